From an optimization exercise on the open Yosys and OpenROAD flow, aimed at small area, a short achievable clock period and few clock cycles per item; shortcuts taken in it are not production practice. Where RTL was checked, it was by simulation tests only, not by an equivalence proof against the original. Runs are listed by start time; runs that overlapped did not see each other's results, and the first one shown may already differ from the original design. Some runs may be left out. An edit can pass the tests and still lose a function that they never use. Only the layout flow was run in runs 1 to 6, 10 to 14, 18 and 23; the RTL was not checked for function there. The flow treats the clock pin as an ideal source, which a real chip does not have. No activity file was given, so power comes from the tool's default toggle rates.

`flow/design.v`:
```
`timescale 1ns/1ps
`default_nettype none
package xoodoo_pkg;
        localparam int STATE_W = 384;
        localparam int LANE_W = 32;
        localparam int NUM_ROUNDS = 12;
        localparam logic [NUM_ROUNDS*12-1:0] ROUND_CONSTANTS = {
                12'h012, 12'h1A0, 12'h0F0, 12'h380,
                12'h02C, 12'h060, 12'h014, 12'h120,
                12'h0D0, 12'h3C0, 12'h038, 12'h058
        };
endpackage
`default_nettype wire
`timescale 1ns/1ps
`default_nettype none
package cyclist_pkg;
        localparam int BLOCK_BYTES = 16;
        localparam logic [1:0] OP_INIT    = 2'd0;
        localparam logic [1:0] OP_ABSORB  = 2'd1;
        localparam logic [1:0] OP_SQUEEZE = 2'd2;
        localparam logic [7:0] CD_FIRST_ABSORB = 8'h01;
        localparam logic [7:0] PAD_BYTE = 8'h01;
endpackage
`default_nettype wire
`timescale 1ns/1ps
`default_nettype none
module xoodoo_round (
        input  logic [11:0]  rc,
        input  logic [383:0] state_in,
        output logic [383:0] state_out
);
        function automatic logic [31:0] rotl(input logic [31:0] a, input integer n);
                rotl = (a << n) | (a >> (32 - n));
        endfunction
        logic [3:0][31:0] p;
        logic [3:0][31:0] e;
        logic [11:0][31:0] theta;
        logic [11:0][31:0] rho_w;
        logic [11:0][31:0] chi;
        logic [11:0][31:0] rho_e;
        always_comb begin
                for (int x = 0; x < 4; x++) begin
                        p[x] = state_in[32*x +: 32] ^ state_in[32*(x+4) +: 32] ^ state_in[32*(x+8) +: 32];
                end
                for (int x = 0; x < 4; x++) begin
                        e[x] = rotl(p[(x + 3) % 4], 5) ^ rotl(p[(x + 3) % 4], 14);
                end
                for (int i = 0; i < 12; i++) begin
                        theta[i] = state_in[32*i +: 32] ^ e[i % 4];
                end
                for (int x = 0; x < 4; x++) begin
                        rho_w[x]     = theta[x];
                        rho_w[4 + x] = theta[4 + (x + 3) % 4];
                        rho_w[8 + x] = rotl(theta[8 + x], 11);
                end
                rho_w[0] = theta[0] ^ {20'h0, rc};
                for (int x = 0; x < 4; x++) begin
                        chi[x]     = rho_w[x]     ^ (~rho_w[4 + x] & rho_w[8 + x]);
                        chi[4 + x] = rho_w[4 + x] ^ (~rho_w[8 + x] & rho_w[x]);
                        chi[8 + x] = rho_w[8 + x] ^ (~rho_w[x]     & rho_w[4 + x]);
                end
                for (int x = 0; x < 4; x++) begin
                        rho_e[x]     = chi[x];
                        rho_e[4 + x] = rotl(chi[4 + x], 1);
                        rho_e[8 + x] = rotl(chi[8 + (x + 2) % 4], 8);
                end
                for (int i = 0; i < 12; i++) begin
                        state_out[32*i +: 32] = rho_e[i];
                end
        end
endmodule
`default_nettype wire
`timescale 1ns/1ps
`default_nettype none
module xoodoo_permute #(
        parameter int ROUNDS_PER_CYCLE = 2,
        parameter int GRP_W            = 3
) (
        input  logic [GRP_W-1:0] grp,
        input  logic [383:0]     state_in,
        output logic [383:0]     state_out
);
        logic [ROUNDS_PER_CYCLE:0][383:0]  stage;
        logic [ROUNDS_PER_CYCLE-1:0][11:0] rc;
        assign stage[0] = state_in;
        for (genvar k = 0; k < ROUNDS_PER_CYCLE; k++) begin : g_round
                assign rc[k] = xoodoo_pkg::ROUND_CONSTANTS[12*(int'(grp) * ROUNDS_PER_CYCLE + k) +: 12];
                xoodoo_round u_round (
                        .rc        (rc[k]),
                        .state_in  (stage[k]),
                        .state_out (stage[k+1])
                );
        end
        assign state_out = stage[ROUNDS_PER_CYCLE];
endmodule
`default_nettype wire
`timescale 1ns/1ps
`default_nettype none
module cyclist_state (
        input  logic         eph1,
        input  logic         rst,
        input  logic         clear_state,
        input  logic         use_perm,
        input  logic         absorb,
        input  logic [127:0] block,
        input  logic         first,
        input  logic         capture_digest,
        input  logic [383:0] perm_out,
        output logic [383:0] state,
        output logic [127:0] digest
);
        logic [383:0] base;
        logic [383:0] inj;
        logic [383:0] state_r;
        assign base = use_perm ? perm_out : state_r;
        always_comb begin
                inj = '0;
                if (absorb) begin
                        inj[127:0]   = block;
                        inj[135:128] = cyclist_pkg::PAD_BYTE;
                        inj[383:376] = first ? cyclist_pkg::CD_FIRST_ABSORB : 8'h00;
                end
        end
        always_ff @(posedge eph1) begin
                if (clear_state) begin
                        state_r <= '0;
                end else begin
                        state_r <= base ^ inj;
                end
        end
        always_ff @(posedge eph1) begin
                if (rst) begin
                        digest <= '0;
                end else if (capture_digest) begin
                        digest <= base[127:0];
                end
        end
        assign state = state_r;
endmodule
`default_nettype wire
`timescale 1ns/1ps
`default_nettype none
module cyclist_ctrl #(
        parameter int NUM_GROUPS = 6,
        parameter int GRP_W      = 3
) (
        input  logic             eph1,
        input  logic             rst,
        input  logic             start,
        input  logic [1:0]       op,
        output logic             clear_state,
        output logic             use_perm,
        output logic             absorb,
        output logic             first,
        output logic             capture_digest,
        output logic [GRP_W-1:0] grp,
        output logic             pad_in,
        output logic             busy,
        output logic             done
);
        localparam logic [GRP_W-1:0] LAST = GRP_W'(NUM_GROUPS - 1);
        logic             run;
        logic [GRP_W-1:0] cnt;
        logic             sqp;
        logic             phase_up;
        logic accept;
        logic last;
        logic acc_init;
        logic acc_absorb;
        logic acc_squeeze;
        assign accept      = start && !busy && !rst;
        assign last        = run && (cnt == LAST);
        assign acc_init    = accept && (op == cyclist_pkg::OP_INIT);
        assign acc_absorb  = accept && (op == cyclist_pkg::OP_ABSORB);
        assign acc_squeeze = accept && (op == cyclist_pkg::OP_SQUEEZE);
        assign grp    = run ? cnt : '0;
        assign pad_in = !run && phase_up;
        assign clear_state    = rst || acc_init;
        assign use_perm       = run || (acc_squeeze && phase_up);
        assign absorb         = acc_absorb;
        assign capture_digest = (acc_squeeze && (!phase_up || (NUM_GROUPS == 1))) ||
                                (last && sqp);
        always_ff @(posedge eph1) begin
                if (rst) begin
                        run      <= 1'b0;
                        cnt      <= '0;
                        sqp      <= 1'b0;
                        phase_up <= 1'b1;
                        first    <= 1'b1;
                        busy     <= 1'b0;
                        done     <= 1'b0;
                end else if (run && !last) begin
                        cnt <= cnt + 1'b1;
                        if (!sqp && (cnt + 1'b1 == LAST)) begin
                                busy <= 1'b0;
                                done <= 1'b1;
                        end else begin
                                busy <= 1'b1;
                                done <= 1'b0;
                        end
                end else if (last && sqp) begin
                        run  <= 1'b0;
                        sqp  <= 1'b0;
                        busy <= 1'b0;
                        done <= 1'b1;
                end else begin
                        run  <= 1'b0;
                        busy <= 1'b0;
                        done <= 1'b0;
                        if (accept) begin
                                case (op)
                                        cyclist_pkg::OP_INIT: begin
                                                phase_up <= 1'b1;
                                                first    <= 1'b1;
                                                done     <= 1'b1;
                                        end
                                        cyclist_pkg::OP_ABSORB: begin
                                                phase_up <= 1'b0;
                                                first    <= 1'b0;
                                                run      <= 1'b1;
                                                cnt      <= '0;
                                                sqp      <= 1'b0;
                                                busy     <= (NUM_GROUPS > 1);
                                                done     <= (NUM_GROUPS == 1);
                                        end
                                        cyclist_pkg::OP_SQUEEZE: begin
                                                phase_up <= 1'b1;
                                                if (!phase_up || (NUM_GROUPS == 1)) begin
                                                        done <= 1'b1;
                                                end else begin
                                                        run  <= 1'b1;
                                                        cnt  <= GRP_W'(1);
                                                        sqp  <= 1'b1;
                                                        busy <= 1'b1;
                                                end
                                        end
                                        default: begin
                                                done <= 1'b1;
                                        end
                                endcase
                        end
                end
        end
endmodule
`default_nettype wire
`timescale 1ns/1ps
`default_nettype none
module xoodyak_hash_top #(
        parameter int ROUNDS_PER_CYCLE = 2
) (
        input  logic         eph1,
        input  logic         rst,
        input  logic         start,
        input  logic [129:0] cmd,
        output logic         busy,
        output logic         done,
        output logic [127:0] digest
);
        localparam int NUM_GROUPS = xoodoo_pkg::NUM_ROUNDS / ROUNDS_PER_CYCLE;
        localparam int GRP_W      = (NUM_GROUPS > 1) ? $clog2(NUM_GROUPS) : 1;
        logic             clear_state;
        logic             use_perm;
        logic             absorb;
        logic             first;
        logic             capture_digest;
        logic [GRP_W-1:0] grp;
        logic             pad_in;
        logic [383:0] state;
        logic [383:0] perm_in;
        logic [383:0] perm_out;
        cyclist_ctrl #(
                .NUM_GROUPS (NUM_GROUPS),
                .GRP_W      (GRP_W)
        ) u_ctrl (
                .eph1           (eph1),
                .rst            (rst),
                .start          (start),
                .op             (cmd[129:128]),
                .clear_state    (clear_state),
                .use_perm       (use_perm),
                .absorb         (absorb),
                .first          (first),
                .capture_digest (capture_digest),
                .grp            (grp),
                .pad_in         (pad_in),
                .busy           (busy),
                .done           (done)
        );
        cyclist_state u_state (
                .eph1           (eph1),
                .rst            (rst),
                .clear_state    (clear_state),
                .use_perm       (use_perm),
                .absorb         (absorb),
                .block          (cmd[127:0]),
                .first          (first),
                .capture_digest (capture_digest),
                .perm_out       (perm_out),
                .state          (state),
                .digest         (digest)
        );
        assign perm_in = {state[383:1], state[0] ^ pad_in};
        xoodoo_permute #(
                .ROUNDS_PER_CYCLE (ROUNDS_PER_CYCLE),
                .GRP_W            (GRP_W)
        ) u_permute (
                .grp       (grp),
                .state_in  (perm_in),
                .state_out (perm_out)
        );
endmodule
`default_nettype wire
```
`flow/run.sh`:
```
#!/bin/bash
# synth_recipe.tcl (not shown) runs the flow's synth.tcl, then flattens the netlist and writes it again
# the make line also repeats each setting of config.mk as NAME=value (left out here)
make -C /OpenROAD-flow-scripts/flow DESIGN_CONFIG=/design/flow/config.mk WORK_HOME=/design/flow/orfs CLKGATE_MAP_FILE= SYNTH_SCRIPT=/design/flow/synth_recipe.tcl finish
```
`flow/config.mk`:
```
export PLATFORM = sky130hd
export DESIGN_NAME = xoodyak_hash_top
export DESIGN_NICKNAME = xoodyak_hash_top
export VERILOG_FILES = /design/flow/design.v
export SDC_FILE = /design/flow/constraint.sdc
export NUM_CORES = 4
export LEC_CHECK = 0
export CAP_MARGIN = 20
export CORE_MARGIN = 2
export CORE_UTILIZATION = 28
export PLACE_DENSITY = 0.5
export SLEW_MARGIN = 20
```
`flow/constraint.sdc`:
```
create_clock -name core_clock -period 10.0 [get_ports {eph1}]
set_input_delay 2.0000 -clock core_clock [delete_from_list [all_inputs] [get_ports {eph1}]]
set_output_delay 2.0000 -clock core_clock [all_outputs]
set_load 0.01 [all_outputs]
```
==> flow_summary.toml, run 1 <==
[setup_path]
crit_arrival_ps = 6970
path_class = "reg -> reg"
cp_max_fo = 7
crit_start = "u_state.state_r[150]"
r2r_end = "u_state.state_r[338]"
setup.worst_path.end = "u_state.state_r[338]"
critPathLaunchType = "flop"
r2r_start = "u_state.state_r[150]"
cp_data_required_time_ps = 10590
endpoint_kind = "flop"
rr_worst_depth = 9
rrSetupSlack_ps = 3620

[yosys]
synth_seq_cells = 521
async_reset_ff_share_pct = 0
synthDistinctLibCells = 80
postSynthAreaPerCell_um2 = 10.2
yosys_warnings = 3
synth_cells = 5953
synth_ff_type = "dfxtp_1"
synth_edf_count = 0
seq_area_frac_synth_pct = 17.2
synth_area_mm2 = 0.0605

[grt]
grt_pass1_wl_um = 544000
overflow = 0
grt_max_degree = 121
antenna_found_initial = 22
grt_usage_pct = 39.0
grt_pass1_vias = 48000

[routing]
drt-initial-drc-count = 7913
post_drt_via_cell_ratio = 5.93
vias = 54100
routedWlPerCell_um = 48.2
antenna_left = 0
drt-total-wl_um = 440000
drt_first_pass_iters = 6
drc = 0

[cells_and_area]
drive_above_1_share_pct = 10.6
fill_cells = 21700
area_growth_pct = 16.5
nets = 6351

[die]
core_area_mm2 = 0.215
die_area_mm2 = 0.220
die_x_um = 469
num_io_pins = 263
rows = 170
fp.dieH_um = 469
initial_core_util_pct = 28.2

[clock_tree]
cts_sinks = 521
cts_inserted_buffers = 80
postCtsSetupBuffers = 0
hold_buffers = 0
path_clk_slew_ps = 60
cts_max_path_buffers = 3
clock-root-buffer = "clkbuf_16"
cts_resized = 0
htreeDepth = 3
cts_tree = "built"
clock_latency_ps = 810

[timing]
worst_pin_slew_ps = 1270
fin_crit_sh_pct = 63.8
maxSlewHeadroom_pct = 14.8
min_period_ps = 6380
drv_slew = 0
rsz0062_at_grt = "false"
whs_ps = 460
finalClockSkew_ps = 63.2
setup_viol = 0
hold_viol_final = 0
setup_tns_ps = 0
fmax_ghz = 0.157

[min_path]
min_path_cells = 2
hp-class = "reg -> reg"

[status]
status = "timing/DRC/antenna clean"

[placement]
dp_hpwl_um = 369000
globalplace.congestion = 1.10
portBuffers = 262

[run]
drv_cap = 0
## final cells by class
class / instances / area [um^2] / area share, %
timing repair buffer: 453 / 4250 / 6.03
antenna: 18 / 45.0 / 0.0639
clock inverter: 31 / 327 / 0.464
inverter: 16 / 60.1 / 0.0853
sequential: 521 / 10400 / 14.8
multi-input combinational: 5129 / 49400 / 70.1
clock buffer: 115 / 2370 / 3.37
tap: 2838 / 3550 / 5.04
## sequential cells by signal (all words and copies together) (netlist names)
signal and flops:
u_ctrl.busy 1, u_ctrl.cnt 3, u_ctrl.done 1, u_ctrl.first 1
u_ctrl.phase_up 1, u_ctrl.run 1, u_ctrl.sqp 1, u_state.digest 128
u_state.state_r 384
## cell usage after synthesis (32+ instances only)
cell / number / area, um^2
xnor2_1: 781 / 6840
xnor3_1: 592 / 13300
dfxtp_1: 521 / 10400
nand3_1: 407 / 2040
nand2_1: 381 / 1430
nor2_1: 301 / 1130
xor2_1: 274 / 2400
clkbuf_1: 268 / 1010
o21ai_0: 264 / 1320
nand2b_1: 256 / 1600
nand4_1: 152 / 951
nor2b_1: 150 / 938
a21oi_1: 145 / 726
a211oi_1: 141 / 1060
xor3_1: 141 / 3350
xnor3_2: 119 / 2830
o22ai_1: 109 / 682
nor3_1: 88 / 440
or4_1: 86 / 646
a2111oi_0: 71 / 622
nor4_1: 62 / 388
xnor2_2: 62 / 1010
and3_1: 45 / 282
a31oi_1: 38 / 238
mux2i_1: 33 / 330
nor4b_1: 32 / 280
## layout by cell type (no fill, tap or decap), drive strengths merged, types with 20 or more instances in the layout
cell type	count
nand4	152
nor4b	32
xor2	301
nand2	381
xor3	156
nor3b	27
a31oi	38
dfxtp	521
and2	30
mux2i	33
nor2	305
xnor3	711
clkdlybuf4s50	261
or2	30
xnor2	852
buf	192
a2111oi	76
and3	45
a211oi	142
o21ai	268
nor3	88
or4	86
and4	29
clkbuf	115
nand3	407
o22ai	109
inv	20
a21oi	145
nor2b	154
nor4	62
nand2b	263
## cell families (layout without fill, tap and decap cells)
group / after synthesis / after routing / synth area share (%)
AO/OA/AOI/OAI: 880 / 880 / 9.30
AND/OR/NAND/NOR: 2167 / 2167 / 19.4
multiplexers: 45 / 45 / 0.770
XOR/XNOR: 2020 / 2020 / 51.0
adder cells (fa/ha/maj): 17 / 17 / 0.352
other: 0 / 18 / 0
flip-flops: 521 / 521 / 17.2
buffers and inverters: 303 / 615 / 1.89
## per-layer routing
metal	global-route usage, %	vias to the layer above	share of wire [%]	wire length [um]
met1	53.1	28200	43	187000
met4	22.9	6	7.2	31500
met2	55.8	3246	41	180000
met5	0	-	0.010	46
li1	-	22100	-	-
met3	9.34	572	9.3	40900
## worst min-delay path by stage
stage / endpoint / slack, ps / from
after floorplan: u_state.state_r[164] / 450 / u_state.state_r[164]
after global placement: u_state.digest[51] / 460 / u_state.digest[51]
after detailed placement: u_state.digest[51] / 450 / u_state.digest[51]
after CTS: u_state.digest[51] / 470 / u_state.digest[51]
after global routing: u_state.digest[9] / 480 / u_state.digest[9]
final: u_state.digest[4] / 460 / u_state.digest[4]
## worst max-delay path, cell delays in order (launching register included)
cell and delay (ps):
dfxtp_1 390, xnor3_1 1140, xnor3_1 550, xnor2_1 600
xor3_2 810, xnor3_1 580, xnor2_1 830, nand2_1 150
xnor2_1 900, o21ai_0 200
## stage by stage
| stage | setup WS (ps) | instance area, um^2 | utilization [%] | std cells |
|---|---|---|---|---|
| floorplan | 5580 | 60500 | - | 5953 |
| finish | 3620 | 70400 | 32.8 | 9121 |
| CTS | 3930 | 70300 | 32.8 | 9103 |
| global placement | 3660 | 67500 | 31.5 | 8955 |
| detailed placement | 3550 | 67600 | 31.5 | 8957 |
| global route | 3850 | 70400 | 32.8 | 9104 |
Power of run 1 is left out: the tool's default activity adds up to more than one toggle a clock period on the data nets, which glitch-free logic cannot reach.
==> inputs of run 2 (changes only) <==
--- a/flow/config.mk
+++ b/flow/config.mk
@@ -10,3 +10,4 @@
 export CORE_UTILIZATION = 28
 export PLACE_DENSITY = 0.5
+export SETUP_SLACK_MARGIN = 5
 export SLEW_MARGIN = 20
==> run 2 against run 1 <==
Net effect:
- register-to-register slack improved by 1100 ps
- highest routed layer unchanged
- first-iteration DRC count rose by 0.40%
- critical endpoint unchanged
- die area did not move
- still clean on timing, DRC and antenna
- flip-flop and latch count did not move
- routed wire length rose by 0.55%
- cell area rose by 5.1%
- cell count rose by 0.57%
==> flow_summary.toml, run 2 <==
[status]
status = "timing/DRC/antenna clean"

[timing]
setup_viol = 0
worst_pin_slew_ps = 1200
rsz0062_at_grt = "true"
fmax_ghz = 0.191
finalClockSkew_ps = 72.9
min_period_ps = 5250
maxSlewHeadroom_pct = 19.9
fin_crit_sh_pct = 52.5
setup_tns_ps = 0
hold_viol_final = 0
drv_slew = 0

[setup_path]
rrSetupSlack_ps = 4750
r2r_end = "u_state.state_r[338]"
slowest_delay_ps = 750
cp_slowest_cell = "xnor3_4"
endpoint_kind = "flop"
crit_arrival_ps = 5860
crit_start = "u_state.state_r[203]"
path_cells = "xnor3_4 -> xnor3_1 -> nor2b_1 -> xnor2_2 -> xnor3_4 -> xnor2_4 -> xor2_2 -> nand2_1 -> xnor2_2 -> o21ai_0"
r2r_start = "u_state.state_r[203]"
cp_data_required_time_ps = 10620
cp_max_fo = 6
path_class = "reg -> reg"
critPathLaunchType = "flop"
rr_worst_depth = 10

[yosys]
synthDistinctLibCells = 80
synth_seq_cells = 521
synth.area.top_cells = "xnor3_1, dfxtp_1, xnor2_1, xor3_1, xnor3_2"
ys_top_cells_by_count = "xnor2_1, xnor3_1, dfxtp_1"
yosys.area.top_type = "xnor3_1"
synth_cells = 5953
synth_area_mm2 = 0.0605
synth_top_area_share_pct = 22.1
synth_edf_count = 0
postSynthAreaPerCell_um2 = 10.2
yosys_warnings = 3
synth_ff_type = "dfxtp_1"
post-synth-top-count-cell = "xnor2_1"
async_reset_ff_share_pct = 0
seq_area_frac_synth_pct = 17.2

[clock_tree]
path_clk_slew_ps = 60
hold_buffers = 0
cts_max_path_buffers = 3
cts_inserted_buffers = 80
htreeDepth = 3
clock-root-buffer = "clkbuf_16"
cts_tree = "built"
cts_sinks = 521
clock_latency_ps = 810

[cells_and_area]
largest_registers = "u_state.state_r: 384 flops, u_state.digest: 128 flops, u_ctrl.cnt: 3 flops"
drive_above_1_share_pct = 17.4
area_growth_pct = 22.5
top_register = "u_state.state_r"
final_area_mm2 = 0.0741
largest_reg_flops = 384
nets = 6411
fill_cells = 21500
final_cell_mix = "xnor2_1, dfxtp_1, xnor3_1, nand3_1, nand2_1"
regArea_mm2 = 0.0105
finalNonFillerCells = 9173
final_common_cell = "xnor2_1"
multi_input_area_mm2 = 0.0523

[min_path]
hold_end = "u_state.digest[4]"
worstHoldStart = "u_state.digest[4]"
min_path_cells = 2
hp-class = "reg -> reg"

[placement]
portBuffers = 262
dpl_cell_area_mm2 = 0.0676
globalplace.congestion = 1.10
place_inst = 8957
dp_hpwl_um = 369000

[routing]
drt-total-wl_um = 442000
vias = 54600
routedWlPerCell_um = 48.2
post_drt_via_cell_ratio = 5.96
drt_first_pass_iters = 6
drc = 0
antenna_left = 0
drt-initial-drc-count = 7945

[grt]
grt_max_degree = 121
overflow = 0
grt_usage_pct = 39.2
grt_pass1_vias = 48400
antenna_found_initial = 23
grt_pass1_wl_um = 547000

[die]
die_area_mm2 = 0.220
core_area_mm2 = 0.215
initial_core_util_pct = 28.2
die_x_um = 469
fp.dieH_um = 469
rows = 170
num_io_pins = 263

[run]
drv_cap = 0
-- run 2: cell counts after synthesis --
No cell type changed its count.
-- run 2: critical path: cells and delay by family (launching register included) --
| family | cells | cell delay, ps |
|---|---|---|
| xor+xnor | 7 | 3810 |
| flops | 1 | 650 |
| compound gates | 1 | 180 |
| simple gates | 2 | 380 |
-- run 2: repair_timing --
item,4_1_cts,5_1_grt
resized for setup,394,159
pin swaps,22,29
setup endpoints to repair,503,191
gates cloned,2,0
setup buffers,23,35
-- run 2: stage by stage --
step           setup slack, ps  utilization (%)  hold slack, ps
6_report                  4750             34.5             460
4_1_cts                   4790             33.9             470
2_1_floorplan             5580                -             451
3_5_place_dp              3550             31.5             453
5_1_grt                   4840             34.5             479
3_3_place_gp              3660             31.5             457
-- run 2: cell type report --
| cell class | count | share of cell area [%] |
|---|---|---|
| inverters | 16 | 0.0862 |
| clock buffers | 115 | 3.21 |
| flip-flops and latches | 521 | 14.1 |
| repair buffers | 511 | 6.65 |
| clock inverters | 31 | 0.441 |
| well taps | 2838 | 4.79 |
| diodes | 10 | 0.0338 |
| multi-input cells | 5131 | 70.7 |
-- run 2: cell families after synthesis --
| kind of cell | synth area share, % |
|---|---|
| simple gates | 19.4 |
| xor+xnor | 51.0 |
| compound gates | 9.30 |
| flops | 17.2 |
| buf+inv | 1.89 |
| mux | 0.770 |
| fa+ha+maj | 0.352 |
-- run 2: worst max path at each step --
stage          depth (start not counted)                   end
3_3_place_gp                           9  u_state.state_r[230]
5_1_grt                               11   u_state.state_r[13]
2_1_floorplan                         11   u_state.state_r[52]
4_1_cts                                9  u_state.state_r[256]
3_5_place_dp                           9  u_state.state_r[230]
6_report                              10  u_state.state_r[338]
-- run 2: layer usage --
metal  routed length [um]  vias to the layer above  share of wire (%)  global-route usage (%)
met3                44000                      604                 10                    9.79
li1                     -                    22200                  -                       -
met5                   56                        -              0.013                       0
met2               181000                     3350                 41                    56.0
met4                32200                       10                7.3                    23.1
met1               185000                    28500                 42                    53.2
Power of run 2 is left out for the same reason.
==> inputs of run 3 (changes only) <==
--- a/flow/design.v
+++ b/flow/design.v
@@ -247,5 +247,5 @@
 `default_nettype none
 module xoodyak_hash_top #(
-        parameter int ROUNDS_PER_CYCLE = 2
+        parameter int ROUNDS_PER_CYCLE = 1
 ) (
         input  logic         eph1,
--- a/flow/config.mk
+++ b/flow/config.mk
@@ -10,4 +10,3 @@
 export CORE_UTILIZATION = 28
 export PLACE_DENSITY = 0.5
-export SETUP_SLACK_MARGIN = 5
 export SLEW_MARGIN = 20
==> run 3 against run 2 <==
Net effect:
- cell count is 40% lower
- die area down 43%
- clock skew is 44 ps lower
- non-clock buffer count shrank 224
- worst setup slack better by 130 ps
- highest routed layer is now met4
==> flow_summary.toml, run 3 <==
[grt]
grt_usage_pct = 24.3
grt_max_degree = 231
antenna_found_initial = 3
overflow = 0
grt_pass1_wl_um = 214000
grt_pass1_vias = 26600

[power]
power-per-cell-area_mw_per_mm2 = 373
share_comb_of_total_power_pct = 64.1
p_int_mw = 7.28
seqPwrFrac_pct = 17.3
switching_share_pct = 52.1
irDropWorstVdd_mv = 0.138
switchingPower_mw = 7.91
power_leakage_nw = 14.5
power_mw = 15.2
pwr-share-clk_pct = 18.6

[clock_tree]
clock-root-buffer = "clkbuf_16"
cts_resized = 0
cts_max_path_buffers = 3
clock_latency_ps = 650
postCtsSetupBuffers = 0
cts_tree = "built"
htreeDepth = 3
cts_sinks = 522
hold_buffers = 0
cts_inserted_buffers = 68
path_clk_slew_ps = 60

[die]
fp.dieH_um = 353
rows = 127
core_area_mm2 = 0.120
initial_core_util_pct = 28.3
num_io_pins = 263
die_x_um = 353
die_area_mm2 = 0.124

[setup_path]
endpoint_kind = "flop"
cp_slowest_cell = "buf_4"
rr_worst_depth = 8
crit_path_frequent_cell = "buf_4"
r2r_end = "u_state.state_r[48]"
path_class = "in -> reg"
cp_data_required_time_ps = 10510
path_cells = "clkdlybuf4s50_1 -> nor3b_2 -> a31o_4 -> buf_4 -> buf_4 -> and2_1 -> mux2i_1 -> xnor2_1 -> nor2_1"
crit_arrival_ps = 5630
crit_start = "start"
critPathLaunchType = "input pin"
rrSetupSlack_ps = 6370
slowest_delay_ps = 770
setup.worst_path.end = "u_state.state_r[48]"
r2r_start = "u_ctrl.busy"
cp_max_fo = 87

[status]
status = "timing/DRC/antenna clean"

[yosys]
synth_area_mm2 = 0.0341
synth_top_area_share_pct = 30.7
synth_edf_count = 0
yosys_warnings = 3
synth_cells = 3678
postSynthAreaPerCell_um2 = 9.26
seq_area_frac_synth_pct = 30.7
ys_top_cells_by_count = "dfxtp_1, nor2_1, a211oi_1"
yosys.area.top_type = "dfxtp_1"
async_reset_ff_share_pct = 0
synthDistinctLibCells = 54
synth_ff_type = "dfxtp_1"
synth_seq_cells = 522
synth.area.top_cells = "dfxtp_1, xor2_1, a211oi_1, xnor2_1, xnor3_1"
post-synth-top-count-cell = "dfxtp_1"

[placement]
dp_hpwl_um = 126000
portBuffers = 262
globalplace.congestion = 1.01
dp_slack_ps = 4330

[routing]
drt-initial-drc-count = 2741
drt_first_pass_iters = 7
antenna_left = 0
routedWlPerCell_um = 28.6
post_drt_via_cell_ratio = 5.20
drc = 0
drt-total-wl_um = 157000
vias = 28600

[cells_and_area]
utilization_pct = 33.8
final_cell_mix = "dfxtp_1, nor2_1, a211oi_1, xor2_1, xnor2_1"
diodes = 0
largest_reg_flops = 384
drive_above_1_share_pct = 7.46
final_common_cell = "dfxtp_1"
fill_cells = 12400
top_register = "u_state.state_r"
largest_registers = "u_state.state_r: 384 flops, u_state.digest: 128 flops, u_ctrl.cnt: 4 flops"
area_growth_pct = 19.4
nets = 3958

[timing]
rsz0062_at_grt = "false"
whs_ps = 490
fmax_ghz = 0.195
drv_slew = 0
setup_viol = 0
min_period_ps = 5120
finalClockSkew_ps = 29.1
fin_crit_sh_pct = 51.2
setup_tns_ps = 0
maxSlewHeadroom_pct = 26.3
worst_slack_ps = 4880
hold_viol_final = 0
worst_pin_slew_ps = 1100

[run]
drv_cap = 0

[min_path]
hp-class = "reg -> reg"
[run 3: how the worst min path moves through the flow]
stage               depth (start not counted)                 to               from  slack (ps)
finish                                      2         u_ctrl.sqp         u_ctrl.sqp         490
global route                                2  u_state.digest[5]  u_state.digest[5]         530
CTS                                         2         u_ctrl.sqp         u_ctrl.sqp         490
detailed placement                          2         u_ctrl.sqp         u_ctrl.sqp         480
global placement                            2         u_ctrl.sqp         u_ctrl.sqp         470
floorplan                                   2         u_ctrl.sqp         u_ctrl.sqp         440
[run 3: area by class of cell]
class | count | area (um^2) | share of cell area, %
tap | 1612 | 2020 | 4.96
sequential | 522 | 10500 | 25.7
timing repair buffer | 287 | 2820 | 6.94
clock inverter | 33 | 546 | 1.34
multi-input combinational | 2935 | 22800 | 56.2
clock buffer | 93 | 1970 | 4.84
inverter | 5 | 18.8 | 0.0462
[run 3: logic make-up after synthesis]
| group | Yosys count | share of synthesized area [%] |
|---|---|---|
| AO/OA/AOI/OAI | 914 | 19.0 |
| XOR/XNOR | 1052 | 35.4 |
| adder cells (fa/ha/maj) | 7 | 0.250 |
| buffers and inverters | 221 | 2.48 |
| flip-flops | 522 | 30.7 |
| multiplexers | 2 | 0.0588 |
| AND/OR/NAND/NOR | 960 | 12.1 |
[run 3: layer usage]
metal	track usage (%)	vias up	part of all wire (%)
li1	-	13200	-
met1	32.5	14100	43
met2	39.2	1079	46
met3	3.78	198	7.0
met4	9.79	0	4.3
met5	0	-	0
[run 3: power groups by stage]
stage / Clock, mW / Combinational, mW / Sequential [mW]
global placement: 0 / 9.45 / 2.66
floorplan: 0 / 5.97 / 2.48
detailed placement: 0 / 9.43 / 2.66
finish: 2.82 / 9.74 / 2.63
global route: 2.94 / 9.99 / 2.63
CTS: 2.86 / 9.52 / 2.62
[run 3: through the flow]
step | instances | cell area [um^2]
floorplan | 3678 | 34100
global placement | 5361 | 38100
detailed placement | 5361 | 38100
CTS | 5487 | 40700
global route | 5487 | 40700
finish | 5487 | 40700
[run 3: critical path: cells and delay by family]
kind            cells  cell delay (ps)
compound gates      1              540
xor+xnor            1              160
buf+inv             3             1930
mux                 1               90
simple gates        3              760
==> inputs of run 4 (changes only) <==
--- a/flow/design.v
+++ b/flow/design.v
@@ -247,5 +247,5 @@
 `default_nettype none
 module xoodyak_hash_top #(
-        parameter int ROUNDS_PER_CYCLE = 1
+        parameter int ROUNDS_PER_CYCLE = 2
 ) (
         input  logic         eph1,
==> flow/flow/run.sh (new file) <==
#!/bin/bash
set -o pipefail
bash standard.sh SETUP_SLACK_MARGIN=6.3 finish > flow_make.log 2>&1
==> flow/standard.sh (new file) <==
#!/bin/bash
# synth_recipe.tcl (not shown) runs the flow's synth.tcl, then flattens the netlist and writes it again
# the make line also repeats each setting of config.mk as NAME=value (left out here)
make -C /OpenROAD-flow-scripts/flow DESIGN_CONFIG=/design/flow/config.mk WORK_HOME=/design/flow/orfs CLKGATE_MAP_FILE= SYNTH_SCRIPT=/design/flow/synth_recipe.tcl "${@:-finish}"
removed: flow/run.sh
==> run 4 against run 3 <==
Net effect:
- fmax increased by 13%
- routed wire length increased to 3.3 times the previous value
- cell count increased by 100%
- synthesized cell count increased by 62%
- critical path depth increased by 4
- via count increased by 130%
- core utilization increased by 20 points
- worst setup slack improved by 580 ps
- first-iteration DRC count increased to 3.3 times the previous value
- cell area increased to 2.8 times the previous value
- register-to-register slack got worse by 910 ps
- worst hold slack got worse by 33 ps
- highest routed layer is now met5
==> flow_summary.toml, run 4 <==
[status]
status = "timing/DRC/antenna clean"

[yosys]
yosys_warnings = 3
synth_seq_cells = 521
synthDistinctLibCells = 80
synth_cells = 5953
synth_ff_type = "dfxtp_1"
synth_top_area_share_pct = 22.1
synth.area.top_cells = "xnor3_1, dfxtp_1, xnor2_1, xor3_1, xnor3_2"
synth_edf_count = 0
seq_area_frac_synth_pct = 17.2
postSynthAreaPerCell_um2 = 10.2
ys_top_cells_by_count = "xnor2_1, xnor3_1, dfxtp_1"
synth_area_mm2 = 0.0605
post-synth-top-count-cell = "xnor2_1"
yosys.area.top_type = "xnor3_1"
async_reset_ff_share_pct = 0

[setup_path]
setup.worst_path.end = "u_state.state_r[34]"
r2r_end = "u_state.state_r[34]"
critPathBufInv = 3
cp_data_required_time_ps = 10620
endpoint_kind = "flop"
cp_slowest_cell = "xnor2_4"
path_class = "reg -> reg"
cp_max_fo = 6
slowest_delay_ps = 740
rr_worst_depth = 13
rrSetupSlack_ps = 5460
crit_arrival_ps = 5160
path_cells = "xnor3_4 -> buf_8 -> xnor3_2 -> buf_6 -> buf_6 -> nand2b_4 -> xnor2_4 -> xnor3_4 -> xor2_4 -> xnor2_4 -> nor4b_2 -> a2111oi_4 -> nand3_1"
crit_start = "u_state.state_r[303]"
critPathLaunchType = "flop"
critical-path-top-delay-family = "XOR/XNOR gates"
path_depth = 13
r2r_start = "u_state.state_r[303]"

[grt]
antenna_found_initial = 46
grt_pass1_wl_um = 630000
grt_usage_pct = 44.8
grt_max_degree = 113
grt_pass1_vias = 59000
overflow = 0

[die]
fp.dieH_um = 469
initial_core_util_pct = 28.2
die_area_mm2 = 0.220
die_x_um = 469
num_io_pins = 263
rows = 170
core_area_mm2 = 0.215

[timing]
min_period_ps = 4540
setup_viol = 0
finalClockSkew_ps = 50.9
hold_viol_final = 0
rsz0062_at_grt = "true"
fmax_ghz = 0.221
drv_slew = 0
setup_tns_ps = 0
fin_crit_sh_pct = 45.4
maxSlewHeadroom_pct = 29.7
worst_pin_slew_ps = 1050

[clock_tree]
clock_latency_ps = 790
path_clk_slew_ps = 60
cts_sinks = 521
clock-root-buffer = "clkbuf_16"
cts_tree = "built"
cts_inserted_buffers = 82
htreeDepth = 3
cts_max_path_buffers = 3

[run]
drv_cap = 0

[cells_and_area]
multi_input_area_mm2 = 0.0686
area_growth_pct = 89.4
regArea_mm2 = 0.0111
nets = 8477
fill_cells = 18300
largest_reg_flops = 384
drive_above_1_share_pct = 64.2
top_register = "u_state.state_r"
final_common_cell = "buf_4"
largest_registers = "u_state.state_r: 384 flops, u_state.digest: 128 flops, u_ctrl.cnt: 3 flops"
final_cell_mix = "buf_4, buf_6, xnor3_2, xnor2_4, nand3_1"

[routing]
post_drt_via_cell_ratio = 5.91
vias = 66500
routedWlPerCell_um = 46.0
drt-total-wl_um = 517000
drt-initial-drc-count = 9125
drc = 0
antenna_left = 0
drt_first_pass_iters = 6

[min_path]
min_path_cells = 2
hp-class = "reg -> reg"

[placement]
portBuffers = 262
globalplace.congestion = 1.09
dp_hpwl_um = 374000
run 4: cell count changes after synthesis, sizes merged, moves of 113 or more:
cell,change
nand4,+151
xnor2,+349
xor3,+149
a211oi,-321
nand3,+397
nand2,+121
nand2b,+205
o21ai,+238
a2bb2oi,-113
nor2,-191
xnor3,+577
run 4: tightest hold or removal path, cell delays in order (launching register included):
cell and delay, ps:
dfxtp_1 300, nand2_1 50, a21oi_1 50
run 4: routing by layer:
layer / track usage (%) / wire [um] / vias to the layer above
met4: 34.9 / 54500 / 20
met5: 0 / 281 / -
met2: 62.1 / 203000 / 4609
li1: - / - / 26400
met1: 57.4 / 192000 / 34300
met3: 14.1 / 67500 / 1222
run 4: what timing repair did:
item / 4_1_cts / 5_1_grt
pin swaps: 1388 / 927
resized for setup: 3866 / 1253
hold buffers: 0 / 0
cloned: 30 / 12
hold endpoints to repair: 0 / 0
setup buffers: 1411 / 653
setup endpoints to repair: 592 / 525
run 4: cell type report:
cell class / instances / share of cell area, %
diodes: 16 / 0.0350
repair buffers: 2572 / 24.7
flip-flops and latches: 521 / 9.72
clock buffers: 114 / 2.05
inverters: 16 / 0.0852
clock inverters: 31 / 0.368
well taps: 2838 / 3.10
multi-input cells: 5134 / 59.9
run 4: worst min path at each step:
stage / end / slack (ps) / from
CTS: u_state.digest[9] / 460 / u_state.digest[9]
detailed placement: u_state.digest[51] / 450 / u_state.digest[51]
global route: u_state.digest[9] / 480 / u_state.digest[9]
finish: u_state.digest[9] / 460 / u_state.digest[9]
floorplan: u_state.state_r[164] / 450 / u_state.state_r[164]
global placement: u_state.digest[51] / 440 / u_state.digest[51]
run 4: logic make-up after synthesis:
family / after synthesis / share of synthesized area, %
AND/OR/NAND/NOR: 2167 / 19.4
XOR/XNOR: 2020 / 51.0
AO/OA/AOI/OAI: 880 / 9.30
flip-flops: 521 / 17.2
buffers and inverters: 303 / 1.89
multiplexers: 45 / 0.770
adder cells (fa/ha/maj): 17 / 0.352
run 4: through the flow:
step / hold slack (ps) / utilization [%] / worst slack, ps / area, um^2 / std cells
floorplan: 451 / - / 6220 / 61100 / 5953
global placement: 440 / 31.6 / 3510 / 67800 / 8969
detailed placement: 448 / 31.7 / 3820 / 68000 / 8974
CTS: 459 / 47.9 / 5620 / 103000 / 10600
global route: 481 / 53.4 / 5470 / 115000 / 11200
finish: 457 / 53.4 / 5460 / 115000 / 11200
Power of run 4 is not shown: default switching activity piles up to over one toggle a cycle in this logic, so the estimate is an artifact.
==> inputs of run 5 (changes only) <==
--- a/flow/design.v
+++ b/flow/design.v
@@ -247,5 +247,5 @@
 `default_nettype none
 module xoodyak_hash_top #(
-        parameter int ROUNDS_PER_CYCLE = 2
+        parameter int ROUNDS_PER_CYCLE = 1
 ) (
         input  logic         eph1,
==> flow/flow/run.sh (replaced) <==
#!/bin/bash
set -o pipefail
bash standard.sh SETUP_SLACK_MARGIN=6.8 finish > flow_make.log 2>&1
==> run 5 against run 4 <==
Net effect:
- first-iteration DRC count decreased by 55%
- area after synthesis decreased by 44%
- sequential share of layout area increased by 14 points
- critical endpoint is now u_state.state_r[328]
==> flow_summary.toml, run 5 <==
[yosys]
synth_area_mm2 = 0.0341
post-synth-top-count-cell = "dfxtp_1"
synth_top_area_share_pct = 30.7
yosys.area.top_type = "dfxtp_1"
ys_top_cells_by_count = "dfxtp_1, nor2_1, a211oi_1"
synth_edf_count = 0
synth.area.top_cells = "dfxtp_1, xor2_1, a211oi_1, xnor2_1, xnor3_1"
yosys_warnings = 3
synth_ff_type = "dfxtp_1"
async_reset_ff_share_pct = 0
synth_cells = 3678
postSynthAreaPerCell_um2 = 9.26
synth_seq_cells = 522
synthDistinctLibCells = 54
seq_area_frac_synth_pct = 30.7

[routing]
drt_first_pass_iters = 5
routedWlPerCell_um = 35.7
drc = 0
drt-initial-drc-count = 4123
post_drt_via_cell_ratio = 5.64
vias = 32100
antenna_left = 0
drt-total-wl_um = 203000

[placement]
portBuffers = 262
dp_slack_ps = 4480
globalplace.congestion = 1.03
dp_hpwl_um = 127000

[die]
initial_core_util_pct = 28.3
fp.dieH_um = 353
rows = 127
die_area_mm2 = 0.124
core_area_mm2 = 0.120
die_x_um = 353
num_io_pins = 263

[cells_and_area]
area_growth_pct = 33.1
top_register = "u_state.state_r"
drive_above_1_share_pct = 21.7
regArea_mm2 = 0.0105
multi_input_area_mm2 = 0.0244
largest_registers = "u_state.state_r: 384 flops, u_state.digest: 128 flops, u_ctrl.cnt: 4 flops"
utilization_pct = 37.7
fill_cells = 12200
largest_reg_flops = 384
nets = 4166
final_cell_mix = "nor2_1, dfxtp_1, a211oi_1, xor2_1, xnor2_1"
final_common_cell = "nor2_1"

[timing]
fmax_ghz = 0.295
worst_pin_slew_ps = 1230
hold_viol_final = 0
maxSlewHeadroom_pct = 17.5
drv_slew = 0
whs_ps = 469
fin_crit_sh_pct = 33.9
rsz0062_at_grt = "true"
setup_tns_ps = 0
worst_slack_ps = 6610
setup_viol = 0
finalClockSkew_ps = 52.8
min_period_ps = 3390

[status]
status = "timing/DRC/antenna clean"

[setup_path]
cp_data_required_time_ps = 10500
cp_max_fo = 3
path_cells = "xnor3_1 -> xnor2_2 -> xor2_1 -> nor2_1 -> xor2_1 -> a211oi_1"
crit_path_frequent_cell = "xor2_1"
path_class = "reg -> reg"
rrSetupSlack_ps = 6610
critical-path-top-delay-family = "XOR/XNOR gates"
critPathLaunchType = "flop"
crit_arrival_ps = 3890
endpoint_kind = "flop"
critPathBufInv = 0
slowest_delay_ps = 760
cp_slowest_cell = "xor2_1"

[clock_tree]
path_clk_slew_ps = 60
clock-root-buffer = "clkbuf_16"
cts_sinks = 522
htreeDepth = 3
clock_latency_ps = 680
cts_inserted_buffers = 69
cts_tree = "built"
cts_max_path_buffers = 3
hold_buffers = 0

[grt]
antenna_found_initial = 13
grt_usage_pct = 27.7
overflow = 0
met2_usage_pct = 42.7
grt_use_met3_pct = 4.71
grt-busiest-layer = "met2"
grt_pass1_vias = 28000
grt_pass1_wl_um = 240000
grt_use_met1_pct = 37.1
grt_max_degree = 61

[run]
drv_cap = 0

[power]
power-per-cell-area_mw_per_mm2 = 351
irDropWorstVdd_mv = 0.151
switchingPower_mw = 8.51
power_leakage_nw = 16.8
share_comb_of_total_power_pct = 66.4
p_int_mw = 7.43
seqPwrFrac_pct = 16.7
pwr-share-clk_pct = 16.9
switching_share_pct = 53.4

[min_path]
hp-class = "reg -> reg"
run 5: cell count changes after synthesis, sizes merged, moves of 151 or more:
cell,before,now
nand2b,263,58
o21ai,268,30
nand3,407,10
nand4,152,1
xnor3,711,134
nor2,305,496
xnor2,852,503
a211oi,142,463
run 5: final timing paths:
kind | start | to | depth (start not counted)
max | u_state.state_r[347] | u_state.state_r[328] | 6
min | u_ctrl.sqp | u_ctrl.sqp | 2
max reg2reg | u_state.state_r[347] | u_state.state_r[328] | 6
min reg2reg | u_ctrl.sqp | u_ctrl.sqp | 2
run 5: stage by stage:
step                      instance area (um^2)  std cells  power (mW)
after floorplan                          34700       3678        8.54
after global routing                     45300       5689        16.1
after detailed placement                 38300       5362        12.2
final                                    45300       5693        15.9
after CTS                                42300       5591        15.1
after global placement                   38300       5362        12.2
run 5: layout make-up:
| class | count | area share, % |
|---|---|---|
| flip-flops and latches | 522 | 23.2 |
| repair buffers | 473 | 13.2 |
| diodes | 4 | 0.0221 |
| clock buffers | 91 | 4.40 |
| well taps | 1612 | 4.45 |
| clock inverters | 30 | 0.806 |
| inverters | 5 | 0.0469 |
| multi-input cells | 2956 | 53.9 |
run 5: what timing repair did:
action / in CTS / in global routing
endpoints found under the setup margin: 642 / 444
setup buffers: 70 / 22
pin swaps: 21 / 121
cloned: 38 / 76
resized for setup: 737 / 233
run 5: routing by layer:
layer,up-vias,wire (um)
met5,-,118
met4,12,13200
met3,399,21100
met2,1960,88000
met1,16100,80600
li1,13600,-
run 5: worst register-to-register path: cells and delay by family (launching register included):
family / cells / cell delay [ps]
XOR/XNOR: 4 / 2340
AO/OA/AOI/OAI: 1 / 180
AND/OR/NAND/NOR: 1 / 160
flip-flops: 1 / 540
run 5: power groups by stage:
stage	combinational, mW	sequential [mW]	clock (mW)
2_1_floorplan	6.06	2.48	0
3_3_place_gp	9.52	2.67	0
3_5_place_dp	9.49	2.67	0
4_1_cts	9.74	2.63	2.70
5_1_grt	10.7	2.65	2.78
6_report	10.6	2.66	2.70
run 5: cells by family after synthesis:
logic type	count (synthesis)	share of synthesized area [%]
xor+xnor	1052	35.4
simple gates	960	12.1
compound gates	914	19.0
flops	522	30.7
buf+inv	221	2.48
fa+ha+maj	7	0.250
mux	2	0.0588
==> inputs of run 6 (changes only) <==
--- a/flow/design.v
+++ b/flow/design.v
@@ -100,5 +100,5 @@
         input  logic         eph1,
         input  logic         rst,
-        input  logic         clear_state,
+        input  logic         zero,
         input  logic         use_perm,
         input  logic         absorb,
@@ -113,5 +113,5 @@
         logic [383:0] inj;
         logic [383:0] state_r;
-        assign base = use_perm ? perm_out : state_r;
+        assign base = zero ? '0 : (use_perm ? perm_out : state_r);
         always_comb begin
                 inj = '0;
@@ -123,9 +123,5 @@
         end
         always_ff @(posedge eph1) begin
-                if (clear_state) begin
-                        state_r <= '0;
-                end else begin
-                        state_r <= base ^ inj;
-                end
+                state_r <= base ^ inj;
         end
         always_ff @(posedge eph1) begin
@@ -142,6 +138,6 @@
 `default_nettype none
 module cyclist_ctrl #(
-        parameter int NUM_GROUPS = 6,
-        parameter int GRP_W      = 3
+        parameter int NUM_GROUPS = 12,
+        parameter int GRP_W      = 4
 ) (
         input  logic             eph1,
@@ -149,5 +145,5 @@
         input  logic             start,
         input  logic [1:0]       op,
-        output logic             clear_state,
+        output logic             zero,
         output logic             use_perm,
         output logic             absorb,
@@ -174,11 +170,16 @@
         assign acc_absorb  = accept && (op == cyclist_pkg::OP_ABSORB);
         assign acc_squeeze = accept && (op == cyclist_pkg::OP_SQUEEZE);
-        assign grp    = run ? cnt : '0;
-        assign pad_in = !run && phase_up;
-        assign clear_state    = rst || acc_init;
-        assign use_perm       = run || (acc_squeeze && phase_up);
+        assign grp    = cnt;
+        assign pad_in = run && sqp && (cnt == '0);
+        assign use_perm       = run;
         assign absorb         = acc_absorb;
-        assign capture_digest = (acc_squeeze && (!phase_up || (NUM_GROUPS == 1))) ||
-                                (last && sqp);
+        assign capture_digest = (acc_squeeze && !phase_up) || (last && sqp);
+        always_ff @(posedge eph1) begin
+                if (rst) begin
+                        zero <= 1'b1;
+                end else begin
+                        zero <= acc_init;
+                end
+        end
         always_ff @(posedge eph1) begin
                 if (rst) begin
@@ -226,9 +227,9 @@
                                         cyclist_pkg::OP_SQUEEZE: begin
                                                 phase_up <= 1'b1;
-                                                if (!phase_up || (NUM_GROUPS == 1)) begin
+                                                if (!phase_up) begin
                                                         done <= 1'b1;
                                                 end else begin
                                                         run  <= 1'b1;
-                                                        cnt  <= GRP_W'(1);
+                                                        cnt  <= '0;
                                                         sqp  <= 1'b1;
                                                         busy <= 1'b1;
@@ -259,5 +260,5 @@
         localparam int NUM_GROUPS = xoodoo_pkg::NUM_ROUNDS / ROUNDS_PER_CYCLE;
         localparam int GRP_W      = (NUM_GROUPS > 1) ? $clog2(NUM_GROUPS) : 1;
-        logic             clear_state;
+        logic             zero;
         logic             use_perm;
         logic             absorb;
@@ -277,5 +278,5 @@
                 .start          (start),
                 .op             (cmd[129:128]),
-                .clear_state    (clear_state),
+                .zero           (zero),
                 .use_perm       (use_perm),
                 .absorb         (absorb),
@@ -290,5 +291,5 @@
                 .eph1           (eph1),
                 .rst            (rst),
-                .clear_state    (clear_state),
+                .zero           (zero),
                 .use_perm       (use_perm),
                 .absorb         (absorb),
==> run 6 against run 5 <==
Net effect:
- cell area fell by 3.7%
- global-route usage fell by 3.4 points
- flip-flop and latch count rose by 1
- sequential share of layout area rose by 0.91 points
- area after synthesis rose by 8.1%
- via count fell by 8.2%
- clock power fell by 1%
- power fell by 40%
- critical path type unchanged
==> flow_summary.toml, run 6 <==
[status]
status = "timing/DRC/antenna clean"

[die]
fp.dieH_um = 367
initial_core_util_pct = 28.1
die_area_mm2 = 0.134
rows = 133
core_area_mm2 = 0.131
die_x_um = 367
num_io_pins = 263

[timing]
maxSlewHeadroom_pct = 25.6
fmax_ghz = 0.312
drv_slew = 0
finalClockSkew_ps = 34.7
hold_viol_final = 0
setup_viol = 0
worst_pin_slew_ps = 1120
rsz0062_at_grt = "true"
fin_crit_sh_pct = 32.1
whs_ps = 443
min_period_ps = 3210
setup_tns_ps = 0

[setup_path]
r2r_end = "u_state.state_r[296]"
cp_data_required_time_ps = 10490
critical-path-top-delay-family = "XOR/XNOR gates"
critPathBufInv = 0
r2r_start = "u_state.state_r[315]"
path_depth = 5
cp_max_fo = 6
crit_start = "u_state.state_r[315]"
path_cells = "xnor3_1 -> xor3_1 -> nand2_1 -> xnor2_1 -> a211oi_1"
slowest_delay_ps = 840
cp_slowest_cell = "xnor2_1"
critPathLaunchType = "flop"
crit_arrival_ps = 3700
path_class = "reg -> reg"
endpoint_kind = "flop"
rr_worst_depth = 5
rrSetupSlack_ps = 6790
setup.worst_path.end = "u_state.state_r[296]"

[placement]
portBuffers = 262
place_inst = 5598
globalplace.congestion = 1.02
dpl_cell_area_mm2 = 0.0412
dp_hpwl_um = 130000

[cells_and_area]
largest_reg_flops = 384
utilization_pct = 33.3
drive_above_1_share_pct = 10.2
area_growth_pct = 18.6
top_register = "u_state.state_r"
fill_cells = 13400
final_cell_mix = "xnor2_1, dfxtp_1, nor2_1, nand2_1, o21ai_0"
finalNonFillerCells = 5750
multi_input_area_mm2 = 0.0259
nets = 4088
largest_registers = "u_state.state_r: 384 flops, u_state.digest: 128 flops, u_ctrl.cnt: 4 flops"
regArea_mm2 = 0.0105
final_common_cell = "xnor2_1"
final_area_mm2 = 0.0436

[grt]
antenna_found_initial = 4
grt_max_degree = 173
grt_use_met1_pct = 30.3
overflow = 0
grt_use_met3_pct = 3.75
met2_usage_pct = 39.2
grt_pass1_vias = 27400
grt_pass1_wl_um = 227000
grt-busiest-layer = "met2"
grt_usage_pct = 24.3

[power]
power-per-cell-area_mw_per_mm2 = 221
share_comb_of_total_power_pct = 47.7
power_leakage_nw = 17.9
p_int_mw = 5.56
switching_share_pct = 42.3
switchingPower_mw = 4.08
seqPwrFrac_pct = 24.6
pwr-share-clk_pct = 27.6
irDropWorstVdd_mv = 0.108

[clock_tree]
cts_max_path_buffers = 3
path_clk_slew_ps = 60
cts_sinks = 523
clock-root-buffer = "clkbuf_16"
cts_tree = "built"
clock_latency_ps = 650
htreeDepth = 3
cts_inserted_buffers = 68

[yosys]
post-synth-top-count-cell = "dfxtp_1"
synth_cells = 3725
yosys_warnings = 3
ys_top_cells_by_count = "dfxtp_1, xnor2_1, nor2_1"
synth_seq_cells = 523
synth_area_mm2 = 0.0368
postSynthAreaPerCell_um2 = 9.88
yosys-mux-area-fraction_pct = 0.275
synth_compound_area_share_pct = 11.3
seq_area_frac_synth_pct = 28.5
synth_comb_area_leader = "XOR/XNOR gates"
synth_edf_count = 0
synth_top_area_share_pct = 28.5
yosys.area.top_type = "dfxtp_1"
synth_ff_type = "dfxtp_1"
async_reset_ff_share_pct = 0
synthDistinctLibCells = 50
yosys.area_share.simple_pct = 14.8
synth_xor_area_share_pct = 42.9
synth.area.top_cells = "dfxtp_1, xnor3_1, xnor2_1, xor3_1, xor2_1"
synthAdderAreaFrac_pct = 0.408

[routing]
drt_first_pass_iters = 5
vias = 29500
drc = 0
post_drt_via_cell_ratio = 5.12
drt-total-wl_um = 168000
drt-initial-drc-count = 2863
antenna_left = 0
routedWlPerCell_um = 29.2

[min_path]
hp-class = "reg -> reg"
worstHoldStart = "u_state.digest[80]"

[run]
drv_cap = 0
[run 6: cell types whose count changed after synthesis, moves of 116 or more]
cell / before / now
o22ai_1: 116 / 0
nand2_1: 259 / 393
xnor3_1: 129 / 254
o21ai_0: 30 / 346
xnor2_1: 388 / 518
a21oi_1: 145 / 19
a211oi_1: 462 / 143
xor2_1: 404 / 253
[run 6: final cells by class]
type,count,share of cell area (%)
multi-input combinational,3034,59.3
clock inverter,24,0.823
timing repair buffer,306,6.01
sequential,523,24.1
inverter,10,0.0860
tap,1755,5.03
clock buffer,95,4.58
antenna,3,0.0172
[run 6: cell families after synthesis]
kind of cell,count (synthesis)
compound gates,654
simple gates,1188
flops,523
fa+ha+maj,12
mux,10
xor+xnor,1165
buf+inv,173
[run 6: timing repair]
item | 4_1_cts | 5_1_grt
cloned | 12 | 0
pin swaps | 5 | 3
setup buffers | 16 | 2
hold buffers | 0 | 0
gates resized for setup | 659 | 25
setup endpoints to repair | 426 | 71
[run 6: through the flow]
step           total power, mW  setup WS (ps)
6_report                  9.64           6790
4_1_cts                   9.57           6780
3_3_place_gp              6.83           4800
3_5_place_dp              6.84           4740
2_1_floorplan             5.23           6800
5_1_grt                   9.96           6780
[run 6: worst min path at each step]
| stage | to | cells past startpoint |
|---|---|---|
| after global placement | u_state.digest[50] | 2 |
| after CTS | u_state.digest[80] | 2 |
| after detailed placement | u_state.digest[80] | 2 |
| final | u_state.digest[80] | 2 |
| after floorplan | u_state.state_r[376] | 2 |
| after global routing | u_state.digest[64] | 2 |
[run 6: power by group through the flow]
| stage | combinational (mW) | clock (mW) | sequential [mW] |
|---|---|---|---|
| after floorplan | 2.93 | 0 | 2.31 |
| after global placement | 4.42 | 0 | 2.41 |
| after detailed placement | 4.43 | 0 | 2.41 |
| after CTS | 4.50 | 2.71 | 2.37 |
| after global routing | 4.79 | 2.80 | 2.37 |
| final | 4.60 | 2.66 | 2.37 |
[run 6: layer usage]
metal,part of all wire [%],up-vias
met1,40,14500
met2,46,1205
met3,7.1,294
met4,7.2,2
met5,0.0077,-
li1,-,13500
[run 6: worst reg2reg max path, cell delays in order, from the launching register on]
cell,delay (ps)
dfxtp_1,530
xnor3_1,730
xor3_1,640
nand2_1,130
xnor2_1,840
a211oi_1,190
==> inputs of run 7 (changes only) <==
--- a/flow/design.v
+++ b/flow/design.v
@@ -33,5 +33,4 @@
                 rotl = (a << n) | (a >> (32 - n));
         endfunction
-        logic [3:0][31:0] p;
         logic [3:0][31:0] e;
         logic [11:0][31:0] theta;
@@ -39,11 +38,9 @@
         logic [11:0][31:0] chi;
         logic [11:0][31:0] rho_e;
+        xoodoo_theta_effect u_effect (
+                .state_in (state_in),
+                .effect   (e)
+        );
         always_comb begin
-                for (int x = 0; x < 4; x++) begin
-                        p[x] = state_in[32*x +: 32] ^ state_in[32*(x+4) +: 32] ^ state_in[32*(x+8) +: 32];
-                end
-                for (int x = 0; x < 4; x++) begin
-                        e[x] = rotl(p[(x + 3) % 4], 5) ^ rotl(p[(x + 3) % 4], 14);
-                end
                 for (int i = 0; i < 12; i++) begin
                         theta[i] = state_in[32*i +: 32] ^ e[i % 4];
@@ -69,4 +66,21 @@
                 end
         end
+endmodule
+module xoodoo_theta_effect (
+        input  logic [383:0]      state_in,
+        output logic [3:0][31:0]  effect
+);
+        function automatic logic [31:0] rotl(input logic [31:0] a, input integer n);
+                rotl = (a << n) | (a >> (32 - n));
+        endfunction
+        logic [3:0][31:0] p;
+        always_comb begin
+                for (int x = 0; x < 4; x++) begin
+                        p[x] = state_in[32*x +: 32] ^ state_in[32*(x+4) +: 32] ^ state_in[32*(x+8) +: 32];
+                end
+                for (int x = 0; x < 4; x++) begin
+                        effect[x] = rotl(p[(x + 3) % 4], 5) ^ rotl(p[(x + 3) % 4], 14);
+                end
+        end
 endmodule
 `default_nettype wire
--- a/flow/config.mk
+++ b/flow/config.mk
@@ -11,2 +11,4 @@
 export PLACE_DENSITY = 0.5
 export SLEW_MARGIN = 20
+export SYNTH_HIERARCHICAL = 1
+export SYNTH_MINIMUM_KEEP_SIZE = 0
==> run 7 against run 6 <==
Net effect:
- still clean
- critical path depth increased by 3
- core utilization increased by 0.73 points
- power increased by 2.2%
- worst setup slack got worse by 1.7 ps
- flip-flop and latch count unchanged
- synthesized cell count decreased by 3.6%
- fmax about the same
- non-clock buffer count increased by 11
- global-route usage decreased by 0.64 points
==> flow_summary.toml, run 7 <==
[die]
fp.dieH_um = 355
die_area_mm2 = 0.126
rows = 128
die_x_um = 355
core_area_mm2 = 0.122
num_io_pins = 263
initial_core_util_pct = 28.3

[clock_tree]
clock-root-buffer = "clkbuf_16"
cts_sinks = 523
cts_tree = "built"
cts_max_path_buffers = 3
hold_buffers = 0
cts_inserted_buffers = 68
clock_latency_ps = 660
htreeDepth = 3
path_clk_slew_ps = 60

[grt]
grt-busiest-layer = "met2"
overflow = 0
met2_usage_pct = 38.2
grt_usage_pct = 23.6
grt_use_met3_pct = 3.59
grt_pass1_wl_um = 206000
grt_max_degree = 157
antenna_found_initial = 6
grt_pass1_vias = 25200
grt_use_met1_pct = 31.0

[routing]
drt-initial-drc-count = 2222
drc = 0
routedWlPerCell_um = 27.6
vias = 25600
post_drt_via_cell_ratio = 4.64
drt_first_pass_iters = 5
antenna_left = 0
drt-total-wl_um = 152000

[timing]
drv_slew = 0
maxSlewHeadroom_pct = 25.6
worst_pin_slew_ps = 1110
fin_crit_sh_pct = 32.1
setup_tns_ps = 0
setup_viol = 0
finalClockSkew_ps = 32.8
fmax_ghz = 0.311
min_period_ps = 3210
whs_ps = 479
hold_viol_final = 0
rsz0062_at_grt = "true"

[yosys]
synthDistinctLibCells = 51
yosys.area.top_type = "dfxtp_1"
synth_ff_type = "dfxtp_1"
async_reset_ff_share_pct = 0
synth_top_area_share_pct = 30.3
synth_seq_cells = 523
synth_cells = 3592
ys_top_cells_by_count = "xnor2_1, dfxtp_1, nor2b_1"
synth.area.top_cells = "dfxtp_1, xnor2_1, mux2i_1, nor2b_1, xnor3_2"
synth_edf_count = 0
postSynthAreaPerCell_um2 = 9.63
yosys_warnings = 10
post-synth-top-count-cell = "xnor2_1"
seq_area_frac_synth_pct = 30.3
synth_area_mm2 = 0.0346

[status]
status = "timing/DRC/antenna clean"

[placement]
globalplace.congestion = 1.03
dp_hpwl_um = 121000
portBuffers = 262

[cells_and_area]
fill_cells = 12600
drive_above_1_share_pct = 14.2
final_common_cell = "xnor2_1"
top_register = "u_state.state_r"
final_cell_mix = "xnor2_1, nor2b_1, dfxtp_1, nor2_1, mux2i_1"
largest_reg_flops = 384
nets = 3988
largest_registers = "u_state.state_r: 384 flops, u_state.digest: 128 flops, u_ctrl.cnt: 4 flops"
area_growth_pct = 20.4

[setup_path]
critPathLaunchType = "flop"
crit_arrival_ps = 3730
path_class = "reg -> reg"
endpoint_kind = "flop"
slowest_delay_ps = 710
path_cells = "xnor3_1 -> xor2_1 -> xnor2_1 -> nor2b_1 -> xnor2_1 -> mux2i_1 -> o22ai_1 -> nor2b_1"
cp_data_required_time_ps = 10520
cp_slowest_cell = "xor2_1"
cp_max_fo = 3

[power]
power-per-cell-area_mw_per_mm2 = 237
irDropWorstVdd_mv = 0.125
power_leakage_nw = 13.6

[min_path]
hp-class = "reg -> reg"

[run]
drv_cap = 0
-- run 7: cell families (layout without fill, tap and decap cells) --
group | after synthesis | in the layout | synth area share [%]
AO/OA/AOI/OAI | 156 | 157 | 2.92
buffers and inverters | 283 | 576 | 4.27
other | 1 | 5 | 0.0108
XOR/XNOR | 1155 | 1155 | 35.2
flip-flops | 523 | 523 | 30.3
multiplexers | 386 | 386 | 11.2
adder cells (fa/ha/maj) | 15 | 15 | 0.543
AND/OR/NAND/NOR | 1073 | 1078 | 15.6
-- run 7: metrics by stage --
step / setup WS (ps) / utilization, % / std cells / power, mW / instance area, um^2
CTS: 6800 / 33.8 / 5511 / 9.78 / 41300
global placement: 4900 / 31.5 / 5353 / 7.06 / 38500
finish: 6790 / 34.1 / 5520 / 9.86 / 41600
global route: 6740 / 34.1 / 5519 / 10.1 / 41600
floorplan: 6700 / - / 3594 / 5.31 / 34600
detailed placement: 4820 / 31.5 / 5353 / 7.04 / 38500
-- run 7: final timing paths --
path                       startpoint                   to  slack [ps]  cells after the start
hold reg to reg         u_ctrl.cnt[0]        u_ctrl.cnt[0]         480                      1
setup / recovery  u_state.state_r[45]  u_state.digest[114]        6790                      8
setup reg to reg  u_state.state_r[45]  u_state.digest[114]        6790                      8
hold / removal          u_ctrl.cnt[0]        u_ctrl.cnt[0]         480                      1
-- run 7: what timing repair did --
action	in CTS	in global routing
pin swaps	5	4
setup buffers	20	7
gates resized for setup	649	41
endpoints found under the setup margin	387	90
gates cloned	15	0
-- run 7: where the power goes --
| part | leakage (nW) | internal, mW | switching [mW] |
|---|---|---|---|
| Combinational | 8.16 | 1.90 | 2.99 |
| Clock | 1.14 | 1.56 | 1.06 |
| Sequential | 4.25 | 2.17 | 0.166 |
| Total | 13.6 | 5.64 | 4.22 |
-- run 7: final cells by class --
type                       count  area [um^2]  share of cell area, %
sequential                   523        10500                   25.3
clock buffer                  96         2010                   4.83
tap                         1625         2030                   4.89
multi-input combinational   2794        23300                   56.0
timing repair buffer         317         2900                   6.96
antenna                        2         5.00                 0.0120
clock inverter                27          329                  0.791
inverter                     136          513                   1.23
-- run 7: per-layer routing --
layer	share of wire (%)	vias to the layer above
met3	6.1	201
met4	5.1	2
met2	45	779
met5	0.0079	-
li1	-	12000
met1	43	12600
-- run 7: critical path, delay by kind of cell, from the launching register on --
kind,cells,cell delay (ps)
DFF,1,430
muxes,1,210
AOI/OAI and AO/OA,1,110
and+or+nand+nor,2,410
xor gates and xnor gates,4,1910
-- run 7: per-module statistics from Yosys, one instance, submodules excluded, excerpt --
module               area (um^2)  flops+latches  cells inside
xoodoo_round                9280              0          1152
cyclist_state              20200            512          2066
xoodoo_theta_effect         4120              0           256
xoodyak_hash_top            8.76              0             1
Testbench counts for the RTL of run 7, summed over its fixed seeds: cycles 37,489, blocks 2,884.
==> inputs of run 8 (changes only) <==
==> flow/flow/run.sh (replaced) <==
#!/bin/bash
set -o pipefail
bash standard.sh SETUP_SLACK_MARGIN=6.8 "BUFFER_PORTS_ARGS=-buffer_cell sky130_fd_sc_hd__buf_1" finish > flow_make.log 2>&1
--- a/flow/config.mk
+++ b/flow/config.mk
@@ -9,4 +9,5 @@
 export CORE_MARGIN = 2
 export CORE_UTILIZATION = 28
+export CTS_CLUSTER_SIZE = 20
 export PLACE_DENSITY = 0.5
 export SLEW_MARGIN = 20
==> run 8 against run 7 <==
Net effect:
- synthesized cell count unchanged
- worst setup slack got worse by 39 ps
- power rose by 0.59%
- count of clock-buffer cells in the layout grew 5
- critical endpoint is now u_state.state_r[58]
- largest power group unchanged
- highest routed layer unchanged
==> flow_summary.toml, run 8 <==
[status]
status = "timing/DRC/antenna clean"

[routing]
drt-total-wl_um = 154000
post_drt_via_cell_ratio = 4.66
vias = 25700
drc = 0
antenna_left = 0
drt-initial-drc-count = 2051
drt_first_pass_iters = 5
routedWlPerCell_um = 27.9

[grt]
grt_use_met3_pct = 4.04
grt_pass1_vias = 24500
grt-busiest-layer = "met2"
grt_max_degree = 84
met2_usage_pct = 37.8
overflow = 0
grt_usage_pct = 23.6
antenna_found_initial = 6
grt_pass1_wl_um = 205000
grt_use_met1_pct = 31.2

[placement]
portBuffers = 262
dp_hpwl_um = 123000
globalplace.congestion = 1.00
dp_slack_ps = 4910

[setup_path]
rrSetupSlack_ps = 6750
critPathLaunchType = "flop"
crit_start = "u_state.state_r[245]"
rr_worst_depth = 8
path_class = "reg -> reg"
cp_data_required_time_ps = 10580
cp_max_fo = 3
endpoint_kind = "flop"
crit_arrival_ps = 3830
r2r_end = "u_state.state_r[58]"
r2r_start = "u_state.state_r[245]"
setup.worst_path.end = "u_state.state_r[58]"

[cells_and_area]
final_common_cell = "xnor2_1"
largest_reg_flops = 384
nets = 3975
drive_above_1_share_pct = 11.1
final_cell_mix = "xnor2_1, dfxtp_1, nor2b_1, nor2_1, mux2i_1"
top_register = "u_state.state_r"
area_growth_pct = 16.7
utilization_pct = 33.0
largest_registers = "u_state.state_r: 384 flops, u_state.digest: 128 flops, u_ctrl.cnt: 4 flops"

[die]
fp.dieH_um = 355
core_area_mm2 = 0.122
rows = 128
die_area_mm2 = 0.126
initial_core_util_pct = 28.3
die_x_um = 355
num_io_pins = 263

[yosys]
ys_top_cells_by_count = "xnor2_1, dfxtp_1, nor2b_1"
synth_seq_cells = 523
synth.area.top_cells = "dfxtp_1, xnor2_1, mux2i_1, nor2b_1, xnor3_2"
async_reset_ff_share_pct = 0
synth_area_mm2 = 0.0346
synth_ff_type = "dfxtp_1"
synthDistinctLibCells = 51
seq_area_frac_synth_pct = 30.3
synth_top_area_share_pct = 30.3
synth_edf_count = 0
yosys_warnings = 10
postSynthAreaPerCell_um2 = 9.63
yosys.area.top_type = "dfxtp_1"
post-synth-top-count-cell = "xnor2_1"
synth_cells = 3592

[timing]
setup_tns_ps = 0
hold_viol_final = 0
min_period_ps = 3250
finalClockSkew_ps = 33.6
worst_slack_ps = 6750
worst_pin_slew_ps = 1070
rsz0062_at_grt = "true"
whs_ps = 511
maxSlewHeadroom_pct = 28.3
drv_slew = 0
setup_viol = 0
fin_crit_sh_pct = 32.5
fmax_ghz = 0.308

[power]
power_leakage_nw = 12.7
power-per-cell-area_mw_per_mm2 = 246
irDropWorstVdd_mv = 0.114

[clock_tree]
cts_max_path_buffers = 3
cts_inserted_buffers = 71
htreeDepth = 3
clock_latency_ps = 660
path_clk_slew_ps = 60
cts_sinks = 523
clock-root-buffer = "clkbuf_16"
cts_tree = "built"

[min_path]
hp-class = "reg -> reg"

[run]
drv_cap = 0
[run 8: changes by cell type in the layout (fill, tap and decap cells not counted), sizes merged]
| cell | change |
|---|---|
| bufinv | -1 |
| buf | +105 |
| and2 | +2 |
| clkdlybuf4s50 | -128 |
| bufbuf | -1 |
| dlygate4sd2 | -2 |
| clkinvlp | +1 |
| clkdlybuf4s15 | -1 |
| nand2b | -2 |
| clkinv | -1 |
| inv | +3 |
| clkbuf | +17 |
| diode | -1 |
| o21ai | -1 |
[run 8: power by group]
part,leakage [nW],switching (mW),internal (mW)
Sequential,4.23,0.173,2.18
Combinational,7.27,3.04,1.88
Clock,1.15,1.07,1.57
Total,12.7,4.28,5.63
[run 8: final cells by class]
| cell class | count | area [um^2] |
|---|---|---|
| antenna | 1 | 2.50 |
| clock buffer | 101 | 2060 |
| clock inverter | 29 | 309 |
| fill | 12800 | 81800 |
| inverter | 136 | 513 |
| multi-input combinational | 2793 | 23300 |
| sequential | 523 | 10500 |
| tap | 1625 | 2030 |
| timing repair buffer | 302 | 1600 |
[run 8: worst min path at each step]
stage / to / start / slack [ps] / depth (start not counted)
global placement: u_ctrl.sqp / u_ctrl.phase_up / 520 / 2
global route: u_ctrl.sqp / u_ctrl.phase_up / 550 / 2
detailed placement: u_ctrl.sqp / u_ctrl.phase_up / 510 / 2
CTS: u_ctrl.sqp / u_ctrl.phase_up / 510 / 2
floorplan: u_state.state_r[376] / u_ctrl.first / 470 / 2
finish: u_ctrl.sqp / u_ctrl.phase_up / 510 / 2
[run 8: modules after synthesis, one instance, submodules excluded, a selection]
module / times used / flops+latches / cells inside / cell area, um^2
xoodoo_theta_effect: 1 / 0 / 256 / 4120
cyclist_state: 1 / 512 / 2066 / 20200
xoodoo_round: 1 / 0 / 1152 / 9280
xoodyak_hash_top: 1 / 0 / 1 / 8.76
[run 8: cell families after synthesis]
| group | count (synthesis) | synth area share, % |
|---|---|---|
| XOR/XNOR | 1155 | 35.2 |
| AND/OR/NAND/NOR | 1073 | 15.6 |
| flip-flops | 523 | 30.3 |
| multiplexers | 386 | 11.2 |
| buffers and inverters | 283 | 4.27 |
| AO/OA/AOI/OAI | 156 | 2.92 |
| adder cells (fa/ha/maj) | 15 | 0.543 |
| other | 1 | 0.0108 |
[run 8: through the flow]
step	std cells	area, um^2	total power [mW]
2_1_floorplan	3594	34600	5.31
3_3_place_gp	5356	36800	7.07
3_5_place_dp	5356	36900	7.04
4_1_cts	5502	39900	9.81
5_1_grt	5509	40300	10.2
6_report	5510	40300	9.91
[run 8: worst max-delay path: stages, from the launching register on]
cell and delay, ps:
dfxtp_1 440, xnor3_2 560, xor2_1 630, xnor2_1 320
nor2b_1 220, xnor2_1 430, mux2i_1 250, nor2_1 170
xnor2_1 130
[run 8: timing repair]
action                                  CTS  global route
setup buffers                            10             4
cloned                                    6             3
pin swaps                                 6             4
endpoints found under the setup margin  337           188
resized for setup                       118            58
hold buffers                              0             0
[run 8: routing by layer]
metal	routed length, um	vias to the layer above	part of all wire (%)
met4	7410	4	4.8
met3	10000	205	6.5
met1	66700	12600	43
met5	24	-	0.016
met2	69800	859	45
li1	-	12000	-
==> inputs of run 9 (changes only) <==
==> flow/flow/run.sh (replaced) <==
#!/bin/bash
set -o pipefail
bash standard.sh SETUP_SLACK_MARGIN=7.3 "BUFFER_PORTS_ARGS=-buffer_cell sky130_fd_sc_hd__buf_1" finish > flow_make.log 2>&1
==> run 9 against run 8 <==
Net effect:
- power is 10% higher
- cell area increased by 25%
- fmax up 3.4%
- sequential share of layout area decreased by 4.8 points
- register-to-register slack improved by 280 ps
- via count is 6.9% higher
- sequential power hardly changed
- area after synthesis did not move
- critical path type is now reg -> out
- largest power group unchanged
- highest routed layer unchanged
==> flow_summary.toml, run 9 <==
[yosys]
post-synth-top-count-cell = "xnor2_1"
async_reset_ff_share_pct = 0
synth.area.top_cells = "dfxtp_1, xnor2_1, mux2i_1, nor2b_1, xnor3_2"
seq_area_frac_synth_pct = 30.3
postSynthAreaPerCell_um2 = 9.63
synth_seq_cells = 523
synth_area_mm2 = 0.0346
synthDistinctLibCells = 51
synth_edf_count = 0
yosys.area.top_type = "dfxtp_1"
synth_cells = 3592
synth_top_area_share_pct = 30.3
ys_top_cells_by_count = "xnor2_1, dfxtp_1, nor2b_1"
yosys_warnings = 10
synth_ff_type = "dfxtp_1"

[min_path]
min_path_cells = 2
worstHoldStart = "u_ctrl.phase_up"
hold_end = "u_ctrl.sqp"
hp-class = "reg -> reg"

[cells_and_area]
final_cell_mix = "xnor2_1, nor2b_1, nor2_1, mux2i_1, dfxtp_1"
top_register = "u_state.state_r"
fill_cells = 11700
nets = 4152
drive_above_1_share_pct = 35.4
largest_reg_flops = 384
largest_registers = "u_state.state_r: 384 flops, u_state.digest: 128 flops, u_ctrl.cnt: 4 flops"
area_growth_pct = 46.1
multi_input_area_mm2 = 0.0294
final_common_cell = "xnor2_1"
regArea_mm2 = 0.0107

[clock_tree]
cts_inserted_buffers = 68
clock_latency_ps = 650
cts_tree = "built"
clock-root-buffer = "clkbuf_16"
cts_sinks = 523
htreeDepth = 3
cts_max_path_buffers = 3
path_clk_slew_ps = 60

[setup_path]
r2r_end = "u_state.state_r[376]"
cp_max_fo = 2
critical-path-top-delay-family = "flip-flops"
crit_start = "u_state.digest[69]"
critPathLaunchType = "flop"
path_class = "reg -> out"
cp_data_required_time_ps = 8000
rr_worst_depth = 9
rrSetupSlack_ps = 7030
endpoint_kind = "primary output"
r2r_start = "u_state.state_r[258]"
critPathBufInv = 1
cp_slowest_cell = "dfxtp_4"
path_cells = "buf_6"
crit_arrival_ps = 1140
slowest_delay_ps = 380

[routing]
drt_first_pass_iters = 7
topRoutingLayerUsed = "met5"
antenna_left = 0
vias = 27400
post_drt_via_cell_ratio = 4.83
routedWlPerCell_um = 29.9
drt-initial-drc-count = 2654
drt-total-wl_um = 170000
met2WireLength_um = 76600
drc = 0
wl_met1_um = 72400
met3_length_um = 12700

[grt]
grt_pass1_vias = 26300
grt_usage_pct = 26.0
antenna_found_initial = 5
grt_pass1_wl_um = 224000
grt_max_degree = 112
overflow = 0

[timing]
finalClockSkew_ps = 22.9
drv_slew = 0
fmax_ghz = 0.318
setup_tns_ps = 0
worst_pin_slew_ps = 1020
min_period_ps = 3140
worst_slack_ps = 6860
hold_viol_final = 0
setup_viol = 0
fin_crit_sh_pct = 31.4
maxSlewHeadroom_pct = 31.7
rsz0062_at_grt = "true"

[die]
die_area_mm2 = 0.126
initial_core_util_pct = 28.3
num_io_pins = 263
core_area_mm2 = 0.122
rows = 128
fp.dieH_um = 355
die_x_um = 355

[placement]
portBuffers = 262
dp_hpwl_um = 122000
globalplace.congestion = 1.05
dp_slack_ps = 5110

[power]
power_leakage_nw = 16.9
irDropWorstVdd_mv = 0.127
power-per-cell-area_mw_per_mm2 = 217

[status]
status = "timing/DRC/antenna clean"

[run]
drv_cap = 0
[run 9: cell count changes in the layout (fill, tap and decap cells not counted), moves of 110 or more]
| cell | change |
|---|---|
| nand2_1 | -113 |
| xor2_1 | -111 |
| buf_6 | +154 |
| dfxtp_2 | +143 |
| dfxtp_1 | -150 |
| xnor2_1 | -182 |
| o22ai_1 | -110 |
[run 9: cell families after synthesis]
logic type               synth area share [%]
adder cells (fa/ha/maj)                 0.543
multiplexers                             11.2
AND/OR/NAND/NOR                          15.6
flip-flops                               30.3
other                                  0.0108
XOR/XNOR                                 35.2
buffers and inverters                    4.27
AO/OA/AOI/OAI                            2.92
[run 9: cell type report]
type	count	area share (%)
Timing Repair Buffer	477	10.8
Tap cell	1625	4.03
Antenna cell	1	0.00496
Inverter	136	1.04
Sequential cell	523	21.2
Clock inverter	30	0.649
Multi-Input combinational cell	2798	58.3
Clock buffer	91	3.99
[run 9: layer usage]
layer  vias to the layer above  track usage, %
met5                         -               0
met4                         2            10.8
met3                       247            4.85
li1                      12300               -
met2                      1063            40.9
met1                     13800            34.9
[run 9: where the power goes]
group / leakage [nW] / total (mW) / internal [mW] / switching [mW]
sequential: 4.31 / 2.36 / 2.17 / 0.188
clock: 1.14 / 2.65 / 1.57 / 1.08
combinational: 11.4 / 5.94 / 2.48 / 3.46
total: 16.9 / 10.9 / 6.23 / 4.72
[run 9: worst min-delay path: cells and delay by family, from the launching register on]
kind	cells	cell delay, ps
flip-flops	1	340
AND/OR/NAND/NOR	1	80
AO/OA/AOI/OAI	1	60
[run 9: metrics by stage]
step                      area (um^2)  cells  hold WS (ps)  power, mW  utilization (%)
after global placement          36900   5354           512       7.06             30.2
final                           50500   5681           513       10.9             41.3
after CTS                       47500   5622           514       10.5             38.9
after detailed placement        36900   5354           512       7.02             30.2
after floorplan                 34700   3594           468       5.31                -
after global routing            50500   5680           561       11.2             41.3
[run 9: Yosys stat by module, one instance, submodules excluded, excerpt]
module	flops+latches	times used
xoodoo_theta_effect	0	1
cyclist_state	512	1
xoodoo_round	0	1
xoodyak_hash_top	0	1
[run 9: worst max path at each step]
stage	to	cells past startpoint
2_1_floorplan	u_state.digest[10]	7
3_3_place_gp	u_state.digest[48]	8
3_5_place_dp	u_state.digest[41]	8
4_1_cts	digest[99]	1
5_1_grt	u_state.digest[42]	11
6_report	digest[69]	1
[run 9: repair_timing]
item	4_1_cts	5_1_grt
setup buffers	96	51
cloned	51	7
hold buffers	0	0
endpoints found under the setup margin	566	432
pin swaps	116	126
gates resized for setup	1171	391
==> inputs of run 10 (changes only) <==
--- a/flow/design.v
+++ b/flow/design.v
@@ -124,8 +124,10 @@
         output logic [127:0] digest
 );
+        logic [383:0] hold;
         logic [383:0] base;
         logic [383:0] inj;
         logic [383:0] state_r;
-        assign base = zero ? '0 : (use_perm ? perm_out : state_r);
+        assign hold = zero ? '0 : state_r;
+        assign base = use_perm ? perm_out : hold;
         always_comb begin
                 inj = '0;
==> flow/flow/run.sh (replaced) <==
#!/bin/bash
set -o pipefail
bash standard.sh SETUP_SLACK_MARGIN=6.8 "BUFFER_PORTS_ARGS=-buffer_cell sky130_fd_sc_hd__buf_1" finish > flow_make.log 2>&1
==> run 10 against run 9 <==
Net effect:
- worst setup slack worse by 140 ps
- core utilization down 8.3 points
- sequential share of layout area up 11 points
- die area down 0.49%
- flip-flop and latch count unchanged
- via count down 14%
==> flow_summary.toml, run 10 <==
[cells_and_area]
largest_registers = "u_state.state_r: 384 flops, u_state.digest: 128 flops, u_ctrl.cnt: 4 flops"
largest_reg_flops = 384
fill_cells = 12400
area_growth_pct = 16.9
utilization_pct = 33.0
top_register = "u_state.state_r"
final_cell_mix = "xnor2_1, nor2b_1, xor2_1, dfxtp_1, and2_1"
final_common_cell = "xnor2_1"
nets = 3465
drive_above_1_share_pct = 17.0
final_area_mm2 = 0.0402

[grt]
grt_pass1_vias = 23000
grt_usage_pct = 22.9
grt_pass1_wl_um = 197000
overflow = 0
antenna_found_initial = 11
grt_max_degree = 184

[timing]
worst_slack_ps = 6720
finalClockSkew_ps = 33.6
fmax_ghz = 0.305
fin_crit_sh_pct = 32.8
rsz0062_at_grt = "true"
hold_viol_final = 0
drv_slew = 0
setup_tns_ps = 0
worst_pin_slew_ps = 1120
setup_viol = 0
maxSlewHeadroom_pct = 25.5
min_period_ps = 3280

[placement]
globalplace.congestion = 0.982
portBuffers = 262
dp_slack_ps = 4940
dpl_cell_area_mm2 = 0.0370
dp_hpwl_um = 116000

[die]
fp.dieH_um = 355
rows = 128
die_x_um = 355
num_io_pins = 263
core_area_mm2 = 0.122
die_area_mm2 = 0.126
initial_core_util_pct = 28.2

[routing]
vias = 23600
drc = 0
drt-total-wl_um = 147000
antenna_left = 0
drt_first_pass_iters = 5
routedWlPerCell_um = 29.4
post_drt_via_cell_ratio = 4.73
drt-initial-drc-count = 2340

[status]
status = "timing/DRC/antenna clean"

[setup_path]
rrSetupSlack_ps = 6720
cp_data_required_time_ps = 10420
endpoint_kind = "flop"
crit_arrival_ps = 3700
cp_max_fo = 3
path_class = "reg -> reg"
critPathLaunchType = "flop"

[yosys]
async_reset_ff_share_pct = 0
synth_edf_count = 254
post-synth-top-count-cell = "xnor2_1"
synth_top_area_share_pct = 22.2
seq_area_frac_synth_pct = 37.8
synth_ff_type = "dfxtp_1"
yosys.area.top_type = "edfxtp_1"
postSynthAreaPerCell_um2 = 11.3
ys_top_cells_by_count = "xnor2_1, nor2b_1, xor2_1"
synthDistinctLibCells = 54
synth.area.top_cells = "edfxtp_1, xnor2_1, dfxtp_1, xor2_1, xnor3_2"
yosys_warnings = 10
synth_cells = 3053
synth_area_mm2 = 0.0344
synth_seq_cells = 523

[clock_tree]
htreeDepth = 3
cts_max_path_buffers = 3
cts_inserted_buffers = 70
path_clk_slew_ps = 60
cts_sinks = 523
clock_latency_ps = 650
cts_tree = "built"
clock-root-buffer = "clkbuf_16"

[min_path]
hp-class = "reg -> reg"

[run]
drv_cap = 0
run 10: cell types whose count changed in the layout (fill, tap and decap cells not counted), sizes merged, moves of 129 or more:
| cell | change |
|---|---|
| dfxtp | -254 |
| edfxtp | +254 |
| a22oi | +129 |
| mux2i | -384 |
| nor2 | -255 |
| buf | -192 |
| and2 | +252 |
run 10: per-stage QoR:
stage | hold slack, ps | cells
6_report | 481 | 4996
5_1_grt | 500 | 4993
4_1_cts | 484 | 4989
3_5_place_dp | 477 | 4848
3_3_place_gp | 472 | 4848
2_1_floorplan | 465 | 3055
run 10: timing repair:
item | in CTS | in global routing
gates cloned | 7 | 1
hold buffers | 0 | 0
gates resized for setup | 81 | 44
endpoints found under the setup margin | 471 | 253
pin swaps | 4 | 4
setup buffers | 11 | 3
run 10: path summary, 6_finish.rpt:
check                            start  depth (start not counted)                    to
hold reg to reg      u_state.digest[4]                          2     u_state.digest[4]
setup / recovery  u_state.state_r[230]                          6  u_state.state_r[339]
setup reg to reg  u_state.state_r[230]                          6  u_state.state_r[339]
hold / removal       u_state.digest[4]                          2     u_state.digest[4]
run 10: per-layer routing:
metal  global-route usage, %  vias to the layer above  share of wire [%]
li1                        -                    10700                  -
met1                    32.1                    11800                 45
met2                    35.3                      938                 44
met3                    3.64                      200                6.8
met4                    9.13                        4                4.6
met5                       0                        -              0.021
run 10: cells by family (layout without fill, tap and decap cells):
group | Yosys count | in the layout | share of synthesized area [%]
fa+ha+maj | 15 | 15 | 0.546
other cells | 1 | 6 | 0.0109
compound gates | 286 | 286 | 9.06
buf+inv | 127 | 438 | 1.89
xor+xnor | 1155 | 1155 | 35.4
mux | 2 | 2 | 0.0582
flops | 523 | 523 | 37.8
simple gates | 944 | 946 | 15.2
run 10: critical path, stage by stage (launching register included):
cell and delay (ps):
edfxtp_1 450, xnor3_2 520, xor2_1 670, xnor3_2 440, nand2_1 80, xnor2_1 470
and2_1 420
run 10: cell type report:
type                       count  area, um^2  share of cell area [%]
timing repair inverter         1        5.00                  0.0124
clock inverter                15         180                   0.448
clock buffer                 108        2210                    5.51
antenna                        3        7.51                  0.0187
inverter                       9        40.0                  0.0996
sequential                   523       13000                    32.4
tap                         1625        2030                    5.06
timing repair buffer         305        1630                    4.06
multi-input combinational   2407       21100                    52.4
run 10: Yosys stat by module (local to each module, per instance), excerpt:
| module | cells inside | area (um^2) | copies in the design |
|---|---|---|---|
| xoodoo_round | 1152 | 9280 | 1 |
| cyclist_state | 1527 | 20000 | 1 |
| xoodoo_theta_effect | 256 | 4120 | 1 |
| xoodyak_hash_top | 1 | 8.76 | 1 |
Power of run 10 is not shown: the default activity estimate is doubtful for this run.
==> inputs of run 11 (changes only) <==
--- a/flow/design.v
+++ b/flow/design.v
@@ -264,5 +264,5 @@
 `default_nettype none
 module xoodyak_hash_top #(
-        parameter int ROUNDS_PER_CYCLE = 1
+        parameter int ROUNDS_PER_CYCLE = 2
 ) (
         input  logic         eph1,
==> flow/flow/run.sh (replaced) <==
#!/bin/bash
set -o pipefail
bash standard.sh SETUP_SLACK_MARGIN=5.6 "BUFFER_PORTS_ARGS=-buffer_cell sky130_fd_sc_hd__buf_1" finish > flow_make.log 2>&1
==> run 11 against run 10 <==
Net effect:
- cell area increased by 140%
- synthesized cell count increased by 45%
- via count increased by 80%
- first-iteration DRC count increased by 80%
- core utilization increased by 24 points
- worst hold slack got worse by 0.72 ps
- cell count increased by 70%
- fmax decreased by 31%
- critical path depth increased by 10
- highest routed layer unchanged
==> flow_summary.toml, run 11 <==
[clock_tree]
clock-root-buffer = "clkbuf_16"
clock_latency_ps = 760
cts_sinks = 522
htreeDepth = 3
cts_tree = "built"
cts_max_path_buffers = 3
cts_inserted_buffers = 76
hold_buffers = 0
path_clk_slew_ps = 60

[grt]
grt_pass1_vias = 39700
overflow = 0
grt_usage_pct = 41.6
grt_max_degree = 119
antenna_found_initial = 29
grt_pass1_wl_um = 451000

[die]
core_area_mm2 = 0.169
die_area_mm2 = 0.173
initial_core_util_pct = 28.2
rows = 151
fp.dieH_um = 416
num_io_pins = 263
die_x_um = 416

[cells_and_area]
area_growth_pct = 102
final_area_mm2 = 0.0964
drive_above_1_share_pct = 67.3
largest_reg_flops = 384
nets = 6337
final_common_cell = "buf_4"
largest_registers = "u_state.state_r: 384 flops, u_state.digest: 128 flops, u_ctrl.cnt: 3 flops"
final_cell_mix = "buf_4, xnor2_4, xnor2_2, buf_12, nor2b_4"
top_register = "u_state.state_r"

[timing]
fin_crit_sh_pct = 47.2
fmax_ghz = 0.212
worst_pin_slew_ps = 1080
hold_viol_final = 0
min_period_ps = 4720
finalClockSkew_ps = 56.4
setup_tns_ps = 0
worst_slack_ps = 5280
maxSlewHeadroom_pct = 28.1
drv_slew = 0
rsz0062_at_grt = "true"
setup_viol = 0

[yosys]
yosys.area.top_type = "xnor2_1"
yosys_warnings = 10
synth_top_area_share_pct = 26.5
synth_seq_cells = 522
post-synth-top-count-cell = "xnor2_1"
async_reset_ff_share_pct = 0
postSynthAreaPerCell_um2 = 10.7
ys_top_cells_by_count = "xnor2_1, nor2b_1, xor2_1"
synth_cells = 4440
synth_area_mm2 = 0.0476
synth_ff_type = "dfxtp_1"
synthDistinctLibCells = 46
synth.area.top_cells = "xnor2_1, edfxtp_1, dfxtp_1, xnor3_2, nor2b_1"
synth_edf_count = 254
seq_area_frac_synth_pct = 27.3

[setup_path]
critical-path-top-delay-family = "XOR/XNOR gates"
endpoint_kind = "flop"
cp_data_required_time_ps = 10630
path_class = "reg -> reg"
critPathBufInv = 4
slowest_delay_ps = 670
crit_arrival_ps = 5350
cp_slowest_cell = "xnor3_4"
critPathLaunchType = "flop"
crit_path_frequent_cell = "xnor2_4"
cp_max_fo = 3
path_cells = "xnor3_4 -> buf_12 -> xor2_4 -> buf_6 -> buf_6 -> xnor2_4 -> nor2b_4 -> xnor2_4 -> xnor3_4 -> xor2_4 -> buf_12 -> xnor2_4 -> nor2b_4 -> xnor2_4 -> a22oi_2 -> xor2_1"

[status]
status = "timing/DRC/antenna clean"

[min_path]
hp-class = "reg -> reg"

[placement]
dp_slack_ps = 3220
dp_hpwl_um = 313000
dpl_cell_area_mm2 = 0.0527
portBuffers = 262
globalplace.congestion = 1.09

[routing]
drc = 0
drt-initial-drc-count = 4221
routedWlPerCell_um = 43.3
antenna_left = 0
drt-total-wl_um = 368000
post_drt_via_cell_ratio = 5.02
drt_first_pass_iters = 5
vias = 42600

[run]
drv_cap = 0
run 11: changes by cell type after synthesis, moves of 3 or more:
cell / before / now
xnor2_1: 721 / 1441
nor3b_1: 1 / 4
xnor3_2: 107 / 214
nand2_1: 150 / 158
xor2_1: 294 / 459
nor2b_1: 361 / 722
ha_1: 15 / 12
nor2_2: 13 / 25
xnor3_1: 33 / 66
run 11: what timing repair did:
action / CTS / global route
setup endpoints to repair: 512 / 495
pin swaps: 662 / 766
setup buffers: 786 / 564
gates resized for setup: 2568 / 1189
run 11: layer usage:
layer | GRT usage [%] | up-vias | part of all wire, %
met5 | 0 | - | 0.019
met4 | 30.2 | 10 | 10
met3 | 9.31 | 661 | 8.4
met2 | 61.7 | 1898 | 42
met1 | 53.1 | 22100 | 39
li1 | - | 17900 | -
run 11: per-stage QoR:
stage | cells | util (%) | hold WS [ps]
6_report | 8493 | 57.0 | 481
3_3_place_gp | 6980 | 31.1 | 474
3_5_place_dp | 6982 | 31.2 | 476
5_1_grt | 8485 | 57.0 | 512
2_1_floorplan | 4449 | - | 465
4_1_cts | 7910 | 49.4 | 484
run 11: Yosys stat by module (local to each module, per instance), a selection:
module,flip-flops and latches,cell area (um^2)
cyclist_state,512,20000
xoodoo_round,0,9280
xoodoo_theta_effect,0,4120
xoodyak_hash_top,0,8.76
run 11: cell type report:
cell class | instances | area, um^2
sequential | 522 | 13100
fill | 13800 | 72700
antenna | 19 | 47.5
clock inverter | 29 | 322
timing repair buffer | 1781 | 18900
clock buffer | 113 | 2370
inverter | 9 | 40.0
multi-input combinational | 3802 | 58800
tap | 2218 | 2780
run 11: worst paths after layout:
| kind | start | endpoint | slack, ps | cells after the start |
|---|---|---|---|---|
| max | u_state.state_r[358] | u_state.state_r[69] | 5280 | 16 |
| min | u_state.digest[23] | u_state.digest[23] | 480 | 2 |
| max reg2reg | u_state.state_r[358] | u_state.state_r[69] | 5280 | 16 |
| min reg2reg | u_state.digest[23] | u_state.digest[23] | 480 | 2 |
run 11: tightest hold or removal path: cells and delay by family (launching register included):
| family | cells | cell delay [ps] |
|---|---|---|
| DFF | 1 | 300 |
| AOI/OAI and AO/OA | 1 | 50 |
| and+or+nand+nor | 1 | 80 |
run 11: kinds of logic (layout without fill, tap and decap cells):
kind of cell             after synthesis  after routing  share of synthesized area (%)
adder cells (fa/ha/maj)               12             12                          0.315
AO/OA/AOI/OAI                        280            280                           6.42
multiplexers                           2              2                         0.0447
other                                  1             29                        0.00787
flip-flops                           522            522                           27.3
buffers and inverters                125           1932                           1.33
AND/OR/NAND/NOR                     1318           1318                           15.9
XOR/XNOR                            2180           2180                           48.7
Power of run 11 is left out: the tool's default activity adds up to more than one toggle a clock period on the data nets, which glitch-free logic cannot reach.
==> inputs of run 12 (changes only) <==
--- a/flow/design.v
+++ b/flow/design.v
@@ -176,82 +176,77 @@
         logic             sqp;
         logic             phase_up;
+        logic             sq_ready;
+        logic             sq_last;
+        logic             run_n;
+        logic [GRP_W-1:0] cnt_n;
+        logic             sqp_n;
+        logic             phase_up_n;
+        logic             first_n;
+        logic             busy_n;
+        logic             done_n;
         logic accept;
         logic last;
-        logic acc_init;
-        logic acc_absorb;
-        logic acc_squeeze;
-        assign accept      = start && !busy && !rst;
-        assign last        = run && (cnt == LAST);
-        assign acc_init    = accept && (op == cyclist_pkg::OP_INIT);
-        assign acc_absorb  = accept && (op == cyclist_pkg::OP_ABSORB);
-        assign acc_squeeze = accept && (op == cyclist_pkg::OP_SQUEEZE);
+        assign accept = start && !busy;
+        assign last   = run && (cnt == LAST);
         assign grp    = cnt;
         assign pad_in = run && sqp && (cnt == '0);
         assign use_perm       = run;
-        assign absorb         = acc_absorb;
-        assign capture_digest = (acc_squeeze && !phase_up) || (last && sqp);
-        always_ff @(posedge eph1) begin
-                if (rst) begin
-                        zero <= 1'b1;
-                end else begin
-                        zero <= acc_init;
-                end
-        end
-        always_ff @(posedge eph1) begin
-                if (rst) begin
-                        run      <= 1'b0;
-                        cnt      <= '0;
-                        sqp      <= 1'b0;
-                        phase_up <= 1'b1;
-                        first    <= 1'b1;
-                        busy     <= 1'b0;
-                        done     <= 1'b0;
-                end else if (run && !last) begin
-                        cnt <= cnt + 1'b1;
+        assign absorb         = accept && (op == cyclist_pkg::OP_ABSORB);
+        assign capture_digest = (start && sq_ready && (op == cyclist_pkg::OP_SQUEEZE)) || sq_last;
+        always_comb begin
+                run_n      = run;
+                cnt_n      = cnt;
+                sqp_n      = sqp;
+                phase_up_n = phase_up;
+                first_n    = first;
+                busy_n     = busy;
+                done_n     = done;
+                if (run && !last) begin
+                        cnt_n = cnt + 1'b1;
                         if (!sqp && (cnt + 1'b1 == LAST)) begin
-                                busy <= 1'b0;
-                                done <= 1'b1;
+                                busy_n = 1'b0;
+                                done_n = 1'b1;
                         end else begin
-                                busy <= 1'b1;
-                                done <= 1'b0;
+                                busy_n = 1'b1;
+                                done_n = 1'b0;
                         end
                 end else if (last && sqp) begin
-                        run  <= 1'b0;
-                        sqp  <= 1'b0;
-                        busy <= 1'b0;
-                        done <= 1'b1;
+                        run_n  = 1'b0;
+                        sqp_n  = 1'b0;
+                        busy_n = 1'b0;
+                        done_n = 1'b1;
                 end else begin
-                        run  <= 1'b0;
-                        busy <= 1'b0;
-                        done <= 1'b0;
+                        run_n  = 1'b0;
+                        busy_n = 1'b0;
+                        done_n = 1'b0;
                         if (accept) begin
                                 case (op)
                                         cyclist_pkg::OP_INIT: begin
-                                                phase_up <= 1'b1;
-                                                first    <= 1'b1;
-                                                done     <= 1'b1;
+                                                phase_up_n = 1'b1;
+                                                first_n    = 1'b1;
+                                                done_n     = 1'b1;
                                         end
                                         cyclist_pkg::OP_ABSORB: begin
-                                                phase_up <= 1'b0;
-                                                first    <= 1'b0;
-                                                run      <= 1'b1;
-                                                cnt      <= '0;
-                                                sqp      <= 1'b0;
-                                                busy     <= (NUM_GROUPS > 1);
-                                                done     <= (NUM_GROUPS == 1);
+                                                phase_up_n = 1'b0;
+                                                first_n    = 1'b0;
+                                                run_n      = 1'b1;
+                                                cnt_n      = '0;
+                                                sqp_n      = 1'b0;
+                                                busy_n     = (NUM_GROUPS > 1);
+                                                done_n     = (NUM_GROUPS == 1);
                                         end
                                         cyclist_pkg::OP_SQUEEZE: begin
-                                                phase_up <= 1'b1;
+                                                phase_up_n = 1'b1;
                                                 if (!phase_up) begin
-                                                        done <= 1'b1;
+                                                        done_n = 1'b1;
                                                 end else begin
-                                                        run  <= 1'b1;
-                                                        cnt  <= '0;
-                                                        sqp  <= 1'b1;
-                                                        busy <= 1'b1;
+                                                        run_n  = 1'b1;
+                                                        cnt_n  = '0;
+                                                        sqp_n  = 1'b1;
+                                                        busy_n = 1'b1;
                                                 end
                                         end
                                         default: begin
-                                                done <= 1'b1;
+                                                done_n = 1'b1;
                                         end
                                 endcase
@@ -259,4 +254,29 @@
                 end
         end
+        always_ff @(posedge eph1) begin
+                if (rst) begin
+                        zero     <= 1'b1;
+                        run      <= 1'b0;
+                        cnt      <= '0;
+                        sqp      <= 1'b0;
+                        phase_up <= 1'b1;
+                        first    <= 1'b1;
+                        busy     <= 1'b0;
+                        done     <= 1'b0;
+                        sq_ready <= 1'b0;
+                        sq_last  <= 1'b0;
+                end else begin
+                        zero     <= accept && (op == cyclist_pkg::OP_INIT);
+                        run      <= run_n;
+                        cnt      <= cnt_n;
+                        sqp      <= sqp_n;
+                        phase_up <= phase_up_n;
+                        first    <= first_n;
+                        busy     <= busy_n;
+                        done     <= done_n;
+                        sq_ready <= !busy_n && !phase_up_n;
+                        sq_last  <= run_n && sqp_n && (cnt_n == LAST);
+                end
+        end
 endmodule
 `default_nettype wire
@@ -264,5 +284,5 @@
 `default_nettype none
 module xoodyak_hash_top #(
-        parameter int ROUNDS_PER_CYCLE = 2
+        parameter int ROUNDS_PER_CYCLE = 1
 ) (
         input  logic         eph1,
==> flow/flow/run.sh (replaced) <==
#!/bin/bash
set -o pipefail
bash standard.sh SETUP_SLACK_MARGIN=6.8 "BUFFER_PORTS_ARGS=-buffer_cell sky130_fd_sc_hd__buf_1" finish > flow_make.log 2>&1
==> run 12 against run 11 <==
Net effect:
- worst setup slack improved by 1400 ps
- synthesized cell count fell by 31%
- clock skew fell by 23 ps
- core utilization fell by 24 points
- cell count fell by 41%
- routed wire length fell by 61%
- via count fell by 45%
- die area fell by 27%
- critical endpoint is now u_state.state_r[288]
- area after synthesis fell by 27%
- still clean
- fmax rose by 41%
- highest routed layer is now met4
- global-route usage fell by 19 points
==> flow_summary.toml, run 12 <==
[setup_path]
endpoint_kind = "flop"
crit_path_frequent_cell = "xnor2_1"
critPathLaunchType = "flop"
slowest_delay_ps = 840
critical-path-top-delay-family = "XOR/XNOR gates"
path_cells = "xnor3_2 -> xor2_1 -> xnor2_1 -> nor2b_1 -> xnor2_1 -> and2_1"
critPathBufInv = 0
crit_arrival_ps = 3840
cp_slowest_cell = "xnor2_1"
cp_data_required_time_ps = 10490
cp_max_fo = 3
path_class = "reg -> reg"

[timing]
min_period_ps = 3350
fmax_ghz = 0.299
fin_crit_sh_pct = 33.5
setup_tns_ps = 0
worst_pin_slew_ps = 1160
finalClockSkew_ps = 33.4
hold_viol_final = 0
drv_slew = 0
rsz0062_at_grt = "false"
maxSlewHeadroom_pct = 22.4
setup_viol = 0

[yosys]
synth_seq_cells = 525
synth_area_mm2 = 0.0346
synth_ff_type = "dfxtp_1"
post-synth-top-count-cell = "xnor2_1"
synth_top_area_share_pct = 22.1
synth_cells = 3069
synthDistinctLibCells = 56
postSynthAreaPerCell_um2 = 11.3
async_reset_ff_share_pct = 0
synth.area.top_cells = "edfxtp_1, xnor2_1, dfxtp_1, xor2_1, xnor3_2"
yosys_warnings = 10
yosys.area.top_type = "edfxtp_1"
ys_top_cells_by_count = "xnor2_1, nor2b_1, xor2_1"
seq_area_frac_synth_pct = 37.8
synth_edf_count = 254

[clock_tree]
cts_inserted_buffers = 68
htreeDepth = 3
cts_max_path_buffers = 3
cts_sinks = 525
path_clk_slew_ps = 60
hold_buffers = 0
clock_latency_ps = 650
clock-root-buffer = "clkbuf_16"
cts_tree = "built"

[cells_and_area]
area_growth_pct = 16.2
largest_reg_flops = 384
drive_above_1_share_pct = 17.5
utilization_pct = 32.9
top_register = "u_state.state_r"
final_common_cell = "xnor2_1"
largest_registers = "u_state.state_r: 384 flops, u_state.digest: 128 flops, u_ctrl.cnt: 4 flops"
nets = 3465
final_cell_mix = "xnor2_1, nor2b_1, xor2_1, dfxtp_1"

[grt]
overflow = 0
antenna_found_initial = 8
grt_max_degree = 206
grt_pass1_vias = 22500
grt_pass1_wl_um = 191000
grt_usage_pct = 22.1

[die]
rows = 128
die_area_mm2 = 0.126
core_area_mm2 = 0.122
die_x_um = 355
fp.dieH_um = 355
initial_core_util_pct = 28.3
num_io_pins = 263

[routing]
routedWlPerCell_um = 28.7
antenna_left = 0
drt-initial-drc-count = 2600
vias = 23600
drt_first_pass_iters = 5
drt-total-wl_um = 144000
drc = 0
post_drt_via_cell_ratio = 4.71

[placement]
globalplace.congestion = 0.987
dp_hpwl_um = 115000
portBuffers = 262

[run]
drv_cap = 0

[status]
status = "timing/DRC/antenna clean"

[min_path]
hp-class = "reg -> reg"
-- run 12: cell count changes after synthesis, moves of 4 or more --
cell / change
nor2_1: +5
xnor3_2: -107
xnor2_1: -719
xor2_1: -165
nor2b_1: -360
nand2_1: -11
nor2_2: -12
xnor3_1: -33
mux2i_1: +6
ha_1: +4
-- run 12: area by class of cell --
| type | instances | area (um^2) |
|---|---|---|
| Inverter | 13 | 67.6 |
| Multi-Input combinational cell | 2416 | 21200 |
| Sequential cell | 525 | 13100 |
| Timing Repair Buffer | 292 | 1450 |
| Tap cell | 1625 | 2030 |
| Fill cell | 12500 | 82000 |
| Clock inverter | 34 | 260 |
| Clock buffer | 90 | 2050 |
| Antenna cell | 8 | 20.0 |
-- run 12: worst paths after layout --
kind | startpoint | endpoint | slack [ps] | depth (start not counted)
setup / recovery | u_state.state_r[42] | u_state.state_r[288] | 6650 | 6
hold / removal | u_state.digest[21] | u_state.digest[21] | 480 | 2
setup reg to reg | u_state.state_r[42] | u_state.state_r[288] | 6650 | 6
hold reg to reg | u_state.digest[21] | u_state.digest[21] | 480 | 2
-- run 12: through the flow --
stage	worst slack, ps	cells	hold WS, ps	cell area (um^2)
2_1_floorplan	5000	3071	464	34600
3_3_place_gp	5250	4861	473	37200
3_5_place_dp	5170	4861	479	37200
4_1_cts	6790	4991	485	39800
5_1_grt	6800	4995	492	40100
6_report	6650	5003	483	40200
-- run 12: routing by layer --
metal  GRT usage (%)  vias up  share of wire (%)
li1                -    10700                  -
met1            31.0    11800                 44
met2            34.4      922                 44
met3            3.24      176                7.2
met4            8.19        0                4.2
met5               0        -                  0
-- run 12: cell families after synthesis --
group	after synthesis	synth area share [%]
fa+ha+maj	16	0.579
xor+xnor	1156	35.2
other cells	1	0.0108
compound gates	292	9.13
mux	7	0.203
buf+inv	132	1.96
flops	525	37.8
simple gates	940	15.1
-- run 12: timing repair --
| action | in CTS | in global routing |
|---|---|---|
| gates resized for setup | 80 | 63 |
| setup endpoints to repair | 244 | 179 |
| cloned | 2 | 2 |
| pin swaps | 4 | 6 |
| setup buffers | 4 | 2 |
-- run 12: modules after synthesis, one instance, submodules excluded, excerpt --
module / copies in the design / cells inside
xoodyak_hash_top: 1 / 1
xoodoo_round: 1 / 1152
cyclist_state: 1 / 1527
xoodoo_theta_effect: 1 / 256
-- run 12: tightest hold or removal path, cell delays in order, from the launching register on --
cell      delay, ps
dfxtp_1         300
nor2_1           80
a211oi_1         50
Power of run 12 is left out for the same reason.
==> inputs of run 13 (changes only) <==
==> flow/design.v: back to that of run 10 <==
--- a/flow/config.mk
+++ b/flow/config.mk
@@ -8,7 +8,6 @@
 export CAP_MARGIN = 20
 export CORE_MARGIN = 2
-export CORE_UTILIZATION = 28
-export CTS_CLUSTER_SIZE = 20
-export PLACE_DENSITY = 0.5
+export CORE_UTILIZATION = 55
+export PLACE_DENSITY = 0.65
 export SLEW_MARGIN = 20
 export SYNTH_HIERARCHICAL = 1
==> run 13 against run 12 <==
Net effect:
- worst hold slack about the same
- worst setup slack improved by 22 ps
- routed wire length down 3.8%
- non-clock buffer count is 14 higher
- first-iteration DRC count is 24% higher
- count of clock-buffer cells in the layout decreased by 8
- cell count fell by 16%
- critical path type unchanged
- core utilization up 30 points
- flip-flop and latch count down 2
- critical path depth did not move
- global-route usage up 20 points
- sequential share of layout area rose by 1.0 points
- highest routed layer unchanged
==> flow_summary.toml, run 13 <==
[routing]
drc = 0
routedWlPerCell_um = 32.9
drt_first_pass_iters = 6
vias = 24700
drt-total-wl_um = 138000
post_drt_via_cell_ratio = 5.89
antenna_left = 0
drt-initial-drc-count = 3219

[timing]
setup_tns_ps = 0
min_period_ps = 3330
whs_ps = 484
worst_pin_slew_ps = 1160
hold_viol_final = 0
worst_slack_ps = 6670
setup_viol = 0
drv_slew = 0
finalClockSkew_ps = 31.3
fin_crit_sh_pct = 33.3
fmax_ghz = 0.300
rsz0062_at_grt = "true"
maxSlewHeadroom_pct = 21.8

[cells_and_area]
largest_registers = "u_state.state_r: 384 flops, u_state.digest: 128 flops, u_ctrl.cnt: 4 flops"
multi_input_area_mm2 = 0.0210
nets = 3454
final_common_cell = "xnor2_1"
fill_cells = 4999
area_growth_pct = 12.8
final_cell_mix = "xnor2_1, nor2b_1, xor2_1, dfxtp_1, and2_1"
largest_reg_flops = 384
regArea_mm2 = 0.0130
finalNonFillerCells = 4194
top_register = "u_state.state_r"
drive_above_1_share_pct = 15.6

[grt]
met2_usage_pct = 63.7
antenna_found_initial = 8
grt_pass1_vias = 23600
overflow = 0
grt_usage_pct = 42.3
grt-busiest-layer = "met2"
grt_use_met3_pct = 5.61
grt_pass1_wl_um = 185000
grt_max_degree = 155
grt_use_met1_pct = 58.1

[clock_tree]
clock-root-buffer = "clkbuf_16"
cts_max_path_buffers = 3
path_clk_slew_ps = 60
htreeDepth = 2
hold_buffers = 0
cts_tree = "built"
cts_sinks = 523
clock_latency_ps = 650
cts_inserted_buffers = 58

[setup_path]
cp_data_required_time_ps = 10380
path_class = "reg -> reg"
cp_max_fo = 3
cp_slowest_cell = "xor2_1"
critPathLaunchType = "flop"
crit_path_frequent_cell = "xnor2_1"
path_cells = "xnor3_2 -> xor2_1 -> xnor2_1 -> nor2b_1 -> xnor2_1 -> and2_1"
crit_arrival_ps = 3710
endpoint_kind = "flop"
slowest_delay_ps = 750

[run]
drv_cap = 0

[die]
initial_core_util_pct = 55.6
fp.dieH_um = 254
die_x_um = 254
num_io_pins = 263
die_area_mm2 = 0.0646
core_area_mm2 = 0.0618
rows = 91

[yosys]
seq_area_frac_synth_pct = 37.8
synth_cells = 3053
ys_top_cells_by_count = "xnor2_1, nor2b_1, xor2_1"
yosys.area.top_type = "edfxtp_1"
yosys_warnings = 10
synthDistinctLibCells = 54
synth_area_mm2 = 0.0344
post-synth-top-count-cell = "xnor2_1"
synth_edf_count = 254
synth_ff_type = "dfxtp_1"
synth_top_area_share_pct = 22.2
async_reset_ff_share_pct = 0
synth_seq_cells = 523
postSynthAreaPerCell_um2 = 11.3
synth.area.top_cells = "edfxtp_1, xnor2_1, dfxtp_1, xor2_1, xnor3_2"

[min_path]
hp-class = "reg -> reg"

[placement]
dp_slack_ps = 4970
place_inst = 4059
dp_hpwl_um = 108000
globalplace.congestion = 1.05
portBuffers = 262

[status]
status = "timing/DRC/antenna clean"
run 13: cell count changes in the layout (fill, tap and decap cells not counted), sizes merged, moves of 4 or more:
cell,delta
buf,+36
clkbuf,-31
clkinv,-10
diode,-6
mux2i,-5
nand3,+5
inv,-4
run 13: worst paths after layout:
kind	startpoint	endpoint	slack (ps)	cells after the start
max	u_state.state_r[112]	u_state.state_r[381]	6670	6
min	u_state.digest[28]	u_state.digest[28]	480	2
max reg2reg	u_state.state_r[112]	u_state.state_r[381]	6670	6
min reg2reg	u_state.digest[28]	u_state.digest[28]	480	2
run 13: timing repair:
action,in CTS,in global routing
resized for setup,48,27
setup buffers,12,4
cloned,5,3
setup endpoints to repair,470,102
pin swaps,3,2
run 13: Yosys stat by module, one instance, submodules excluded, a selection:
module,times used,cells
xoodoo_round,1,1152
cyclist_state,1,1527
xoodyak_hash_top,1,1
xoodoo_theta_effect,1,256
run 13: per-stage QoR:
stage	area, um^2	util [%]
4_1_cts	38600	62.4
6_report	38800	62.7
3_5_place_dp	36000	58.3
3_3_place_gp	36000	58.3
2_1_floorplan	34500	-
5_1_grt	38800	62.7
run 13: critical path, delay by kind of cell (launching register included):
family | cells | cell delay [ps]
xor gates and xnor gates | 4 | 1840
DFF | 1 | 510
and+or+nand+nor | 2 | 700
run 13: final cells by class:
type,instances,share of cell area [%]
multi-input combinational,2408,54.2
sequential,523,33.6
clock buffer,82,4.70
timing repair buffer,306,4.15
tap,837,2.70
clock inverter,27,0.574
inverter,9,0.103
antenna,2,0.0129
run 13: cell families (layout without fill, tap and decap cells):
family	Yosys count	in the layout	synth area share [%]
simple gates	944	947	15.2
other cells	1	5	0.0109
buf+inv	127	424	1.89
xor+xnor	1155	1155	35.4
compound gates	286	286	9.06
mux	2	2	0.0582
fa+ha+maj	15	15	0.546
flops	523	523	37.8
run 13: per-layer routing:
metal	vias to the layer above	share of wire (%)
met5	-	0
met4	0	7.2
met3	261	9.5
met2	1456	43
met1	12400	40
li1	10600	-
Power of run 13 is left out for the same reason.
==> inputs of run 14 (changes only) <==
==> flow/flow/run.sh (replaced) <==
#!/bin/bash
set -o pipefail
bash standard.sh SETUP_SLACK_MARGIN=6.5 "BUFFER_PORTS_ARGS=-buffer_cell sky130_fd_sc_hd__buf_1" finish > flow_make.log 2>&1
--- a/flow/config.mk
+++ b/flow/config.mk
@@ -8,6 +8,7 @@
 export CAP_MARGIN = 20
 export CORE_MARGIN = 2
-export CORE_UTILIZATION = 55
-export PLACE_DENSITY = 0.65
+export CORE_UTILIZATION = 28
+export CTS_CLUSTER_SIZE = 20
+export PLACE_DENSITY = 0.5
 export SLEW_MARGIN = 20
 export SYNTH_HIERARCHICAL = 1
==> run 14 against run 13 <==
Net effect:
- via count down 5.2%
- die area up 95%
- synthesized cell count unchanged
- clock skew up 11 ps
- worst hold slack better by 0.73 ps
- global-route usage down 20 points
- critical path depth unchanged
- cell area up 2.2%
- routed wire length up 5.3%
- area after synthesis unchanged
==> flow_summary.toml, run 14 <==
[clock_tree]
cts_tree = "built"
cts_sinks = 523
clock_latency_ps = 650
cts_inserted_buffers = 70
htreeDepth = 3
clock-root-buffer = "clkbuf_16"
hold_buffers = 0
path_clk_slew_ps = 60
cts_max_path_buffers = 3

[setup_path]
path_cells = "xnor3_2 -> xor2_1 -> xor2_1 -> nand2_1 -> xnor2_1 -> and2_1"
cp_max_fo = 3
critPathLaunchType = "flop"
slowest_delay_ps = 830
crit_arrival_ps = 3980
cp_slowest_cell = "xor2_1"
cp_data_required_time_ps = 10430
crit_path_frequent_cell = "xor2_1"
path_class = "reg -> reg"
endpoint_kind = "flop"
rrSetupSlack_ps = 6450

[die]
fp.dieH_um = 355
core_area_mm2 = 0.122
die_x_um = 355
die_area_mm2 = 0.126
rows = 128
num_io_pins = 263
initial_core_util_pct = 28.2

[yosys]
synth_ff_type = "dfxtp_1"
yosys.area.top_type = "edfxtp_1"
ys_top_cells_by_count = "xnor2_1, nor2b_1, xor2_1"
synth.area.top_cells = "edfxtp_1, xnor2_1, dfxtp_1, xor2_1, xnor3_2"
synth_cells = 3053
synthDistinctLibCells = 54
seq_area_frac_synth_pct = 37.8
synth_edf_count = 254
yosys_warnings = 10
postSynthAreaPerCell_um2 = 11.3
synth_seq_cells = 523
async_reset_ff_share_pct = 0
synth_top_area_share_pct = 22.2
post-synth-top-count-cell = "xnor2_1"
synth_area_mm2 = 0.0344

[min_path]
hp-class = "reg -> reg"

[grt]
antenna_found_initial = 6
overflow = 0
grt_pass1_wl_um = 192000
grt_usage_pct = 22.3
grt_pass1_vias = 22700
grt_max_degree = 193

[timing]
worst_pin_slew_ps = 1150
rsz0062_at_grt = "false"
finalClockSkew_ps = 42.7
maxSlewHeadroom_pct = 23.0
setup_viol = 0
fmax_ghz = 0.282
fin_crit_sh_pct = 35.5
min_period_ps = 3550
hold_viol_final = 0
drv_slew = 0
setup_tns_ps = 0

[routing]
drt-total-wl_um = 145000
post_drt_via_cell_ratio = 4.70
antenna_left = 0
drc = 0
drt_first_pass_iters = 6
drt-initial-drc-count = 2297
vias = 23400
routedWlPerCell_um = 29.1

[cells_and_area]
nets = 3452
final_cell_mix = "xnor2_1, nor2b_1, xor2_1, dfxtp_1, buf_1"
largest_registers = "u_state.state_r: 384 flops, u_state.digest: 128 flops, u_ctrl.cnt: 4 flops"
final_common_cell = "xnor2_1"
fill_cells = 12500
top_register = "u_state.state_r"
area_growth_pct = 15.2
largest_reg_flops = 384
drive_above_1_share_pct = 14.1

[status]
status = "timing/DRC/antenna clean"

[placement]
dp_hpwl_um = 116000
portBuffers = 262
globalplace.congestion = 1.01

[run]
drv_cap = 0
run 14: cell count changes in the layout (fill, tap and decap cells not counted), sizes merged:
cell	before	now
inv	15	13
bufinv	2	1
and2	259	258
clkinv	15	10
clkinvlp	4	2
clkbuf	93	111
bufbuf	1	0
diode	2	5
buf	294	290
run 14: per-layer routing:
layer / GRT usage [%] / routed length (um) / vias up
met5: 0 / 20 / -
met4: 9.33 / 6750 / 2
met3: 4.06 / 11000 / 177
met2: 34.4 / 63800 / 939
met1: 30.7 / 63800 / 11700
li1: - / - / 10600
run 14: repair_timing:
item | in CTS | in global routing
setup buffers | 7 | 2
pin swaps | 3 | 2
setup endpoints to repair | 293 | 167
resized for setup | 18 | 13
cloned | 1 | 3
run 14: critical path, delay by kind of cell, from the launching register on:
kind,cells,cell delay (ps)
simple gates,2,500
flops,1,730
xor+xnor,4,2100
run 14: worst paths after layout:
path / from / to / cells after the start
setup / recovery: u_state.state_r[348] / u_state.state_r[338] / 6
hold / removal: u_state.digest[3] / u_state.digest[3] / 2
setup reg to reg: u_state.state_r[348] / u_state.state_r[338] / 6
hold reg to reg: u_state.digest[3] / u_state.digest[3] / 2
run 14: logic make-up (layout without fill, tap and decap cells):
family	count (synthesis)	count (layout)	synth area share, %
AOI/OAI and AO/OA	286	286	9.06
xor gates and xnor gates	1155	1155	35.4
adders and majority gates	15	15	0.546
buffers and inverters	127	427	1.89
DFF	523	523	37.8
muxes	2	2	0.0582
other	1	8	0.0109
and+or+nand+nor	944	946	15.2
run 14: per-module statistics from Yosys (local to each module, per instance), a selection:
module | cell area [um^2] | copies in the design
xoodoo_theta_effect | 4120 | 1
cyclist_state | 20000 | 1
xoodyak_hash_top | 8.76 | 1
xoodoo_round | 9280 | 1
run 14: stage by stage:
step	util, %	instance area (um^2)	worst slack (ps)	std cells	hold WS (ps)
global placement	30.4	37000	5140	4844	473
global route	32.5	39600	6500	4982	504
floorplan	-	34400	5000	3055	465
CTS	32.4	39500	6510	4977	485
finish	32.5	39600	6450	4987	484
detailed placement	30.4	37000	5110	4844	477
run 14: final cells by class:
class / count / area, um^2 / share of cell area, %
flip-flops and latches: 523 / 13000 / 32.8
well taps: 1625 / 2030 / 5.13
multi-input cells: 2407 / 20800 / 52.5
clock buffers: 108 / 2230 / 5.61
clock inverters: 17 / 114 / 0.287
inverters: 9 / 40.0 / 0.101
repair buffers: 293 / 1370 / 3.46
diodes: 5 / 12.5 / 0.0316
Power of run 14 is not shown: the default activity estimate is doubtful for this run.
==> inputs of run 15 (changes only) <==
--- a/flow/design.v
+++ b/flow/design.v
@@ -114,20 +114,19 @@
         input  logic         eph1,
         input  logic         rst,
-        input  logic         zero,
         input  logic         use_perm,
+        input  logic         hold_state,
         input  logic         absorb,
         input  logic [127:0] block,
         input  logic         first,
         input  logic         capture_digest,
+        input  logic         hold_digest,
         input  logic [383:0] perm_out,
         output logic [383:0] state,
         output logic [127:0] digest
 );
-        logic [383:0] hold;
         logic [383:0] base;
         logic [383:0] inj;
         logic [383:0] state_r;
-        assign hold = zero ? '0 : state_r;
-        assign base = use_perm ? perm_out : hold;
+        assign base = ({384{use_perm}} & perm_out) | ({384{hold_state}} & state_r);
         always_comb begin
                 inj = '0;
@@ -142,9 +141,5 @@
         end
         always_ff @(posedge eph1) begin
-                if (rst) begin
-                        digest <= '0;
-                end else if (capture_digest) begin
-                        digest <= base[127:0];
-                end
+                digest <= ({128{capture_digest}} & base[127:0]) | ({128{hold_digest}} & digest);
         end
         assign state = state_r;
@@ -161,9 +156,10 @@
         input  logic             start,
         input  logic [1:0]       op,
-        output logic             zero,
         output logic             use_perm,
+        output logic             hold_state,
         output logic             absorb,
         output logic             first,
         output logic             capture_digest,
+        output logic             hold_digest,
         output logic [GRP_W-1:0] grp,
         output logic             pad_in,
@@ -176,82 +172,78 @@
         logic             sqp;
         logic             phase_up;
+        logic             sq_ready;
+        logic             sq_last;
+        logic             run_n;
+        logic [GRP_W-1:0] cnt_n;
+        logic             sqp_n;
+        logic             phase_up_n;
+        logic             first_n;
+        logic             busy_n;
+        logic             done_n;
         logic accept;
         logic last;
-        logic acc_init;
-        logic acc_absorb;
-        logic acc_squeeze;
-        assign accept      = start && !busy && !rst;
-        assign last        = run && (cnt == LAST);
-        assign acc_init    = accept && (op == cyclist_pkg::OP_INIT);
-        assign acc_absorb  = accept && (op == cyclist_pkg::OP_ABSORB);
-        assign acc_squeeze = accept && (op == cyclist_pkg::OP_SQUEEZE);
+        assign accept = start && !busy;
+        assign last   = run && (cnt == LAST);
         assign grp    = cnt;
         assign pad_in = run && sqp && (cnt == '0);
         assign use_perm       = run;
-        assign absorb         = acc_absorb;
-        assign capture_digest = (acc_squeeze && !phase_up) || (last && sqp);
-        always_ff @(posedge eph1) begin
-                if (rst) begin
-                        zero <= 1'b1;
-                end else begin
-                        zero <= acc_init;
-                end
-        end
-        always_ff @(posedge eph1) begin
-                if (rst) begin
-                        run      <= 1'b0;
-                        cnt      <= '0;
-                        sqp      <= 1'b0;
-                        phase_up <= 1'b1;
-                        first    <= 1'b1;
-                        busy     <= 1'b0;
-                        done     <= 1'b0;
-                end else if (run && !last) begin
-                        cnt <= cnt + 1'b1;
+        assign absorb         = accept && (op == cyclist_pkg::OP_ABSORB);
+        assign capture_digest = !rst && ((start && sq_ready && (op == cyclist_pkg::OP_SQUEEZE)) || sq_last);
+        assign hold_digest    = !rst && !((start && sq_ready && (op == cyclist_pkg::OP_SQUEEZE)) || sq_last);
+        always_comb begin
+                run_n      = run;
+                cnt_n      = cnt;
+                sqp_n      = sqp;
+                phase_up_n = phase_up;
+                first_n    = first;
+                busy_n     = busy;
+                done_n     = done;
+                if (run && !last) begin
+                        cnt_n = cnt + 1'b1;
                         if (!sqp && (cnt + 1'b1 == LAST)) begin
-                                busy <= 1'b0;
-                                done <= 1'b1;
+                                busy_n = 1'b0;
+                                done_n = 1'b1;
                         end else begin
-                                busy <= 1'b1;
-                                done <= 1'b0;
+                                busy_n = 1'b1;
+                                done_n = 1'b0;
                         end
                 end else if (last && sqp) begin
-                        run  <= 1'b0;
-                        sqp  <= 1'b0;
-                        busy <= 1'b0;
-                        done <= 1'b1;
+                        run_n  = 1'b0;
+                        sqp_n  = 1'b0;
+                        busy_n = 1'b0;
+                        done_n = 1'b1;
                 end else begin
-                        run  <= 1'b0;
-                        busy <= 1'b0;
-                        done <= 1'b0;
+                        run_n  = 1'b0;
+                        busy_n = 1'b0;
+                        done_n = 1'b0;
                         if (accept) begin
                                 case (op)
                                         cyclist_pkg::OP_INIT: begin
-                                                phase_up <= 1'b1;
-                                                first    <= 1'b1;
-                                                done     <= 1'b1;
+                                                phase_up_n = 1'b1;
+                                                first_n    = 1'b1;
+                                                done_n     = 1'b1;
                                         end
                                         cyclist_pkg::OP_ABSORB: begin
-                                                phase_up <= 1'b0;
-                                                first    <= 1'b0;
-                                                run      <= 1'b1;
-                                                cnt      <= '0;
-                                                sqp      <= 1'b0;
-                                                busy     <= (NUM_GROUPS > 1);
-                                                done     <= (NUM_GROUPS == 1);
+                                                phase_up_n = 1'b0;
+                                                first_n    = 1'b0;
+                                                run_n      = 1'b1;
+                                                cnt_n      = '0;
+                                                sqp_n      = 1'b0;
+                                                busy_n     = (NUM_GROUPS > 1);
+                                                done_n     = (NUM_GROUPS == 1);
                                         end
                                         cyclist_pkg::OP_SQUEEZE: begin
-                                                phase_up <= 1'b1;
+                                                phase_up_n = 1'b1;
                                                 if (!phase_up) begin
-                                                        done <= 1'b1;
+                                                        done_n = 1'b1;
                                                 end else begin
-                                                        run  <= 1'b1;
-                                                        cnt  <= '0;
-                                                        sqp  <= 1'b1;
-                                                        busy <= 1'b1;
+                                                        run_n  = 1'b1;
+                                                        cnt_n  = '0;
+                                                        sqp_n  = 1'b1;
+                                                        busy_n = 1'b1;
                                                 end
                                         end
                                         default: begin
-                                                done <= 1'b1;
+                                                done_n = 1'b1;
                                         end
                                 endcase
@@ -259,4 +251,29 @@
                 end
         end
+        always_ff @(posedge eph1) begin
+                if (rst) begin
+                        hold_state <= 1'b0;
+                        run      <= 1'b0;
+                        cnt      <= '0;
+                        sqp      <= 1'b0;
+                        phase_up <= 1'b1;
+                        first    <= 1'b1;
+                        busy     <= 1'b0;
+                        done     <= 1'b0;
+                        sq_ready <= 1'b0;
+                        sq_last  <= 1'b0;
+                end else begin
+                        hold_state <= !run_n && !(accept && (op == cyclist_pkg::OP_INIT));
+                        run      <= run_n;
+                        cnt      <= cnt_n;
+                        sqp      <= sqp_n;
+                        phase_up <= phase_up_n;
+                        first    <= first_n;
+                        busy     <= busy_n;
+                        done     <= done_n;
+                        sq_ready <= !busy_n && !phase_up_n;
+                        sq_last  <= run_n && sqp_n && (cnt_n == LAST);
+                end
+        end
 endmodule
 `default_nettype wire
@@ -276,5 +293,6 @@
         localparam int NUM_GROUPS = xoodoo_pkg::NUM_ROUNDS / ROUNDS_PER_CYCLE;
         localparam int GRP_W      = (NUM_GROUPS > 1) ? $clog2(NUM_GROUPS) : 1;
-        logic             zero;
+        logic             hold_state;
+        logic             hold_digest;
         logic             use_perm;
         logic             absorb;
@@ -294,9 +312,10 @@
                 .start          (start),
                 .op             (cmd[129:128]),
-                .zero           (zero),
                 .use_perm       (use_perm),
+                .hold_state     (hold_state),
                 .absorb         (absorb),
                 .first          (first),
                 .capture_digest (capture_digest),
+                .hold_digest    (hold_digest),
                 .grp            (grp),
                 .pad_in         (pad_in),
@@ -307,10 +326,11 @@
                 .eph1           (eph1),
                 .rst            (rst),
-                .zero           (zero),
                 .use_perm       (use_perm),
+                .hold_state     (hold_state),
                 .absorb         (absorb),
                 .block          (cmd[127:0]),
                 .first          (first),
                 .capture_digest (capture_digest),
+                .hold_digest    (hold_digest),
                 .perm_out       (perm_out),
                 .state          (state),
==> flow/flow/run.sh (replaced) <==
#!/bin/bash
set -o pipefail
bash standard.sh SETUP_SLACK_MARGIN=6.8 "BUFFER_PORTS_ARGS=-buffer_cell sky130_fd_sc_hd__buf_1" finish > flow_make.log 2>&1
==> run 15 against run 14 <==
Net effect:
- cell area is 6.7% lower
- via count hardly changed
- sequential share of layout area is 4.4 points lower
- worst setup slack better by 130 ps
- core utilization is 0.39 points higher
- highest routed layer unchanged
- synthesized cell count is 3.2% lower
- critical path type unchanged
- die area is 7.9% lower
- non-clock buffer count is 8 higher
- register-to-register slack better by 130 ps
- global-route usage is 1.5 points higher
==> flow_summary.toml, run 15 <==
[routing]
drt-total-wl_um = 142000
met2WireLength_um = 62400
routedWlPerCell_um = 29.9
met3_length_um = 10400
post_drt_via_cell_ratio = 4.93
drc = 0
topRoutingLayerUsed = "met5"
wl_met1_um = 61600
drt_first_pass_iters = 8
antenna_left = 0
vias = 23400
drt-initial-drc-count = 2513

[setup_path]
cp_max_fo = 3
slowest_delay_ps = 710
rrSetupSlack_ps = 6580
crit_arrival_ps = 3980
rr_worst_depth = 6
path_cells = "xnor3_2 -> xor2_1 -> xor2_1 -> nand2_1 -> xnor2_1 -> a22o_1"
critPathBufInv = 0
r2r_end = "u_state.state_r[338]"
path_class = "reg -> reg"
cp_data_required_time_ps = 10560
crit_start = "u_state.state_r[348]"
crit_path_frequent_cell = "xor2_1"
cp_slowest_cell = "dfxtp_1"
r2r_start = "u_state.state_r[348]"
critPathLaunchType = "flop"
endpoint_kind = "flop"
critical-path-top-delay-family = "XOR/XNOR gates"

[cells_and_area]
drive_above_1_share_pct = 11.5
final_cell_mix = "xnor2_1, dfxtp_1, a22o_1, nor2b_1, buf_1"
final_common_cell = "xnor2_1"
diodes = 0
nets = 3348
largest_reg_flops = 384
area_growth_pct = 16.9
finalNonFillerCells = 4748
largest_registers = "u_state.state_r: 384 flops, u_state.digest: 128 flops, u_ctrl.cnt: 4 flops"
top_register = "u_state.state_r"

[timing]
drv_slew = 0
hold_viol_final = 0
setup_tns_ps = 0
worst_pin_slew_ps = 1060
fmax_ghz = 0.293
finalClockSkew_ps = 30.2
min_period_ps = 3420
maxSlewHeadroom_pct = 28.9
setup_viol = 0
rsz0062_at_grt = "true"
fin_crit_sh_pct = 34.2

[clock_tree]
clock-root-buffer = "clkbuf_16"
cts_max_path_buffers = 3
htreeDepth = 3
cts_sinks = 525
path_clk_slew_ps = 60
clock_latency_ps = 640
cts_inserted_buffers = 69
cts_tree = "built"

[yosys]
synth_compound_area_share_pct = 15.0
async_reset_ff_share_pct = 0
synth_comb_area_leader = "XOR/XNOR gates"
synth_top_area_share_pct = 33.2
yosys_warnings = 10
synth_ff_type = "dfxtp_1"
yosys-mux-area-fraction_pct = 0.127
seq_area_frac_synth_pct = 33.2
synth_cells = 2955
synth_area_mm2 = 0.0316
post-synth-top-count-cell = "xnor2_1"
yosys.area.top_type = "dfxtp_1"
synthAdderAreaFrac_pct = 0.633
synth.area.top_cells = "dfxtp_1, xnor2_1, a22o_1, xnor3_2, nor2b_1"
synth_seq_cells = 525
postSynthAreaPerCell_um2 = 10.7
ys_top_cells_by_count = "xnor2_1, dfxtp_1, a22o_1"
yosys.area_share.simple_pct = 9.98
synthDistinctLibCells = 55
synth_edf_count = 0
synth_xor_area_share_pct = 38.5

[placement]
portBuffers = 262
globalplace.congestion = 0.986
place_inst = 4601
dp_hpwl_um = 112000

[die]
core_area_mm2 = 0.112
initial_core_util_pct = 28.2
rows = 123
fp.dieH_um = 340
num_io_pins = 263
die_x_um = 340
die_area_mm2 = 0.116

[grt]
overflow = 0
grt_pass1_vias = 22500
antenna_found_initial = 9
grt_pass1_wl_um = 190000
grt_max_degree = 164
grt_usage_pct = 23.8

[min_path]
worstHoldStart = "u_state.digest[127]"
hold_end = "u_state.digest[127]"
min_path_cells = 2
hp-class = "reg -> reg"

[status]
status = "timing/DRC/antenna clean"

[run]
drv_cap = 0
==> run 15: changes by cell type after synthesis, moves of 31 or more <==
| cell | before | now |
|---|---|---|
| edfxtp_1 | 254 | 0 |
| xnor2_1 | 721 | 848 |
| and2_1 | 256 | 5 |
| nor2_1 | 136 | 11 |
| a211oi_2 | 99 | 1 |
| a22oi_1 | 33 | 2 |
| buf_2 | 17 | 70 |
| xor2_1 | 294 | 167 |
| dfxtp_1 | 269 | 525 |
| a22o_1 | 0 | 508 |
| a22oi_2 | 97 | 1 |
==> run 15: worst min-delay path, stage by stage (launching register included) <==
cell and delay, ps:
dfxtp_1 330, nand2_1 50, o21ai_0 60
==> run 15: repair_timing <==
item,CTS,global route
hold buffers,0,0
setup endpoints to repair,241,167
gates cloned,7,0
setup buffers,15,5
pin swaps,6,2
gates resized for setup,59,47
==> run 15: cell type report <==
cell class	count	area, um^2
tap	1500	1880
inverter	13	52.6
multi-input combinational	2289	20600
clock buffer	94	1990
fill	11700	75400
timing repair buffer	301	1550
clock inverter	26	372
sequential	525	10500
==> run 15: through the flow <==
step / setup slack [ps] / area, um^2 / hold WS, ps / util (%)
6_report: 6580 / 37000 / 479 / 32.9
5_1_grt: 6790 / 37000 / 495 / 32.9
3_3_place_gp: 5340 / 33900 / 453 / 30.2
3_5_place_dp: 5290 / 33900 / 469 / 30.2
2_1_floorplan: 6770 / 31700 / 464 / -
4_1_cts: 6760 / 36800 / 482 / 32.7
==> run 15: cells by family (layout without fill, tap and decap cells) <==
family,after synthesis,in the layout
buf+inv,147,434
compound gates,547,547
other cells,1,3
simple gates,560,564
xor+xnor,1155,1155
fa+ha+maj,16,16
flops,525,525
mux,4,4
==> run 15: worst max-delay path by stage <==
stage | slack, ps | cells past startpoint | to
final | 6580 | 6 | u_state.state_r[338]
after global routing | 6790 | 7 | u_state.digest[0]
after CTS | 6760 | 12 | u_state.digest[78]
after detailed placement | 5290 | 7 | u_state.digest[78]
after global placement | 5340 | 7 | u_state.digest[69]
after floorplan | 6770 | 7 | u_state.state_r[100]
==> run 15: per-layer routing <==
metal / up-vias / global-route usage [%]
met5: - / 0
met1: 11700 / 32.2
met4: 4 / 11.0
li1: 10600 / -
met2: 921 / 36.8
met3: 217 / 4.28
==> run 15: Yosys stat by module (local to each module, per instance), a selection <==
module | copies in the design | flip-flops and latches | cells | area, um^2
cyclist_state | 1 | 512 | 1413 | 17100
xoodoo_theta_effect | 1 | 0 | 256 | 4120
xoodoo_round | 1 | 0 | 1152 | 9280
xoodyak_hash_top | 1 | 0 | 1 | 8.76
Testbench counts for the RTL of run 15, summed over its fixed seeds: cycles 37,489, blocks 2,884.
Power of run 15 is not shown: the default activity estimate is doubtful for this run.
==> inputs of run 16 (changes only) <==
--- a/flow/config.mk
+++ b/flow/config.mk
@@ -9,5 +9,5 @@
 export CORE_MARGIN = 2
 export CORE_UTILIZATION = 28
-export CTS_CLUSTER_SIZE = 20
+export CTS_BUF_LIST = sky130_fd_sc_hd__clkbuf_8
 export PLACE_DENSITY = 0.5
 export SLEW_MARGIN = 20
==> run 16 against run 15 <==
Net effect:
- area after synthesis did not move
- non-clock buffer count is 38 higher
- cell area grew 3.1%
- via count up 2.4%
- first-iteration DRC count rose by 1.7%
- fmax increased by 3.5%
- synthesized cell count unchanged
- routed wire length up 0.66%
- worst setup slack better by 120 ps
- register-to-register slack improved by 120 ps
- flip-flop and latch count unchanged
==> flow_summary.toml, run 16 <==
[grt]
grt_max_degree = 164
grt_usage_pct = 23.8
overflow = 0
grt_pass1_vias = 23000
grt_pass1_wl_um = 191000
antenna_found_initial = 7

[yosys]
yosys.area.top_type = "dfxtp_1"
synth_edf_count = 0
synth_compound_area_share_pct = 15.0
synth.area.top_cells = "dfxtp_1, xnor2_1, a22o_1, xnor3_2, nor2b_1"
synth_area_mm2 = 0.0316
synth_top_area_share_pct = 33.2
yosys_warnings = 10
postSynthAreaPerCell_um2 = 10.7
synth_cells = 2955
ys_top_cells_by_count = "xnor2_1, dfxtp_1, a22o_1"
synth_comb_area_leader = "XOR/XNOR gates"
synth_seq_cells = 525
yosys.area_share.simple_pct = 9.98
seq_area_frac_synth_pct = 33.2
synthDistinctLibCells = 55
async_reset_ff_share_pct = 0
synth_xor_area_share_pct = 38.5
synth_ff_type = "dfxtp_1"
yosys-mux-area-fraction_pct = 0.127
post-synth-top-count-cell = "xnor2_1"
synthAdderAreaFrac_pct = 0.633

[cells_and_area]
final_cell_mix = "xnor2_1, a22o_1, dfxtp_1, nor2b_1, xor2_1"
drive_above_1_share_pct = 19.9
fill_cells = 11600
multi_input_area_mm2 = 0.0206
nets = 3419
final_common_cell = "xnor2_1"
largest_registers = "u_state.state_r: 384 flops, u_state.digest: 128 flops, u_ctrl.cnt: 4 flops"
area_growth_pct = 20.5
top_register = "u_state.state_r"
regArea_mm2 = 0.0107
largest_reg_flops = 384
final_area_mm2 = 0.0381

[clock_tree]
clock-root-buffer = "clkbuf_8"
cts_inserted_buffers = 101
path_clk_slew_ps = 60
htreeDepth = 3
hold_buffers = 0
cts_tree = "built"
cts_sinks = 525
cts_max_path_buffers = 3
clock_latency_ps = 770

[die]
core_area_mm2 = 0.112
fp.dieH_um = 340
num_io_pins = 263
rows = 123
die_x_um = 340
die_area_mm2 = 0.116
initial_core_util_pct = 28.2

[timing]
hold_viol_final = 0
setup_viol = 0
rsz0062_at_grt = "true"
worst_slack_ps = 6700
fin_crit_sh_pct = 33.0
worst_pin_slew_ps = 1070
min_period_ps = 3300
maxSlewHeadroom_pct = 28.0
finalClockSkew_ps = 34.5
fmax_ghz = 0.303
setup_tns_ps = 0
whs_ps = 471
drv_slew = 0

[routing]
drc = 0
post_drt_via_cell_ratio = 4.94
routedWlPerCell_um = 29.5
antenna_left = 0
vias = 24000
drt-total-wl_um = 143000
drt_first_pass_iters = 5
drt-initial-drc-count = 2556

[status]
status = "timing/DRC/antenna clean"

[placement]
portBuffers = 262
dpl_cell_area_mm2 = 0.0339
dp_hpwl_um = 112000
globalplace.congestion = 0.986
dp_slack_ps = 5290

[setup_path]
crit_arrival_ps = 3990
critPathLaunchType = "flop"
endpoint_kind = "flop"
cp_max_fo = 3
cp_data_required_time_ps = 10690
path_class = "reg -> reg"

[run]
drv_cap = 0

[min_path]
hp-class = "reg -> reg"
run 16: critical path, cell delays in order (launching register included):
cell and delay [ps]:
dfxtp_1 680, xnor3_2 410, xor2_1 450, xor2_1 660
nand2_1 150, xnor2_1 620, a22o_1 250
run 16: repair_timing:
item,4_1_cts,5_1_grt
gates resized for setup,440,26
cloned,4,1
setup endpoints to repair,337,323
pin swaps,5,1
setup buffers,50,11
run 16: area by class of cell:
type / count / area share [%]
multi-input combinational: 2290 / 54.0
sequential: 525 / 28.1
timing repair buffer: 339 / 6.98
tap: 1500 / 4.92
clock buffer: 136 / 4.91
clock inverter: 46 / 0.975
inverter: 13 / 0.138
antenna: 2 / 0.0131
run 16: stage by stage:
step | std cells | util (%)
finish | 4851 | 33.9
global route | 4850 | 33.9
CTS | 4837 | 33.7
detailed placement | 4601 | 30.2
global placement | 4601 | 30.2
floorplan | 2957 | -
run 16: cell families after synthesis:
| family | after synthesis |
|---|---|
| adders and majority gates | 16 |
| DFF | 525 |
| and+or+nand+nor | 560 |
| AOI/OAI and AO/OA | 547 |
| xor gates and xnor gates | 1155 |
| buffers and inverters | 147 |
| other | 1 |
| muxes | 4 |
run 16: routing by layer:
metal | vias up | track usage [%] | wire (um)
li1 | 10700 | - | -
met1 | 11900 | 32.4 | 61600
met2 | 1052 | 36.9 | 62900
met3 | 238 | 4.09 | 11100
met4 | 6 | 10.6 | 7310
met5 | - | 0 | 43
run 16: per-module statistics from Yosys, one instance, submodules excluded, excerpt:
| module | flops+latches | area (um^2) | cells |
|---|---|---|---|
| xoodoo_theta_effect | 0 | 4120 | 256 |
| xoodoo_round | 0 | 9280 | 1152 |
| xoodyak_hash_top | 0 | 8.76 | 1 |
| cyclist_state | 512 | 17100 | 1413 |
run 16: worst paths after layout:
kind                             start                    to  slack (ps)  depth (start not counted)
setup / recovery  u_state.state_r[348]  u_state.state_r[338]        6700                          6
hold reg to reg    u_state.digest[127]   u_state.digest[127]         470                          2
hold / removal     u_state.digest[127]   u_state.digest[127]         470                          2
setup reg to reg  u_state.state_r[348]  u_state.state_r[338]        6700                          6
Power of run 16 is not shown: the default activity estimate is doubtful for this run.
==> inputs of run 17 (changes only) <==
==> flow/flow/run.sh (replaced) <==
#!/bin/bash
set -o pipefail
bash standard.sh SETUP_SLACK_MARGIN=7.0 "BUFFER_PORTS_ARGS=-buffer_cell sky130_fd_sc_hd__buf_1" finish > flow_make.log 2>&1
--- a/flow/config.mk
+++ b/flow/config.mk
@@ -9,5 +9,5 @@
 export CORE_MARGIN = 2
 export CORE_UTILIZATION = 28
-export CTS_BUF_LIST = sky130_fd_sc_hd__clkbuf_8
+export CTS_CLUSTER_SIZE = 20
 export PLACE_DENSITY = 0.5
 export SLEW_MARGIN = 20
==> run 17 against run 16 <==
Net effect:
- still clean on timing, DRC and antenna
- synthesized cell count is the same
- non-clock buffer count grew 29
- cell area grew 3.1%
- first-iteration DRC count shrank 6.2%
- critical endpoint is now u_state.state_r[270]
==> flow_summary.toml, run 17 <==
[cells_and_area]
nets = 3415
final_common_cell = "xnor2_1"
top_register = "u_state.state_r"
drive_above_1_share_pct = 22.2
area_growth_pct = 24.2
final_cell_mix = "xnor2_1, a22o_1, dfxtp_1, nor2b_1, nand2_1"
largest_registers = "u_state.state_r: 384 flops, u_state.digest: 128 flops, u_ctrl.cnt: 4 flops"
largest_reg_flops = 384

[setup_path]
crit_start = "u_state.state_r[129]"
cp_max_fo = 3
critical-path-top-delay-family = "XOR/XNOR gates"
cp_slowest_cell = "xnor2_1"
slowest_delay_ps = 760
endpoint_kind = "flop"
r2r_start = "u_state.state_r[129]"
critPathLaunchType = "flop"
crit_arrival_ps = 3720
crit_path_frequent_cell = "xnor2_1"
critPathBufInv = 0
path_cells = "xnor3_2 -> xor2_1 -> xnor2_1 -> nor2b_1 -> xnor2_1 -> a22o_1"
path_class = "reg -> reg"
cp_data_required_time_ps = 10580

[run]
drv_cap = 0

[die]
num_io_pins = 263
die_area_mm2 = 0.116
core_area_mm2 = 0.112
rows = 123
initial_core_util_pct = 28.2
die_x_um = 340
fp.dieH_um = 340

[yosys]
synth_area_mm2 = 0.0316
yosys.area.top_type = "dfxtp_1"
post-synth-top-count-cell = "xnor2_1"
synth_ff_type = "dfxtp_1"
async_reset_ff_share_pct = 0
synth.area.top_cells = "dfxtp_1, xnor2_1, a22o_1, xnor3_2, nor2b_1"
synth_cells = 2955
postSynthAreaPerCell_um2 = 10.7
ys_top_cells_by_count = "xnor2_1, dfxtp_1, a22o_1"
seq_area_frac_synth_pct = 33.2
synth_seq_cells = 525
synth_edf_count = 0
synth_top_area_share_pct = 33.2
synthDistinctLibCells = 55
yosys_warnings = 10

[routing]
drt-total-wl_um = 145000
post_drt_via_cell_ratio = 4.94
drt-initial-drc-count = 2397
routedWlPerCell_um = 30.1
drc = 0
vias = 23800
drt_first_pass_iters = 5
antenna_left = 0

[grt]
overflow = 0
antenna_found_initial = 6
grt_max_degree = 167
grt_pass1_wl_um = 193000
grt_pass1_vias = 23100
grt_usage_pct = 24.2

[min_path]
hp-class = "reg -> reg"
worstHoldStart = "u_state.digest[127]"

[timing]
setup_viol = 0
worst_pin_slew_ps = 1000
setup_tns_ps = 0
fin_crit_sh_pct = 31.4
hold_viol_final = 0
finalClockSkew_ps = 52.5
rsz0062_at_grt = "true"
fmax_ghz = 0.318
drv_slew = 0
min_period_ps = 3140
maxSlewHeadroom_pct = 33.2

[placement]
portBuffers = 262
dp_hpwl_um = 114000
globalplace.congestion = 1.03

[clock_tree]
clock_latency_ps = 660
cts_sinks = 525
cts_max_path_buffers = 3
cts_tree = "built"
htreeDepth = 3
clock-root-buffer = "clkbuf_16"
path_clk_slew_ps = 60
hold_buffers = 0
cts_inserted_buffers = 67

[status]
status = "timing/DRC/antenna clean"
-- run 17: logic make-up after synthesis --
| logic type | count (synthesis) | synth area share (%) |
|---|---|---|
| AOI/OAI and AO/OA | 547 | 15.0 |
| DFF | 525 | 33.2 |
| other | 1 | 0.0119 |
| and+or+nand+nor | 560 | 9.98 |
| buffers and inverters | 147 | 2.50 |
| muxes | 4 | 0.127 |
| xor gates and xnor gates | 1155 | 38.5 |
| adders and majority gates | 16 | 0.633 |
-- run 17: cell type report --
class                   instances  area, um^2
clock buffers                  92        1930
well taps                    1500        1880
clock inverters                29         394
flip-flops and latches        525       10700
inverters                      13        75.1
fillers                     11400       73100
repair buffers                368        3000
diodes                          2        5.00
multi-input cells            2291       21300
-- run 17: layer usage --
layer	vias to the layer above	global-route usage, %	wire length [um]
met4	10	12.8	8940
met3	247	3.89	9690
li1	10700	-	-
met2	896	38.6	65500
met1	12000	31.3	61000
met5	-	0	63
-- run 17: modules after synthesis (local to each module, per instance), a selection --
module	cell area, um^2	times used	flip-flops and latches
xoodyak_hash_top	8.76	1	0
xoodoo_round	9280	1	0
cyclist_state	17100	1	512
xoodoo_theta_effect	4120	1	0
-- run 17: path summary, 6_finish.rpt --
check | slack, ps | endpoint | cells after the start
worst min register to register | 480 | u_state.digest[127] | 2
worst min-delay path | 480 | u_state.digest[127] | 2
worst max register to register | 6860 | u_state.state_r[270] | 6
worst max-delay path | 6860 | u_state.state_r[270] | 6
-- run 17: timing repair --
item | 4_1_cts | 5_1_grt
cloned | 5 | 5
setup buffers | 69 | 13
resized for setup | 513 | 47
pin swaps | 10 | 8
setup endpoints to repair | 417 | 317
-- run 17: stage by stage --
step	cells	instance area, um^2	hold slack, ps	setup slack [ps]	utilization [%]
2_1_floorplan	2957	32000	464	6910	-
3_3_place_gp	4605	34000	462	5260	30.3
3_5_place_dp	4605	34000	470	5230	30.3
4_1_cts	4800	38800	487	6840	34.6
5_1_grt	4818	39300	498	6870	35.0
6_report	4820	39300	478	6860	35.0
-- run 17: worst reg2reg max path: cells and delay by family (launching register included) --
family / cells / cell delay (ps)
xor+xnor: 4 / 2270
simple gates: 1 / 150
compound gates: 1 / 270
flops: 1 / 390
Power of run 17 is not shown: the default activity estimate is doubtful for this run.
==> inputs of run 18 (changes only) <==
--- a/flow/design.v
+++ b/flow/design.v
@@ -173,5 +173,8 @@
         logic             phase_up;
         logic             sq_ready;
+        logic             hold_r;
         logic             sq_last;
+        logic             up_ready;
+        logic             spec;
         logic             run_n;
         logic [GRP_W-1:0] cnt_n;
@@ -185,10 +188,14 @@
         assign accept = start && !busy;
         assign last   = run && (cnt == LAST);
-        assign grp    = cnt;
-        assign pad_in = run && sqp && (cnt == '0);
-        assign use_perm       = run;
+        assign grp    = run ? cnt : '0;
+        assign pad_in = (!run && phase_up) || (run && sqp && (cnt == '0));
+        assign spec   = start && up_ready && (op == cyclist_pkg::OP_SQUEEZE);
+        assign use_perm       = run || spec;
+        assign hold_state     = hold_r && !spec;
         assign absorb         = accept && (op == cyclist_pkg::OP_ABSORB);
-        assign capture_digest = !rst && ((start && sq_ready && (op == cyclist_pkg::OP_SQUEEZE)) || sq_last);
-        assign hold_digest    = !rst && !((start && sq_ready && (op == cyclist_pkg::OP_SQUEEZE)) || sq_last);
+        assign capture_digest = !rst && ((start && sq_ready && (op == cyclist_pkg::OP_SQUEEZE)) || sq_last ||
+                                         (spec && (NUM_GROUPS == 1)));
+        assign hold_digest    = !rst && !((start && sq_ready && (op == cyclist_pkg::OP_SQUEEZE)) || sq_last ||
+                                          (spec && (NUM_GROUPS == 1)));
         always_comb begin
                 run_n      = run;
@@ -237,4 +244,10 @@
                                                 if (!phase_up) begin
                                                         done_n = 1'b1;
+                                                end else if (up_ready) begin
+                                                        run_n  = (NUM_GROUPS > 1);
+                                                        cnt_n  = GRP_W'(1);
+                                                        sqp_n  = (NUM_GROUPS > 1);
+                                                        busy_n = (NUM_GROUPS > 1);
+                                                        done_n = (NUM_GROUPS == 1);
                                                 end else begin
                                                         run_n  = 1'b1;
@@ -253,5 +266,6 @@
         always_ff @(posedge eph1) begin
                 if (rst) begin
-                        hold_state <= 1'b0;
+                        hold_r   <= 1'b0;
+                        up_ready <= 1'b0;
                         run      <= 1'b0;
                         cnt      <= '0;
@@ -264,5 +278,6 @@
                         sq_last  <= 1'b0;
                 end else begin
-                        hold_state <= !run_n && !(accept && (op == cyclist_pkg::OP_INIT));
+                        hold_r   <= !run_n && !(accept && (op == cyclist_pkg::OP_INIT));
+                        up_ready <= !busy_n && phase_up_n && !run_n && !(accept && (op == cyclist_pkg::OP_INIT));
                         run      <= run_n;
                         cnt      <= cnt_n;
==> flow/flow/run.sh (replaced) <==
#!/bin/bash
set -o pipefail
F=$(pwd)/flow
bash standard.sh SETUP_SLACK_MARGIN=7.0 "BUFFER_PORTS_ARGS=-buffer_cell sky130_fd_sc_hd__buf_1" \
  PRE_CTS_TCL=$F/pre_cts.tcl POST_GLOBAL_ROUTE_TCL=$F/post_grt.tcl finish > flow_make.log 2>&1
==> flow/flow/keep_out_bufs.tcl (new file) <==
# Output port paths cannot reach the repair's setup margin (their delay is
# fixed by the output delay), so keep the repair from upsizing their buffers
# and rebuffering their nets; POST_GLOBAL_ROUTE releases them again.
proc my_out_buffers_dont_touch { flag } {
  set n 0
  foreach bterm [[ord::get_db_block] getBTerms] {
    if {[$bterm getIoType] != "OUTPUT"} { continue }
    set net [$bterm getNet]
    if {$net == "NULL"} { continue }
    foreach iterm [$net getITerms] {
      if {![$iterm isOutputSignal]} { continue }
      set inst [$iterm getInst]
      $inst setDoNotTouch $flag
      incr n
      foreach in_iterm [$inst getITerms] {
        if {[$in_iterm isInputSignal] && [$in_iterm getNet] != "NULL"} {
          [$in_iterm getNet] setDoNotTouch $flag
        }
      }
    }
  }
  puts "bench flow: dont_touch $flag on $n output buffers"
}
==> flow/flow/post_grt.tcl (new file) <==
source [file join [file dirname [info script]] keep_out_bufs.tcl]
my_out_buffers_dont_touch 0
==> flow/flow/pre_cts.tcl (new file) <==
source [file join [file dirname [info script]] keep_out_bufs.tcl]
my_out_buffers_dont_touch 1
==> run 18 against run 17 <==
Net effect:
- fmax shrank 1.9%
- via count up 1.6%
- core utilization up 0.098 points
- clock skew is 11 ps lower
- area after synthesis rose by 0.16%
- critical path depth fell by 5
- largest cell class unchanged
==> flow_summary.toml, run 18 <==
[yosys]
async_reset_ff_share_pct = 0
yosys.area.top_type = "dfxtp_1"
synth_ff_type = "dfxtp_1"
seq_area_frac_synth_pct = 33.2
postSynthAreaPerCell_um2 = 10.7
synth_edf_count = 0
synthDistinctLibCells = 51
synth_area_mm2 = 0.0317
yosys_warnings = 10
synth_top_area_share_pct = 33.2
post-synth-top-count-cell = "xnor2_1"
ys_top_cells_by_count = "xnor2_1, dfxtp_1, a22o_1"
synth_cells = 2972
synth.area.top_cells = "dfxtp_1, xnor2_1, a22o_1, xnor3_2, nor2b_1"
synth_seq_cells = 526

[die]
initial_core_util_pct = 28.2
die_area_mm2 = 0.116
fp.dieH_um = 340
rows = 123
core_area_mm2 = 0.112
die_x_um = 340
num_io_pins = 263

[cells_and_area]
drive_above_1_share_pct = 18.9
fill_cells = 11500
top_register = "u_state.state_r"
final_cell_mix = "xnor2_1, a22o_1, dfxtp_1, nor2b_1, buf_1"
nets = 3416
largest_registers = "u_state.state_r: 384 flops, u_state.digest: 128 flops, u_ctrl.cnt: 4 flops"
area_growth_pct = 24.3
final_common_cell = "xnor2_1"
largest_reg_flops = 384

[setup_path]
crit_arrival_ps = 1210
cp_slowest_cell = "dfxtp_4"
crit_start = "u_state.digest[27]"
r2r_start = "u_state.state_r[140]"
rr_worst_depth = 7
cp_data_required_time_ps = 8000
path_class = "reg -> out"
setup.worst_path.end = "digest[27]"
cp_max_fo = 2
path_depth = 1
r2r_end = "u_state.digest[81]"
endpoint_kind = "primary output"
critical-path-top-delay-family = "flip-flops"
path_cells = "buf_1"
critPathLaunchType = "flop"
critPathBufInv = 1
rrSetupSlack_ps = 6860
slowest_delay_ps = 400

[grt]
antenna_found_initial = 4
grt_pass1_wl_um = 201000
grt_usage_pct = 25.4
grt_max_degree = 74
grt_pass1_vias = 23400
overflow = 0

[placement]
globalplace.congestion = 1.02
portBuffers = 262
dp_hpwl_um = 115000

[timing]
fin_crit_sh_pct = 32.1
setup_tns_ps = 0
maxSlewHeadroom_pct = 24.2
setup_viol = 0
finalClockSkew_ps = 41.1
drv_slew = 0
hold_viol_final = 0
min_period_ps = 3210
fmax_ghz = 0.312
worst_pin_slew_ps = 1130

[routing]
vias = 24200
routedWlPerCell_um = 31.6
drt-total-wl_um = 152000
post_drt_via_cell_ratio = 5.02
drt-initial-drc-count = 2281
antenna_left = 0
drc = 0
drt_first_pass_iters = 7

[min_path]
hp-class = "reg -> reg"
min_path_cells = 2

[clock_tree]
cts_inserted_buffers = 68
hold_buffers = 0
cts_resized = 308
clock_latency_ps = 660
cts_sinks = 526
postCtsSetupBuffers = 26
path_clk_slew_ps = 60
cts_tree = "built"

[run]
drv_cap = 0

[status]
status = "timing/DRC/antenna clean"
==> run 18: cell types whose count changed after synthesis, sizes merged, moves of 3 or more <==
| cell | previous run | this run |
|---|---|---|
| and2 | 5 | 8 |
| nor2b | 363 | 366 |
| nand2b | 3 | 6 |
| nand3 | 3 | 7 |
==> run 18: cell families after synthesis <==
kind of cell | synth area share, %
compound gates | 14.9
buf+inv | 2.50
mux | 0.126
xor+xnor | 38.5
flops | 33.2
simple gates | 10.2
other cells | 0.0118
fa+ha+maj | 0.592
==> run 18: layer usage <==
| layer | wire [um] | global-route usage (%) |
|---|---|---|
| met4 | 9410 | 14.3 |
| met1 | 65100 | 33.8 |
| met3 | 12100 | 5.34 |
| met5 | 0 | 0 |
| met2 | 65600 | 38.1 |
==> run 18: Yosys stat by module, one instance, submodules excluded, excerpt <==
module | flops+latches | times used | area [um^2]
xoodoo_theta_effect | 0 | 1 | 4120
cyclist_state | 512 | 1 | 17100
xoodyak_hash_top | 0 | 1 | 8.76
xoodoo_round | 0 | 1 | 9280
==> run 18: per-stage QoR <==
step	utilization (%)	hold WS, ps	instances	setup WS [ps]	instance area (um^2)
floorplan	-	460	2974	6730	32100
global placement	30.3	458	4621	4500	34100
detailed placement	30.3	460	4621	4400	34100
CTS	34.3	462	4796	6740	38500
finish	35.1	456	4821	6790	39400
==> run 18: worst min path at each step <==
stage | endpoint | start | slack (ps)
floorplan | u_state.state_r[376] | u_ctrl.first | 460
global placement | u_state.digest[127] | u_state.digest[127] | 460
detailed placement | u_state.digest[127] | u_state.digest[127] | 460
CTS | u_state.digest[127] | u_state.digest[127] | 460
finish | u_state.digest[127] | u_state.digest[127] | 460
==> run 18: area by class of cell <==
cell class                 count  area [um^2]  area share, %
inverter                      14         81.3          0.206
multi-input combinational   2304        21700           55.0
clock inverter                27          378          0.959
antenna                        1         2.50        0.00635
clock buffer                  95         1970           4.99
timing repair buffer         354         2720           6.90
tap                         1500         1880           4.76
sequential                   526        10700           27.2
Power of run 18 is not shown: default switching activity piles up to over one toggle a cycle in this logic, so the estimate is an artifact.
==> inputs of run 19 (changes only) <==
==> flow/design.v: back to that of run 15 <==
==> run 19 against run 18 <==
Net effect:
- critical endpoint is now digest[91]
- worst setup slack better by 15 ps
- area after synthesis fell by 0.16%
- highest routed layer is now met5
- still clean on timing, DRC and antenna
- fmax is 0.49% higher
- worst hold slack gained 11 ps
==> flow_summary.toml, run 19 <==
[yosys]
synth_top_area_share_pct = 33.2
ys_top_cells_by_count = "xnor2_1, dfxtp_1, a22o_1"
yosys_warnings = 10
synth_seq_cells = 525
yosys.area.top_type = "dfxtp_1"
synth.area.top_cells = "dfxtp_1, xnor2_1, a22o_1, xnor3_2, nor2b_1"
async_reset_ff_share_pct = 0
synthDistinctLibCells = 55
seq_area_frac_synth_pct = 33.2
synth_ff_type = "dfxtp_1"
synth_edf_count = 0
post-synth-top-count-cell = "xnor2_1"
synth_cells = 2955
postSynthAreaPerCell_um2 = 10.7
synth_area_mm2 = 0.0316

[timing]
hold_viol_final = 0
finalClockSkew_ps = 50.5
min_period_ps = 3190
worst_slack_ps = 6810
maxSlewHeadroom_pct = 34.3
worst_pin_slew_ps = 979
setup_viol = 0
setup_tns_ps = 0
fmax_ghz = 0.314
fin_crit_sh_pct = 31.9
drv_slew = 0

[setup_path]
cp_max_fo = 2
r2r_end = "u_state.state_r[270]"
rrSetupSlack_ps = 6910
crit_start = "u_state.digest[91]"
r2r_start = "u_state.state_r[129]"
cp_data_required_time_ps = 8000
path_depth = 1
path_cells = "buf_1"
slowest_delay_ps = 320
endpoint_kind = "primary output"
cp_slowest_cell = "dfxtp_2"
critPathBufInv = 1
rr_worst_depth = 6
critical-path-top-delay-family = "flip-flops"
crit_arrival_ps = 1190
path_class = "reg -> out"
critPathLaunchType = "flop"
setup.worst_path.end = "digest[91]"

[placement]
place_inst = 4605
dp_slack_ps = 5230
dp_hpwl_um = 114000
globalplace.congestion = 1.03
portBuffers = 262

[cells_and_area]
area_growth_pct = 20.0
final_common_cell = "xnor2_1"
finalNonFillerCells = 4769
largest_reg_flops = 384
drive_above_1_share_pct = 17.2
largest_registers = "u_state.state_r: 384 flops, u_state.digest: 128 flops, u_ctrl.cnt: 4 flops"
final_cell_mix = "xnor2_1, a22o_1, dfxtp_1, nor2b_1, buf_1"
nets = 3364
utilization_pct = 33.8
fill_cells = 11500
top_register = "u_state.state_r"

[die]
die_area_mm2 = 0.116
num_io_pins = 263
core_area_mm2 = 0.112
fp.dieH_um = 340
rows = 123
initial_core_util_pct = 28.2
die_x_um = 340

[grt]
grt_usage_pct = 24.1
grt_pass1_wl_um = 192000
grt_max_degree = 167
antenna_found_initial = 8
grt_pass1_vias = 22700
overflow = 0

[routing]
drt-initial-drc-count = 2283
routedWlPerCell_um = 30.3
post_drt_via_cell_ratio = 4.93
drt_first_pass_iters = 5
vias = 23500
antenna_left = 0
drt-total-wl_um = 144000
drc = 0

[clock_tree]
cts_sinks = 525
postCtsSetupBuffers = 20
clock_latency_ps = 660
cts_inserted_buffers = 67
cts_tree = "built"
cts_resized = 240
path_clk_slew_ps = 60
hold_buffers = 0

[status]
status = "timing/DRC/antenna clean"

[run]
drv_cap = 0

[min_path]
hp-class = "reg -> reg"
-- run 19: cell count changes after synthesis, sizes merged, moves of 3 or more --
cell and delta:
and2 -3, nand2b -3, nor2b -3, nand3 -4
-- run 19: cell families after synthesis --
| logic type | Yosys count | share of synthesized area (%) |
|---|---|---|
| AO/OA/AOI/OAI | 547 | 15.0 |
| adder cells (fa/ha/maj) | 16 | 0.633 |
| buffers and inverters | 147 | 2.50 |
| AND/OR/NAND/NOR | 560 | 9.98 |
| other | 1 | 0.0119 |
| flip-flops | 525 | 33.2 |
| multiplexers | 4 | 0.127 |
| XOR/XNOR | 1155 | 38.5 |
-- run 19: how the worst min path moves through the flow --
stage                             start                    to  slack, ps  cells past startpoint
CTS                 u_state.digest[101]   u_state.digest[101]        470                      1
global placement    u_state.digest[127]   u_state.digest[127]        460                      2
detailed placement   u_state.digest[13]    u_state.digest[13]        470                      1
floorplan                  u_ctrl.first  u_state.state_r[376]        460                      2
finish              u_state.digest[127]   u_state.digest[127]        470                      2
-- run 19: layout make-up --
| type | count | area [um^2] | share of cell area [%] |
|---|---|---|---|
| sequential | 525 | 10700 | 28.2 |
| timing repair buffer | 317 | 1640 | 4.31 |
| tap | 1500 | 1880 | 4.94 |
| inverter | 13 | 75.1 | 0.198 |
| multi-input combinational | 2291 | 21300 | 56.2 |
| antenna | 2 | 5.00 | 0.0132 |
| clock buffer | 92 | 1930 | 5.09 |
| clock inverter | 29 | 394 | 1.04 |
-- run 19: routing by layer --
layer | wire length [um] | share of wire, % | vias up | global-route usage [%]
li1 | - | - | 10600 | -
met1 | 59800 | 41 | 11800 | 31.1
met2 | 64400 | 45 | 912 | 38.3
met3 | 10800 | 7.5 | 248 | 4.10
met4 | 9220 | 6.4 | 12 | 13.3
met5 | 74 | 0.051 | - | 0
-- run 19: metrics by stage --
stage	hold slack, ps	area (um^2)
after CTS	471	37500
after global placement	462	34000
after detailed placement	470	34000
after floorplan	464	32000
final	467	38000
-- run 19: per-module statistics from Yosys (local to each module, per instance), excerpt --
module | cells inside | copies in the design | area, um^2 | flops+latches
xoodoo_theta_effect | 256 | 1 | 4120 | 0
cyclist_state | 1413 | 1 | 17100 | 512
xoodyak_hash_top | 1 | 1 | 8.76 | 0
xoodoo_round | 1152 | 1 | 9280 | 0
Testbench counts for the RTL of run 19, summed over its fixed seeds: cycles 37,489, blocks 2,884.
Power of run 19 is not shown: the default activity estimate is doubtful for this run.
==> inputs of run 20 (changes only) <==
==> flow/flow/run.sh (replaced) <==
#!/bin/bash
set -o pipefail
F=$(pwd)/flow
bash standard.sh SETUP_SLACK_MARGIN=7.1 "BUFFER_PORTS_ARGS=-buffer_cell sky130_fd_sc_hd__buf_1" \
  PRE_CTS_TCL=$F/pre_cts.tcl POST_GLOBAL_ROUTE_TCL=$F/post_grt.tcl finish > flow_make.log 2>&1
--- a/flow/flow/keep_out_bufs.tcl
+++ b/flow/flow/keep_out_bufs.tcl
@@ -1,6 +1,7 @@
 # Output port paths cannot reach the repair's setup margin (their delay is
-# fixed by the output delay), so keep the repair from upsizing their buffers
-# and rebuffering their nets; POST_GLOBAL_ROUTE releases them again.
-proc my_out_buffers_dont_touch { flag } {
+# fixed by the output delay), so give their buffers one fixed size and keep
+# the repair from resizing them or rebuffering their nets; POST_GLOBAL_ROUTE
+# releases them again.
+proc my_out_buffers_dont_touch { flag {cell ""} } {
   set n 0
   foreach bterm [[ord::get_db_block] getBTerms] {
@@ -11,4 +12,5 @@
       if {![$iterm isOutputSignal]} { continue }
       set inst [$iterm getInst]
+      if {$cell != ""} { replace_cell [$inst getName] $cell }
       $inst setDoNotTouch $flag
       incr n
==> flow/flow/pre_cts.tcl (replaced) <==
source [file join [file dirname [info script]] keep_out_bufs.tcl]
my_out_buffers_dont_touch 1 sky130_fd_sc_hd__buf_2
==> run 20 against run 19 <==
Net effect:
- still clean on timing, DRC and antenna
- worst setup slack gained 12 ps
- count of clock-buffer cells in the layout unchanged
- clock skew shrank 13 ps
- fmax is 0.39% higher
- sequential share of layout area shrank 0.56 points
- area after synthesis unchanged
- non-clock buffer count decreased by 1
- cell count barely moved
- die area is the same
- synthesized cell count is the same
- via count about the same
- largest cell class unchanged
==> flow_summary.toml, run 20 <==
[setup_path]
critical-path-top-delay-family = "flip-flops"
rr_worst_depth = 6
crit_start = "u_ctrl.busy"
path_class = "reg -> out"
cp_max_fo = 5
critPathBufInv = 1
cp_data_required_time_ps = 8000
r2r_start = "u_state.state_r[211]"
slowest_delay_ps = 400
critPathLaunchType = "flop"
path_cells = "buf_2"
endpoint_kind = "primary output"
crit_arrival_ps = 1180
path_depth = 1
cp_slowest_cell = "dfxtp_4"

[timing]
drv_slew = 0
min_period_ps = 3180
worst_pin_slew_ps = 856
setup_tns_ps = 0
fmax_ghz = 0.315
maxSlewHeadroom_pct = 42.5
finalClockSkew_ps = 37.7
fin_crit_sh_pct = 31.8
hold_viol_final = 0
setup_viol = 0

[die]
initial_core_util_pct = 28.2
core_area_mm2 = 0.112
rows = 123
die_x_um = 340
num_io_pins = 263
fp.dieH_um = 340
die_area_mm2 = 0.116

[yosys]
synth_seq_cells = 525
synth_edf_count = 0
yosys.area.top_type = "dfxtp_1"
synth_top_area_share_pct = 33.2
synth_ff_type = "dfxtp_1"
yosys_warnings = 10
seq_area_frac_synth_pct = 33.2
synth_area_mm2 = 0.0316
ys_top_cells_by_count = "xnor2_1, dfxtp_1, a22o_1"
synth.area.top_cells = "dfxtp_1, xnor2_1, a22o_1, xnor3_2, nor2b_1"
async_reset_ff_share_pct = 0
postSynthAreaPerCell_um2 = 10.7
synthDistinctLibCells = 55
synth_cells = 2955
post-synth-top-count-cell = "xnor2_1"

[min_path]
hp-class = "reg -> reg"
min_path_cells = 1
worstHoldStart = "u_state.digest[89]"

[grt]
grt_usage_pct = 24.1
grt_pass1_wl_um = 192000
antenna_found_initial = 5
grt_pass1_vias = 22800
grt_max_degree = 148
overflow = 0

[cells_and_area]
final_cell_mix = "xnor2_1, a22o_1, dfxtp_1, nor2b_1, nand2_1"
largest_registers = "u_state.state_r: 384 flops, u_state.digest: 128 flops, u_ctrl.cnt: 4 flops"
area_growth_pct = 22.4
largest_reg_flops = 384
final_area_mm2 = 0.0387
drive_above_1_share_pct = 23.4
final_common_cell = "xnor2_1"
top_register = "u_state.state_r"
nets = 3363

[clock_tree]
cts_resized = 298
cts_inserted_buffers = 67
clock_latency_ps = 650
path_clk_slew_ps = 60
hold_buffers = 0
cts_sinks = 525
cts_tree = "built"
postCtsSetupBuffers = 21

[routing]
routedWlPerCell_um = 30.3
post_drt_via_cell_ratio = 4.93
drt_first_pass_iters = 5
drc = 0
drt-initial-drc-count = 2350
drt-total-wl_um = 144000
vias = 23500
antenna_left = 0

[run]
drv_cap = 0

[placement]
dpl_cell_area_mm2 = 0.0340
portBuffers = 262
globalplace.congestion = 1.01
dp_hpwl_um = 113000

[status]
status = "timing/DRC/antenna clean"
[run 20: changes by cell type in the layout (fill, tap and decap cells not counted), sizes merged]
cell / before / now
inv: 18 / 15
clkinvlp: 7 / 3
clkbuf: 92 / 95
bufinv: 8 / 3
buf: 315 / 313
clkinv: 9 / 19
bufbuf: 2 / 0
[run 20: cells by family (layout without fill, tap and decap cells)]
logic type      after synthesis  count (layout)  synth area share, %
xor+xnor                   1155            1155                 38.5
other cells                   1               5               0.0119
buf+inv                     147             448                 2.50
mux                           4               4                0.127
flops                       525             525                 33.2
compound gates              547             547                 15.0
simple gates                560             566                 9.98
fa+ha+maj                    16              16                0.633
[run 20: final timing paths]
kind,to,slack [ps]
setup reg to reg,u_state.state_r[320],7000
setup / recovery,busy,6820
hold reg to reg,u_state.digest[89],470
hold / removal,u_state.digest[89],470
[run 20: layout make-up]
cell class / instances / area [um^2]
inverters: 13 / 75.1
clock inverters: 27 / 269
multi-input cells: 2291 / 22000
well taps: 1500 / 1880
diodes: 2 / 5.00
fillers: 11400 / 73600
flip-flops and latches: 525 / 10700
repair buffers: 316 / 1870
clock buffers: 92 / 1940
[run 20: layer usage]
layer / global-route usage, % / up-vias / part of all wire [%]
met1: 31.3 / 11900 / 42
met3: 3.94 / 189 / 7.0
li1: - / 10500 / -
met4: 12.7 / 2 / 5.7
met2: 38.3 / 903 / 45
met5: 0 / - / 0.0090
[run 20: per-stage QoR]
step,util (%),worst slack [ps],hold slack [ps],instances
after CTS,33.8,6780,469,4750
final,34.5,6820,469,4766
after floorplan,-,6910,464,2957
after detailed placement,30.3,5170,469,4603
after global placement,30.3,5180,468,4603
[run 20: Yosys stat by module (local to each module, per instance), a selection]
| module | cells | flops+latches | times used |
|---|---|---|---|
| cyclist_state | 1413 | 512 | 1 |
| xoodoo_round | 1152 | 0 | 1 |
| xoodoo_theta_effect | 256 | 0 | 1 |
| xoodyak_hash_top | 1 | 0 | 1 |
Power of run 20 is not shown: the default activity estimate is doubtful for this run.
==> inputs of run 21 (changes only) <==
==> flow/flow/run.sh (replaced) <==
#!/bin/bash
set -o pipefail
F=$(pwd)/flow
bash standard.sh SETUP_SLACK_MARGIN=7.0 "BUFFER_PORTS_ARGS=-buffer_cell sky130_fd_sc_hd__buf_1" \
  PRE_CTS_TCL=$F/pre_cts.tcl POST_GLOBAL_ROUTE_TCL=$F/post_grt.tcl finish > flow_make.log 2>&1
--- a/flow/flow/keep_out_bufs.tcl
+++ b/flow/flow/keep_out_bufs.tcl
@@ -1,7 +1,6 @@
 # Output port paths cannot reach the repair's setup margin (their delay is
-# fixed by the output delay), so give their buffers one fixed size and keep
-# the repair from resizing them or rebuffering their nets; POST_GLOBAL_ROUTE
-# releases them again.
-proc my_out_buffers_dont_touch { flag {cell ""} } {
+# fixed by the output delay), so keep the repair from upsizing their buffers
+# and rebuffering their nets; POST_GLOBAL_ROUTE releases them again.
+proc my_out_buffers_dont_touch { flag } {
   set n 0
   foreach bterm [[ord::get_db_block] getBTerms] {
@@ -12,5 +11,4 @@
       if {![$iterm isOutputSignal]} { continue }
       set inst [$iterm getInst]
-      if {$cell != ""} { replace_cell [$inst getName] $cell }
       $inst setDoNotTouch $flag
       incr n
==> flow/flow/pre_cts.tcl (replaced) <==
source [file join [file dirname [info script]] keep_out_bufs.tcl]
my_out_buffers_dont_touch 1
--- a/flow/config.mk
+++ b/flow/config.mk
@@ -9,4 +9,5 @@
 export CORE_MARGIN = 2
 export CORE_UTILIZATION = 28
+export CTS_CLUSTER_DIAMETER = 150
 export CTS_CLUSTER_SIZE = 20
 export PLACE_DENSITY = 0.5
==> run 21 against run 20 <==
Net effect:
- still clean on timing, DRC and antenna
- worst setup slack got worse by 58 ps
- cell count decreased by 2.0%
- count of clock-buffer cells in the layout decreased by 60
- non-clock buffer count decreased by 6
- area after synthesis unchanged
- clock skew decreased by 15 ps
- worst hold slack improved by 8.4 ps
- sequential share of layout area increased by 1.8 points
- critical path depth unchanged
- first-iteration DRC count decreased by 15%
- register-to-register slack got worse by 80 ps
- global-route usage decreased by 0.35 points
- critical endpoint is now digest[91]
- highest routed layer unchanged
==> flow_summary.toml, run 21 <==
[yosys]
synth.area.top_cells = "dfxtp_1, xnor2_1, a22o_1, xnor3_2, nor2b_1"
post-synth-top-count-cell = "xnor2_1"
synth_top_area_share_pct = 33.2
ys_top_cells_by_count = "xnor2_1, dfxtp_1, a22o_1"
synthDistinctLibCells = 55
postSynthAreaPerCell_um2 = 10.7
synth_edf_count = 0
synth_area_mm2 = 0.0316
seq_area_frac_synth_pct = 33.2
synth_ff_type = "dfxtp_1"
synth_seq_cells = 525
synth_cells = 2955
yosys_warnings = 10
yosys.area.top_type = "dfxtp_1"
async_reset_ff_share_pct = 0

[clock_tree]
cts_sinks = 525
cts_tree = "built"
postCtsSetupBuffers = 16
cts_inserted_buffers = 30
clock_latency_ps = 670
hold_buffers = 0
path_clk_slew_ps = 90
cts_resized = 231

[setup_path]
path_cells = "buf_1"
cp_slowest_cell = "dfxtp_2"
cp_data_required_time_ps = 8000
crit_arrival_ps = 1240
cp_max_fo = 2
critPathBufInv = 1
path_class = "reg -> out"
slowest_delay_ps = 340
endpoint_kind = "primary output"
critPathLaunchType = "flop"
critical-path-top-delay-family = "flip-flops"

[timing]
min_period_ps = 3240
fmax_ghz = 0.309
hold_viol_final = 0
drv_slew = 0
maxSlewHeadroom_pct = 32.3
fin_crit_sh_pct = 32.4
setup_viol = 0
worst_pin_slew_ps = 1010
finalClockSkew_ps = 22.6
setup_tns_ps = 0

[cells_and_area]
top_register = "u_state.state_r"
final_common_cell = "xnor2_1"
final_cell_mix = "xnor2_1, a22o_1, dfxtp_1, nor2b_1, buf_1"
nets = 3318
fill_cells = 11600
largest_registers = "u_state.state_r: 384 flops, u_state.digest: 128 flops, u_ctrl.cnt: 4 flops"
area_growth_pct = 14.8
drive_above_1_share_pct = 15.1
largest_reg_flops = 384

[run]
drv_cap = 0

[placement]
globalplace.congestion = 1.03
portBuffers = 262
dp_hpwl_um = 114000

[die]
die_x_um = 340
die_area_mm2 = 0.116
rows = 123
initial_core_util_pct = 28.2
num_io_pins = 263
fp.dieH_um = 340
core_area_mm2 = 0.112

[routing]
drc = 0
post_drt_via_cell_ratio = 4.94
drt_first_pass_iters = 5
vias = 23100
antenna_left = 0
routedWlPerCell_um = 30.4
drt-initial-drc-count = 2000
drt-total-wl_um = 142000

[grt]
antenna_found_initial = 10
grt_pass1_wl_um = 190000
grt_usage_pct = 23.7
grt_max_degree = 167
grt_pass1_vias = 22300
overflow = 0

[status]
status = "timing/DRC/antenna clean"

[min_path]
hp-class = "reg -> reg"
-- run 21: stage by stage --
stage                     instance area, um^2  std cells  utilization (%)  setup WS, ps  hold slack [ps]
after floorplan                         32000       2957                -          6910              464
after global placement                  34000       4605             30.3          5260              462
after detailed placement                34000       4605             30.3          5230              470
after CTS                               35900       4660             31.9          6730              478
final                                   36300       4672             32.3          6760              478
-- run 21: modules after synthesis, one instance, submodules excluded, a selection --
| module | flip-flops and latches | cells | times used |
|---|---|---|---|
| xoodyak_hash_top | 0 | 1 | 1 |
| xoodoo_theta_effect | 0 | 256 | 1 |
| xoodoo_round | 0 | 1152 | 1 |
| cyclist_state | 512 | 1413 | 1 |
-- run 21: layout make-up --
type	instances	area [um^2]	share of cell area [%]
Clock inverter	2	20.0	0.0551
Multi-Input combinational cell	2289	21300	58.8
Sequential cell	525	10700	29.5
Antenna cell	1	2.50	0.00689
Clock buffer	32	779	2.15
Inverter	13	75.1	0.207
Tap cell	1500	1880	5.17
Timing Repair Buffer	310	1530	4.20
-- run 21: cell families after synthesis --
kind of cell | share of synthesized area (%)
compound gates | 15.0
xor+xnor | 38.5
fa+ha+maj | 0.633
buf+inv | 2.50
flops | 33.2
mux | 0.127
other cells | 0.0119
simple gates | 9.98
-- run 21: metal layers --
layer	vias up	global-route usage [%]	part of all wire, %
li1	10400	-	-
met5	-	0	0.046
met1	11600	31.2	42
met4	10	11.4	6.0
met3	220	3.66	6.5
met2	849	38.0	45
-- run 21: path summary, 6_finish.rpt --
kind	start	endpoint	slack [ps]	depth (start not counted)
max	u_state.digest[91]	digest[91]	6760	1
min	u_state.digest[95]	u_state.digest[95]	480	1
max reg2reg	u_state.state_r[48]	u_state.state_r[262]	6920	6
min reg2reg	u_state.digest[95]	u_state.digest[95]	480	1
Power of run 21 is not shown: the default activity estimate is doubtful for this run.
==> inputs of run 22 (changes only) <==
--- a/flow/config.mk
+++ b/flow/config.mk
@@ -9,6 +9,6 @@
 export CORE_MARGIN = 2
 export CORE_UTILIZATION = 28
-export CTS_CLUSTER_DIAMETER = 150
-export CTS_CLUSTER_SIZE = 20
+export CTS_CLUSTER_DIAMETER = 100
+export CTS_CLUSTER_SIZE = 16
 export PLACE_DENSITY = 0.5
 export SLEW_MARGIN = 20
==> run 22 against run 21 <==
Net effect:
- cell area is 0.46% higher
- flip-flop and latch count stayed put
- largest cell class unchanged
- worst setup slack improved by 43 ps
- critical endpoint unchanged
- worst hold slack got worse by 8.3 ps
==> flow_summary.toml, run 22 <==
[clock_tree]
cts_sinks = 525
hold_buffers = 0
postCtsSetupBuffers = 13
cts_tree = "built"
cts_resized = 235
cts_inserted_buffers = 40
path_clk_slew_ps = 80
clock_latency_ps = 650

[routing]
routedWlPerCell_um = 30.5
drt_first_pass_iters = 5
antenna_left = 0
vias = 23200
drt-initial-drc-count = 2108
post_drt_via_cell_ratio = 4.95
drt-total-wl_um = 143000
drc = 0

[setup_path]
setup.worst_path.end = "digest[91]"
crit_start = "u_state.digest[91]"
r2r_end = "u_state.state_r[274]"
r2r_start = "u_state.state_r[284]"
path_class = "reg -> out"
rrSetupSlack_ps = 6890
endpoint_kind = "primary output"
crit_arrival_ps = 1190
cp_max_fo = 2
cp_data_required_time_ps = 8000
path_cells = "buf_1"
rr_worst_depth = 6
slowest_delay_ps = 330
critical-path-top-delay-family = "flip-flops"
critPathLaunchType = "flop"
cp_slowest_cell = "dfxtp_2"
path_depth = 1
critPathBufInv = 1

[die]
rows = 123
die_area_mm2 = 0.116
initial_core_util_pct = 28.2
core_area_mm2 = 0.112
fp.dieH_um = 340
num_io_pins = 263
die_x_um = 340

[timing]
fin_crit_sh_pct = 31.9
drv_slew = 0
setup_viol = 0
setup_tns_ps = 0
maxSlewHeadroom_pct = 33.8
finalClockSkew_ps = 48.7
worst_slack_ps = 6810
min_period_ps = 3190
hold_viol_final = 0
worst_pin_slew_ps = 992
fmax_ghz = 0.313

[yosys]
async_reset_ff_share_pct = 0
synth_edf_count = 0
yosys.area.top_type = "dfxtp_1"
postSynthAreaPerCell_um2 = 10.7
synth_area_mm2 = 0.0316
synth_seq_cells = 525
ys_top_cells_by_count = "xnor2_1, dfxtp_1, a22o_1"
synth_ff_type = "dfxtp_1"
post-synth-top-count-cell = "xnor2_1"
yosys_warnings = 10
synth.area.top_cells = "dfxtp_1, xnor2_1, a22o_1, xnor3_2, nor2b_1"
seq_area_frac_synth_pct = 33.2
synth_cells = 2955
synth_top_area_share_pct = 33.2
synthDistinctLibCells = 55

[grt]
antenna_found_initial = 7
overflow = 0
grt_max_degree = 167
grt_pass1_vias = 22400
grt_pass1_wl_um = 190000
grt_usage_pct = 23.8

[cells_and_area]
largest_reg_flops = 384
utilization_pct = 32.5
top_register = "u_state.state_r"
final_common_cell = "xnor2_1"
final_cell_mix = "xnor2_1, a22o_1, dfxtp_1, nor2b_1, buf_1"
largest_registers = "u_state.state_r: 384 flops, u_state.digest: 128 flops, u_ctrl.cnt: 4 flops"
diodes = 0
nets = 3321
drive_above_1_share_pct = 15.0
area_growth_pct = 15.4
finalNonFillerCells = 4682

[run]
drv_cap = 0

[min_path]
hp-class = "reg -> reg"

[placement]
portBuffers = 262
dp_slack_ps = 5230
place_inst = 4605
globalplace.congestion = 1.03
dp_hpwl_um = 114000

[status]
status = "timing/DRC/antenna clean"
## run 22: cell counts after synthesis
Identical to the previous run, type by type.
## run 22: per-layer routing
metal	vias up	share of wire, %	track usage [%]
met5	-	0.036	0
met4	8	5.8	11.5
met3	203	6.6	3.94
met2	821	45	38.2
met1	11700	42	31.2
li1	10400	-	-
## run 22: cells by family (layout without fill, tap and decap cells)
| logic type | after synthesis | count (layout) | synth area share, % |
|---|---|---|---|
| buffers and inverters | 147 | 367 | 2.50 |
| xor gates and xnor gates | 1155 | 1155 | 38.5 |
| and+or+nand+nor | 560 | 565 | 9.98 |
| adders and majority gates | 16 | 16 | 0.633 |
| AOI/OAI and AO/OA | 547 | 547 | 15.0 |
| other | 1 | 3 | 0.0119 |
| muxes | 4 | 4 | 0.127 |
| DFF | 525 | 525 | 33.2 |
## run 22: layout make-up
type | count | area, um^2
Multi-Input combinational cell | 2290 | 21300
Sequential cell | 525 | 10700
Tap cell | 1500 | 1880
Clock inverter | 7 | 81.3
Clock buffer | 45 | 1050
Inverter | 13 | 72.6
Timing Repair Buffer | 302 | 1460
Fill cell | 11600 | 75800
## run 22: Yosys stat by module (local to each module, per instance), a selection
module	area (um^2)	times used	cells	flip-flops and latches
cyclist_state	17100	1	1413	512
xoodyak_hash_top	8.76	1	1	0
xoodoo_theta_effect	4120	1	256	0
xoodoo_round	9280	1	1152	0
## run 22: how the worst min path moves through the flow
stage / from / end / slack [ps] / cells after the start
6_report: u_state.digest[127] / u_state.digest[127] / 470 / 2
4_1_cts: u_state.digest[94] / u_state.digest[94] / 470 / 1
3_5_place_dp: u_state.digest[13] / u_state.digest[13] / 470 / 1
3_3_place_gp: u_state.digest[127] / u_state.digest[127] / 460 / 2
2_1_floorplan: u_ctrl.first / u_state.state_r[376] / 460 / 2
## run 22: per-stage QoR
stage                     cell area (um^2)  hold WS (ps)
after floorplan                      32000           464
after global placement               34000           462
after detailed placement             34000           470
after CTS                            36200           475
final                                36500           469
Power of run 22 is not shown: the default activity estimate is doubtful for this run.
==> inputs of run 23 (changes only) <==
==> flow/design.v: back to that of run 18 <==
==> run 23 against run 22 <==
Net effect:
- still clean on timing, DRC and antenna
- core utilization is 1.7 points higher
- count of clock-buffer cells in the layout is 2 higher
- sequential share of layout area is 1.4 points lower
- register-to-register slack better by 30 ps
- non-clock buffer count is 60 higher
- synthesized cell count is 0.58% higher
- area after synthesis is 0.16% higher
- via count is 4.6% higher
- fmax is 0.38% lower
- worst setup slack worse by 12 ps
- first-iteration DRC count is 21% higher
- critical endpoint is now digest[5]
- highest routed layer unchanged
==> flow_summary.toml, run 23 <==
[yosys]
post-synth-top-count-cell = "xnor2_1"
synthDistinctLibCells = 51
synthAdderAreaFrac_pct = 0.592
ys_top_cells_by_count = "xnor2_1, dfxtp_1, a22o_1"
synth_comb_area_leader = "XOR/XNOR gates"
synth_seq_cells = 526
synth_area_mm2 = 0.0317
synth_xor_area_share_pct = 38.5
async_reset_ff_share_pct = 0
synth_edf_count = 0
synth_compound_area_share_pct = 14.9
yosys.area_share.simple_pct = 10.2
yosys-mux-area-fraction_pct = 0.126
synth_cells = 2972
synth_top_area_share_pct = 33.2
yosys_warnings = 10
yosys.area.top_type = "dfxtp_1"
synth_ff_type = "dfxtp_1"
synth.area.top_cells = "dfxtp_1, xnor2_1, a22o_1, xnor3_2, nor2b_1"
postSynthAreaPerCell_um2 = 10.7
seq_area_frac_synth_pct = 33.2

[die]
num_io_pins = 263
core_area_mm2 = 0.112
fp.dieH_um = 340
rows = 123
die_area_mm2 = 0.116
die_x_um = 340
initial_core_util_pct = 28.2

[clock_tree]
hold_buffers = 0
cts_sinks = 526
cts_inserted_buffers = 43
postCtsSetupBuffers = 28
cts_tree = "built"
path_clk_slew_ps = 80
cts_resized = 306
clock_latency_ps = 650

[min_path]
hp-class = "reg -> reg"

[cells_and_area]
nets = 3399
final_common_cell = "xnor2_1"
drive_above_1_share_pct = 17.7
top_register = "u_state.state_r"
utilization_pct = 34.2
area_growth_pct = 21.2
fill_cells = 11600
final_cell_mix = "xnor2_1, a22o_1, dfxtp_1, nor2b_1, buf_1"
largest_reg_flops = 384
largest_registers = "u_state.state_r: 384 flops, u_state.digest: 128 flops, u_ctrl.cnt: 4 flops"

[grt]
overflow = 0
grt_max_degree = 75
antenna_found_initial = 6
grt_pass1_wl_um = 203000
grt_pass1_vias = 23100
grt_usage_pct = 25.6

[timing]
whs_ps = 458
fmax_ghz = 0.312
drv_slew = 0
finalClockSkew_ps = 45.0
worst_pin_slew_ps = 996
hold_viol_final = 0
maxSlewHeadroom_pct = 33.1
fin_crit_sh_pct = 32.0
worst_slack_ps = 6800
setup_tns_ps = 0
setup_viol = 0
min_period_ps = 3200

[setup_path]
cp_data_required_time_ps = 8000
rrSetupSlack_ps = 6920
critPathLaunchType = "flop"
path_class = "reg -> out"
crit_arrival_ps = 1200
path_cells = "buf_1"
endpoint_kind = "primary output"
critical-path-top-delay-family = "flip-flops"
critPathBufInv = 1
cp_slowest_cell = "dfxtp_2"
cp_max_fo = 2
slowest_delay_ps = 340

[routing]
drc = 0
antenna_left = 0
vias = 24200
post_drt_via_cell_ratio = 5.08
drt-initial-drc-count = 2556
routedWlPerCell_um = 32.4
drt-total-wl_um = 154000
drt_first_pass_iters = 7

[placement]
dp_slack_ps = 4400
globalplace.congestion = 1.02
portBuffers = 262
dp_hpwl_um = 115000

[status]
status = "timing/DRC/antenna clean"

[run]
drv_cap = 0
-- run 23: cell types whose count changed in the layout (fill, tap and decap cells not counted), moves of 4 or more --
cell,delta
and2_4,-4
dfxtp_1,+4
buf_16,+31
xnor2_2,+7
buf_4,+10
bufbuf_16,+8
a22o_4,+17
a22o_1,-19
buf_6,+5
xor2_1,-4
clkbuf_16,+10
xnor2_1,-7
-- run 23: layout make-up --
| cell class | instances | area, um^2 | area share [%] |
|---|---|---|---|
| multi-input cells | 2304 | 21600 | 56.2 |
| clock buffers | 47 | 1140 | 2.98 |
| well taps | 1500 | 1880 | 4.89 |
| flip-flops and latches | 526 | 10700 | 27.9 |
| diodes | 2 | 5.00 | 0.0130 |
| inverters | 14 | 81.3 | 0.212 |
| repair buffers | 362 | 2870 | 7.48 |
| clock inverters | 11 | 130 | 0.339 |
-- run 23: routing by layer --
layer / vias to the layer above / GRT usage (%) / part of all wire (%) / wire [um]
met5: - / 0 / 0.023 / 35
li1: 10700 / - / - / -
met3: 241 / 4.25 / 7.6 / 11800
met1: 12200 / 35.2 / 43 / 66800
met4: 6 / 12.4 / 5.9 / 9130
met2: 1057 / 38.9 / 43 / 66500
-- run 23: cells by family after synthesis --
logic type	Yosys count
adder cells (fa/ha/maj)	15
XOR/XNOR	1156
other	1
flip-flops	526
AO/OA/AOI/OAI	548
buffers and inverters	149
AND/OR/NAND/NOR	573
multiplexers	4
-- run 23: stage by stage --
step / instances / area [um^2]
after global placement: 4621 / 34100
after CTS: 4739 / 37600
after floorplan: 2974 / 32100
after detailed placement: 4621 / 34100
final: 4766 / 38400
-- run 23: path summary, 6_finish.rpt --
| check | cells after the start | endpoint | start |
|---|---|---|---|
| setup / recovery | 1 | digest[5] | u_state.digest[5] |
| hold / removal | 2 | u_state.digest[127] | u_state.digest[127] |
| setup reg to reg | 6 | u_state.state_r[295] | u_state.state_r[49] |
| hold reg to reg | 2 | u_state.digest[127] | u_state.digest[127] |
-- run 23: tightest hold or removal path: stages (launching register included) --
cell and delay (ps):
dfxtp_2 320, nand2_1 50, o21ai_1 50
-- run 23: Yosys stat by module (local to each module, per instance), a selection --
module / area, um^2 / flip-flops and latches
cyclist_state: 17100 / 512
xoodoo_round: 9280 / 0
xoodoo_theta_effect: 4120 / 0
xoodyak_hash_top: 8.76 / 0
Power of run 23 is left out: the tool's default activity adds up to more than one toggle a clock period on the data nets, which glitch-free logic cannot reach.
==> inputs of run 24 (changes only) <==
==> flow/design.v: back to that of run 15 <==
==> flow/flow/run.sh (replaced) <==
#!/bin/bash
set -o pipefail
F=$(pwd)/flow
bash standard.sh SETUP_SLACK_MARGIN=6.9 "BUFFER_PORTS_ARGS=-buffer_cell sky130_fd_sc_hd__buf_1" \
  PRE_CTS_TCL=$F/pre_cts.tcl POST_GLOBAL_ROUTE_TCL=$F/post_grt.tcl finish > flow_make.log 2>&1
==> run 24 against run 23 <==
Net effect:
- critical endpoint is now digest[69]
- first-iteration DRC count is 4.6% lower
- still clean
- cell count is 1.9% lower
- worst hold slack gained 14 ps
- fmax about the same
- area after synthesis fell by 0.16%
- sequential share of layout area up 1.8 points
- worst setup slack about the same
- via count is 4.9% lower
==> flow_summary.toml, run 24 <==
[status]
status = "timing/DRC/antenna clean"

[setup_path]
path_class = "reg -> out"
path_cells = "buf_1"
cp_max_fo = 2
r2r_start = "u_state.state_r[348]"
endpoint_kind = "primary output"
rrSetupSlack_ps = 6800
slowest_delay_ps = 410
critPathLaunchType = "flop"
r2r_end = "u_state.state_r[329]"
critPathBufInv = 1
critical-path-top-delay-family = "flip-flops"
path_depth = 1
cp_data_required_time_ps = 8000
crit_arrival_ps = 1200
cp_slowest_cell = "dfxtp_4"
rr_worst_depth = 6

[timing]
min_period_ps = 3200
setup_tns_ps = 0
fin_crit_sh_pct = 32.0
fmax_ghz = 0.312
maxSlewHeadroom_pct = 28.1
setup_viol = 0
worst_pin_slew_ps = 1070
worst_slack_ps = 6800
finalClockSkew_ps = 27.4
hold_viol_final = 0
drv_slew = 0
whs_ps = 472

[yosys]
synth.area.top_cells = "dfxtp_1, xnor2_1, a22o_1, xnor3_2, nor2b_1"
ys_top_cells_by_count = "xnor2_1, dfxtp_1, a22o_1"
post-synth-top-count-cell = "xnor2_1"
synth_seq_cells = 525
yosys_warnings = 10
async_reset_ff_share_pct = 0
postSynthAreaPerCell_um2 = 10.7
yosys.area.top_type = "dfxtp_1"
synth_edf_count = 0
synth_top_area_share_pct = 33.2
synthDistinctLibCells = 55
synth_area_mm2 = 0.0316
seq_area_frac_synth_pct = 33.2
synth_cells = 2955
synth_ff_type = "dfxtp_1"

[grt]
grt_max_degree = 161
overflow = 0
antenna_found_initial = 4
grt_usage_pct = 23.1
grt_pass1_wl_um = 185000
grt_pass1_vias = 22000

[routing]
drt-initial-drc-count = 2439
post_drt_via_cell_ratio = 4.92
drt_first_pass_iters = 5
routedWlPerCell_um = 29.6
antenna_left = 0
drc = 0
drt-total-wl_um = 138000
vias = 23000

[min_path]
min_path_cells = 2
hp-class = "reg -> reg"
worstHoldStart = "u_state.digest[127]"
hold_end = "u_state.digest[127]"

[clock_tree]
cts_resized = 175
cts_sinks = 525
cts_inserted_buffers = 40
hold_buffers = 0
postCtsSetupBuffers = 9
clock_latency_ps = 620
cts_tree = "built"
path_clk_slew_ps = 90

[die]
rows = 123
initial_core_util_pct = 28.2
die_x_um = 340
num_io_pins = 263
core_area_mm2 = 0.112
die_area_mm2 = 0.116
fp.dieH_um = 340

[placement]
globalplace.congestion = 1.01
portBuffers = 262
dp_slack_ps = 5280
dp_hpwl_um = 111000

[cells_and_area]
area_growth_pct = 13.8
largest_reg_flops = 384
multi_input_area_mm2 = 0.0208
final_common_cell = "xnor2_1"
largest_registers = "u_state.state_r: 384 flops, u_state.digest: 128 flops, u_ctrl.cnt: 4 flops"
regArea_mm2 = 0.0107
top_register = "u_state.state_r"
final_cell_mix = "xnor2_1, a22o_1, dfxtp_1, nor2b_1, buf_1"
nets = 3316
drive_above_1_share_pct = 13.0
fill_cells = 11700

[run]
drv_cap = 0
==> run 24: changes by cell type after synthesis, sizes merged, moves of 2 or more <==
| cell | change |
|---|---|
| nand3 | -4 |
| and2 | -3 |
| nand2b | -3 |
| nor2b | -3 |
| a21oi | -2 |
| a31oi | -2 |
| a41o | -2 |
| clkbuf | -2 |
| o221ai | -2 |
==> run 24: layer usage <==
layer | GRT usage, % | share of wire [%] | vias to the layer above
met3 | 4.42 | 8.7 | 171
met5 | 0 | 0 | -
met2 | 34.5 | 42 | 1003
met4 | 9.85 | 4.9 | 0
met1 | 32.4 | 44 | 11400
li1 | - | - | 10500
==> run 24: worst max-delay path by stage <==
stage	from	endpoint	slack (ps)
after CTS	u_state.digest[94]	digest[94]	6790
final	u_state.digest[69]	digest[69]	6800
after global placement	cmd[128]	u_state.digest[92]	5310
after detailed placement	cmd[128]	u_state.digest[94]	5280
after floorplan	cmd[128]	u_ctrl.sq_last	6900
==> run 24: final cells by class <==
class	instances	area share, %
multi-input cells	2287	57.7
flip-flops and latches	525	29.7
well taps	1500	5.21
repair buffers	300	4.13
clock buffers	45	2.97
inverters	13	0.167
clock inverters	4	0.101
diodes	1	0.00695
==> run 24: modules after synthesis (local to each module, per instance), a selection <==
module	times used	flops+latches
cyclist_state	1	512
xoodoo_round	1	0
xoodoo_theta_effect	1	0
xoodyak_hash_top	1	0
==> run 24: per-stage QoR <==
stage / utilization [%] / instance area, um^2 / cells
floorplan: - / 31800 / 2957
global placement: 30.3 / 34000 / 4603
detailed placement: 30.3 / 34000 / 4604
CTS: 31.8 / 35800 / 4667
finish: 32.1 / 36000 / 4675
==> run 24: cell families after synthesis <==
| kind of cell | after synthesis | share of synthesized area [%] |
|---|---|---|
| xor gates and xnor gates | 1155 | 38.5 |
| AOI/OAI and AO/OA | 547 | 15.0 |
| buffers and inverters | 147 | 2.50 |
| muxes | 4 | 0.127 |
| DFF | 525 | 33.2 |
| other | 1 | 0.0119 |
| adders and majority gates | 16 | 0.633 |
| and+or+nand+nor | 560 | 9.98 |
==> run 24: worst min-delay path, delay by kind of cell, from the launching register on <==
family,cells,cell delay (ps)
and+or+nand+nor,1,50
AOI/OAI and AO/OA,1,50
DFF,1,340
Testbench counts for the RTL of run 24, summed over its fixed seeds: cycles 37,489, blocks 2,884.
Power of run 24 is not shown: the default activity estimate is doubtful for this run.
==> inputs of run 25 (changes only) <==
==> flow/flow/run.sh (replaced) <==
#!/bin/bash
set -o pipefail
F=$(pwd)/flow
bash standard.sh SETUP_SLACK_MARGIN=7.0 "BUFFER_PORTS_ARGS=-buffer_cell sky130_fd_sc_hd__buf_1" \
  PRE_CTS_TCL=$F/pre_cts.tcl POST_GLOBAL_ROUTE_TCL=$F/post_grt.tcl finish > flow_make.log 2>&1
--- a/flow/config.mk
+++ b/flow/config.mk
@@ -8,8 +8,8 @@
 export CAP_MARGIN = 20
 export CORE_MARGIN = 2
-export CORE_UTILIZATION = 28
+export CORE_UTILIZATION = 40
 export CTS_CLUSTER_DIAMETER = 100
 export CTS_CLUSTER_SIZE = 16
-export PLACE_DENSITY = 0.5
+export PLACE_DENSITY = 0.6
 export SLEW_MARGIN = 20
 export SYNTH_HIERARCHICAL = 1
==> run 25 against run 24 <==
Net effect:
- worst setup slack better by 44 ps
- clock skew up 2.8 ps
- count of clock-buffer cells in the layout down 1
- register-to-register slack better by 40 ps
- global-route usage up 7.6 points
- sequential share of layout area up 0.15 points
- cell count down 9.3%
- critical path type is now reg -> reg
- critical endpoint is now u_state.state_r[274]
- highest routed layer unchanged
==> flow_summary.toml, run 25 <==
[grt]
grt_pass1_wl_um = 174000
antenna_found_initial = 1
overflow = 0
grt_pass1_vias = 22000
grt_max_degree = 175
grt_usage_pct = 30.7

[setup_path]
cp_data_required_time_ps = 10540
endpoint_kind = "flop"
crit_path_frequent_cell = "xnor2_1"
cp_slowest_cell = "dfxtp_1"
critPathBufInv = 0
cp_max_fo = 3
critPathLaunchType = "flop"
path_class = "reg -> reg"
rrSetupSlack_ps = 6840
path_cells = "xnor3_2 -> xor2_1 -> xnor2_1 -> nor2b_1 -> xnor2_1 -> a22o_1"
crit_arrival_ps = 3710
critical-path-top-delay-family = "XOR/XNOR gates"
slowest_delay_ps = 680

[yosys]
synth_edf_count = 0
yosys_warnings = 10
postSynthAreaPerCell_um2 = 10.7
synth_seq_cells = 525
seq_area_frac_synth_pct = 33.2
synth.area.top_cells = "dfxtp_1, xnor2_1, a22o_1, xnor3_2, nor2b_1"
synth_area_mm2 = 0.0316
synth_ff_type = "dfxtp_1"
synth_top_area_share_pct = 33.2
yosys.area.top_type = "dfxtp_1"
synthDistinctLibCells = 55
synth_cells = 2955
post-synth-top-count-cell = "xnor2_1"
async_reset_ff_share_pct = 0
ys_top_cells_by_count = "xnor2_1, dfxtp_1, a22o_1"

[timing]
fin_crit_sh_pct = 31.6
whs_ps = 473
fmax_ghz = 0.316
worst_pin_slew_ps = 1060
maxSlewHeadroom_pct = 29.2
hold_viol_final = 0
setup_tns_ps = 0
setup_viol = 0
drv_slew = 0
min_period_ps = 3160
finalClockSkew_ps = 30.2

[placement]
globalplace.congestion = 1.03
dp_hpwl_um = 102000
portBuffers = 262

[die]
num_io_pins = 263
core_area_mm2 = 0.0786
die_area_mm2 = 0.0814
initial_core_util_pct = 40.2
fp.dieH_um = 285
die_x_um = 285
rows = 103

[routing]
drt-initial-drc-count = 2545
vias = 23500
post_drt_via_cell_ratio = 5.54
routedWlPerCell_um = 31.1
drc = 0
antenna_left = 0
drt-total-wl_um = 132000
drt_first_pass_iters = 5

[cells_and_area]
largest_reg_flops = 384
top_register = "u_state.state_r"
nets = 3330
fill_cells = 7559
final_common_cell = "xnor2_1"
final_cell_mix = "xnor2_1, a22o_1, dfxtp_1, nor2b_1, buf_1"
largest_registers = "u_state.state_r: 384 flops, u_state.digest: 128 flops, u_ctrl.cnt: 4 flops"
area_growth_pct = 13.2
drive_above_1_share_pct = 14.1

[clock_tree]
path_clk_slew_ps = 80
clock_latency_ps = 600
postCtsSetupBuffers = 15
cts_tree = "built"
cts_sinks = 525
cts_resized = 196
cts_inserted_buffers = 39
hold_buffers = 0

[min_path]
hp-class = "reg -> reg"

[run]
drv_cap = 0

[status]
status = "timing/DRC/antenna clean"
[run 25: cell counts after synthesis]
No cell type changed its count.
[run 25: cells by family (layout without fill, tap and decap cells)]
family,after synthesis,in the layout,synth area share [%]
and+or+nand+nor,560,566,9.98
DFF,525,525,33.2
buffers and inverters,147,372,2.50
xor gates and xnor gates,1155,1155,38.5
adders and majority gates,16,16,0.633
other,1,5,0.0119
AOI/OAI and AO/OA,547,547,15.0
muxes,4,4,0.127
[run 25: cell type report]
| cell class | count | area [um^2] | area share [%] |
|---|---|---|---|
| diodes | 2 | 5.00 | 0.0140 |
| clock buffers | 44 | 1040 | 2.90 |
| clock inverters | 4 | 23.8 | 0.0664 |
| inverters | 13 | 70.1 | 0.196 |
| multi-input cells | 2291 | 21000 | 58.7 |
| flip-flops and latches | 525 | 10700 | 29.9 |
| well taps | 1050 | 1310 | 3.67 |
| repair buffers | 311 | 1640 | 4.58 |
[run 25: Yosys stat by module (local to each module, per instance), a selection]
module / times used / cell area, um^2 / flip-flops and latches
xoodyak_hash_top: 1 / 8.76 / 0
xoodoo_theta_effect: 1 / 4120 / 0
cyclist_state: 1 / 17100 / 512
xoodoo_round: 1 / 9280 / 0
[run 25: layer usage]
layer	global-route usage, %	up-vias	wire, um
met3	5.02	275	11100
met2	47.6	1143	56900
met4	18.2	0	9790
met1	40.4	11600	54000
li1	-	10500	-
met5	0	-	0
[run 25: path summary, 6_finish.rpt]
kind	start	end	depth (start not counted)
worst max-delay path	u_state.state_r[284]	u_state.state_r[274]	6
worst min-delay path	u_state.digest[83]	u_state.digest[83]	1
worst max register to register	u_state.state_r[284]	u_state.state_r[274]	6
worst min register to register	u_state.digest[83]	u_state.digest[83]	1
[run 25: through the flow]
stage | utilization [%] | setup WS (ps) | std cells | area [um^2]
2_1_floorplan | - | 6910 | 2957 | 32000
3_3_place_gp | 42.6 | 5260 | 4154 | 33500
3_5_place_dp | 42.6 | 5200 | 4154 | 33500
4_1_cts | 44.9 | 6830 | 4223 | 35300
6_report | 45.6 | 6840 | 4240 | 35800
[run 25: worst reg2reg max path: cells and delay by family (launching register included)]
family / cells / cell delay [ps]
xor+xnor: 4 / 2060
flops: 1 / 680
compound gates: 1 / 260
simple gates: 1 / 130
Power of run 25 is not shown: the default activity estimate is doubtful for this run.

port drivers added, routing unchanged:
The flow's constraints put no driver on any port. The routed layouts listed below were extracted and timed again, unchanged, in two steps. Step 1 sets driving cells, clkbuf_16 on the clock port and buf_2 on the other inputs (assumed; they add their load-dependent delay and slew). Step 2, shift: input delay + t, output delay - t, t = (earliest + latest rising clock arrival at the registers) / 2. This alone moves slack from input paths to output paths. a / b / c = ideal ports / drivers / drivers and shift; a / b = the first two.
run | t (ns) | setup WS [ns] | hold WS [ns] | worst register clock-pin slew, ns | cell pins on the clock port's net
run 1 | 0.869 | 3.619 / 3.619 / 3.424 | 0.460 / 0.460 / 0.460 | 0.08 / 0.08 | 1
run 2 | 0.867 | 4.753 / 4.753 / 4.145 | 0.460 / 0.460 / 0.460 | 0.08 / 0.08 | 1
run 3 | 0.716 | 4.883 / 4.932 / 4.217 | 0.490 / 0.490 / 0.490 | 0.07 / 0.07 | 1
run 4 | 0.861 | 5.465 / 5.465 / 5.033 | 0.457 / 0.457 / 0.457 | 0.07 / 0.07 | 1
run 5 | 0.726 | 6.613 / 6.613 / 5.986 | 0.469 / 0.469 / 0.469 | 0.07 / 0.07 | 1
run 6 | 0.717 | 6.791 / 6.761 / 6.133 | 0.443 / 0.443 / 0.443 | 0.07 / 0.07 | 1
run 7 | 0.720 | 6.789 / 6.768 / 6.213 | 0.479 / 0.479 / 0.479 | 0.07 / 0.07 | 1
run 8 | 0.718 | 6.750 / 6.750 / 6.213 | 0.511 / 0.511 / 0.511 | 0.06 / 0.06 | 1
run 9 | 0.714 | 6.858 / 6.784 / 6.224 | 0.513 / 0.513 / 0.513 | 0.07 / 0.07 | 1
run 10 | 0.706 | 6.720 / 6.720 / 6.197 | 0.481 / 0.481 / 0.481 | 0.07 / 0.07 | 1
run 11 | 0.821 | 5.278 / 5.278 / 5.105 | 0.481 / 0.481 / 0.481 | 0.07 / 0.07 | 1
run 12 | 0.716 | 6.650 / 6.650 / 6.244 | 0.483 / 0.483 / 0.483 | 0.07 / 0.07 | 1
run 13 | 0.700 | 6.672 / 6.672 / 6.147 | 0.484 / 0.484 / 0.484 | 0.07 / 0.07 | 1
run 14 | 0.702 | 6.453 / 6.453 / 6.035 | 0.484 / 0.484 / 0.484 | 0.07 / 0.07 | 1
run 15 | 0.689 | 6.583 / 6.583 / 6.232 | 0.479 / 0.479 / 0.479 | 0.06 / 0.06 | 1
run 16 | 0.818 | 6.698 / 6.698 / 6.085 | 0.471 / 0.471 / 0.471 | 0.07 / 0.07 | 1
run 17 | 0.706 | 6.857 / 6.818 / 6.450 | 0.478 / 0.478 / 0.478 | 0.07 / 0.07 | 1
run 18 | 0.716 | 6.795 / 6.718 / 6.231 | 0.456 / 0.456 / 0.456 | 0.07 / 0.07 | 1
run 19 | 0.705 | 6.810 / 6.743 / 6.347 | 0.467 / 0.467 / 0.467 | 0.07 / 0.07 | 1
run 20 | 0.709 | 6.823 / 6.750 / 6.477 | 0.469 / 0.469 / 0.469 | 0.07 / 0.07 | 1
run 21 | 0.730 | 6.765 / 6.696 / 6.374 | 0.478 / 0.478 / 0.478 | 0.10 / 0.10 | 1
run 22 | 0.697 | 6.808 / 6.736 / 6.390 | 0.469 / 0.469 / 0.469 | 0.09 / 0.09 | 1
run 23 | 0.709 | 6.796 / 6.718 / 6.299 | 0.458 / 0.458 / 0.458 | 0.09 / 0.09 | 1
run 24 | 0.679 | 6.796 / 6.722 / 6.326 | 0.472 / 0.472 / 0.472 | 0.09 / 0.09 | 1
run 25 | 0.654 | 6.839 / 6.776 / 6.406 | 0.473 / 0.473 / 0.473 | 0.09 / 0.09 | 1
After both steps setup and hold are still met in every run listed. The setup slack of run 3, which loses most, moves by +0.049 ns with the drivers and by -0.666 ns with both steps.
